This is an optimization exercise on Yosys and OpenROAD, whose aim is small area, not a production implementation.
RTL that was checked went through simulation tests only; none was proved equivalent to the original.
Order is by start time. A run may have started before the one above it ended, and the first run may already hold edits.
Some runs may be left out. An edit can pass the tests and still lose a function that they never use.
Only the layout flow was run in runs 5 and 6; the RTL was not checked for function there.

--- flow/design.v ---
package aes_pkg;
    typedef logic [128-1:0] block_t;
    typedef logic [32-1:0] word_t;
    typedef logic [8-1:0] byte_t;
endpackage
module inv_sbox_core (input logic [7:0] z, input logic kill, output logic [7:0] q);
  wire t0 = z[1] ^ z[2];
  wire t1 = z[4] ^ z[7];
  wire t2 = z[3] ^ t0;
  wire t3 = z[2] ^ z[4];
  wire t4 = z[1] ^ z[5];
  wire t5 = z[0] ^ t2;
  wire t6 = z[4] ^ t4;
  wire t7 = z[6] ^ t1;
  wire t8 = z[0] ^ t1;
  wire t9 = z[0] ^ t6;
  wire t10 = z[5] ^ t3;
  wire t11 = z[6] ^ t3;
  wire t12 = z[6] ^ t5;
  wire t13 = t2 ^ t7;
  wire D = t4;
  wire T1 = z[0];
  wire T2 = t2;
  wire T3 = z[6];
  wire T4 = t5;
  wire T6 = z[5];
  wire T8 = z[1];
  wire T9 = z[2];
  wire T10 = t0;
  wire T13 = t12;
  wire T14 = t9;
  wire T15 = t6;
  wire T16 = t3;
  wire T17 = z[4];
  wire T19 = t8;
  wire T20 = t1;
  wire T22 = t7;
  wire T23 = t13;
  wire T24 = z[3];
  wire T25 = z[7];
  wire T26 = t11;
  wire T27 = t10;
  wire M1 = T13 & T6;
  wire M2 = T23 & T8;
  wire M3 = T14 ^ M1;
  wire M4 = T19 & D;
  wire M5 = M4 ^ M1;
  wire M6 = T3 & T16;
  wire M7 = T22 & T9;
  wire M8 = T26 ^ M6;
  wire M9 = T20 & T17;
  wire M10 = M9 ^ M6;
  wire M11 = T1 & T15;
  wire M12 = T4 & T27;
  wire M13 = M12 ^ M11;
  wire M14 = T2 & T10;
  wire M15 = M14 ^ M11;
  wire M16 = M3 ^ M2;
  wire M17 = M5 ^ T24;
  wire M18 = M8 ^ M7;
  wire M19 = M10 ^ M15;
  wire M20_p = M16 ^ M13;
  wire M20 = M20_p & ~kill;
  wire M21_p = M17 ^ M15;
  wire M21 = M21_p & ~kill;
  wire M22_p = M18 ^ M13;
  wire M22 = M22_p & ~kill;
  wire M23_p = M19 ^ T25;
  wire M23 = M23_p & ~kill;
  wire M24 = M22 ^ M23;
  wire M25 = M22 & M20;
  wire M26 = M21 ^ M25;
  wire M27 = M20 ^ M21;
  wire M28 = M23 ^ M25;
  wire M29 = M28 & M27;
  wire M30 = M26 & M24;
  wire M31 = M20 & M23;
  wire M32 = M27 & M31;
  wire M33 = M27 ^ M25;
  wire M34 = M21 & M22;
  wire M35 = M24 & M34;
  wire M36 = M24 ^ M25;
  wire M37 = M21 ^ M29;
  wire M38 = M32 ^ M33;
  wire M39 = M23 ^ M30;
  wire M40 = M35 ^ M36;
  wire M41 = M38 ^ M40;
  wire M42 = M37 ^ M39;
  wire M43 = M37 ^ M38;
  wire M44 = M39 ^ M40;
  wire M45 = M42 ^ M41;
  wire M46 = M44 & T6;
  wire M47 = M40 & T8;
  wire M48 = M39 & D;
  wire M49 = M43 & T16;
  wire M50 = M38 & T9;
  wire M51 = M37 & T17;
  wire M52 = M42 & T15;
  wire M53 = M45 & T27;
  wire M54 = M41 & T10;
  wire M55 = M44 & T13;
  wire M56 = M40 & T23;
  wire M57 = M39 & T19;
  wire M58 = M43 & T3;
  wire M59 = M38 & T22;
  wire M60 = M37 & T20;
  wire M61 = M42 & T1;
  wire M62 = M45 & T4;
  wire M63 = M41 & T2;
  wire l0 = M57 ^ M62;
  wire l1 = M46 ^ M47;
  wire l2 = M56 ^ l0;
  wire l3 = M58 ^ M61;
  wire l4 = M52 ^ M53;
  wire l5 = M49 ^ M51;
  wire l6 = M63 ^ l2;
  wire l7 = l1 ^ l4;
  wire l8 = M49 ^ M50;
  wire l9 = l1 ^ l8;
  wire l10 = M52 ^ M54;
  wire l11 = l5 ^ l10;
  wire l12 = M59 ^ M62;
  wire l13 = l3 ^ l12;
  wire l14 = M60 ^ l2;
  wire l15 = l3 ^ l14;
  wire l16 = M46 ^ M48;
  wire l17 = l5 ^ l7;
  wire l18 = l16 ^ l17;
  wire l19 = M55 ^ M56;
  wire l20 = M58 ^ M59;
  wire l21 = l6 ^ l19;
  wire l22 = l20 ^ l21;
  assign q[0] = l9;
  assign q[1] = l15;
  assign q[2] = l18;
  assign q[3] = l7;
  assign q[4] = l13;
  assign q[5] = l22;
  assign q[6] = l6;
  assign q[7] = l11;
endmodule
module inv_sbox_out (input logic [7:0] q, output logic [7:0] s);
  wire p0 = q[4] ^ q[7];
  wire p1 = q[2] ^ q[3];
  wire p2 = q[0] ^ q[4];
  wire p3 = p0 ^ p1;
  wire p4 = q[1] ^ p3;
  wire p5 = p2 ^ p4;
  wire p6 = q[0] ^ p0;
  wire p7 = q[3] ^ p2;
  wire p8 = q[4] ^ q[5];
  wire p9 = q[5] ^ p5;
  wire p10 = q[6] ^ p7;
  wire p11 = p1 ^ p10;
  assign s[0] = p8;
  assign s[1] = p7;
  assign s[2] = p6;
  assign s[3] = p11;
  assign s[4] = p3;
  assign s[5] = p5;
  assign s[6] = p9;
  assign s[7] = p0;
endmodule
module inv_sub_bytes_core (input logic [127:0] state_in, input logic kill, output logic [127:0] state_out);
  for (genvar i = 0; i < 16; i++) begin : g_byte
    inv_sbox_core u_sbox (.z(state_in[8*i +: 8]), .kill(kill), .q(state_out[8*i +: 8]));
  end
endmodule
module inv_sub_bytes_out (input logic [127:0] state_in, output logic [127:0] state_out);
  for (genvar i = 0; i < 16; i++) begin : g_byte
    inv_sbox_out u_out (.q(state_in[8*i +: 8]), .s(state_out[8*i +: 8]));
  end
endmodule
module inv_mix_col (input logic [31:0] a, output logic [31:0] o);
  wire x32 = a[28] ^ a[19];
  wire x33 = a[15] ^ a[3];
  wire x34 = a[20] ^ a[11];
  wire x35 = a[31] ^ a[7];
  wire x36 = a[27] ^ a[23];
  wire x37 = a[17] ^ a[1];
  wire x38 = a[24] ^ a[8];
  wire x39 = a[25] ^ a[9];
  wire x40 = a[16] ^ a[0];
  wire x41 = a[2] ^ a[4];
  wire x42 = a[10] ^ a[12];
  wire x43 = a[18] ^ x33;
  wire x44 = a[22] ^ a[6];
  wire x45 = a[30] ^ a[14];
  wire x46 = x38 ^ x40;
  wire x47 = a[26] ^ x32;
  wire x48 = a[13] ^ a[5];
  wire x49 = a[29] ^ a[21];
  wire x50 = x36 ^ x41;
  wire x51 = x34 ^ x47;
  wire x52 = x37 ^ x44;
  wire x53 = x39 ^ x45;
  wire x54 = a[19] ^ x35;
  wire x55 = a[31] ^ x53;
  wire x56 = x34 ^ x42;
  wire x57 = a[26] ^ a[11];
  wire x58 = x48 ^ x49;
  wire x59 = a[2] ^ x54;
  wire x60 = a[12] ^ x43;
  wire x61 = x32 ^ x42;
  wire x62 = a[18] ^ x46;
  wire x63 = x50 ^ x51;
  wire x64 = a[27] ^ a[10];
  wire x65 = a[29] ^ a[22];
  wire x66 = x41 ^ x46;
  wire x67 = a[13] ^ a[6];
  wire x68 = a[23] ^ x57;
  wire x69 = a[4] ^ x56;
  wire x70 = x51 ^ x60;
  wire x71 = a[30] ^ x34;
  wire x72 = a[7] ^ x52;
  wire x73 = a[14] ^ x38;
  wire x74 = a[26] ^ a[28];
  wire x75 = a[24] ^ x35;
  wire x76 = a[15] ^ x47;
  wire x77 = x43 ^ x50;
  wire x78 = a[21] ^ x73;
  wire x79 = a[20] ^ x62;
  wire x80 = x36 ^ x37;
  wire x81 = a[15] ^ x63;
  wire x82 = a[23] ^ x71;
  wire x83 = a[16] ^ a[9];
  wire x84 = a[1] ^ x40;
  wire x85 = a[17] ^ x40;
  wire x86 = a[5] ^ x37;
  wire x87 = x67 ^ x76;
  wire x88 = x42 ^ x65;
  wire x89 = x45 ^ x72;
  wire x90 = x64 ^ x87;
  wire x91 = a[1] ^ x35;
  wire x92 = a[3] ^ x58;
  wire x93 = x48 ^ x74;
  wire x94 = x39 ^ x49;
  wire x95 = x50 ^ x61;
  wire x96 = x33 ^ x55;
  wire x97 = x35 ^ x43;
  wire x98 = x36 ^ x69;
  wire x99 = a[18] ^ x52;
  wire x100 = x39 ^ x59;
  wire x101 = a[21] ^ x37;
  wire x102 = a[31] ^ x84;
  wire x103 = a[8] ^ x33;
  wire x104 = a[5] ^ x38;
  wire x105 = a[25] ^ a[0];
  wire x106 = a[7] ^ x85;
  wire x107 = x68 ^ x88;
  wire x108 = a[17] ^ a[15];
  wire x109 = x59 ^ x83;
  wire x110 = a[19] ^ x82;
  wire x111 = a[11] ^ x97;
  wire x112 = x36 ^ x100;
  wire x113 = a[3] ^ x93;
  wire x114 = x46 ^ x89;
  wire x115 = a[8] ^ x58;
  wire x116 = x43 ^ x54;
  wire x117 = a[16] ^ x92;
  wire x118 = x68 ^ x116;
  wire x119 = a[3] ^ x91;
  wire x120 = a[0] ^ x57;
  wire x121 = a[14] ^ x94;
  wire x122 = a[4] ^ x64;
  wire x123 = x86 ^ x96;
  wire x124 = x80 ^ x111;
  wire x125 = x58 ^ x70;
  wire x126 = x61 ^ x96;
  wire x127 = a[12] ^ x113;
  wire x128 = x79 ^ x86;
  wire x129 = a[3] ^ x98;
  wire x130 = x77 ^ x105;
  wire x131 = x44 ^ x46;
  wire x132 = a[2] ^ x32;
  wire x133 = x90 ^ x106;
  wire x134 = x75 ^ x92;
  wire x135 = x60 ^ x65;
  wire x136 = a[18] ^ x109;
  wire x137 = a[23] ^ x75;
  wire x138 = a[17] ^ x70;
  wire x139 = x52 ^ x81;
  wire x140 = x71 ^ x104;
  wire x141 = a[10] ^ x112;
  wire x142 = a[4] ^ x93;
  wire x143 = a[27] ^ x44;
  wire x144 = a[24] ^ x133;
  wire x145 = a[9] ^ a[11];
  wire x146 = a[25] ^ x67;
  wire x147 = a[27] ^ x142;
  wire x148 = a[13] ^ x94;
  wire x149 = a[9] ^ x122;
  wire x150 = x35 ^ x81;
  wire x151 = x78 ^ x149;
  wire x152 = x49 ^ x128;
  wire x153 = x63 ^ x114;
  wire x154 = a[29] ^ x39;
  wire x155 = a[0] ^ x125;
  wire x156 = x83 ^ x97;
  wire x157 = x62 ^ x89;
  wire x158 = x48 ^ x82;
  wire x159 = x135 ^ x145;
  wire x160 = x35 ^ x101;
  wire x161 = x36 ^ x146;
  wire x162 = x78 ^ x130;
  wire x163 = x70 ^ x131;
  wire x164 = x61 ^ x152;
  wire x165 = a[25] ^ x108;
  wire x166 = a[26] ^ x165;
  wire x167 = x59 ^ x120;
  wire x168 = x66 ^ x101;
  wire x169 = x79 ^ x147;
  wire x170 = a[10] ^ x124;
  wire x171 = x129 ^ x157;
  wire x172 = a[15] ^ x80;
  wire x173 = x56 ^ x148;
  wire x174 = x167 ^ x172;
  wire x175 = x104 ^ x110;
  wire x176 = x98 ^ x156;
  wire x177 = x102 ^ x161;
  wire x178 = x126 ^ x143;
  wire x179 = x72 ^ x121;
  wire x180 = x53 ^ x155;
  wire x181 = x127 ^ x168;
  wire x182 = x77 ^ x179;
  wire x183 = x91 ^ x95;
  wire x184 = x103 ^ x141;
  wire x185 = x90 ^ x160;
  wire x186 = x107 ^ x123;
  wire x187 = x95 ^ x117;
  wire x188 = x154 ^ x169;
  wire x189 = a[8] ^ x102;
  wire x190 = x136 ^ x140;
  wire x191 = x69 ^ x134;
  wire x192 = x55 ^ x187;
  wire x193 = x53 ^ x185;
  wire x194 = x55 ^ x163;
  wire x195 = x39 ^ x118;
  wire x196 = x66 ^ x173;
  wire x197 = x166 ^ x175;
  wire x198 = x106 ^ x159;
  wire x199 = x105 ^ x150;
  wire x200 = x66 ^ x178;
  wire x201 = x99 ^ x191;
  wire x202 = a[16] ^ x170;
  wire x203 = x103 ^ x183;
  wire x204 = x132 ^ x177;
  wire x205 = x100 ^ x158;
  wire x206 = a[7] ^ x180;
  wire x207 = x119 ^ x151;
  wire x208 = a[24] ^ x195;
  wire x209 = a[3] ^ x189;
  wire x210 = x115 ^ x139;
  wire x211 = x99 ^ x205;
  wire x212 = a[27] ^ x201;
  wire x213 = x107 ^ x209;
  wire x214 = x137 ^ x138;
  assign o[24] = x171;
  assign o[25] = ~x186;
  assign o[26] = ~x212;
  assign o[27] = ~x208;
  assign o[28] = x162;
  assign o[29] = x207;
  assign o[30] = x176;
  assign o[31] = ~x181;
  assign o[16] = x200;
  assign o[17] = ~x182;
  assign o[18] = ~x192;
  assign o[19] = ~x202;
  assign o[20] = x144;
  assign o[21] = x204;
  assign o[22] = x203;
  assign o[23] = ~x188;
  assign o[8] = x153;
  assign o[9] = ~x193;
  assign o[10] = ~x210;
  assign o[11] = ~x184;
  assign o[12] = x190;
  assign o[13] = x197;
  assign o[14] = x199;
  assign o[15] = ~x164;
  assign o[0] = x194;
  assign o[1] = ~x211;
  assign o[2] = ~x206;
  assign o[3] = ~x174;
  assign o[4] = x213;
  assign o[5] = x198;
  assign o[6] = x214;
  assign o[7] = ~x196;
endmodule
module inv_mix_columns (input logic [127:0] state_in, output logic [127:0] state_out);
  for (genvar c = 0; c < 4; c++) begin : g_col
    inv_mix_col u_col (.a(state_in[32*c +: 32]), .o(state_out[32*c +: 32]));
  end
endmodule
module aes_inv_round
(
    input  logic            clk,
    input  logic            rst,
    input  logic            in_valid,
    input  aes_pkg::block_t cipher_block,
    input  aes_pkg::block_t round_key,
    output logic            out_valid,
    output aes_pkg::block_t plain_block
);
    localparam int num_rows = 32 / 8;
    aes_pkg::block_t key_added;
    aes_pkg::block_t mixed;
    aes_pkg::block_t stage1_q;
    aes_pkg::block_t shifted;
    aes_pkg::block_t subbed;
    aes_pkg::block_t result_q;
    logic [2-1:0] valid_pipe;
    assign key_added = cipher_block ^ round_key;
    inv_mix_columns inv_mix_columns_i
    (
        .state_in  (key_added),
        .state_out (mixed)
    );
    always_ff @(posedge clk)
    begin
        stage1_q <= mixed;
    end
    for (genvar c = 0; c < 4; c++)
    begin : g_col
        for (genvar r = 0; r < num_rows; r++)
        begin : g_row
            localparam int src_col = (c - r + 4) % 4;
            localparam int dst_lsb = (4 - 1 - c) * 32
                                   + (num_rows - 1 - r) * 8;
            localparam int src_lsb = (4 - 1 - src_col) * 32
                                   + (num_rows - 1 - r) * 8;
            assign shifted[dst_lsb +: 8] =
                stage1_q[src_lsb +: 8];
        end
    end
    inv_sub_bytes_core inv_sub_bytes_core_i
    (
        .state_in  (shifted),
        .kill      (rst),
        .state_out (subbed)
    );
    always_ff @(posedge clk)
    begin
        if (rst | valid_pipe[0])
        begin
            result_q <= subbed;
        end
    end
    inv_sub_bytes_out inv_sub_bytes_out_i
    (
        .state_in  (result_q),
        .state_out (plain_block)
    );
    always_ff @(posedge clk)
    begin
        if (rst)
        begin
            valid_pipe <= '0;
        end
        else
        begin
            valid_pipe <= {valid_pipe[2-2:0], in_valid};
        end
    end
    assign out_valid = valid_pipe[2-1];
endmodule
--- flow/flow/run.sh ---
#!/bin/bash
# Own layout flow: the standard layout (standard.sh), except that
#  - Yosys's ABC step uses the area-oriented mapping script in flow/custom.abc
#    (registers, their names and the rest of the synthesis are as in the standard flow);
#  - the port buffers placed on every input and output are the smallest buffer cell.
set -euo pipefail
W=$(pwd)
FLOWDIR=$W/flow
# Synthesis script: ORFS's synth.tcl with only the ABC script swapped
sed "s#log_cmd abc {\*}\$abc_args#log_cmd abc {*}[lreplace \$abc_args 1 1 $FLOWDIR/custom.abc]#" \
    "$FLOW_HOME/scripts/synth.tcl" > "$W/own_synth_core.tcl"
grep -q "custom.abc" "$W/own_synth_core.tcl"
sed "s#source \$::env(SCRIPTS_DIR)/synth.tcl#source $W/own_synth_core.tcl#" \
    "$W/synth_recipe.tcl" > "$W/own_synth.tcl"
grep -q "own_synth_core.tcl" "$W/own_synth.tcl"
sed -e "s#SYNTH_SCRIPT=[^ ]*synth_recipe.tcl#SYNTH_SCRIPT=$W/own_synth.tcl#" \
    -e "s#^make #make 'BUFFER_PORTS_ARGS=-buffer_cell sky130_fd_sc_hd__buf_1' #" \
    "$W/standard.sh" > "$W/own_standard.sh"
grep -q "own_synth.tcl" "$W/own_standard.sh"
grep -q "BUFFER_PORTS_ARGS" "$W/own_standard.sh"
bash "$W/own_standard.sh" finish > "$W/flow_make.log" 2>&1
--- flow/flow/custom.abc ---
strash; dch; amap; topo; upsize -D 4000; dnsize -D 4000
--- flow/standard.sh ---
#!/bin/bash
# synth_recipe.tcl (not shown) runs the flow's synth.tcl, then flattens the netlist and writes it again
# the make line also repeats each setting of config.mk as NAME=value (left out here)
make -C /OpenROAD-flow-scripts/flow DESIGN_CONFIG=/design/flow/config.mk WORK_HOME=/design/flow/orfs CLKGATE_MAP_FILE= SYNTH_SCRIPT=/design/flow/synth_recipe.tcl "${@:-finish}"
--- flow/config.mk ---
export PLATFORM = sky130hd
export DESIGN_NAME = aes_inv_round
export DESIGN_NICKNAME = aes_inv_round
export VERILOG_FILES = /design/flow/design.v
export SDC_FILE = /design/flow/constraint.sdc
export NUM_CORES = 4
export LEC_CHECK = 0
export CAP_MARGIN = 20
export CORE_MARGIN = 2
export CORE_UTILIZATION = 55
export GPL_TIMING_DRIVEN = 0
export SLEW_MARGIN = 20
--- flow/constraint.sdc ---
create_clock -name core_clock -period 5.0 [get_ports {clk}]
set_input_delay 1.0000 -clock core_clock [delete_from_list [all_inputs] [get_ports {clk}]]
set_output_delay 1.0000 -clock core_clock [all_outputs]
set_load 0.01 [all_outputs]
==> out/metrics.cfg, run 1 <==
[logic_synthesis]
yosys_warnings = 1
postSynthCellCount = 4770
seq_area_frac_synth_pct = 22.8
yosys_register_bits = 258
avgSynthCellArea_um2 = 5.92
synthTopCellsByArea = o22ai_1 (15%), a21oi_1 (15%), nor2_1 (14%), edfxtp_1 (14%), clkinv_1 (10%)
synth_top_area_share_pct = 14.9
syn_area_um2 = 28200
synth_top_area_cell = o22ai_1
ys_types = 26
synth_nets = 5077

[global_route]
grt.overflow.total = 0
track_usage_pct = 30.8
grt_pass1_wl_mm = 136
antenna_found_initial = 1
grt_max_degree = 56
grt_pass1_vias = 28100

[floorplan]
die_h_um = 231
core_um2 = 51000
ios = 388
rows = 83
die_w_um = 231
start_util_pct = 55.4
die-area_um2 = 53200

[critical_path]
end_kind = flop
worstPathRequired_ps = 5300
slowest_delay_ps = 450
cpMostUsedCell = nor2_1
critPathLaunchType = flop
r2r_cells = 26
cp.depth = 26
slowest_stage = o211ai_1
worst_path_dominant_cell_family = compound AO/OA/AOI/OAI gates
crit_buf_inv = 5
crit_arrival_ps = 5120
r2r_slack_ps = 190
crit_fanout = 5
crit_type = flop to flop

[timing]
fin_crit_ps = 4810
report.final.hold_viol_count = 0
final_max_slew_viol_count = 0
setup_viol_count_final = 0
max_freq_mhz = 208
whs_ps = 456
clock_skew_ps = 19.6
relSlewSlack_pct = 32.9
fin_ws_ps = 187
worst_pin_slew_ps = 1000
fin_crit_sh_pct = 96.3

[routing]
via_per_inst = 5.58
drt.antenna.violating_nets = 0
drt-initial-drc-count = 2765
vias = 33400
post_drt_wl_per_cell_um = 14.8
wl_mm = 88.2
dr.pass1.iters = 6
drc = 0

[min_path]
whs_path_depth = 2
hold_class = flop to flop

[place]
dpl-instance-area_um2 = 30600
dp_hpwl_mm = 68.9
port_buffers = 387
place_congestion = 1.03
dpl.cell_count = 5840
dp_slack_ps = -475

[clock_tree]
cts_tree = done
clock_latency_ps = 570
htree_num_levels = 2
cts_num_sinks = 258
cts_root_buf = clkbuf_16
cts_hold_buffers = 0
path_clk_slew_ps = 60
cts_buffers = 34
clk_path_buf_depth = 3

[layout]
insertedDiodeCount = 0
layout.nets = 5580
final_area_um2 = 34000
syn2layout_area_growth_pct = 20.4
drive_gt1_share_pct = 12.1
layout_common_cells = nor2_1 (1,061), a21oi_1 (720), clkinv_1 (702), o22ai_1 (591), buf_1 (386)
fin_cells = 5979
mostFrequentLayoutCell = nor2_1

[job]
cap_violations = 0

[outcome]
status = complete, no violations

==> worst min-delay path, cell delays in order (launching register included) <==
cell	delay, ps
dfxtp_1	300
clkinv_1	70
nor2_1	40
==> registers in the layout, indices dropped and copies added (netlist names) <==
signal / flops
stage1_q: 128
result_q: 128
valid_pipe: 2
==> layout make-up <==
type,count,area [um^2]
clock inverter,11,119
multi-input combinational,3605,19500
sequential,258,6460
timing repair buffer,467,2110
fill,4735,17000
tap,680,851
clock buffer,51,1050
buffer,128,961
inverter,779,2930
==> kinds of logic after synthesis <==
family | synth area share (%)
compound gates | 39.0
xor+xnor | 1.77
fa+ha+maj | 2.13
buf+inv | 13.8
flops | 22.8
simple gates | 20.5
==> routing by layer <==
layer  share of wire, %  vias to the layer above  global-route usage, %
li1                   -                    17800                      -
met1                 43                    14200                   40.8
met2                 46                     1205                   50.9
met3                7.2                      232                   3.90
met4                3.8                        0                   12.5
met5                  0                        -                      0
==> path summary, 6_finish.rpt <==
kind | startpoint | to
setup / recovery | stage1_q[66]$_DFF_P_ | result_q[101]$_DFFE_PP_
hold / removal | valid_pipe[0]$_SDFF_PP0_ | valid_pipe[1]$_SDFF_PP0_
setup reg to reg | stage1_q[66]$_DFF_P_ | result_q[101]$_DFFE_PP_
hold reg to reg | valid_pipe[0]$_SDFF_PP0_ | valid_pipe[1]$_SDFF_PP0_
==> synth_stat cells, drive strengths merged <==
library cell  instances
o21ai               432
a31oi                 1
dfxtp               130
o211ai               14
xnor2                25
nor2               1087
xor2                 32
a22oi                18
clkinv              778
a32oi                14
o32ai                 1
inv                   1
ha                   48
nand3                14
o31ai                 4
nand2               359
o22ai               672
nor2b                30
or2                  15
nand2b                1
buf                 128
o311ai               12
and2                  2
a21oi               823
edfxtp              128
a221oi                1
==> per-stage QoR <==
| stage | utilization [%] | TNS [ps] |
|---|---|---|
| global placement | 59.9 | -713360 |
| CTS | 62.9 | -106 |
| floorplan | - | 0 |
| finish | 66.7 | 0 |
| global route | 66.7 | -2060 |
| detailed placement | 60.1 | -6520 |
==> repair_timing <==
action / CTS / global route
pin swaps: 5 / 51
gates resized for setup: 58 / 416
endpoints found under the setup margin: 36 / 106
setup buffers: 13 / 64
Power of run 1 is not shown: default switching activity piles up to over one toggle a cycle in this logic, so the estimate is an artifact.
==> run 2, diff against run 1 <==
==> flow/flow/custom.abc (replaced) <==
strash; dch; amap
==> run 2 against run 1 <==
Compared with the run above:
- non-clock buffer count is 22 lower
- via count fell by 0.79%
- largest cell class unchanged
- design area is 0.18% lower
- first-iteration DRC count decreased by 6.6%
- synthesized cell count unchanged
- worst hold slack lost 0.65 ps
- routed wire length shrank 1.3%
- final cell count shrank 0.37%
- still clean
- flip-flop and latch count unchanged
- register-to-register slack hardly changed
- die area stayed put
==> out/metrics.cfg, run 2 <==
[critical_path]
worstPathRequired_ps = 5300  ; about the same
r2r_slack_ps = 190  ; about the same
crit_type = flop to flop
r2r_cells = 23  ; -12%
critPathLaunchType = flop
r2r_start = stage1_q[122]$_DFF_P_
crit_arrival_ps = 5110  ; about the same
crit_fanout = 4  ; -1
end_kind = flop
r2r_end = result_q[125]$_DFFE_PP_

[clock_tree]
clk_path_buf_depth = 3  ; unchanged
cts_hold_buffers = 0  ; unchanged
clock_latency_ps = 560  ; about the same
htree_num_levels = 2  ; unchanged
path_clk_slew_ps = 60  ; about the same
cts_buffers = 34  ; unchanged
cts_tree = done
cts_root_buf = clkbuf_16
cts_num_sinks = 258  ; unchanged

[floorplan]
start_util_pct = 55.4  ; unchanged
die_h_um = 231  ; unchanged
die-area_um2 = 53200  ; unchanged
die_w_um = 231  ; unchanged
ios = 388  ; unchanged
rows = 83  ; unchanged
core_um2 = 51000  ; unchanged

[timing]
clock_skew_ps = 17.7  ; -1.87 ps
worst_pin_slew_ps = 905  ; -100 ps
max_freq_mhz = 208  ; about the same
final_max_slew_viol_count = 0  ; unchanged
setup_viol_count_final = 0  ; unchanged
relSlewSlack_pct = 39.6  ; +6.7 points
fin_crit_ps = 4810  ; -0.330 ps
fin_ws_ps = 188  ; +0.330 ps
fin_crit_sh_pct = 96.3  ; about the same
whs_ps = 456  ; -0.655 ps
report.final.hold_viol_count = 0  ; unchanged

[routing]
via_per_inst = 5.56  ; -0.42%
drt-initial-drc-count = 2582  ; -6.6%
dr.pass1.iters = 5  ; -1
post_drt_wl_per_cell_um = 14.6  ; -0.97%
drc = 0  ; unchanged
drt.antenna.violating_nets = 0  ; unchanged
vias = 33100  ; -0.79%
wl_mm = 87.1  ; -1.3%

[logic_synthesis]
synth_top_area_cell = o22ai_1
postSynthCellCount = 4770  ; unchanged
seq_area_frac_synth_pct = 22.8  ; unchanged
ys_types = 25  ; -3.8%
synth_edf_count = 128  ; unchanged
ys.flop_type = dfxtp_1
yosys_warnings = 1  ; unchanged
ys_async_sr_fraction_pct = 0  ; unchanged
syn_area_um2 = 28200  ; unchanged
synth_nets = 5077  ; unchanged
synth_top_area_share_pct = 14.9  ; unchanged
avgSynthCellArea_um2 = 5.92  ; unchanged
synthTopCellsByCount = nor2_1 (1,087), a21oi_1 (823), clkinv_1 (779), o22ai_1 (672), o21ai_0 (432)
yosys_register_bits = 258  ; unchanged
synthTopCellsByArea = o22ai_1 (15%), a21oi_1 (15%), nor2_1 (14%), edfxtp_1 (14%), clkinv_1 (10%)
synth.most_common_cell = nor2_1

[layout]
drive_gt1_share_pct = 12.0  ; -0.082 points
mostFrequentLayoutCell = nor2_1
insertedDiodeCount = 0  ; unchanged
reg.largest.list = result_q (128), stage1_q (128), valid_pipe (2)
postLayoutCoreUtil_pct = 66.6  ; -0.12 points
layout_common_cells = nor2_1 (1,056), clkinv_1 (707), a21oi_1 (698), o22ai_1 (604), buf_1 (386)
syn2layout_area_growth_pct = 20.2
n_fill_cell = 4840  ; +2.2%
layout.nets = 5558  ; -0.39%
final_area_um2 = 33900  ; -0.18%

[place]
dp_hpwl_mm = 67.6  ; -1.9%
dpl-instance-area_um2 = 30600  ; about the same
port_buffers = 387  ; unchanged
dp_slack_ps = -488  ; -13.4 ps
place_congestion = 1.03  ; +0.31%

[global_route]
grt_pass1_wl_mm = 130  ; -4.0%
grt_max_degree = 50  ; -11%
grt_pass1_vias = 27000  ; -3.9%
grt.overflow.total = 0  ; unchanged
track_usage_pct = 29.6  ; -1.2 points
antenna_found_initial = 0  ; -1

[min_path]
holdPathEnd = valid_pipe[1]$_SDFF_PP0_
whs_path_depth = 2  ; unchanged
min-delay-start = valid_pipe[0]$_SDFF_PP0_
hold_class = flop to flop

[job]
cap_violations = 0  ; unchanged

[outcome]
status = complete, no violations

[run 2: worst max-delay path by stage]
| stage | start | endpoint | slack [ps] | cells past startpoint |
|---|---|---|---|---|
| 2_1_floorplan | rst | result_q[0]$_DFFE_PP_ | 350 | 2 |
| 3_3_place_gp | rst | result_q[2]$_DFFE_PP_ | -5380 | 3 |
| 3_5_place_dp | rst | result_q[5]$_DFFE_PP_ | -490 | 18 |
| 4_1_cts | stage1_q[50]$_DFF_P_ | result_q[21]$_DFFE_PP_ | -40 | 28 |
| 5_1_grt | stage1_q[2]$_DFF_P_ | result_q[37]$_DFFE_PP_ | -180 | 27 |
| 6_report | stage1_q[122]$_DFF_P_ | result_q[125]$_DFFE_PP_ | 190 | 23 |
[run 2: what timing repair did]
item                                    4_1_cts  5_1_grt
endpoints found under the setup margin       34       95
cloned                                        0        0
pin swaps                                     6       50
setup buffers                                10       45
gates resized for setup                      52      439
[run 2: area by class of cell]
class | instances | area [um^2] | share of cell area, %
buffer | 128 | 961 | 2.83
clock buffer | 50 | 1070 | 3.15
clock inverter | 12 | 100 | 0.295
inverter | 779 | 2930 | 8.62
multi-input combinational | 3605 | 19600 | 57.9
sequential | 258 | 6460 | 19.0
tap | 680 | 851 | 2.51
timing repair buffer | 445 | 1930 | 5.70
[run 2: through the flow]
step	TNS, ps	instances
floorplan	0	4770
global placement	-1066800	5837
detailed placement	-9440	5840
CTS	-44.7	5912
global route	-2110	5957
finish	0	5957
[run 2: layer usage]
layer	wire, um	up-vias	GRT usage (%)	part of all wire [%]
met5	0	-	0	0
met2	39700	1150	49.1	46
met3	5720	200	4.43	6.6
li1	-	17700	-	-
met4	2960	0	9.78	3.4
met1	38700	14000	39.5	44
[run 2: kinds of logic (layout without fill, tap and decap cells)]
kind of cell | Yosys count | in the layout | share of synthesized area, %
AOI/OAI and AO/OA | 1992 | 1992 | 39.0
and+or+nand+nor | 1508 | 1508 | 20.5
buffers and inverters | 907 | 1414 | 13.8
DFF | 258 | 258 | 22.8
xor gates and xnor gates | 57 | 57 | 1.77
adders and majority gates | 48 | 48 | 2.13
[run 2: worst max-delay path, cell delays in order, from the launching register on]
cell	delay, ps
dfxtp_1	380
clkinv_1	150
o22ai_2	260
ha_4	250
o22ai_2	220
clkinv_1	160
nor2_1	200
o21ai_0	150
o21ai_0	470
clkinv_1	250
a21oi_1	220
nor2_1	70
nor2_1	160
clkinv_1	160
o22ai_2	260
a21oi_1	110
nor2_1	170
clkinv_1	130
a21oi_1	220
nor2_1	80
a21oi_2	170
nor2_1	70
a21oi_2	140
o21ai_0	100
Power of run 2 is left out for the same reason.
==> run 3, diff against run 2 <==
==> flow/design.v (replaced) <==
package aes_pkg;
    typedef logic [128-1:0] block_t;
    typedef logic [32-1:0] word_t;
    typedef logic [8-1:0] byte_t;
endpackage
module inv_sbox_core (input logic [7:0] z, input logic kill, output logic [7:0] q);
  wire t0 = z[0] ^ z[5];
  wire t1 = z[1] ^ t0;
  wire t2 = z[3] ^ z[6];
  wire t3 = z[2] ^ t0;
  wire t4 = z[4] ^ t1;
  wire t5 = z[0] ^ z[6];
  wire t6 = z[7] ^ t2;
  wire t7 = z[2] ^ t5;
  wire t8 = z[4] ^ t2;
  wire t9 = z[5] ^ t4;
  wire t10 = z[5] ^ t7;
  wire t11 = z[7] ^ t1;
  wire t12 = z[7] ^ t3;
  wire t13 = t4 ^ t6;
  wire D = t11;
  wire T1 = t3;
  wire T2 = z[6];
  wire T3 = z[5];
  wire T4 = t10;
  wire T6 = t13;
  wire T8 = t8;
  wire T9 = z[4];
  wire T10 = t2;
  wire T13 = t7;
  wire T14 = t12;
  wire T15 = z[7];
  wire T16 = t4;
  wire T17 = t1;
  wire T19 = z[2];
  wire T20 = t0;
  wire T22 = z[0];
  wire T23 = t5;
  wire T24 = z[3];
  wire T25 = z[1];
  wire T26 = t9;
  wire T27 = t6;
  wire M1 = T13 & T6;
  wire M2 = T23 & T8;
  wire M3 = T14 ^ M1;
  wire M4 = T19 & D;
  wire M5 = M4 ^ M1;
  wire M6 = T3 & T16;
  wire M7 = T22 & T9;
  wire M8 = T26 ^ M6;
  wire M9 = T20 & T17;
  wire M10 = M9 ^ M6;
  wire M11 = T1 & T15;
  wire M12 = T4 & T27;
  wire M13 = M12 ^ M11;
  wire M14 = T2 & T10;
  wire M15 = M14 ^ M11;
  wire M16 = M3 ^ M2;
  wire M17 = M5 ^ T24;
  wire M18 = M8 ^ M7;
  wire M19 = M10 ^ M15;
  wire M20_p = M16 ^ M13;
  wire M20 = M20_p & ~kill;
  wire M21_p = M17 ^ M15;
  wire M21 = M21_p & ~kill;
  wire M22_p = M18 ^ M13;
  wire M22 = M22_p & ~kill;
  wire M23_p = M19 ^ T25;
  wire M23 = M23_p & ~kill;
  wire M24 = M22 ^ M23;
  wire M25 = M22 & M20;
  wire M26 = M21 ^ M25;
  wire M27 = M20 ^ M21;
  wire M28 = M23 ^ M25;
  wire M29 = M28 & M27;
  wire M30 = M26 & M24;
  wire M31 = M20 & M23;
  wire M32 = M27 & M31;
  wire M33 = M27 ^ M25;
  wire M34 = M21 & M22;
  wire M35 = M24 & M34;
  wire M36 = M24 ^ M25;
  wire M37 = M21 ^ M29;
  wire M38 = M32 ^ M33;
  wire M39 = M23 ^ M30;
  wire M40 = M35 ^ M36;
  wire M41 = M38 ^ M40;
  wire M42 = M37 ^ M39;
  wire M43 = M37 ^ M38;
  wire M44 = M39 ^ M40;
  wire M45 = M42 ^ M41;
  wire M46 = M44 & T6;
  wire M47 = M40 & T8;
  wire M48 = M39 & D;
  wire M49 = M43 & T16;
  wire M50 = M38 & T9;
  wire M51 = M37 & T17;
  wire M52 = M42 & T15;
  wire M53 = M45 & T27;
  wire M54 = M41 & T10;
  wire M55 = M44 & T13;
  wire M56 = M40 & T23;
  wire M57 = M39 & T19;
  wire M58 = M43 & T3;
  wire M59 = M38 & T22;
  wire M60 = M37 & T20;
  wire M61 = M42 & T1;
  wire M62 = M45 & T4;
  wire M63 = M41 & T2;
  wire l0 = M46 ^ M47;
  wire l1 = M50 ^ M51;
  wire l2 = M55 ^ M61;
  wire l3 = M59 ^ M62;
  wire l4 = M47 ^ M48;
  wire l5 = l1 ^ l4;
  wire l6 = M49 ^ M50;
  wire l7 = l0 ^ l6;
  wire l8 = M52 ^ M53;
  wire l9 = l0 ^ l8;
  wire l10 = M53 ^ M54;
  wire l11 = l1 ^ l10;
  wire l12 = M56 ^ M62;
  wire l13 = l2 ^ l12;
  wire l14 = M57 ^ M63;
  wire l15 = l2 ^ l14;
  wire l16 = M58 ^ M61;
  wire l17 = l3 ^ l16;
  wire l18 = M60 ^ M63;
  wire l19 = l3 ^ l18;
  assign q[0] = l15;
  assign q[1] = l5;
  assign q[2] = l19;
  assign q[3] = l17;
  assign q[4] = l11;
  assign q[5] = l7;
  assign q[6] = l13;
  assign q[7] = l9;
endmodule
module inv_sbox_out (input logic [7:0] q, output logic [7:0] s);
  wire p0 = q[3] ^ q[7];
  wire p1 = q[4] ^ p0;
  wire p2 = q[1] ^ p1;
  wire p3 = q[6] ^ p2;
  wire p4 = q[0] ^ p3;
  wire p5 = q[2] ^ q[5];
  wire p6 = q[4] ^ p4;
  wire p7 = q[5] ^ p0;
  wire p8 = q[4] ^ p7;
  wire p9 = p4 ^ p5;
  wire p10 = q[0] ^ q[3];
  wire p11 = p9 ^ p10;
  assign s[0] = q[0];
  assign s[1] = p7;
  assign s[2] = p1;
  assign s[3] = p6;
  assign s[4] = p2;
  assign s[5] = p9;
  assign s[6] = p11;
  assign s[7] = p8;
endmodule
module inv_sub_bytes_core (input logic [127:0] state_in, input logic kill, output logic [127:0] state_out);
  for (genvar i = 0; i < 16; i++) begin : g_byte
    inv_sbox_core u_sbox (.z(state_in[8*i +: 8]), .kill(kill), .q(state_out[8*i +: 8]));
  end
endmodule
module inv_sub_bytes_out (input logic [127:0] state_in, output logic [127:0] state_out);
  for (genvar i = 0; i < 16; i++) begin : g_byte
    inv_sbox_out u_out (.q(state_in[8*i +: 8]), .s(state_out[8*i +: 8]));
  end
endmodule
module inv_mix_col (input logic [31:0] a, output logic [31:0] o);
  wire x32 = a[27] ^ a[19];
  wire x33 = a[11] ^ a[3];
  wire x34 = a[20] ^ a[4];
  wire x35 = a[28] ^ a[12];
  wire x36 = a[23] ^ a[15];
  wire x37 = a[31] ^ a[7];
  wire x38 = a[17] ^ a[1];
  wire x39 = a[25] ^ a[9];
  wire x40 = a[29] ^ a[21];
  wire x41 = a[13] ^ a[5];
  wire x42 = x36 ^ x37;
  wire x43 = a[22] ^ a[6];
  wire x44 = a[30] ^ a[14];
  wire x45 = a[18] ^ x33;
  wire x46 = a[2] ^ x32;
  wire x47 = a[26] ^ a[0];
  wire x48 = a[16] ^ a[10];
  wire x49 = a[24] ^ a[8];
  wire x50 = a[28] ^ x34;
  wire x51 = a[12] ^ x34;
  wire x52 = x41 ^ x43;
  wire x53 = a[19] ^ x35;
  wire x54 = a[3] ^ x35;
  wire x55 = x42 ^ x45;
  wire x56 = x42 ^ x46;
  wire x57 = x32 ^ x33;
  wire x58 = x38 ^ x40;
  wire x59 = x39 ^ x41;
  wire x60 = a[26] ^ a[10];
  wire x61 = a[21] ^ a[13];
  wire x62 = a[11] ^ a[2];
  wire x63 = a[29] ^ a[5];
  wire x64 = a[27] ^ a[18];
  wire x65 = x47 ^ x50;
  wire x66 = a[20] ^ x53;
  wire x67 = a[30] ^ x52;
  wire x68 = a[4] ^ x54;
  wire x69 = x48 ^ x51;
  wire x70 = a[14] ^ x40;
  wire x71 = x43 ^ x70;
  wire x72 = a[15] ^ a[7];
  wire x73 = a[31] ^ a[23];
  wire x74 = a[22] ^ x63;
  wire x75 = x44 ^ x74;
  wire x76 = a[6] ^ x61;
  wire x77 = x44 ^ x76;
  wire x78 = a[11] ^ x56;
  wire x79 = x34 ^ x57;
  wire x80 = x35 ^ x57;
  wire x81 = a[27] ^ x55;
  wire x82 = a[26] ^ x55;
  wire x83 = a[24] ^ x82;
  wire x84 = a[8] ^ x56;
  wire x85 = a[10] ^ x84;
  wire x86 = a[9] ^ x69;
  wire x87 = a[25] ^ x65;
  wire x88 = x38 ^ x47;
  wire x89 = a[16] ^ x49;
  wire x90 = x45 ^ x47;
  wire x91 = x40 ^ x59;
  wire x92 = x44 ^ x91;
  wire x93 = x72 ^ x92;
  wire x94 = a[21] ^ x89;
  wire x95 = a[18] ^ x48;
  wire x96 = a[0] ^ x49;
  wire x97 = a[5] ^ x96;
  wire x98 = x51 ^ x58;
  wire x99 = a[17] ^ a[2];
  wire x100 = x75 ^ x99;
  wire x101 = a[24] ^ x37;
  wire x102 = a[20] ^ x54;
  wire x103 = x64 ^ x102;
  wire x104 = x100 ^ x103;
  wire x105 = a[16] ^ a[0];
  wire x106 = a[1] ^ x77;
  wire x107 = x93 ^ x104;
  wire x108 = a[8] ^ x62;
  wire x109 = x78 ^ x88;
  wire x110 = x78 ^ x87;
  wire x111 = x81 ^ x86;
  wire x112 = x67 ^ x80;
  wire x113 = a[23] ^ x112;
  wire x114 = x75 ^ x79;
  wire x115 = a[15] ^ x114;
  wire x116 = x38 ^ x48;
  wire x117 = x81 ^ x116;
  wire x118 = a[1] ^ x107;
  wire x119 = x79 ^ x118;
  wire x120 = x71 ^ x80;
  wire x121 = a[7] ^ x120;
  wire x122 = a[1] ^ x85;
  wire x123 = x68 ^ x122;
  wire x124 = x117 ^ x119;
  wire x125 = x75 ^ x124;
  wire x126 = a[17] ^ x66;
  wire x127 = x83 ^ x126;
  wire x128 = x66 ^ x90;
  wire x129 = x93 ^ x128;
  wire x130 = a[19] ^ x39;
  wire x131 = x83 ^ x130;
  wire x132 = x77 ^ x109;
  wire x133 = x75 ^ x96;
  wire x134 = x36 ^ x79;
  wire x135 = x129 ^ x132;
  wire x136 = a[3] ^ x39;
  wire x137 = x85 ^ x136;
  wire x138 = a[24] ^ x71;
  wire x139 = x101 ^ x105;
  wire x140 = x110 ^ x137;
  wire x141 = x104 ^ x139;
  wire x142 = a[31] ^ x77;
  wire x143 = x79 ^ x142;
  wire x144 = x93 ^ x140;
  wire x145 = x138 ^ x144;
  wire x146 = x64 ^ x91;
  wire x147 = x94 ^ x146;
  wire x148 = x65 ^ x147;
  wire x149 = a[23] ^ x121;
  wire x150 = x139 ^ x149;
  wire x151 = x140 ^ x150;
  wire x152 = x89 ^ x134;
  wire x153 = x132 ^ x152;
  wire x154 = x127 ^ x153;
  wire x155 = a[7] ^ x100;
  wire x156 = x90 ^ x155;
  wire x157 = a[12] ^ x156;
  wire x158 = x69 ^ x91;
  wire x159 = x62 ^ x158;
  wire x160 = x138 ^ x139;
  wire x161 = x159 ^ x160;
  wire x162 = x70 ^ x161;
  wire x163 = x109 ^ x162;
  wire x164 = x42 ^ x163;
  wire x165 = x97 ^ x159;
  wire x166 = x120 ^ x164;
  wire x167 = x131 ^ x163;
  wire x168 = x67 ^ x163;
  wire x169 = x71 ^ x166;
  wire x170 = x137 ^ x169;
  wire x171 = x58 ^ x95;
  wire x172 = x66 ^ x171;
  wire x173 = x97 ^ x172;
  wire x174 = x52 ^ x94;
  wire x175 = a[4] ^ x161;
  wire x176 = x166 ^ x175;
  wire x177 = x174 ^ x176;
  wire x178 = a[23] ^ x106;
  wire x179 = x95 ^ x178;
  wire x180 = a[12] ^ x179;
  wire x181 = x46 ^ x180;
  wire x182 = x35 ^ x181;
  wire x183 = x67 ^ x180;
  wire x184 = x87 ^ x183;
  wire x185 = x154 ^ x184;
  wire x186 = a[31] ^ x138;
  wire x187 = x60 ^ x64;
  wire x188 = x136 ^ x187;
  wire x189 = a[4] ^ x188;
  wire x190 = x186 ^ x189;
  wire x191 = a[25] ^ x190;
  assign o[24] = ~x166;
  assign o[25] = ~x177;
  assign o[26] = ~x145;
  assign o[27] = ~x131;
  assign o[28] = ~x167;
  assign o[29] = x111;
  assign o[30] = ~x143;
  assign o[31] = ~x157;
  assign o[16] = ~x135;
  assign o[17] = ~x148;
  assign o[18] = ~x141;
  assign o[19] = ~x117;
  assign o[20] = ~x125;
  assign o[21] = x123;
  assign o[22] = ~x113;
  assign o[23] = ~x191;
  assign o[8] = ~x168;
  assign o[9] = ~x173;
  assign o[10] = ~x151;
  assign o[11] = ~x137;
  assign o[12] = ~x170;
  assign o[13] = x110;
  assign o[14] = ~x115;
  assign o[15] = ~x182;
  assign o[0] = ~x119;
  assign o[1] = ~x165;
  assign o[2] = ~x154;
  assign o[3] = ~x109;
  assign o[4] = ~x129;
  assign o[5] = x127;
  assign o[6] = ~x121;
  assign o[7] = ~x185;
endmodule
module inv_mix_columns (input logic [127:0] state_in, output logic [127:0] state_out);
  for (genvar c = 0; c < 4; c++) begin : g_col
    inv_mix_col u_col (.a(state_in[32*c +: 32]), .o(state_out[32*c +: 32]));
  end
endmodule
module aes_inv_round
(
    input  logic            clk,
    input  logic            rst,
    input  logic            in_valid,
    input  aes_pkg::block_t cipher_block,
    input  aes_pkg::block_t round_key,
    output logic            out_valid,
    output aes_pkg::block_t plain_block
);
    localparam int num_rows = 32 / 8;
    aes_pkg::block_t key_added;
    aes_pkg::block_t mixed;
    aes_pkg::block_t stage1_q;
    aes_pkg::block_t shifted;
    aes_pkg::block_t subbed;
    aes_pkg::block_t result_q;
    logic [2-1:0] valid_pipe;
    assign key_added = cipher_block ^ round_key;
    inv_mix_columns inv_mix_columns_i
    (
        .state_in  (key_added),
        .state_out (mixed)
    );
    always_ff @(posedge clk)
    begin
        stage1_q <= mixed;
    end
    for (genvar c = 0; c < 4; c++)
    begin : g_col
        for (genvar r = 0; r < num_rows; r++)
        begin : g_row
            localparam int src_col = (c - r + 4) % 4;
            localparam int dst_lsb = (4 - 1 - c) * 32
                                   + (num_rows - 1 - r) * 8;
            localparam int src_lsb = (4 - 1 - src_col) * 32
                                   + (num_rows - 1 - r) * 8;
            assign shifted[dst_lsb +: 8] =
                stage1_q[src_lsb +: 8];
        end
    end
    inv_sub_bytes_core inv_sub_bytes_core_i
    (
        .state_in  (shifted),
        .kill      (rst),
        .state_out (subbed)
    );
    always_ff @(posedge clk)
    begin
        if (rst | valid_pipe[0])
        begin
            result_q <= subbed;
        end
    end
    inv_sub_bytes_out inv_sub_bytes_out_i
    (
        .state_in  (result_q),
        .state_out (plain_block)
    );
    always_ff @(posedge clk)
    begin
        if (rst)
        begin
            valid_pipe <= '0;
        end
        else
        begin
            valid_pipe <= {valid_pipe[2-2:0], in_valid};
        end
    end
    assign out_valid = valid_pipe[2-1];
endmodule
==> run 3 against run 2 <==
Compared with the run above:
- synthesized cell count down 4.8%
- critical endpoint is now stage1_q[76]$_DFF_P_
- via count down 8.3%
- highest routed layer unchanged
- count of clock-buffer cells in the layout up 4
- final cell count down 4.9%
- non-clock buffer count down 48
- synthesized area down 3.9%
==> out/metrics.cfg, run 3 <==
[timing]
fin_crit_ps = 4680  ; -136 ps
relSlewSlack_pct = 42.4  ; +2.8 points
max_freq_mhz = 214  ; +2.9%
clock_skew_ps = 12.4  ; -5.27 ps
fin_crit_sh_pct = 93.5  ; -2.7 points
report.final.hold_viol_count = 0  ; unchanged
fin_ws_ps = 324  ; +136 ps
fin_tns_setup_ps = 0  ; unchanged
worst_pin_slew_ps = 855  ; -49.4 ps
setup_viol_count_final = 0  ; unchanged
final_max_slew_viol_count = 0  ; unchanged

[logic_synthesis]
postSynthCellCount = 4539  ; -4.8%
yosys_warnings = 1  ; unchanged
synth_edf_count = 128  ; unchanged
synth_nets = 4846  ; -4.5%
synth_top_area_share_pct = 14.7  ; -0.21 points
yosys_register_bits = 258  ; unchanged
avgSynthCellArea_um2 = 5.98  ; +1.0%
ys.flop_type = dfxtp_1
ys_types = 24  ; -4.0%
synth.most_common_cell = nor2_1
synth_top_area_cell = o22ai_1
ys_async_sr_fraction_pct = 0  ; unchanged
synthTopCellsByCount = nor2_1 (957), clkinv_1 (799), a21oi_1 (655), o22ai_1 (637), o21ai_0 (475)
syn_area_um2 = 27100  ; -3.9%
seq_area_frac_synth_pct = 23.7  ; +0.91 points
synthTopCellsByArea = o22ai_1 (15%), edfxtp_1 (14%), nor2_1 (13%), a21oi_1 (12%), clkinv_1 (11%)

[floorplan]
start_util_pct = 55.6  ; +0.20 points
die_h_um = 226  ; -1.9%
ios = 388  ; unchanged
die-area_um2 = 51200  ; -3.8%
die_w_um = 226  ; -1.9%
rows = 81  ; -2.4%
core_um2 = 48800  ; -4.2%

[layout]
final_area_um2 = 31600  ; -7.0%
layout_common_cells = nor2_1 (953), clkinv_1 (787), a21oi_1 (610), o22ai_1 (581), o21ai_0 (425)
layout.nets = 5280  ; -5.0%
drive_gt1_share_pct = 6.82  ; -5.2 points
reg.largest.list = result_q (128), stage1_q (128), valid_pipe (2)
mostFrequentLayoutCell = nor2_1
fin_cells = 5663  ; -4.9%
insertedDiodeCount = 0  ; unchanged
syn2layout_area_growth_pct = 16.3

[place]
dpl-instance-area_um2 = 29500  ; -3.5%
port_buffers = 387  ; unchanged
place_congestion = 1.01  ; -2.0%
dp_slack_ps = -884  ; -396 ps
dpl.cell_count = 5594  ; -4.2%
dp_hpwl_mm = 61.0  ; -9.8%

[clock_tree]
cts_num_sinks = 258  ; unchanged
cts_buffers = 35  ; +2.9%
cts_tree = done
clk_path_buf_depth = 3  ; unchanged
path_clk_slew_ps = 60  ; about the same
cts_root_buf = clkbuf_16
clock_latency_ps = 550  ; about the same
cts_hold_buffers = 0  ; unchanged
htree_num_levels = 2  ; unchanged

[min_path]
whs_path_depth = 1  ; -1
min-delay-start = valid_pipe[0]$_SDFF_PP0_
holdPathEnd = valid_pipe[1]$_SDFF_PP0_
hold_class = flop to flop

[routing]
wl_mm = 75.6  ; -13%
drt-initial-drc-count = 2093  ; -19%
drt.antenna.violating_nets = 0  ; unchanged
post_drt_wl_per_cell_um = 13.4  ; -8.6%
drc = 0  ; unchanged
dr.pass1.iters = 6  ; +1
via_per_inst = 5.36  ; -3.6%
vias = 30300  ; -8.3%

[global_route]
grt_pass1_vias = 25400  ; -6.2%
grt.overflow.total = 0  ; unchanged
antenna_found_initial = 0  ; unchanged
track_usage_pct = 28.3  ; -1.3 points
grt_pass1_wl_mm = 119  ; -8.3%
grt_max_degree = 49  ; -2.0%

[critical_path]
r2r_slack_ps = 400  ; +210 ps
r2r_end = result_q[10]$_DFFE_PP_
crit_arrival_ps = 5090  ; -20 ps
crit_fanout = 5  ; +1
r2r_cells = 25  ; +8.7%
worstPathRequired_ps = 5420  ; +120 ps
critPathLaunchType = primary input
crit_start = round_key[73]
end_kind = flop
r2r_start = stage1_q[72]$_DFF_P_
crit_type = primary input to flop

[job]
cap_violations = 0  ; unchanged

[outcome]
status = complete, no violations

-- run 3: cell count changes in the layout (fill, tap and decap cells not counted), sizes merged, moves of 35 or more --
cell    previous run  this run
a21oi            823       655
buf              573       525
clkinv           718       791
inv               71        14
nor2            1087       957
o21ai            432       475
o22ai            672       637
-- run 3: kinds of logic after synthesis --
kind of cell,synth area share [%]
xor+xnor,1.19
flops,23.7
buf+inv,14.6
fa+ha+maj,2.21
simple gates,19.9
compound gates,38.4
-- run 3: worst max path at each step --
stage	to	slack, ps	depth (start not counted)
2_1_floorplan	stage1_q[89]$_DFF_P_	440	23
3_3_place_gp	result_q[65]$_DFFE_PP_	-3460	2
3_5_place_dp	stage1_q[121]$_DFF_P_	-880	24
4_1_cts	stage1_q[121]$_DFF_P_	5	24
5_1_grt	result_q[123]$_DFFE_PP_	-70	19
6_report	stage1_q[76]$_DFF_P_	320	21
-- run 3: stage by stage --
step	hold WS, ps	utilization [%]
after CTS	515	63.0
after floorplan	430	-
final	508	64.6
after global routing	519	64.6
after detailed placement	509	60.5
after global placement	500	60.3
-- run 3: cell type report --
type / count / area, um^2
timing repair buffer: 397 / 1590
tap: 664 / 831
multi-input combinational: 3354 / 17600
sequential: 258 / 6450
clock buffer: 54 / 1080
fill: 4746 / 17300
inverter: 799 / 3000
buffer: 128 / 961
clock inverter: 9 / 97.6
-- run 3: what timing repair did --
action | 4_1_cts | 5_1_grt
setup buffers | 0 | 6
endpoints found under the setup margin | 12 | 128
pin swaps | 0 | 6
resized for setup | 17 | 202
-- run 3: worst max-delay path, cell delays in order --
cell and delay, ps:
buf_1 90, nor2_1 50, a21oi_1 310, clkinv_1 200
o22ai_1 360, clkinv_1 210, o22ai_1 230, nor2_1 60
a21oi_1 330, clkinv_1 230, o22ai_1 270, xor2_1 330
nor2_1 70, a21oi_1 330, nand2_1 120, o21ai_2 150
inv_2 100, nor2_1 200, a21oi_4 70, a21oi_1 270
o21ai_0 110
-- run 3: per-layer routing --
layer,GRT usage [%],share of wire (%)
met1,38.8,47
met2,46.6,45
met3,3.42,6.3
met5,0,0
met4,8.43,2.5
Power of run 3 is left out for the same reason.
==> run 4, diff against run 3 <==
--- a/flow/config.mk
+++ b/flow/config.mk
@@ -8,5 +8,7 @@
 export CAP_MARGIN = 20
 export CORE_MARGIN = 2
 export CORE_UTILIZATION = 55
+export CTS_CLUSTER_DIAMETER = 100
+export CTS_CLUSTER_SIZE = 20
 export GPL_TIMING_DRIVEN = 0
 export SLEW_MARGIN = 20
==> run 4 against run 3 <==
Compared with the run above:
- still clean on timing, DRC and antenna
- design area down 1.9%
- routed wire length down 1.4%
- global-route usage down 0.54 points
- count of clock-buffer cells in the layout down 27
- worst hold slack better by 7.3 ps
- setup slack worse by 4.4 ps
- non-clock buffer count unchanged
- sequential share of layout area up 0.40 points
- first-iteration DRC count down 0.72%
- critical path depth up 1
- maximum frequency about the same
- final cell count down 0.55%
==> out/metrics.cfg, run 4 <==
[routing]
dr.pass1.iters = 8  ; +2
vias = 30100  ; -0.72%
post_drt_wl_per_cell_um = 13.2  ; -0.84%
drt.antenna.violating_nets = 0  ; unchanged
wl_mm = 74.6  ; -1.4%
drt-initial-drc-count = 2078  ; -0.72%
via_per_inst = 5.35  ; -0.17%
drc = 0  ; unchanged

[global_route]
grt.overflow.total = 0  ; unchanged
antenna_found_initial = 0  ; unchanged
grt_pass1_wl_mm = 118  ; -1.2%
grt_max_degree = 49  ; unchanged
grt_pass1_vias = 25000  ; -1.6%
track_usage_pct = 27.7  ; -0.54 points

[logic_synthesis]
synth_top_area_share_pct = 14.7  ; unchanged
ys_async_sr_fraction_pct = 0  ; unchanged
synthTopCellsByArea = o22ai_1 (15%), edfxtp_1 (14%), nor2_1 (13%), a21oi_1 (12%), clkinv_1 (11%)
synth_top_area_cell = o22ai_1
synth.most_common_cell = nor2_1
yosys_register_bits = 258  ; unchanged
yosys_warnings = 1  ; unchanged
synth_edf_count = 128  ; unchanged
synthTopCellsByCount = nor2_1 (957), clkinv_1 (799), a21oi_1 (655), o22ai_1 (637), o21ai_0 (475)
avgSynthCellArea_um2 = 5.98  ; unchanged
ys_types = 24  ; unchanged
synth_nets = 4846  ; unchanged
syn_area_um2 = 27100  ; unchanged
postSynthCellCount = 4539  ; unchanged
ys.flop_type = dfxtp_1
seq_area_frac_synth_pct = 23.7  ; unchanged

[timing]
fin_ws_ps = 320  ; -4.37 ps
whs_ps = 515  ; +7.33 ps
fin_crit_ps = 4680  ; +4.36 ps
setup_viol_count_final = 0  ; unchanged
max_freq_mhz = 214  ; about the same
relSlewSlack_pct = 40.3  ; -2.1 points
clock_skew_ps = 18.8  ; +6.34 ps
fin_crit_sh_pct = 93.6  ; about the same
final_max_slew_viol_count = 0  ; unchanged
worst_pin_slew_ps = 886  ; +30.8 ps
rsz0062_at_grt = yes
report.final.hold_viol_count = 0  ; unchanged

[layout]
n_fill_cell = 4823  ; +1.6%
layout.nets = 5263  ; -0.32%
mostFrequentLayoutCell = nor2_1
final_area_um2 = 31000  ; -1.9%
layout_common_cells = nor2_1 (953), clkinv_1 (786), a21oi_1 (610), o22ai_1 (577), o21ai_0 (424)
reg.largest.list = result_q (128), stage1_q (128), valid_pipe (2)
drive_gt1_share_pct = 6.38  ; -0.44 points
seq_area_um2 = 6450  ; unchanged
postLayoutCoreUtil_pct = 63.4  ; -1.2 points
multi_input_area_um2 = 17600  ; about the same
syn2layout_area_growth_pct = 14.1
insertedDiodeCount = 0  ; unchanged

[critical_path]
worstPathRequired_ps = 5450  ; +30 ps
cpMostUsedCell = clkinv_1
worstPathCellList = buf_1 -> nor2_1 -> a21oi_1 -> clkinv_1 -> o22ai_1 -> clkinv_1 -> o22ai_1 -> clkinv_1 -> o22ai_1 -> clkinv_1 -> o22ai_1 -> clkinv_1 -> o22ai_1 -> nand2_1 -> o21ai_0 -> clkinv_1 -> nor2_1 -> a21oi_2 -> o21ai_1 -> clkinv_1 -> o22ai_1 -> xor2_1
critPathLaunchType = primary input
crit_fanout = 5  ; unchanged
slowest_delay_ps = 380  ; +20 ps
cp.depth = 22  ; +4.8%
crit_buf_inv = 8  ; +3
slowest_stage = a21oi_1
crit_type = primary input to flop
crit_arrival_ps = 5130  ; +40 ps
r2r_cells = 22  ; -12%
r2r_end = result_q[10]$_DFFE_PP_
worst_path_dominant_cell_family = compound AO/OA/AOI/OAI gates
r2r_start = stage1_q[72]$_DFF_P_
end_kind = flop
r2r_slack_ps = 390  ; about the same

[place]
dpl-instance-area_um2 = 29500  ; unchanged
dp_slack_ps = -884  ; unchanged
port_buffers = 387  ; unchanged
place_congestion = 1.01  ; unchanged
dp_hpwl_mm = 61.0  ; unchanged

[clock_tree]
path_clk_slew_ps = 80  ; +20 ps
cts_root_buf = clkbuf_16
clk_path_buf_depth = 3  ; unchanged
clock_latency_ps = 530  ; -20 ps
cts_buffers = 18  ; -49%
cts_num_sinks = 258  ; unchanged
cts_tree = done
htree_num_levels = 1  ; -1

[min_path]
min-delay-start = valid_pipe[0]$_SDFF_PP0_
hold_class = flop to flop
whs_path_depth = 1  ; unchanged
holdPathEnd = valid_pipe[1]$_SDFF_PP0_

[floorplan]
die-area_um2 = 51200  ; unchanged
rows = 81  ; unchanged
ios = 388  ; unchanged
die_w_um = 226  ; unchanged
start_util_pct = 55.6  ; unchanged
core_um2 = 48800  ; unchanged
die_h_um = 226  ; unchanged

[outcome]
status = complete, no violations

[job]
cap_violations = 0  ; unchanged

[run 4: cell counts after synthesis]
No cell type changed its count.
[run 4: routing by layer]
metal / GRT usage (%) / wire length (um) / vias to the layer above
met5: 0 / 0 / -
met4: 6.32 / 1730 / 0
met3: 2.76 / 4540 / 108
met2: 46.0 / 33200 / 868
met1: 38.9 / 35100 / 12400
li1: - / - / 16800
[run 4: worst reg2reg max path, stage by stage, from the launching register on]
cell      delay, ps
dfxtp_1         370
clkinv_1        170
o22ai_2         260
ha_1            340
a21oi_2         280
clkinv_1        130
o22ai_1         220
or2_1           200
nor2_1           60
a21oi_1         180
a21oi_1          90
o21ai_1         220
clkinv_1        200
o32ai_1         420
clkinv_1        230
o22ai_1         350
nand2_1         120
o21ai_2          90
nor2_2           80
nand2_1          90
o21ai_2          80
nor2_1          110
a21oi_1          50
[run 4: kinds of logic (layout without fill, tap and decap cells)]
group / count (synthesis) / count (layout) / synth area share (%)
AO/OA/AOI/OAI: 1865 / 1865 / 38.4
XOR/XNOR: 37 / 37 / 1.19
adder cells (fa/ha/maj): 48 / 48 / 2.21
buffers and inverters: 927 / 1356 / 14.6
flip-flops: 258 / 258 / 23.7
AND/OR/NAND/NOR: 1404 / 1404 / 19.9
[run 4: worst max path at each step]
stage | end | start | slack [ps]
floorplan | stage1_q[89]$_DFF_P_ | round_key[71] | 440
global placement | result_q[65]$_DFFE_PP_ | rst | -3460
detailed placement | stage1_q[121]$_DFF_P_ | round_key[127] | -880
CTS | stage1_q[12]$_DFF_P_ | round_key[21] | 20
global route | result_q[123]$_DFFE_PP_ | stage1_q[120]$_DFF_P_ | -100
finish | stage1_q[12]$_DFF_P_ | cipher_block[15] | 320
[run 4: metrics by stage]
| stage | std cells | TNS, ps |
|---|---|---|
| final | 5632 | 0 |
| after global routing | 5632 | -778 |
| after CTS | 5626 | 0 |
| after detailed placement | 5594 | -10780 |
| after global placement | 5590 | -570120 |
| after floorplan | 4539 | 0 |
[run 4: cell type report]
| cell class | instances | share of cell area (%) |
|---|---|---|
| multi-input combinational | 3354 | 56.8 |
| sequential | 258 | 20.8 |
| tap | 664 | 2.68 |
| timing repair buffer | 397 | 5.15 |
| buffer | 128 | 3.10 |
| inverter | 799 | 9.69 |
| clock inverter | 5 | 0.166 |
| clock buffer | 27 | 1.64 |
[run 4: timing repair]
action	in CTS	in global routing
resized for setup	18	203
setup buffers	0	6
hold buffers	0	0
endpoints found under the hold margin	0	0
pin swaps	0	6
endpoints found under the setup margin	12	127
Power of run 4 is left out for the same reason.
==> run 5, diff against run 4 <==
--- a/flow/design.v
+++ b/flow/design.v
@@ -169,198 +169,199 @@
   end
 endmodule
 module inv_mix_col (input logic [31:0] a, output logic [31:0] o);
-  wire x32 = a[27] ^ a[19];
-  wire x33 = a[11] ^ a[3];
+  wire x32 = a[11] ^ a[3];
+  wire x33 = a[27] ^ a[19];
   wire x34 = a[20] ^ a[4];
   wire x35 = a[28] ^ a[12];
-  wire x36 = a[23] ^ a[15];
-  wire x37 = a[31] ^ a[7];
-  wire x38 = a[17] ^ a[1];
-  wire x39 = a[25] ^ a[9];
-  wire x40 = a[29] ^ a[21];
-  wire x41 = a[13] ^ a[5];
+  wire x36 = a[31] ^ a[23];
+  wire x37 = a[15] ^ a[7];
+  wire x38 = a[25] ^ a[9];
+  wire x39 = a[17] ^ a[1];
+  wire x40 = a[13] ^ a[5];
+  wire x41 = a[29] ^ a[21];
   wire x42 = x36 ^ x37;
   wire x43 = a[22] ^ a[6];
   wire x44 = a[30] ^ a[14];
-  wire x45 = a[18] ^ x33;
-  wire x46 = a[2] ^ x32;
+  wire x45 = a[2] ^ x33;
+  wire x46 = a[18] ^ x32;
   wire x47 = a[26] ^ a[0];
   wire x48 = a[16] ^ a[10];
   wire x49 = a[24] ^ a[8];
-  wire x50 = a[28] ^ x34;
-  wire x51 = a[12] ^ x34;
-  wire x52 = x41 ^ x43;
-  wire x53 = a[19] ^ x35;
-  wire x54 = a[3] ^ x35;
+  wire x50 = a[12] ^ x34;
+  wire x51 = a[28] ^ x34;
+  wire x52 = x40 ^ x43;
+  wire x53 = a[4] ^ x35;
+  wire x54 = a[20] ^ x35;
   wire x55 = x42 ^ x45;
   wire x56 = x42 ^ x46;
   wire x57 = x32 ^ x33;
   wire x58 = x38 ^ x40;
-  wire x59 = x39 ^ x41;
+  wire x59 = x41 ^ x48;
   wire x60 = a[26] ^ a[10];
   wire x61 = a[21] ^ a[13];
   wire x62 = a[11] ^ a[2];
   wire x63 = a[29] ^ a[5];
   wire x64 = a[27] ^ a[18];
-  wire x65 = x47 ^ x50;
-  wire x66 = a[20] ^ x53;
-  wire x67 = a[30] ^ x52;
-  wire x68 = a[4] ^ x54;
-  wire x69 = x48 ^ x51;
-  wire x70 = a[14] ^ x40;
-  wire x71 = x43 ^ x70;
-  wire x72 = a[15] ^ a[7];
-  wire x73 = a[31] ^ a[23];
-  wire x74 = a[22] ^ x63;
-  wire x75 = x44 ^ x74;
-  wire x76 = a[6] ^ x61;
-  wire x77 = x44 ^ x76;
-  wire x78 = a[11] ^ x56;
-  wire x79 = x34 ^ x57;
-  wire x80 = x35 ^ x57;
-  wire x81 = a[27] ^ x55;
-  wire x82 = a[26] ^ x55;
-  wire x83 = a[24] ^ x82;
-  wire x84 = a[8] ^ x56;
-  wire x85 = a[10] ^ x84;
-  wire x86 = a[9] ^ x69;
-  wire x87 = a[25] ^ x65;
-  wire x88 = x38 ^ x47;
-  wire x89 = a[16] ^ x49;
-  wire x90 = x45 ^ x47;
-  wire x91 = x40 ^ x59;
-  wire x92 = x44 ^ x91;
-  wire x93 = x72 ^ x92;
-  wire x94 = a[21] ^ x89;
-  wire x95 = a[18] ^ x48;
-  wire x96 = a[0] ^ x49;
-  wire x97 = a[5] ^ x96;
-  wire x98 = x51 ^ x58;
+  wire x65 = x47 ^ x51;
+  wire x66 = a[30] ^ x52;
+  wire x67 = a[3] ^ x53;
+  wire x68 = a[19] ^ x54;
+  wire x69 = x49 ^ x59;
+  wire x70 = a[14] ^ x43;
+  wire x71 = x38 ^ x39;
+  wire x72 = a[22] ^ x63;
+  wire x73 = x44 ^ x72;
+  wire x74 = a[6] ^ x44;
+  wire x75 = x61 ^ x74;
+  wire x76 = a[19] ^ x62;
+  wire x77 = a[8] ^ a[15];
+  wire x78 = a[3] ^ x64;
+  wire x79 = a[31] ^ a[7];
+  wire x80 = x34 ^ x57;
+  wire x81 = a[11] ^ x55;
+  wire x82 = a[27] ^ x48;
+  wire x83 = x56 ^ x82;
+  wire x84 = x35 ^ x57;
+  wire x85 = a[24] ^ a[26];
+  wire x86 = x56 ^ x85;
+  wire x87 = a[8] ^ a[10];
+  wire x88 = x55 ^ x87;
+  wire x89 = a[9] ^ x50;
+  wire x90 = a[25] ^ x65;
+  wire x91 = x39 ^ x47;
+  wire x92 = x41 ^ x70;
+  wire x93 = a[0] ^ x69;
+  wire x94 = a[5] ^ x93;
+  wire x95 = a[16] ^ x49;
+  wire x96 = x44 ^ x58;
+  wire x97 = x37 ^ x96;
+  wire x98 = x46 ^ x47;
   wire x99 = a[17] ^ a[2];
-  wire x100 = x75 ^ x99;
-  wire x101 = a[24] ^ x37;
-  wire x102 = a[20] ^ x54;
-  wire x103 = x64 ^ x102;
-  wire x104 = x100 ^ x103;
-  wire x105 = a[16] ^ a[0];
-  wire x106 = a[1] ^ x77;
-  wire x107 = x93 ^ x104;
-  wire x108 = a[8] ^ x62;
-  wire x109 = x78 ^ x88;
-  wire x110 = x78 ^ x87;
-  wire x111 = x81 ^ x86;
-  wire x112 = x67 ^ x80;
-  wire x113 = a[23] ^ x112;
-  wire x114 = x75 ^ x79;
-  wire x115 = a[15] ^ x114;
-  wire x116 = x38 ^ x48;
-  wire x117 = x81 ^ x116;
-  wire x118 = a[1] ^ x107;
-  wire x119 = x79 ^ x118;
-  wire x120 = x71 ^ x80;
-  wire x121 = a[7] ^ x120;
-  wire x122 = a[1] ^ x85;
-  wire x123 = x68 ^ x122;
-  wire x124 = x117 ^ x119;
-  wire x125 = x75 ^ x124;
-  wire x126 = a[17] ^ x66;
-  wire x127 = x83 ^ x126;
-  wire x128 = x66 ^ x90;
-  wire x129 = x93 ^ x128;
-  wire x130 = a[19] ^ x39;
-  wire x131 = x83 ^ x130;
-  wire x132 = x77 ^ x109;
-  wire x133 = x75 ^ x96;
-  wire x134 = x36 ^ x79;
-  wire x135 = x129 ^ x132;
-  wire x136 = a[3] ^ x39;
-  wire x137 = x85 ^ x136;
-  wire x138 = a[24] ^ x71;
-  wire x139 = x101 ^ x105;
-  wire x140 = x110 ^ x137;
-  wire x141 = x104 ^ x139;
-  wire x142 = a[31] ^ x77;
-  wire x143 = x79 ^ x142;
-  wire x144 = x93 ^ x140;
-  wire x145 = x138 ^ x144;
-  wire x146 = x64 ^ x91;
-  wire x147 = x94 ^ x146;
-  wire x148 = x65 ^ x147;
-  wire x149 = a[23] ^ x121;
-  wire x150 = x139 ^ x149;
-  wire x151 = x140 ^ x150;
-  wire x152 = x89 ^ x134;
-  wire x153 = x132 ^ x152;
-  wire x154 = x127 ^ x153;
-  wire x155 = a[7] ^ x100;
-  wire x156 = x90 ^ x155;
-  wire x157 = a[12] ^ x156;
-  wire x158 = x69 ^ x91;
-  wire x159 = x62 ^ x158;
-  wire x160 = x138 ^ x139;
-  wire x161 = x159 ^ x160;
-  wire x162 = x70 ^ x161;
-  wire x163 = x109 ^ x162;
-  wire x164 = x42 ^ x163;
-  wire x165 = x97 ^ x159;
-  wire x166 = x120 ^ x164;
-  wire x167 = x131 ^ x163;
-  wire x168 = x67 ^ x163;
-  wire x169 = x71 ^ x166;
-  wire x170 = x137 ^ x169;
-  wire x171 = x58 ^ x95;
-  wire x172 = x66 ^ x171;
-  wire x173 = x97 ^ x172;
-  wire x174 = x52 ^ x94;
-  wire x175 = a[4] ^ x161;
-  wire x176 = x166 ^ x175;
-  wire x177 = x174 ^ x176;
-  wire x178 = a[23] ^ x106;
-  wire x179 = x95 ^ x178;
-  wire x180 = a[12] ^ x179;
-  wire x181 = x46 ^ x180;
-  wire x182 = x35 ^ x181;
-  wire x183 = x67 ^ x180;
-  wire x184 = x87 ^ x183;
-  wire x185 = x154 ^ x184;
-  wire x186 = a[31] ^ x138;
-  wire x187 = x60 ^ x64;
-  wire x188 = x136 ^ x187;
-  wire x189 = a[4] ^ x188;
-  wire x190 = x186 ^ x189;
-  wire x191 = a[25] ^ x190;
-  assign o[24] = ~x166;
-  assign o[25] = ~x177;
-  assign o[26] = ~x145;
-  assign o[27] = ~x131;
-  assign o[28] = ~x167;
-  assign o[29] = x111;
-  assign o[30] = ~x143;
-  assign o[31] = ~x157;
-  assign o[16] = ~x135;
-  assign o[17] = ~x148;
-  assign o[18] = ~x141;
-  assign o[19] = ~x117;
-  assign o[20] = ~x125;
-  assign o[21] = x123;
-  assign o[22] = ~x113;
+  wire x100 = x73 ^ x99;
+  wire x101 = x54 ^ x78;
+  wire x102 = a[16] ^ a[0];
+  wire x103 = a[24] ^ x79;
+  wire x104 = x76 ^ x77;
+  wire x105 = a[23] ^ a[1];
+  wire x106 = a[18] ^ x105;
+  wire x107 = x75 ^ x106;
+  wire x108 = x41 ^ x50;
+  wire x109 = x39 ^ x52;
+  wire x110 = x81 ^ x90;
+  wire x111 = x81 ^ x91;
+  wire x112 = x83 ^ x89;
+  wire x113 = x39 ^ x83;
+  wire x114 = a[19] ^ x38;
+  wire x115 = x86 ^ x114;
+  wire x116 = a[3] ^ x38;
+  wire x117 = x88 ^ x116;
+  wire x118 = a[24] ^ x70;
+  wire x119 = x73 ^ x80;
+  wire x120 = a[15] ^ x119;
+  wire x121 = a[7] ^ x84;
+  wire x122 = x92 ^ x121;
+  wire x123 = x75 ^ x80;
+  wire x124 = a[2] ^ x101;
+  wire x125 = x97 ^ x109;
+  wire x126 = x124 ^ x125;
+  wire x127 = x123 ^ x126;
+  wire x128 = a[31] ^ x123;
+  wire x129 = a[1] ^ x67;
+  wire x130 = x88 ^ x129;
+  wire x131 = x42 ^ x73;
+  wire x132 = x126 ^ x131;
+  wire x133 = a[23] ^ x66;
+  wire x134 = x84 ^ x133;
+  wire x135 = a[17] ^ x68;
+  wire x136 = x86 ^ x135;
+  wire x137 = x73 ^ x113;
+  wire x138 = x75 ^ x111;
+  wire x139 = a[18] ^ a[1];
+  wire x140 = x135 ^ x139;
+  wire x141 = x94 ^ x140;
+  wire x142 = a[12] ^ a[7];
+  wire x143 = x98 ^ x142;
+  wire x144 = x100 ^ x143;
+  wire x145 = a[28] ^ x48;
+  wire x146 = x45 ^ x145;
+  wire x147 = x107 ^ x146;
+  wire x148 = x58 ^ x62;
+  wire x149 = x50 ^ x148;
+  wire x150 = x94 ^ x149;
+  wire x151 = x102 ^ x103;
+  wire x152 = x51 ^ x95;
+  wire x153 = x110 ^ x117;
+  wire x154 = x101 ^ x151;
+  wire x155 = x100 ^ x154;
+  wire x156 = x97 ^ x118;
+  wire x157 = x153 ^ x156;
+  wire x158 = x53 ^ x102;
+  wire x159 = x104 ^ x158;
+  wire x160 = x107 ^ x159;
+  wire x161 = x73 ^ x151;
+  wire x162 = x152 ^ x161;
+  wire x163 = x138 ^ x162;
+  wire x164 = x42 ^ x84;
+  wire x165 = x117 ^ x164;
+  wire x166 = x92 ^ x117;
+  wire x167 = x66 ^ x165;
+  wire x168 = x115 ^ x165;
+  wire x169 = a[23] ^ x151;
+  wire x170 = x122 ^ x169;
+  wire x171 = x153 ^ x170;
+  wire x172 = a[23] ^ x87;
+  wire x173 = x146 ^ x172;
+  wire x174 = x124 ^ x173;
+  wire x175 = a[26] ^ a[9];
+  wire x176 = a[15] ^ x175;
+  wire x177 = x68 ^ x176;
+  wire x178 = a[29] ^ x64;
+  wire x179 = x58 ^ x178;
+  wire x180 = x65 ^ x179;
+  wire x181 = x95 ^ x180;
+  wire x182 = a[28] ^ x41;
+  wire x183 = x71 ^ x182;
+  wire x184 = x124 ^ x183;
+  wire x185 = x181 ^ x184;
+  wire x186 = x127 ^ x137;
+  wire x187 = x163 ^ x168;
+  wire x188 = x163 ^ x167;
+  wire x189 = x132 ^ x138;
+  wire x190 = x167 ^ x177;
+  wire x191 = x171 ^ x174;
+  wire x192 = x163 ^ x166;
+  assign o[24] = ~x192;
+  assign o[25] = ~x185;
+  assign o[26] = ~x157;
+  assign o[27] = ~x115;
+  assign o[28] = ~x187;
+  assign o[29] = x112;
+  assign o[30] = ~x128;
+  assign o[31] = ~x144;
+  assign o[16] = ~x132;
+  assign o[17] = ~x181;
+  assign o[18] = ~x155;
+  assign o[19] = ~x113;
+  assign o[20] = ~x186;
+  assign o[21] = x130;
+  assign o[22] = ~x134;
   assign o[23] = ~x191;
-  assign o[8] = ~x168;
-  assign o[9] = ~x173;
-  assign o[10] = ~x151;
-  assign o[11] = ~x137;
-  assign o[12] = ~x170;
+  assign o[8] = ~x188;
+  assign o[9] = ~x141;
+  assign o[10] = ~x171;
+  assign o[11] = ~x117;
+  assign o[12] = ~x163;
   assign o[13] = x110;
-  assign o[14] = ~x115;
-  assign o[15] = ~x182;
-  assign o[0] = ~x119;
-  assign o[1] = ~x165;
-  assign o[2] = ~x154;
-  assign o[3] = ~x109;
-  assign o[4] = ~x129;
-  assign o[5] = x127;
-  assign o[6] = ~x121;
-  assign o[7] = ~x185;
+  assign o[14] = ~x120;
+  assign o[15] = ~x147;
+  assign o[0] = ~x127;
+  assign o[1] = ~x150;
+  assign o[2] = ~x160;
+  assign o[3] = ~x111;
+  assign o[4] = ~x189;
+  assign o[5] = x136;
+  assign o[6] = ~x122;
+  assign o[7] = ~x190;
 endmodule
 module inv_mix_columns (input logic [127:0] state_in, output logic [127:0] state_out);
   for (genvar c = 0; c < 4; c++) begin : g_col
--- a/flow/flow/run.sh
+++ b/flow/flow/run.sh
@@ -2,7 +2,9 @@
 # Own layout flow: the standard layout (standard.sh), except that
 #  - Yosys's ABC step uses the area-oriented mapping script in flow/custom.abc
 #    (registers, their names and the rest of the synthesis are as in the standard flow);
-#  - the port buffers placed on every input and output are the smallest buffer cell.
+#  - the port buffers placed on every input and output are the smallest buffer cell;
+#  - no extra buffers on nets that only join an internal wire to an output port
+#    (SYNTH_INSBUF=0): the port buffer already separates them.
 set -euo pipefail
 W=$(pwd)
 FLOWDIR=$W/flow
@@ -14,7 +16,7 @@
     "$W/synth_recipe.tcl" > "$W/own_synth.tcl"
 grep -q "own_synth_core.tcl" "$W/own_synth.tcl"
 sed -e "s#SYNTH_SCRIPT=[^ ]*synth_recipe.tcl#SYNTH_SCRIPT=$W/own_synth.tcl#" \
-    -e "s#^make #make 'BUFFER_PORTS_ARGS=-buffer_cell sky130_fd_sc_hd__buf_1' #" \
+    -e "s#^make #make 'BUFFER_PORTS_ARGS=-buffer_cell sky130_fd_sc_hd__buf_1' SYNTH_INSBUF=0 #" \
     "$W/standard.sh" > "$W/own_standard.sh"
 grep -q "own_synth.tcl" "$W/own_standard.sh"
 grep -q "BUFFER_PORTS_ARGS" "$W/own_standard.sh"
==> run 5 against run 4 <==
Compared with the run above:
- global-route usage rose by 1.3 points
- design area fell by 4.8%
- non-clock buffer count fell by 126
- maximum frequency rose by 0.95%
- via count fell by 0.44%
- register-to-register slack got worse by 30 ps
- setup slack improved by 44 ps
- routed wire length rose by 1.1%
- flip-flop and latch count did not move
- largest cell class unchanged
- highest routed layer is now met5
==> out/metrics.cfg, run 5 <==
[outcome]
status = complete, no violations

[floorplan]
ios = 388  ; unchanged
die_h_um = 222  ; -1.9%
die-area_um2 = 49300  ; -3.7%
rows = 79  ; -2.5%
start_util_pct = 55.9  ; +0.30 points
die_w_um = 222  ; -1.9%
core_um2 = 46800  ; -4.3%

[routing]
post_drt_wl_per_cell_um = 13.8  ; +4.4%
drt-initial-drc-count = 2150  ; +3.5%
wl_mm = 75.4  ; +1.1%
via_per_inst = 5.50  ; +2.8%
vias = 30000  ; -0.44%
dr.pass1.iters = 5  ; -3
drt.antenna.violating_nets = 0  ; unchanged
drc = 0  ; unchanged

[critical_path]
crit_buf_inv = 3  ; -5
cpMostUsedCell = nor2_1
crit_arrival_ps = 4900  ; -230 ps
r2r_cells = 21  ; -4.5%
r2r_slack_ps = 360  ; -30 ps
worst_path_dominant_cell_family = compound AO/OA/AOI/OAI gates
worstPathRequired_ps = 5260  ; -190 ps
worstPathCellList = clkinv_1 -> o22ai_2 -> ha_1 -> o22ai_2 -> clkinv_1 -> o22ai_1 -> or2_0 -> nor2_1 -> a21oi_1 -> a21oi_1 -> o21ai_0 -> nor2_1 -> o32ai_2 -> nor2_1 -> a21oi_1 -> clkinv_1 -> o22ai_1 -> or2_1 -> nor2_1 -> a21oi_2 -> o21ai_0
r2r_start = stage1_q[104]$_DFF_P_
slowest_stage = o32ai_2
crit_fanout = 5  ; unchanged
r2r_end = result_q[42]$_DFFE_PP_
slowest_delay_ps = 490  ; +110 ps
end_kind = flop
crit_type = flop to flop
critPathLaunchType = flop

[place]
dpl-instance-area_um2 = 28400  ; -3.7%
dp_slack_ps = -537  ; +347 ps
port_buffers = 387  ; unchanged
dp_hpwl_mm = 62.2  ; +2.0%
place_congestion = 0.989  ; -2.0%

[global_route]
grt.overflow.total = 0  ; unchanged
antenna_found_initial = 2  ; +2
grt_pass1_vias = 25700  ; +3.1%
track_usage_pct = 29.1  ; +1.3 points
grt_pass1_wl_mm = 120  ; +1.8%
grt_max_degree = 46  ; -6.1%

[layout]
mostFrequentLayoutCell = nor2_1
layout_common_cells = nor2_1 (1,039), clkinv_1 (734), a21oi_1 (703), o22ai_1 (575), o21ai_0 (407)
n_fill_cell = 4611  ; -4.4%
reg.largest.list = result_q (128), stage1_q (128), valid_pipe (2)
layout.nets = 5143  ; -2.3%
final_area_um2 = 29500  ; -4.8%
drive_gt1_share_pct = 2.79  ; -3.6 points
syn2layout_area_growth_pct = 12.9

[logic_synthesis]
synth_nets = 4725  ; -2.5%
seq_area_frac_synth_pct = 24.7  ; +0.93 points
ys_async_sr_fraction_pct = 0  ; unchanged
ys_types = 24  ; unchanged
synth_edf_count = 128  ; unchanged
synth_top_area_share_pct = 14.9  ; +0.26 points
yosys_warnings = 1  ; unchanged
synthTopCellsByArea = nor2_1 (15%), edfxtp_1 (15%), o22ai_1 (14%), a21oi_1 (14%), clkinv_1 (11%)
synth.most_common_cell = nor2_1
yosys_register_bits = 258  ; unchanged
avgSynthCellArea_um2 = 5.91  ; -1.1%
synthTopCellsByCount = nor2_1 (1,040), clkinv_1 (743), a21oi_1 (734), o22ai_1 (600), o21ai_0 (447)
postSynthCellCount = 4418  ; -2.7%
ys.flop_type = dfxtp_1
synth_top_area_cell = nor2_1
syn_area_um2 = 26100  ; -3.8%

[min_path]
holdPathEnd = valid_pipe[1]$_SDFF_PP0_
min-delay-start = valid_pipe[0]$_SDFF_PP0_
whs_path_depth = 1  ; unchanged
hold_class = flop to flop

[timing]
clock_skew_ps = 12.9  ; -5.90 ps
fin_ws_ps = 363  ; +43.8 ps
report.final.hold_viol_count = 0  ; unchanged
max_freq_mhz = 216  ; +0.95%
worst_pin_slew_ps = 969  ; +83.2 ps
fin_crit_ps = 4640  ; -43.8 ps
relSlewSlack_pct = 34.7  ; -5.6 points
final_max_slew_viol_count = 0  ; unchanged
fin_crit_sh_pct = 92.7  ; -0.88 points
setup_viol_count_final = 0  ; unchanged

[clock_tree]
cts_root_buf = clkbuf_16
cts_buffers = 17  ; -1
cts_num_sinks = 258  ; unchanged
path_clk_slew_ps = 80  ; about the same
clock_latency_ps = 520  ; about the same
cts_tree = done
cts_hold_buffers = 0  ; unchanged
htree_num_levels = 1  ; unchanged
clk_path_buf_depth = 3  ; unchanged

[job]
cap_violations = 0  ; unchanged

-- run 5: worst max-delay path by stage --
stage                                      from                     end  slack [ps]  cells after the start
after CTS                 stage1_q[101]$_DFF_P_   result_q[3]$_DFFE_PP_        -0.8                     17
after global routing      stage1_q[104]$_DFF_P_  result_q[42]$_DFFE_PP_         -60                     21
after global placement                      rst  result_q[27]$_DFFE_PP_       -3730                      2
final                     stage1_q[104]$_DFF_P_  result_q[42]$_DFFE_PP_         360                     21
after floorplan                             rst   result_q[0]$_DFFE_PP_         700                      1
after detailed placement          round_key[71]    stage1_q[72]$_DFF_P_        -540                     17
-- run 5: metal layers --
layer | track usage [%] | part of all wire, % | vias up
li1 | - | - | 16500
met1 | 38.4 | 45 | 12400
met2 | 50.0 | 46 | 913
met3 | 2.97 | 6.3 | 132
met4 | 9.09 | 2.9 | 2
met5 | 0 | 0.013 | -
-- run 5: cell type report --
| class | instances | area, um^2 | share of cell area, % |
|---|---|---|---|
| multi-input cells | 3417 | 17400 | 58.9 |
| flip-flops and latches | 258 | 6450 | 21.9 |
| inverters | 743 | 2790 | 9.46 |
| repair buffers | 399 | 1610 | 5.46 |
| well taps | 607 | 759 | 2.58 |
| clock buffers | 26 | 480 | 1.63 |
| clock inverters | 3 | 25.0 | 0.0849 |
| diodes | 1 | 2.50 | 0.00849 |
-- run 5: cells by family (layout without fill, tap and decap cells) --
group	count (synthesis)	in the layout	share of synthesized area, %
and+or+nand+nor	1463	1463	21.5
xor gates and xnor gates	25	25	0.838
other	0	1	0
buffers and inverters	743	1171	10.7
AOI/OAI and AO/OA	1881	1881	40.0
adders and majority gates	48	48	2.30
DFF	258	258	24.7
-- run 5: timing repair --
| action | in CTS | in global routing |
|---|---|---|
| resized for setup | 9 | 143 |
| setup buffers | 0 | 8 |
| setup endpoints to repair | 11 | 123 |
| pin swaps | 1 | 6 |
-- run 5: stage by stage --
step / utilization (%) / std cells / TNS, ps / hold WS [ps]
2_1_floorplan: - / 4418 / 0 / 430
3_3_place_gp: 60.6 / 5412 / -624520 / 433
3_5_place_dp: 60.8 / 5416 / -5910 / 464
4_1_cts: 62.0 / 5445 / -0.849 / 477
5_1_grt: 63.1 / 5453 / -323 / 486
6_report: 63.1 / 5454 / 0 / 472
Power of run 5 is left out for the same reason.
==> run 6, diff against run 5 <==
--- a/flow/config.mk
+++ b/flow/config.mk
@@ -8,7 +8,7 @@
 export CAP_MARGIN = 20
 export CORE_MARGIN = 2
 export CORE_UTILIZATION = 55
-export CTS_CLUSTER_DIAMETER = 100
-export CTS_CLUSTER_SIZE = 20
+export CTS_CLUSTER_DIAMETER = 110
+export CTS_CLUSTER_SIZE = 26
 export GPL_TIMING_DRIVEN = 0
 export SLEW_MARGIN = 20
==> run 6 against run 5 <==
Compared with the run above:
- via count did not move
- count of clock-buffer cells in the layout fell by 7
- maximum frequency fell by 0.40%
- highest routed layer unchanged
==> out/metrics.cfg, run 6 <==
[layout]
drive_gt1_share_pct = 2.73  ; -0.059 points
syn2layout_area_growth_pct = 12.6
mostFrequentLayoutCell = nor2_1
layout.nets = 5140  ; -0.058%
reg.largest.list = result_q (128), stage1_q (128), valid_pipe (2)
layout_common_cells = nor2_1 (1,039), clkinv_1 (734), a21oi_1 (702), o22ai_1 (576), o21ai_0 (406)
n_fill_cell = 4608  ; -0.065%
postLayoutCoreUtil_pct = 62.9  ; -0.16 points

[timing]
setup_viol_count_final = 0  ; unchanged
clock_skew_ps = 19.4  ; +6.47 ps
final_max_slew_viol_count = 0  ; unchanged
fin_crit_sh_pct = 93.1  ; +0.37 points
fin_tns_setup_ps = 0  ; unchanged
worst_pin_slew_ps = 872  ; -97.4 ps
report.final.hold_viol_count = 0  ; unchanged
relSlewSlack_pct = 41.3  ; +6.6 points
whs_ps = 471  ; -0.658 ps
fin_crit_ps = 4660  ; +18.6 ps
fin_ws_ps = 345  ; -18.6 ps
max_freq_mhz = 215  ; -0.40%

[critical_path]
crit_type = flop to flop
cpMostUsedCell = clkinv_1
crit_fanout = 5  ; unchanged
crit_start = stage1_q[104]$_DFF_P_
slowest_stage = dfxtp_1
worstPathCellList = clkinv_1 -> o22ai_2 -> ha_1 -> o22ai_2 -> clkinv_1 -> o22ai_1 -> or2_0 -> nor2_1 -> a21oi_1 -> a21oi_1 -> o21ai_0 -> nor2b_2 -> nand2_1 -> o21ai_1 -> clkinv_1 -> o22ai_2 -> clkinv_1 -> o22ai_1 -> or2_1 -> nor2_1 -> a21oi_2 -> o21ai_0
r2r_cells = 22  ; +4.8%
slowest_delay_ps = 410  ; -80 ps
critPathLaunchType = flop
end_kind = flop
worstPathRequired_ps = 5250  ; about the same
crit_arrival_ps = 4900  ; about the same
r2r_start = stage1_q[104]$_DFF_P_

[floorplan]
rows = 79  ; unchanged
start_util_pct = 55.9  ; unchanged
die_h_um = 222  ; unchanged
ios = 388  ; unchanged
die_w_um = 222  ; unchanged
die-area_um2 = 49300  ; unchanged
core_um2 = 46800  ; unchanged

[logic_synthesis]
postSynthCellCount = 4418  ; unchanged
synthTopCellsByCount = nor2_1 (1,040), clkinv_1 (743), a21oi_1 (734), o22ai_1 (600), o21ai_0 (447)
synth_edf_count = 128  ; unchanged
synth.most_common_cell = nor2_1
ys.flop_type = dfxtp_1
synth_nets = 4725  ; unchanged
seq_area_frac_synth_pct = 24.7  ; unchanged
yosys_warnings = 1  ; unchanged
syn_area_um2 = 26100  ; unchanged
synthTopCellsByArea = nor2_1 (15%), edfxtp_1 (15%), o22ai_1 (14%), a21oi_1 (14%), clkinv_1 (11%)
ys_types = 24  ; unchanged
yosys_register_bits = 258  ; unchanged
synth_top_area_share_pct = 14.9  ; unchanged
avgSynthCellArea_um2 = 5.91  ; unchanged
ys_async_sr_fraction_pct = 0  ; unchanged
synth_top_area_cell = nor2_1

[global_route]
antenna_found_initial = 2  ; unchanged
grt_pass1_vias = 25700  ; +0.074%
grt_pass1_wl_mm = 120  ; -0.14%
use_met3_pct = 3.25  ; +0.28 points
top_usage_layer = met2
grt_max_degree = 46  ; unchanged
grt.overflow.total = 0  ; unchanged
track_usage_pct = 29.0  ; -0.096 points
grtUsageMet2_pct = 50.1  ; +0.10 points
use_met1_pct = 38.4  ; -0.072 points

[clock_tree]
htree_num_levels = 1  ; unchanged
clk_path_buf_depth = 3  ; unchanged
clock_latency_ps = 510  ; about the same
path_clk_slew_ps = 100  ; +20 ps
cts_buffers = 14  ; -3
cts_num_sinks = 258  ; unchanged
cts_tree = done
cts_root_buf = clkbuf_16

[routing]
drc = 0  ; unchanged
post_drt_wl_per_cell_um = 13.8  ; +0.13%
wl_mm = 75.4  ; about the same
drt-initial-drc-count = 2163  ; +0.60%
dr.pass1.iters = 7  ; +2
vias = 30000  ; unchanged
drt.antenna.violating_nets = 0  ; unchanged
via_per_inst = 5.50  ; about the same

[min_path]
hold_class = flop to flop
min-delay-start = valid_pipe[0]$_SDFF_PP0_
whs_path_depth = 1  ; unchanged

[place]
port_buffers = 387  ; unchanged
place_congestion = 0.989  ; unchanged
dp_hpwl_mm = 62.2  ; unchanged
dp_slack_ps = -537  ; unchanged

[outcome]
status = complete, no violations

[job]
cap_violations = 0  ; unchanged

-- run 6: final timing paths --
path	slack, ps	end
worst max-delay path	340	result_q[42]$_DFFE_PP_
worst min-delay path	470	valid_pipe[1]$_SDFF_PP0_
worst max register to register	340	result_q[42]$_DFFE_PP_
worst min register to register	470	valid_pipe[1]$_SDFF_PP0_
-- run 6: cells by family (layout without fill, tap and decap cells) --
group / count (synthesis) / count (layout) / synth area share (%)
compound gates: 1881 / 1881 / 40.0
simple gates: 1463 / 1463 / 21.5
buf+inv: 743 / 1166 / 10.7
flops: 258 / 258 / 24.7
fa+ha+maj: 48 / 48 / 2.30
xor+xnor: 25 / 25 / 0.838
other cells: 0 / 1 / 0
-- run 6: repair_timing --
| action | CTS | global route |
|---|---|---|
| pin swaps | 0 | 6 |
| hold buffers | 0 | 0 |
| resized for setup | 10 | 140 |
| setup buffers | 0 | 8 |
| setup endpoints to repair | 11 | 123 |
-- run 6: area by class of cell --
cell class                 instances  area [um^2]  area share, %
antenna                            1         2.50        0.00851
tap                              607          759           2.58
sequential                       258         6450           21.9
inverter                         743         2790           9.48
clock buffer                      19          412           1.40
multi-input combinational       3417        17400           59.0
timing repair buffer             399         1610           5.47
clock inverter                     5         32.5          0.111
-- run 6: per-layer routing --
metal | up-vias | part of all wire [%]
met5 | - | 0.016
met4 | 2 | 2.6
met3 | 108 | 6.1
met2 | 884 | 46
met1 | 12500 | 46
li1 | 16500 | -
-- run 6: critical path: cells and delay by family, from the launching register on --
kind	cells	cell delay (ps)
flops	1	410
compound gates	11	2080
fa+ha+maj	1	330
simple gates	6	960
buf+inv	4	640
-- run 6: through the flow --
| step | area, um^2 | cells |
|---|---|---|
| after detailed placement | 28400 | 5416 |
| after global placement | 28300 | 5412 |
| after floorplan | 26100 | 4418 |
| after global routing | 29400 | 5448 |
| after CTS | 28900 | 5440 |
| final | 29400 | 5449 |
Power of run 6 is left out for the same reason.
==> run 7, diff against run 6 <==
--- a/flow/design.v
+++ b/flow/design.v
@@ -3,7 +3,7 @@
     typedef logic [32-1:0] word_t;
     typedef logic [8-1:0] byte_t;
 endpackage
-module inv_sbox_core (input logic [7:0] z, input logic kill, output logic [7:0] q);
+module inv_sbox_core_b0 (input logic [7:0] z, input logic kill, output logic [7:0] q);
   wire t0 = z[0] ^ z[5];
   wire t1 = z[1] ^ t0;
   wire t2 = z[3] ^ z[6];
@@ -159,9 +159,22 @@
   assign s[7] = p8;
 endmodule
 module inv_sub_bytes_core (input logic [127:0] state_in, input logic kill, output logic [127:0] state_out);
-  for (genvar i = 0; i < 16; i++) begin : g_byte
-    inv_sbox_core u_sbox (.z(state_in[8*i +: 8]), .kill(kill), .q(state_out[8*i +: 8]));
-  end
+  inv_sbox_core_b0 u_sbox_0 (.z(state_in[7:0]), .kill(kill), .q(state_out[7:0]));
+  inv_sbox_core_b0 u_sbox_1 (.z(state_in[15:8]), .kill(kill), .q(state_out[15:8]));
+  inv_sbox_core_b0 u_sbox_2 (.z(state_in[23:16]), .kill(kill), .q(state_out[23:16]));
+  inv_sbox_core_b0 u_sbox_3 (.z(state_in[31:24]), .kill(kill), .q(state_out[31:24]));
+  inv_sbox_core_b0 u_sbox_4 (.z(state_in[39:32]), .kill(kill), .q(state_out[39:32]));
+  inv_sbox_core_b0 u_sbox_5 (.z(state_in[47:40]), .kill(kill), .q(state_out[47:40]));
+  inv_sbox_core_b0 u_sbox_6 (.z(state_in[55:48]), .kill(kill), .q(state_out[55:48]));
+  inv_sbox_core_b0 u_sbox_7 (.z(state_in[63:56]), .kill(kill), .q(state_out[63:56]));
+  inv_sbox_core_b0 u_sbox_8 (.z(state_in[71:64]), .kill(kill), .q(state_out[71:64]));
+  inv_sbox_core_b0 u_sbox_9 (.z(state_in[79:72]), .kill(kill), .q(state_out[79:72]));
+  inv_sbox_core_b0 u_sbox_10 (.z(state_in[87:80]), .kill(kill), .q(state_out[87:80]));
+  inv_sbox_core_b0 u_sbox_11 (.z(state_in[95:88]), .kill(kill), .q(state_out[95:88]));
+  inv_sbox_core_b0 u_sbox_12 (.z(state_in[103:96]), .kill(kill), .q(state_out[103:96]));
+  inv_sbox_core_b0 u_sbox_13 (.z(state_in[111:104]), .kill(kill), .q(state_out[111:104]));
+  inv_sbox_core_b0 u_sbox_14 (.z(state_in[119:112]), .kill(kill), .q(state_out[119:112]));
+  inv_sbox_core_b0 u_sbox_15 (.z(state_in[127:120]), .kill(kill), .q(state_out[127:120]));
 endmodule
 module inv_sub_bytes_out (input logic [127:0] state_in, output logic [127:0] state_out);
   for (genvar i = 0; i < 16; i++) begin : g_byte
@@ -169,199 +182,195 @@
   end
 endmodule
 module inv_mix_col (input logic [31:0] a, output logic [31:0] o);
-  wire x32 = a[11] ^ a[3];
-  wire x33 = a[27] ^ a[19];
-  wire x34 = a[20] ^ a[4];
-  wire x35 = a[28] ^ a[12];
-  wire x36 = a[31] ^ a[23];
-  wire x37 = a[15] ^ a[7];
-  wire x38 = a[25] ^ a[9];
-  wire x39 = a[17] ^ a[1];
-  wire x40 = a[13] ^ a[5];
-  wire x41 = a[29] ^ a[21];
+  wire x32 = a[19] ^ a[11];
+  wire x33 = a[27] ^ a[3];
+  wire x34 = a[28] ^ a[12];
+  wire x35 = a[20] ^ a[4];
+  wire x36 = a[31] ^ a[7];
+  wire x37 = a[23] ^ a[15];
+  wire x38 = a[17] ^ a[1];
+  wire x39 = a[25] ^ a[9];
+  wire x40 = a[21] ^ a[13];
+  wire x41 = a[29] ^ a[5];
   wire x42 = x36 ^ x37;
-  wire x43 = a[22] ^ a[6];
-  wire x44 = a[30] ^ a[14];
-  wire x45 = a[2] ^ x33;
-  wire x46 = a[18] ^ x32;
-  wire x47 = a[26] ^ a[0];
-  wire x48 = a[16] ^ a[10];
-  wire x49 = a[24] ^ a[8];
-  wire x50 = a[12] ^ x34;
-  wire x51 = a[28] ^ x34;
+  wire x43 = a[30] ^ a[14];
+  wire x44 = a[22] ^ a[6];
+  wire x45 = a[10] ^ x33;
+  wire x46 = a[26] ^ x32;
+  wire x47 = a[24] ^ a[18];
+  wire x48 = a[8] ^ a[2];
+  wire x49 = a[16] ^ a[0];
+  wire x50 = a[20] ^ x34;
+  wire x51 = a[4] ^ x34;
   wire x52 = x40 ^ x43;
-  wire x53 = a[4] ^ x35;
-  wire x54 = a[20] ^ x35;
-  wire x55 = x42 ^ x45;
-  wire x56 = x42 ^ x46;
+  wire x53 = a[27] ^ x35;
+  wire x54 = a[11] ^ x35;
+  wire x55 = x42 ^ x46;
+  wire x56 = x42 ^ x45;
   wire x57 = x32 ^ x33;
   wire x58 = x38 ^ x40;
-  wire x59 = x41 ^ x48;
-  wire x60 = a[26] ^ a[10];
-  wire x61 = a[21] ^ a[13];
-  wire x62 = a[11] ^ a[2];
-  wire x63 = a[29] ^ a[5];
-  wire x64 = a[27] ^ a[18];
-  wire x65 = x47 ^ x51;
-  wire x66 = a[30] ^ x52;
-  wire x67 = a[3] ^ x53;
-  wire x68 = a[19] ^ x54;
+  wire x59 = x41 ^ x47;
+  wire x60 = a[18] ^ a[2];
+  wire x61 = a[29] ^ a[21];
+  wire x62 = a[19] ^ a[10];
+  wire x63 = a[13] ^ a[5];
+  wire x64 = a[26] ^ a[3];
+  wire x65 = x48 ^ x51;
+  wire x66 = a[12] ^ x54;
+  wire x67 = a[28] ^ x53;
+  wire x68 = a[6] ^ x52;
   wire x69 = x49 ^ x59;
-  wire x70 = a[14] ^ x43;
+  wire x70 = a[22] ^ x43;
   wire x71 = x38 ^ x39;
-  wire x72 = a[22] ^ x63;
-  wire x73 = x44 ^ x72;
-  wire x74 = a[6] ^ x44;
-  wire x75 = x61 ^ x74;
-  wire x76 = a[19] ^ x62;
-  wire x77 = a[8] ^ a[15];
-  wire x78 = a[3] ^ x64;
-  wire x79 = a[31] ^ a[7];
-  wire x80 = x34 ^ x57;
-  wire x81 = a[11] ^ x55;
-  wire x82 = a[27] ^ x48;
-  wire x83 = x56 ^ x82;
-  wire x84 = x35 ^ x57;
-  wire x85 = a[24] ^ a[26];
-  wire x86 = x56 ^ x85;
-  wire x87 = a[8] ^ a[10];
-  wire x88 = x55 ^ x87;
-  wire x89 = a[9] ^ x50;
-  wire x90 = a[25] ^ x65;
-  wire x91 = x39 ^ x47;
-  wire x92 = x41 ^ x70;
-  wire x93 = a[0] ^ x69;
-  wire x94 = a[5] ^ x93;
-  wire x95 = a[16] ^ x49;
-  wire x96 = x44 ^ x58;
-  wire x97 = x37 ^ x96;
-  wire x98 = x46 ^ x47;
-  wire x99 = a[17] ^ a[2];
-  wire x100 = x73 ^ x99;
-  wire x101 = x54 ^ x78;
-  wire x102 = a[16] ^ a[0];
-  wire x103 = a[24] ^ x79;
-  wire x104 = x76 ^ x77;
-  wire x105 = a[23] ^ a[1];
-  wire x106 = a[18] ^ x105;
-  wire x107 = x75 ^ x106;
-  wire x108 = x41 ^ x50;
-  wire x109 = x39 ^ x52;
-  wire x110 = x81 ^ x90;
-  wire x111 = x81 ^ x91;
-  wire x112 = x83 ^ x89;
-  wire x113 = x39 ^ x83;
-  wire x114 = a[19] ^ x38;
-  wire x115 = x86 ^ x114;
-  wire x116 = a[3] ^ x38;
-  wire x117 = x88 ^ x116;
-  wire x118 = a[24] ^ x70;
-  wire x119 = x73 ^ x80;
-  wire x120 = a[15] ^ x119;
-  wire x121 = a[7] ^ x84;
-  wire x122 = x92 ^ x121;
-  wire x123 = x75 ^ x80;
-  wire x124 = a[2] ^ x101;
-  wire x125 = x97 ^ x109;
-  wire x126 = x124 ^ x125;
-  wire x127 = x123 ^ x126;
-  wire x128 = a[31] ^ x123;
-  wire x129 = a[1] ^ x67;
-  wire x130 = x88 ^ x129;
-  wire x131 = x42 ^ x73;
-  wire x132 = x126 ^ x131;
-  wire x133 = a[23] ^ x66;
-  wire x134 = x84 ^ x133;
-  wire x135 = a[17] ^ x68;
-  wire x136 = x86 ^ x135;
-  wire x137 = x73 ^ x113;
-  wire x138 = x75 ^ x111;
-  wire x139 = a[18] ^ a[1];
-  wire x140 = x135 ^ x139;
-  wire x141 = x94 ^ x140;
-  wire x142 = a[12] ^ a[7];
-  wire x143 = x98 ^ x142;
-  wire x144 = x100 ^ x143;
-  wire x145 = a[28] ^ x48;
-  wire x146 = x45 ^ x145;
-  wire x147 = x107 ^ x146;
-  wire x148 = x58 ^ x62;
-  wire x149 = x50 ^ x148;
-  wire x150 = x94 ^ x149;
-  wire x151 = x102 ^ x103;
-  wire x152 = x51 ^ x95;
-  wire x153 = x110 ^ x117;
-  wire x154 = x101 ^ x151;
-  wire x155 = x100 ^ x154;
-  wire x156 = x97 ^ x118;
-  wire x157 = x153 ^ x156;
-  wire x158 = x53 ^ x102;
-  wire x159 = x104 ^ x158;
-  wire x160 = x107 ^ x159;
-  wire x161 = x73 ^ x151;
-  wire x162 = x152 ^ x161;
-  wire x163 = x138 ^ x162;
-  wire x164 = x42 ^ x84;
-  wire x165 = x117 ^ x164;
-  wire x166 = x92 ^ x117;
-  wire x167 = x66 ^ x165;
-  wire x168 = x115 ^ x165;
-  wire x169 = a[23] ^ x151;
-  wire x170 = x122 ^ x169;
-  wire x171 = x153 ^ x170;
-  wire x172 = a[23] ^ x87;
-  wire x173 = x146 ^ x172;
-  wire x174 = x124 ^ x173;
-  wire x175 = a[26] ^ a[9];
-  wire x176 = a[15] ^ x175;
-  wire x177 = x68 ^ x176;
-  wire x178 = a[29] ^ x64;
-  wire x179 = x58 ^ x178;
-  wire x180 = x65 ^ x179;
-  wire x181 = x95 ^ x180;
-  wire x182 = a[28] ^ x41;
-  wire x183 = x71 ^ x182;
-  wire x184 = x124 ^ x183;
-  wire x185 = x181 ^ x184;
-  wire x186 = x127 ^ x137;
-  wire x187 = x163 ^ x168;
-  wire x188 = x163 ^ x167;
-  wire x189 = x132 ^ x138;
-  wire x190 = x167 ^ x177;
-  wire x191 = x171 ^ x174;
-  wire x192 = x163 ^ x166;
-  assign o[24] = ~x192;
-  assign o[25] = ~x185;
-  assign o[26] = ~x157;
-  assign o[27] = ~x115;
-  assign o[28] = ~x187;
-  assign o[29] = x112;
+  wire x72 = a[14] ^ x44;
+  wire x73 = x61 ^ x72;
+  wire x74 = a[30] ^ x63;
+  wire x75 = x44 ^ x74;
+  wire x76 = a[16] ^ a[23];
+  wire x77 = a[15] ^ a[7];
+  wire x78 = x34 ^ x57;
+  wire x79 = a[19] ^ x56;
+  wire x80 = a[3] ^ x47;
+  wire x81 = x55 ^ x80;
+  wire x82 = x35 ^ x57;
+  wire x83 = a[16] ^ a[18];
+  wire x84 = x56 ^ x83;
+  wire x85 = a[0] ^ a[2];
+  wire x86 = x55 ^ x85;
+  wire x87 = a[17] ^ x50;
+  wire x88 = a[1] ^ x65;
+  wire x89 = x39 ^ x48;
+  wire x90 = a[8] ^ x69;
+  wire x91 = a[13] ^ x90;
+  wire x92 = a[24] ^ x49;
+  wire x93 = x44 ^ x58;
+  wire x94 = x37 ^ x93;
+  wire x95 = x46 ^ x48;
+  wire x96 = x41 ^ x70;
+  wire x97 = a[25] ^ a[10];
+  wire x98 = x75 ^ x97;
+  wire x99 = a[28] ^ x64;
+  wire x100 = x54 ^ x99;
+  wire x101 = a[0] ^ x77;
+  wire x102 = a[24] ^ a[8];
+  wire x103 = a[26] ^ a[9];
+  wire x104 = a[25] ^ x67;
+  wire x105 = a[31] ^ x103;
+  wire x106 = x73 ^ x105;
+  wire x107 = x62 ^ x76;
+  wire x108 = a[12] ^ x53;
+  wire x109 = x41 ^ x50;
+  wire x110 = x39 ^ x52;
+  wire x111 = x81 ^ x87;
+  wire x112 = x79 ^ x88;
+  wire x113 = x86 ^ x104;
+  wire x114 = x39 ^ x81;
+  wire x115 = x79 ^ x89;
+  wire x116 = a[27] ^ x38;
+  wire x117 = x86 ^ x116;
+  wire x118 = a[11] ^ x38;
+  wire x119 = x84 ^ x118;
+  wire x120 = a[0] ^ x70;
+  wire x121 = a[7] ^ x78;
+  wire x122 = x73 ^ x121;
+  wire x123 = a[15] ^ x96;
+  wire x124 = x82 ^ x123;
+  wire x125 = a[23] ^ x78;
+  wire x126 = x75 ^ x125;
+  wire x127 = a[31] ^ x68;
+  wire x128 = x82 ^ x127;
+  wire x129 = a[9] ^ x66;
+  wire x130 = x84 ^ x129;
+  wire x131 = x103 ^ x104;
+  wire x132 = x91 ^ x131;
+  wire x133 = a[20] ^ a[15];
+  wire x134 = x95 ^ x133;
+  wire x135 = x98 ^ x134;
+  wire x136 = a[4] ^ x47;
+  wire x137 = x45 ^ x136;
+  wire x138 = x106 ^ x137;
+  wire x139 = x102 ^ x107;
+  wire x140 = x108 ^ x139;
+  wire x141 = a[20] ^ x47;
+  wire x142 = x106 ^ x140;
+  wire x143 = x50 ^ x58;
+  wire x144 = x62 ^ x143;
+  wire x145 = x91 ^ x144;
+  wire x146 = x101 ^ x102;
+  wire x147 = x112 ^ x119;
+  wire x148 = x100 ^ x146;
+  wire x149 = x88 ^ x141;
+  wire x150 = x98 ^ x148;
+  wire x151 = x94 ^ x120;
+  wire x152 = x147 ^ x151;
+  wire x153 = x68 ^ x140;
+  wire x154 = x149 ^ x153;
+  wire x155 = x56 ^ x59;
+  wire x156 = x66 ^ x94;
+  wire x157 = x155 ^ x156;
+  wire x158 = x114 ^ x157;
+  wire x159 = x42 ^ x78;
+  wire x160 = x158 ^ x159;
+  wire x161 = x75 ^ x158;
+  wire x162 = a[31] ^ x146;
+  wire x163 = x51 ^ x162;
+  wire x164 = x124 ^ x162;
+  wire x165 = x147 ^ x164;
+  wire x166 = x38 ^ x123;
+  wire x167 = x148 ^ x166;
+  wire x168 = x149 ^ x167;
+  wire x169 = x126 ^ x163;
+  wire x170 = x113 ^ x142;
+  wire x171 = x169 ^ x170;
+  wire x172 = x119 ^ x171;
+  wire x173 = x42 ^ x82;
+  wire x174 = x68 ^ x173;
+  wire x175 = x117 ^ x173;
+  wire x176 = a[5] ^ x64;
+  wire x177 = x92 ^ x176;
+  wire x178 = x58 ^ x177;
+  wire x179 = x65 ^ x178;
+  wire x180 = x59 ^ x118;
+  wire x181 = x137 ^ x180;
+  wire x182 = x131 ^ x181;
+  wire x183 = x179 ^ x182;
+  wire x184 = x115 ^ x160;
+  wire x185 = x96 ^ x172;
+  wire x186 = x73 ^ x160;
+  wire x187 = x172 ^ x175;
+  wire x188 = x172 ^ x174;
+  assign o[24] = ~x186;
+  assign o[25] = ~x179;
+  assign o[26] = ~x150;
+  assign o[27] = ~x114;
+  assign o[28] = ~x157;
+  assign o[29] = x130;
   assign o[30] = ~x128;
-  assign o[31] = ~x144;
-  assign o[16] = ~x132;
-  assign o[17] = ~x181;
-  assign o[18] = ~x155;
-  assign o[19] = ~x113;
-  assign o[20] = ~x186;
-  assign o[21] = x130;
-  assign o[22] = ~x134;
-  assign o[23] = ~x191;
-  assign o[8] = ~x188;
-  assign o[9] = ~x141;
-  assign o[10] = ~x171;
-  assign o[11] = ~x117;
-  assign o[12] = ~x163;
-  assign o[13] = x110;
-  assign o[14] = ~x120;
-  assign o[15] = ~x147;
-  assign o[0] = ~x127;
-  assign o[1] = ~x150;
-  assign o[2] = ~x160;
-  assign o[3] = ~x111;
-  assign o[4] = ~x189;
-  assign o[5] = x136;
+  assign o[31] = ~x168;
+  assign o[16] = ~x188;
+  assign o[17] = ~x132;
+  assign o[18] = ~x165;
+  assign o[19] = ~x119;
+  assign o[20] = ~x171;
+  assign o[21] = x112;
+  assign o[22] = ~x126;
+  assign o[23] = ~x138;
+  assign o[8] = ~x161;
+  assign o[9] = ~x145;
+  assign o[10] = ~x142;
+  assign o[11] = ~x115;
+  assign o[12] = ~x184;
+  assign o[13] = x113;
+  assign o[14] = ~x124;
+  assign o[15] = ~x154;
+  assign o[0] = ~x185;
+  assign o[1] = ~x183;
+  assign o[2] = ~x152;
+  assign o[3] = ~x117;
+  assign o[4] = ~x187;
+  assign o[5] = x111;
   assign o[6] = ~x122;
-  assign o[7] = ~x190;
+  assign o[7] = ~x135;
 endmodule
 module inv_mix_columns (input logic [127:0] state_in, output logic [127:0] state_out);
   for (genvar c = 0; c < 4; c++) begin : g_col
==> flow/flow/custom.abc (replaced) <==
strash; &get -n; &dch -f; &nf -R 1000; &put
--- a/flow/config.mk
+++ b/flow/config.mk
@@ -8,7 +8,7 @@
 export CAP_MARGIN = 20
 export CORE_MARGIN = 2
 export CORE_UTILIZATION = 55
-export CTS_CLUSTER_DIAMETER = 110
-export CTS_CLUSTER_SIZE = 26
+export CTS_CLUSTER_DIAMETER = 100
+export CTS_CLUSTER_SIZE = 20
 export GPL_TIMING_DRIVEN = 0
 export SLEW_MARGIN = 20
==> run 7 against run 6 <==
Compared with the run above:
- die area shrank 2.4%
- critical endpoint is now result_q[34]$_DFFE_PP_
- via count is 38% lower
- sequential share of layout area increased by 0.83 points
- core utilization is 0.73 points lower
- critical path depth shrank 5
- routed wire length fell by 26%
- final cell count fell by 30%
- register-to-register slack about the same
- synthesized cell count fell by 37%
- worst hold slack worse by 9.4 ps
==> out/metrics.cfg, run 7 <==
[global_route]
antenna_found_initial = 0  ; -2
grt_max_degree = 58  ; +26%
grt.overflow.total = 0  ; unchanged
grt_pass1_wl_mm = 90.2  ; -25%
grt_pass1_vias = 18700  ; -27%
track_usage_pct = 22.8  ; -6.2 points

[routing]
vias = 18400  ; -38%
drt-initial-drc-count = 628  ; -71%
dr.pass1.iters = 5  ; -2
via_per_inst = 4.85  ; -12%
wl_mm = 55.6  ; -26%
drt.antenna.violating_nets = 0  ; unchanged
post_drt_wl_per_cell_um = 14.6  ; +5.5%
drc = 0  ; unchanged

[critical_path]
critPathLaunchType = flop
cpMostUsedCell = xnor2_1
end_kind = flop
worstPathCellList = xnor2_1 -> clkinv_1 -> ha_1 -> xnor2_1 -> xor2_1 -> nor2_1 -> xnor2_1 -> xnor2_1 -> nor2_1 -> nand2_1 -> xor2_1 -> mux2i_2 -> xor2_1 -> xnor2_1 -> nor2b_1 -> xor2_1 -> xnor2_1
worst_path_dominant_cell_family = XOR/XNOR gates
slowest_delay_ps = 460  ; +50 ps
crit_type = flop to flop
worstPathRequired_ps = 5240  ; about the same
slowest_stage = dfxtp_1
crit_fanout = 6  ; +1
crit_buf_inv = 1  ; -3
crit_arrival_ps = 4900  ; about the same

[logic_synthesis]
ys_async_sr_fraction_pct = 0  ; unchanged
synth_top_area_share_pct = 43.0  ; +28 points
synth.most_common_cell = xnor2_1
synthTopCellsByArea = xnor2_1 (43%), edfxtp_1 (15%), xor2_1 (15%), dfxtp_1 (10%), nand2_1 (3.4%)
synth_nets = 3094  ; -35%
ys_types = 27  ; +13%
ys.flop_type = dfxtp_1
syn_area_um2 = 25500  ; -2.4%
seq_area_frac_synth_pct = 25.3  ; +0.61 points
postSynthCellCount = 2787  ; -37%
avgSynthCellArea_um2 = 9.15  ; +55%
synth_edf_count = 128  ; unchanged
yosys_register_bits = 258  ; unchanged
synth_top_area_cell = xnor2_1
yosys_warnings = 1  ; unchanged
synthTopCellsByCount = xnor2_1 (1,251), xor2_1 (438), nand2_1 (231), nor2_1 (163), dfxtp_1 (130)

[floorplan]
die_h_um = 219  ; -1.2%
die-area_um2 = 48100  ; -2.4%
start_util_pct = 55.9  ; +0.063 points
rows = 78  ; -1.3%
core_um2 = 45600  ; -2.5%
ios = 388  ; unchanged
die_w_um = 219  ; -1.2%

[clock_tree]
cts_buffers = 17  ; +3
cts_num_sinks = 258  ; unchanged
cts_tree = done
post_cts.repair.setup_buffers = 0  ; unchanged
path_clk_slew_ps = 90  ; about the same
clock_latency_ps = 500  ; about the same
clk_path_buf_depth = 3  ; unchanged
cts_hold_buffers = 0  ; unchanged
cts_root_buf = clkbuf_16
htree_num_levels = 1  ; unchanged

[layout]
layout.nets = 3504  ; -32%
drive_gt1_share_pct = 1.06  ; -1.7 points
insertedDiodeCount = 0  ; -1
syn2layout_area_growth_pct = 11.2
mostFrequentLayoutCell = xnor2_1
layout_common_cells = xnor2_1 (1,247), xor2_1 (438), buf_1 (386), nand2_1 (231), nor2_1 (163)
reg.largest.list = result_q (128), stage1_q (128), valid_pipe (2)

[timing]
fin_ws_ps = 347  ; +2.03 ps
final_max_slew_viol_count = 0  ; unchanged
fin_crit_sh_pct = 93.1  ; about the same
rsz0062_at_grt = no
relSlewSlack_pct = 49.5  ; +8.3 points
max_freq_mhz = 215  ; about the same
setup_viol_count_final = 0  ; unchanged
worst_pin_slew_ps = 752  ; -120 ps
clock_skew_ps = 18.7  ; -0.659 ps
fin_crit_ps = 4650  ; -2.03 ps
report.final.hold_viol_count = 0  ; unchanged

[place]
port_buffers = 387  ; unchanged
dp_hpwl_mm = 48.0  ; -23%
dp_slack_ps = 265  ; +802 ps
place_congestion = 0.938  ; -5.1%

[job]
cap_violations = 0  ; unchanged

[outcome]
status = complete, no violations

[min_path]
hold_class = flop to flop

## run 7: kinds of logic (layout without fill, tap and decap cells)
family	Yosys count	after routing	synth area share (%)
AO/OA/AOI/OAI	152	152	3.28
adder cells (fa/ha/maj)	48	48	2.36
XOR/XNOR	1690	1690	58.1
multiplexers	8	8	0.324
AND/OR/NAND/NOR	540	540	9.30
buffers and inverters	91	511	1.34
flip-flops	258	258	25.3
## run 7: path summary, 6_finish.rpt
check | start | to | slack [ps] | cells after the start
worst min register to register | valid_pipe[0]$_SDFF_PP0_ | valid_pipe[1]$_SDFF_PP0_ | 460 | 1
worst max-delay path | stage1_q[5]$_DFF_P_ | result_q[34]$_DFFE_PP_ | 350 | 17
worst min-delay path | valid_pipe[0]$_SDFF_PP0_ | valid_pipe[1]$_SDFF_PP0_ | 460 | 1
worst max register to register | stage1_q[5]$_DFF_P_ | result_q[34]$_DFFE_PP_ | 350 | 17
## run 7: area by class of cell
type                    instances  area, um^2
clock inverters                 2        25.0
flip-flops and latches        258        6450
repair buffers                391        1540
multi-input cells            2438       18800
clock buffers                  27         484
fillers                      4031       17200
inverters                      91         342
well taps                     600         751
## run 7: routing by layer
layer,global-route usage (%),wire length [um],vias up
met4,5.29,1100,0
li1,-,-,9578
met3,2.04,1630,65
met2,42.3,28300,305
met1,28.4,24500,8500
met5,0,0,-
## run 7: metrics by stage
step	instance area [um^2]	setup TNS, ps	utilization, %	hold WS, ps	std cells
floorplan	25500	0	-	430	2787
global placement	27700	-620920	60.8	447	3774
detailed placement	27800	0	61.0	458	3778
CTS	28300	0	62.1	461	3807
global route	28300	0	62.2	476	3807
finish	28300	0	62.2	462	3807
## run 7: what timing repair did
| item | CTS | global route |
|---|---|---|
| hold endpoints to repair | 0 | 0 |
| endpoints found under the setup margin | 0 | 22 |
| resized for setup | 0 | 16 |
Power of run 7 is left out for the same reason.
==> run 8, diff against run 7 <==
--- a/flow/design.v
+++ b/flow/design.v
@@ -182,195 +182,189 @@
   end
 endmodule
 module inv_mix_col (input logic [31:0] a, output logic [31:0] o);
-  wire x32 = a[19] ^ a[11];
-  wire x33 = a[27] ^ a[3];
-  wire x34 = a[28] ^ a[12];
-  wire x35 = a[20] ^ a[4];
-  wire x36 = a[31] ^ a[7];
-  wire x37 = a[23] ^ a[15];
-  wire x38 = a[17] ^ a[1];
-  wire x39 = a[25] ^ a[9];
-  wire x40 = a[21] ^ a[13];
-  wire x41 = a[29] ^ a[5];
+  wire x32 = a[27] ^ a[19];
+  wire x33 = a[11] ^ a[3];
+  wire x34 = a[20] ^ a[4];
+  wire x35 = a[28] ^ a[12];
+  wire x36 = a[31] ^ a[23];
+  wire x37 = a[15] ^ a[7];
+  wire x38 = a[25] ^ a[9];
+  wire x39 = a[17] ^ a[1];
+  wire x40 = a[13] ^ a[5];
+  wire x41 = a[29] ^ a[21];
   wire x42 = x36 ^ x37;
-  wire x43 = a[30] ^ a[14];
-  wire x44 = a[22] ^ a[6];
-  wire x45 = a[10] ^ x33;
-  wire x46 = a[26] ^ x32;
-  wire x47 = a[24] ^ a[18];
-  wire x48 = a[8] ^ a[2];
-  wire x49 = a[16] ^ a[0];
-  wire x50 = a[20] ^ x34;
-  wire x51 = a[4] ^ x34;
-  wire x52 = x40 ^ x43;
-  wire x53 = a[27] ^ x35;
-  wire x54 = a[11] ^ x35;
-  wire x55 = x42 ^ x46;
-  wire x56 = x42 ^ x45;
-  wire x57 = x32 ^ x33;
-  wire x58 = x38 ^ x40;
-  wire x59 = x41 ^ x47;
-  wire x60 = a[18] ^ a[2];
-  wire x61 = a[29] ^ a[21];
-  wire x62 = a[19] ^ a[10];
-  wire x63 = a[13] ^ a[5];
-  wire x64 = a[26] ^ a[3];
-  wire x65 = x48 ^ x51;
-  wire x66 = a[12] ^ x54;
-  wire x67 = a[28] ^ x53;
-  wire x68 = a[6] ^ x52;
-  wire x69 = x49 ^ x59;
-  wire x70 = a[22] ^ x43;
-  wire x71 = x38 ^ x39;
-  wire x72 = a[14] ^ x44;
-  wire x73 = x61 ^ x72;
-  wire x74 = a[30] ^ x63;
-  wire x75 = x44 ^ x74;
-  wire x76 = a[16] ^ a[23];
-  wire x77 = a[15] ^ a[7];
-  wire x78 = x34 ^ x57;
-  wire x79 = a[19] ^ x56;
-  wire x80 = a[3] ^ x47;
-  wire x81 = x55 ^ x80;
-  wire x82 = x35 ^ x57;
-  wire x83 = a[16] ^ a[18];
-  wire x84 = x56 ^ x83;
-  wire x85 = a[0] ^ a[2];
-  wire x86 = x55 ^ x85;
-  wire x87 = a[17] ^ x50;
-  wire x88 = a[1] ^ x65;
-  wire x89 = x39 ^ x48;
-  wire x90 = a[8] ^ x69;
-  wire x91 = a[13] ^ x90;
-  wire x92 = a[24] ^ x49;
-  wire x93 = x44 ^ x58;
-  wire x94 = x37 ^ x93;
-  wire x95 = x46 ^ x48;
-  wire x96 = x41 ^ x70;
-  wire x97 = a[25] ^ a[10];
-  wire x98 = x75 ^ x97;
-  wire x99 = a[28] ^ x64;
-  wire x100 = x54 ^ x99;
-  wire x101 = a[0] ^ x77;
-  wire x102 = a[24] ^ a[8];
-  wire x103 = a[26] ^ a[9];
-  wire x104 = a[25] ^ x67;
-  wire x105 = a[31] ^ x103;
-  wire x106 = x73 ^ x105;
-  wire x107 = x62 ^ x76;
-  wire x108 = a[12] ^ x53;
-  wire x109 = x41 ^ x50;
-  wire x110 = x39 ^ x52;
-  wire x111 = x81 ^ x87;
-  wire x112 = x79 ^ x88;
-  wire x113 = x86 ^ x104;
-  wire x114 = x39 ^ x81;
-  wire x115 = x79 ^ x89;
-  wire x116 = a[27] ^ x38;
-  wire x117 = x86 ^ x116;
-  wire x118 = a[11] ^ x38;
-  wire x119 = x84 ^ x118;
-  wire x120 = a[0] ^ x70;
-  wire x121 = a[7] ^ x78;
-  wire x122 = x73 ^ x121;
-  wire x123 = a[15] ^ x96;
-  wire x124 = x82 ^ x123;
-  wire x125 = a[23] ^ x78;
-  wire x126 = x75 ^ x125;
-  wire x127 = a[31] ^ x68;
-  wire x128 = x82 ^ x127;
-  wire x129 = a[9] ^ x66;
-  wire x130 = x84 ^ x129;
-  wire x131 = x103 ^ x104;
-  wire x132 = x91 ^ x131;
-  wire x133 = a[20] ^ a[15];
-  wire x134 = x95 ^ x133;
-  wire x135 = x98 ^ x134;
-  wire x136 = a[4] ^ x47;
-  wire x137 = x45 ^ x136;
-  wire x138 = x106 ^ x137;
-  wire x139 = x102 ^ x107;
-  wire x140 = x108 ^ x139;
-  wire x141 = a[20] ^ x47;
-  wire x142 = x106 ^ x140;
-  wire x143 = x50 ^ x58;
-  wire x144 = x62 ^ x143;
-  wire x145 = x91 ^ x144;
-  wire x146 = x101 ^ x102;
-  wire x147 = x112 ^ x119;
-  wire x148 = x100 ^ x146;
-  wire x149 = x88 ^ x141;
-  wire x150 = x98 ^ x148;
-  wire x151 = x94 ^ x120;
-  wire x152 = x147 ^ x151;
-  wire x153 = x68 ^ x140;
-  wire x154 = x149 ^ x153;
-  wire x155 = x56 ^ x59;
-  wire x156 = x66 ^ x94;
-  wire x157 = x155 ^ x156;
-  wire x158 = x114 ^ x157;
-  wire x159 = x42 ^ x78;
-  wire x160 = x158 ^ x159;
-  wire x161 = x75 ^ x158;
-  wire x162 = a[31] ^ x146;
-  wire x163 = x51 ^ x162;
-  wire x164 = x124 ^ x162;
-  wire x165 = x147 ^ x164;
-  wire x166 = x38 ^ x123;
-  wire x167 = x148 ^ x166;
-  wire x168 = x149 ^ x167;
-  wire x169 = x126 ^ x163;
-  wire x170 = x113 ^ x142;
+  wire x43 = a[22] ^ a[6];
+  wire x44 = a[30] ^ a[14];
+  wire x45 = a[2] ^ x32;
+  wire x46 = a[27] ^ a[18];
+  wire x47 = x32 ^ x33;
+  wire x48 = a[26] ^ a[0];
+  wire x49 = a[16] ^ a[10];
+  wire x50 = a[24] ^ x46;
+  wire x51 = a[11] ^ x45;
+  wire x52 = x35 ^ x47;
+  wire x53 = a[8] ^ x51;
+  wire x54 = a[10] ^ x33;
+  wire x55 = x40 ^ x43;
+  wire x56 = a[28] ^ x34;
+  wire x57 = x35 ^ x41;
+  wire x58 = x38 ^ x57;
+  wire x59 = x42 ^ x54;
+  wire x60 = x44 ^ x47;
+  wire x61 = x39 ^ x56;
+  wire x62 = a[29] ^ a[22];
+  wire x63 = a[5] ^ x62;
+  wire x64 = x39 ^ x46;
+  wire x65 = a[26] ^ x50;
+  wire x66 = x48 ^ x51;
+  wire x67 = a[24] ^ a[8];
+  wire x68 = x56 ^ x67;
+  wire x69 = a[30] ^ x55;
+  wire x70 = x51 ^ x58;
+  wire x71 = x32 ^ x49;
+  wire x72 = x40 ^ x60;
+  wire x73 = x60 ^ x63;
+  wire x74 = x34 ^ x73;
+  wire x75 = x70 ^ x72;
+  wire x76 = a[20] ^ x64;
+  wire x77 = x39 ^ x66;
+  wire x78 = a[26] ^ a[15];
+  wire x79 = x61 ^ x78;
+  wire x80 = a[23] ^ x79;
+  wire x81 = x59 ^ x80;
+  wire x82 = a[16] ^ x46;
+  wire x83 = a[4] ^ x35;
+  wire x84 = a[1] ^ x83;
+  wire x85 = x43 ^ x57;
+  wire x86 = a[14] ^ x85;
+  wire x87 = x53 ^ x59;
+  wire x88 = x55 ^ x81;
+  wire x89 = x42 ^ x77;
+  wire x90 = x59 ^ x82;
+  wire x91 = x37 ^ x76;
+  wire x92 = x75 ^ x91;
+  wire x93 = x58 ^ x88;
+  wire x94 = x38 ^ x65;
+  wire x95 = x42 ^ x47;
+  wire x96 = x41 ^ x55;
+  wire x97 = x36 ^ x71;
+  wire x98 = a[31] ^ x74;
+  wire x99 = a[0] ^ x71;
+  wire x100 = x65 ^ x84;
+  wire x101 = x48 ^ x68;
+  wire x102 = x36 ^ x101;
+  wire x103 = a[25] ^ x69;
+  wire x104 = a[9] ^ x86;
+  wire x105 = a[16] ^ x77;
+  wire x106 = x84 ^ x87;
+  wire x107 = a[18] ^ x45;
+  wire x108 = a[21] ^ a[6];
+  wire x109 = a[23] ^ a[13];
+  wire x110 = x108 ^ x109;
+  wire x111 = x44 ^ x110;
+  wire x112 = x94 ^ x95;
+  wire x113 = x39 ^ x90;
+  wire x114 = a[15] ^ x74;
+  wire x115 = x38 ^ x87;
+  wire x116 = x96 ^ x98;
+  wire x117 = x77 ^ x92;
+  wire x118 = x74 ^ x92;
+  wire x119 = x34 ^ x95;
+  wire x120 = x93 ^ x94;
+  wire x121 = x86 ^ x93;
+  wire x122 = a[7] ^ x47;
+  wire x123 = x86 ^ x122;
+  wire x124 = a[4] ^ x97;
+  wire x125 = x75 ^ x124;
+  wire x126 = x52 ^ x69;
+  wire x127 = a[23] ^ x126;
+  wire x128 = a[25] ^ x61;
+  wire x129 = x89 ^ x128;
+  wire x130 = x69 ^ x95;
+  wire x131 = x93 ^ x130;
+  wire x132 = x59 ^ x103;
+  wire x133 = x102 ^ x132;
+  wire x134 = x53 ^ x96;
+  wire x135 = x80 ^ x134;
+  wire x136 = x96 ^ x119;
+  wire x137 = x118 ^ x136;
+  wire x138 = x39 ^ x119;
+  wire x139 = x100 ^ x138;
+  wire x140 = a[7] ^ x105;
+  wire x141 = x102 ^ x104;
+  wire x142 = x99 ^ x141;
+  wire x143 = x98 ^ x100;
+  wire x144 = x140 ^ x143;
+  wire x145 = a[9] ^ a[12];
+  wire x146 = x34 ^ x145;
+  wire x147 = x90 ^ x146;
+  wire x148 = x39 ^ x67;
+  wire x149 = x136 ^ x148;
+  wire x150 = x144 ^ x149;
+  wire x151 = a[13] ^ x99;
+  wire x152 = x40 ^ x67;
+  wire x153 = x70 ^ x151;
+  wire x154 = x68 ^ x153;
+  wire x155 = x57 ^ x152;
+  wire x156 = x76 ^ x155;
+  wire x157 = a[29] ^ x82;
+  wire x158 = x151 ^ x156;
+  wire x159 = x38 ^ x40;
+  wire x160 = x157 ^ x159;
+  wire x161 = x101 ^ x160;
+  wire x162 = x156 ^ x157;
+  wire x163 = x138 ^ x162;
+  wire x164 = x89 ^ x163;
+  wire x165 = a[28] ^ a[1];
+  wire x166 = x49 ^ x165;
+  wire x167 = x111 ^ x166;
+  wire x168 = x107 ^ x167;
+  wire x169 = a[10] ^ a[3];
+  wire x170 = a[31] ^ a[1];
   wire x171 = x169 ^ x170;
-  wire x172 = x119 ^ x171;
-  wire x173 = x42 ^ x82;
-  wire x174 = x68 ^ x173;
-  wire x175 = x117 ^ x173;
-  wire x176 = a[5] ^ x64;
-  wire x177 = x92 ^ x176;
-  wire x178 = x58 ^ x177;
-  wire x179 = x65 ^ x178;
-  wire x180 = x59 ^ x118;
-  wire x181 = x137 ^ x180;
-  wire x182 = x131 ^ x181;
-  wire x183 = x179 ^ x182;
-  wire x184 = x115 ^ x160;
-  wire x185 = x96 ^ x172;
-  wire x186 = x73 ^ x160;
-  wire x187 = x172 ^ x175;
-  wire x188 = x172 ^ x174;
-  assign o[24] = ~x186;
-  assign o[25] = ~x179;
-  assign o[26] = ~x150;
-  assign o[27] = ~x114;
-  assign o[28] = ~x157;
-  assign o[29] = x130;
-  assign o[30] = ~x128;
-  assign o[31] = ~x168;
-  assign o[16] = ~x188;
-  assign o[17] = ~x132;
-  assign o[18] = ~x165;
-  assign o[19] = ~x119;
-  assign o[20] = ~x171;
-  assign o[21] = x112;
-  assign o[22] = ~x126;
-  assign o[23] = ~x138;
-  assign o[8] = ~x161;
-  assign o[9] = ~x145;
+  wire x172 = x100 ^ x171;
+  wire x173 = x104 ^ x172;
+  wire x174 = a[12] ^ a[7];
+  wire x175 = x48 ^ x174;
+  wire x176 = a[17] ^ x175;
+  wire x177 = x107 ^ x176;
+  wire x178 = a[3] ^ x39;
+  wire x179 = x73 ^ x177;
+  wire x180 = x100 ^ x177;
+  wire x181 = x178 ^ x180;
+  wire x182 = x133 ^ x181;
+  assign o[24] = ~x121;
+  assign o[25] = ~x164;
+  assign o[26] = ~x133;
+  assign o[27] = ~x112;
+  assign o[28] = ~x120;
+  assign o[29] = x147;
+  assign o[30] = ~x116;
+  assign o[31] = ~x179;
+  assign o[16] = ~x137;
+  assign o[17] = ~x161;
+  assign o[18] = ~x144;
+  assign o[19] = ~x113;
+  assign o[20] = ~x125;
+  assign o[21] = x106;
+  assign o[22] = ~x127;
+  assign o[23] = ~x173;
+  assign o[8] = ~x131;
+  assign o[9] = ~x158;
   assign o[10] = ~x142;
   assign o[11] = ~x115;
-  assign o[12] = ~x184;
-  assign o[13] = x113;
-  assign o[14] = ~x124;
-  assign o[15] = ~x154;
-  assign o[0] = ~x185;
-  assign o[1] = ~x183;
-  assign o[2] = ~x152;
-  assign o[3] = ~x117;
-  assign o[4] = ~x187;
-  assign o[5] = x111;
-  assign o[6] = ~x122;
-  assign o[7] = ~x135;
+  assign o[12] = ~x135;
+  assign o[13] = x129;
+  assign o[14] = ~x114;
+  assign o[15] = ~x168;
+  assign o[0] = ~x118;
+  assign o[1] = ~x154;
+  assign o[2] = ~x150;
+  assign o[3] = ~x89;
+  assign o[4] = ~x117;
+  assign o[5] = x139;
+  assign o[6] = ~x123;
+  assign o[7] = ~x182;
 endmodule
 module inv_mix_columns (input logic [127:0] state_in, output logic [127:0] state_out);
   for (genvar c = 0; c < 4; c++) begin : g_col
==> run 8 against run 7 <==
Compared with the run above:
- first-iteration DRC count rose by 8.8%
- flip-flop and latch count unchanged
- global-route usage fell by 0.11 points
- register-to-register slack gained 20 ps
- synthesized area shrank 0.13%
- die area shrank 0.13%
- worst hold slack gained 78 ps
- critical path depth unchanged
- synthesized cell count down 0.29%
- setup slack improved by 18 ps
- routed wire length barely moved
- clock skew increased by 9.8 ps
- critical endpoint is now result_q[114]$_DFFE_PP_
==> out/metrics.cfg, run 8 <==
[routing]
drc = 0  ; unchanged
post_drt_wl_per_cell_um = 14.6  ; +0.18%
drt.antenna.violating_nets = 0  ; unchanged
drt-initial-drc-count = 683  ; +8.8%
wl_mm = 55.6  ; about the same
dr.pass1.iters = 4  ; -1
vias = 18400  ; -0.12%
via_per_inst = 4.85  ; about the same

[timing]
fin_crit_sh_pct = 92.7  ; -0.37 points
setup_viol_count_final = 0  ; unchanged
final_max_slew_viol_count = 0  ; unchanged
relSlewSlack_pct = 29.8  ; -20 points
fin_ws_ps = 365  ; +18.5 ps
clock_skew_ps = 28.5  ; +9.83 ps
report.final.hold_viol_count = 0  ; unchanged
max_freq_mhz = 216  ; +0.40%
worst_pin_slew_ps = 1050  ; +293 ps
fin_crit_ps = 4630  ; -18.5 ps

[logic_synthesis]
yosys_register_bits = 258  ; unchanged
synthTopCellsByCount = xnor2_1 (1,277), xor2_1 (410), nand2_1 (229), nor2_1 (170), dfxtp_1 (130)
synthTopCellsByArea = xnor2_1 (44%), edfxtp_1 (15%), xor2_1 (14%), dfxtp_1 (10%), nand2_1 (3.4%)
synth_top_area_cell = xnor2_1
synth.most_common_cell = xnor2_1
seq_area_frac_synth_pct = 25.3  ; +0.034 points
synth_nets = 3086  ; -0.26%
ys_types = 27  ; unchanged
synth_top_area_share_pct = 43.9  ; +0.95 points
ys.flop_type = dfxtp_1
postSynthCellCount = 2779  ; -0.29%
ys_async_sr_fraction_pct = 0  ; unchanged
yosys_warnings = 1  ; unchanged
syn_area_um2 = 25500  ; -0.13%
synth_edf_count = 128  ; unchanged
avgSynthCellArea_um2 = 9.16  ; +0.15%

[critical_path]
crit_start = stage1_q[21]$_DFF_P_
worst_path_dominant_cell_family = XOR/XNOR gates
crit_buf_inv = 1  ; unchanged
worstPathRequired_ps = 5270  ; +30 ps
crit_fanout = 6  ; unchanged
slowest_stage = dfxtp_1
crit_type = flop to flop
cpMostUsedCell = xnor2_1
crit_arrival_ps = 4900  ; about the same
slowest_delay_ps = 460  ; about the same
critPathLaunchType = flop
r2r_start = stage1_q[21]$_DFF_P_
worstPathCellList = xnor2_1 -> clkinv_1 -> ha_1 -> xnor2_1 -> xor2_1 -> nor2_1 -> xnor2_1 -> xnor2_1 -> nor2_1 -> nand2_1 -> xor2_1 -> mux2i_1 -> xor2_1 -> xnor2_1 -> nor2b_1 -> xor2_1 -> xnor2_1
end_kind = flop

[floorplan]
core_um2 = 45600  ; unchanged
rows = 78  ; unchanged
die-area_um2 = 48000  ; -0.13%
ios = 388  ; unchanged
die_w_um = 219  ; about the same
start_util_pct = 55.9  ; -0.074 points
die_h_um = 219  ; about the same

[global_route]
grt_pass1_wl_mm = 89.8  ; -0.44%
grt.overflow.total = 0  ; unchanged
antenna_found_initial = 0  ; unchanged
grt_max_degree = 51  ; -12%
grt_pass1_vias = 18500  ; -0.75%
track_usage_pct = 22.7  ; -0.11 points

[clock_tree]
post_cts.repair.setup_buffers = 0  ; unchanged
cts_num_sinks = 258  ; unchanged
cts_buffers = 17  ; unchanged
cts_root_buf = clkbuf_16
path_clk_slew_ps = 90  ; about the same
clock_latency_ps = 520  ; +20 ps
cts_tree = done
htree_num_levels = 1  ; unchanged
clk_path_buf_depth = 3  ; unchanged

[job]
cap_violations = 0  ; unchanged

[layout]
mostFrequentLayoutCell = xnor2_1
insertedDiodeCount = 0  ; unchanged
layout_common_cells = xnor2_1 (1,272), xor2_1 (410), buf_1 (386), nand2_1 (229), nor2_1 (167)
drive_gt1_share_pct = 1.34  ; +0.28 points
reg.largest.list = result_q (128), stage1_q (128), valid_pipe (2)
syn2layout_area_growth_pct = 11.4
layout.nets = 3496  ; -0.23%

[min_path]
min-delay-start = valid_pipe[0]$_SDFF_PP0_
hold_class = flop to flop

[place]
dp_slack_ps = 250  ; -15.4 ps
dp_hpwl_mm = 47.2  ; -1.6%
place_congestion = 0.916  ; -2.4%
port_buffers = 387  ; unchanged

[outcome]
status = complete, no violations

==> run 8: changes by cell type after synthesis, sizes merged, moves of 4 or more <==
cell    delta
o21ai     -13
nor2       +7
nor3       +4
mux2       +5
nand2b     -4
xnor2     +26
clkinv     -5
xor2      -28
==> run 8: cell families (layout without fill, tap and decap cells) <==
family | after synthesis | count (layout) | share of synthesized area [%]
compound gates | 136 | 136 | 2.92
xor+xnor | 1687 | 1687 | 58.0
fa+ha+maj | 48 | 48 | 2.36
buf+inv | 86 | 507 | 1.27
flops | 258 | 258 | 25.3
mux | 16 | 16 | 0.663
simple gates | 548 | 548 | 9.44
==> run 8: what timing repair did <==
| action | 4_1_cts | 5_1_grt |
|---|---|---|
| resized for setup | 0 | 20 |
| hold buffers | 0 | 0 |
| endpoints found under the setup margin | 0 | 25 |
==> run 8: layer usage <==
metal  global-route usage (%)  part of all wire, %
met3                     2.33                  3.3
met5                        0                    0
met2                     40.7                   49
met4                     4.93                  2.0
met1                     29.4                   46
==> run 8: worst paths after layout <==
path	end	slack, ps	depth (start not counted)
worst min-delay path	valid_pipe[1]$_SDFF_PP0_	540	1
worst max-delay path	result_q[114]$_DFFE_PP_	370	17
worst max register to register	result_q[114]$_DFFE_PP_	370	17
worst min register to register	valid_pipe[1]$_SDFF_PP0_	540	1
==> run 8: per-stage QoR <==
step | utilization, % | hold WS (ps) | cell area [um^2] | std cells | setup TNS [ps]
floorplan | - | 430 | 25500 | 2779 | 0
global placement | 60.7 | 534 | 27700 | 3766 | -661890
detailed placement | 60.9 | 536 | 27800 | 3770 | 0
CTS | 62.0 | 532 | 28300 | 3800 | 0
global route | 62.2 | 544 | 28400 | 3800 | -4.86
finish | 62.2 | 540 | 28400 | 3800 | 0
==> run 8: layout make-up <==
| cell class | count | area (um^2) |
|---|---|---|
| fillers | 4081 | 17200 |
| inverters | 86 | 323 |
| clock buffers | 25 | 455 |
| multi-input cells | 2435 | 18800 |
| repair buffers | 391 | 1550 |
| clock inverters | 5 | 61.3 |
| flip-flops and latches | 258 | 6450 |
| well taps | 600 | 751 |
Power of run 8 is left out for the same reason.
==> run 9, diff against run 8 <==
--- a/flow/flow/run.sh
+++ b/flow/flow/run.sh
@@ -4,7 +4,9 @@
 #    (registers, their names and the rest of the synthesis are as in the standard flow);
 #  - the port buffers placed on every input and output are the smallest buffer cell;
 #  - no extra buffers on nets that only join an internal wire to an output port
-#    (SYNTH_INSBUF=0): the port buffer already separates them.
+#    (SYNTH_INSBUF=0): the port buffer already separates them;
+#  - no half/full adder extraction before ABC (ADDER_MAP_FILE empty), so ABC maps
+#    the XOR logic itself.
 set -euo pipefail
 W=$(pwd)
 FLOWDIR=$W/flow
@@ -16,7 +18,7 @@
     "$W/synth_recipe.tcl" > "$W/own_synth.tcl"
 grep -q "own_synth_core.tcl" "$W/own_synth.tcl"
 sed -e "s#SYNTH_SCRIPT=[^ ]*synth_recipe.tcl#SYNTH_SCRIPT=$W/own_synth.tcl#" \
-    -e "s#^make #make 'BUFFER_PORTS_ARGS=-buffer_cell sky130_fd_sc_hd__buf_1' SYNTH_INSBUF=0 #" \
+    -e "s#^make #make 'BUFFER_PORTS_ARGS=-buffer_cell sky130_fd_sc_hd__buf_1' SYNTH_INSBUF=0 ADDER_MAP_FILE= #" \
     "$W/standard.sh" > "$W/own_standard.sh"
 grep -q "own_synth.tcl" "$W/own_standard.sh"
 grep -q "BUFFER_PORTS_ARGS" "$W/own_standard.sh"
==> flow/flow/custom.abc (replaced) <==
strash; &get -n; &dch -f; &nf -R 1000 -F 6 -A 4 -C 32; &put
==> run 9 against run 8 <==
Compared with the run above:
- still clean on timing, DRC and antenna
- via count is 1.0% higher
- design area shrank 1.7%
- routed wire length up 2.7%
- sequential share of layout area is 0.40 points higher
- flip-flop and latch count is the same
- synthesized cell count is essentially flat
- critical endpoint is now result_q[106]$_DFFE_PP_
==> out/metrics.cfg, run 9 <==
[floorplan]
die_w_um = 217  ; -0.78%
start_util_pct = 55.5  ; -0.41 points
rows = 78  ; unchanged
die-area_um2 = 47300  ; -1.5%
ios = 388  ; unchanged
die_h_um = 217  ; -0.78%
core_um2 = 45200  ; -0.86%

[global_route]
grt_max_degree = 52  ; +2.0%
grt_pass1_vias = 18600  ; +0.21%
grt.overflow.total = 0  ; unchanged
track_usage_pct = 23.6  ; +0.90 points
antenna_found_initial = 0  ; unchanged
grt_pass1_wl_mm = 91.5  ; +1.9%

[logic_synthesis]
avgSynthCellArea_um2 = 9.02  ; -1.5%
synthTopCellsByCount = xnor2_1 (1,241), xor2_1 (447), nor2_1 (250), nand2_1 (198), dfxtp_1 (130)
synth.most_common_cell = xnor2_1
ys.flop_type = dfxtp_1
synth_top_area_cell = xnor2_1
postSynthCellCount = 2777  ; -0.072%
synthTopCellsByArea = xnor2_1 (43%), xor2_1 (16%), edfxtp_1 (15%), dfxtp_1 (10%), nor2_1 (3.7%)
synth_nets = 3036  ; -1.6%
ys_async_sr_fraction_pct = 0  ; unchanged
seq_area_frac_synth_pct = 25.7  ; +0.41 points
synth_edf_count = 128  ; unchanged
synth_top_area_share_pct = 43.4  ; -0.55 points
yosys_warnings = 1  ; unchanged
yosys_register_bits = 258  ; unchanged
ys_types = 28  ; +3.7%
syn_area_um2 = 25100  ; -1.6%

[critical_path]
crit_arrival_ps = 4770  ; -130 ps
critPathLaunchType = flop
worstPathCellList = xor2_1 -> xnor2_1 -> xnor2_1 -> xor2_1 -> nor2_1 -> xnor2_1 -> o21ai_0 -> clkinv_1 -> a211oi_1 -> a21oi_1 -> xnor2_1 -> xnor2_1 -> nor2_1 -> xor2_1 -> xnor2_1
crit_start = stage1_q[45]$_DFF_P_
cpMostUsedCell = xnor2_1
crit_fanout = 6  ; unchanged
crit_type = flop to flop
slowest_delay_ps = 510  ; +50 ps
end_kind = flop
worstPathRequired_ps = 5250  ; -20 ps
slowest_stage = o21ai_0
r2r_start = stage1_q[45]$_DFF_P_

[layout]
syn2layout_area_growth_pct = 11.2
mostFrequentLayoutCell = xnor2_1
layout_common_cells = xnor2_1 (1,240), xor2_1 (447), buf_1 (386), nor2_1 (250), nand2_1 (198)
reg.largest.list = result_q (128), stage1_q (128), valid_pipe (2)
fin_cells = 3797  ; -0.079%
insertedDiodeCount = 0  ; unchanged
drive_gt1_share_pct = 0.876  ; -0.47 points
layout.nets = 3446  ; -1.4%
final_area_um2 = 27900  ; -1.7%

[clock_tree]
htree_num_levels = 1  ; unchanged
cts_root_buf = clkbuf_16
cts_tree = done
path_clk_slew_ps = 80  ; about the same
clock_latency_ps = 520  ; about the same
cts_buffers = 17  ; unchanged
cts_hold_buffers = 0  ; unchanged
clk_path_buf_depth = 3  ; unchanged
cts_num_sinks = 258  ; unchanged

[place]
dp_hpwl_mm = 47.8  ; +1.2%
dpl-instance-area_um2 = 27400  ; -1.5%
port_buffers = 387  ; unchanged
dpl.cell_count = 3768  ; -0.053%
place_congestion = 0.927  ; +1.2%

[job]
cap_violations = 0  ; unchanged

[timing]
clock_skew_ps = 22.9  ; -5.60 ps
report.final.hold_viol_count = 0  ; unchanged
worst_pin_slew_ps = 1090  ; +43.6 ps
rsz0062_at_grt = no
whs_ps = 467  ; -73.2 ps
relSlewSlack_pct = 26.9  ; -2.9 points
fin_crit_sh_pct = 90.4  ; -2.3 points
fin_crit_ps = 4520  ; -114 ps
final_max_slew_viol_count = 0  ; unchanged
max_freq_mhz = 221  ; +2.5%
setup_viol_count_final = 0  ; unchanged

[min_path]
min-delay-start = valid_pipe[0]$_SDFF_PP0_
hold_class = flop to flop

[routing]
dr.pass1.iters = 5  ; +1
drt.antenna.violating_nets = 0  ; unchanged
via_per_inst = 4.90  ; +1.1%
drt-initial-drc-count = 893  ; +31%
post_drt_wl_per_cell_um = 15.0  ; +2.8%
wl_mm = 57.0  ; +2.7%
drc = 0  ; unchanged
vias = 18600  ; +1.0%

[outcome]
status = complete, no violations

run 9: changes by cell type after synthesis, moves of 10 or more:
cell,change
nor2_1,+80
ha_1,-48
xor2_1,+37
xnor2_1,-36
nand2_1,-31
o21ai_0,+27
nor3_1,-20
and2_0,-15
nand2b_1,-15
o22ai_1,+14
or2_0,-10
run 9: routing by layer:
layer  vias up  global-route usage (%)  share of wire (%)
li1       9541                       -                  -
met1      8600                    30.5                 44
met3        58                    2.23                4.3
met5         -                       0                  0
met2       415                    42.5                 49
met4         0                    5.32                2.0
run 9: layout make-up:
class                   instances  area [um^2]
clock buffers                  26          469
clock inverters                 3         27.5
fillers                      4011        17300
inverters                      83          312
multi-input cells            2436        18300
flip-flops and latches        258         6450
well taps                     600          751
repair buffers                391         1540
run 9: path summary, 6_finish.rpt:
path	end	cells after the start	slack, ps
min	valid_pipe[1]$_SDFF_PP0_	1	470
max reg2reg	result_q[106]$_DFFE_PP_	15	480
max	result_q[106]$_DFFE_PP_	15	480
min reg2reg	valid_pipe[1]$_SDFF_PP0_	1	470
run 9: cells by family (layout without fill, tap and decap cells):
kind of cell | count (synthesis) | in the layout | synth area share (%)
AO/OA/AOI/OAI | 198 | 198 | 4.55
AND/OR/NAND/NOR | 540 | 540 | 9.00
buffers and inverters | 83 | 503 | 1.24
flip-flops | 258 | 258 | 25.7
XOR/XNOR | 1689 | 1689 | 59.1
multiplexers | 9 | 9 | 0.394
run 9: per-stage QoR:
stage / setup WS (ps) / utilization, % / TNS [ps]
after detailed placement: 559 / 60.5 / 0
final: 479 / 61.7 / 0
after global placement: -3400 / 60.3 / -527200
after floorplan: 702 / - / 0
after global routing: 72.0 / 61.7 / 0
after CTS: 513 / 61.6 / 0
run 9: worst max-delay path, delay by kind of cell, from the launching register on:
family	cells	cell delay [ps]
AO/OA/AOI/OAI	3	1030
XOR/XNOR	9	2270
buffers and inverters	1	200
flip-flops	1	460
AND/OR/NAND/NOR	2	300
run 9: what timing repair did:
item                                    4_1_cts  5_1_grt
setup buffers                                 0        0
hold endpoints to repair                      0        0
endpoints found under the setup margin        0        4
gates resized for setup                       0        3
Power of run 9 is left out for the same reason.
==> run 10, diff against run 9 <==
--- a/flow/config.mk
+++ b/flow/config.mk
@@ -8,7 +8,7 @@
 export CAP_MARGIN = 20
 export CORE_MARGIN = 2
 export CORE_UTILIZATION = 55
-export CTS_CLUSTER_DIAMETER = 100
-export CTS_CLUSTER_SIZE = 20
+export CTS_CLUSTER_DIAMETER = 110
+export CTS_CLUSTER_SIZE = 26
 export GPL_TIMING_DRIVEN = 0
 export SLEW_MARGIN = 20
==> run 10 against run 9 <==
Compared with the run above:
- clock skew grew 1.7 ps
- setup slack lost 15 ps
- synthesized cell count is the same
- via count is essentially flat
- routed wire length shrank 0.38%
- highest routed layer unchanged
- still clean on timing, DRC and antenna
- first-iteration DRC count shrank 6.8%
- final cell count shrank 0.13%
- critical path depth is the same
- maximum frequency shrank 0.32%
- critical path type unchanged
==> out/metrics.cfg, run 10 <==
[outcome]
status = complete, no violations

[floorplan]
die_w_um = 217  ; unchanged
rows = 78  ; unchanged
ios = 388  ; unchanged
start_util_pct = 55.5  ; unchanged
die_h_um = 217  ; unchanged
core_um2 = 45200  ; unchanged
die-area_um2 = 47300  ; unchanged

[critical_path]
critPathLaunchType = flop
crit_arrival_ps = 4790  ; +20 ps
crit_fanout = 6  ; unchanged
worstPathRequired_ps = 5260  ; about the same
end_kind = flop
crit_type = flop to flop

[clock_tree]
cts_tree = done
htree_num_levels = 1  ; unchanged
cts_buffers = 14  ; -3
cts_hold_buffers = 0  ; unchanged
cts_num_sinks = 258  ; unchanged
clock_latency_ps = 520  ; about the same
clk_path_buf_depth = 3  ; unchanged
path_clk_slew_ps = 100  ; +20 ps
cts_root_buf = clkbuf_16

[logic_synthesis]
yosys_warnings = 1  ; unchanged
synth.most_common_cell = xnor2_1
avgSynthCellArea_um2 = 9.02  ; unchanged
ys.flop_type = dfxtp_1
synth_nets = 3036  ; unchanged
postSynthCellCount = 2777  ; unchanged
synth_top_area_cell = xnor2_1
seq_area_frac_synth_pct = 25.7  ; unchanged
syn_area_um2 = 25100  ; unchanged
ys_async_sr_fraction_pct = 0  ; unchanged
synthTopCellsByCount = xnor2_1 (1,241), xor2_1 (447), nor2_1 (250), nand2_1 (198), dfxtp_1 (130)
ys_types = 28  ; unchanged
synth_edf_count = 128  ; unchanged
synth_top_area_share_pct = 43.4  ; unchanged
synthTopCellsByArea = xnor2_1 (43%), xor2_1 (16%), edfxtp_1 (15%), dfxtp_1 (10%), nor2_1 (3.7%)
yosys_register_bits = 258  ; unchanged

[routing]
drt.antenna.violating_nets = 0  ; unchanged
wl_mm = 56.8  ; -0.38%
drt-initial-drc-count = 832  ; -6.8%
vias = 18600  ; -0.032%
dr.pass1.iters = 5  ; unchanged
via_per_inst = 4.91  ; about the same
drc = 0  ; unchanged
post_drt_wl_per_cell_um = 15.0  ; -0.25%

[timing]
report.final.hold_viol_count = 0  ; unchanged
fin_crit_sh_pct = 90.7  ; +0.29 points
worst_pin_slew_ps = 1080  ; -6.07 ps
final_max_slew_viol_count = 0  ; unchanged
clock_skew_ps = 24.6  ; +1.67 ps
setup_viol_count_final = 0  ; unchanged
max_freq_mhz = 220  ; -0.32%
rsz0062_at_grt = no
relSlewSlack_pct = 27.3  ; +0.41 points
whs_ps = 484  ; +16.8 ps
fin_crit_ps = 4540  ; +14.7 ps

[layout]
seq_area_um2 = 6450  ; unchanged
syn2layout_area_growth_pct = 10.9
layout_common_cells = xnor2_1 (1,241), xor2_1 (447), buf_1 (386), nor2_1 (250), nand2_1 (198)
multi_input_area_um2 = 18300  ; about the same
insertedDiodeCount = 0  ; unchanged
mostFrequentLayoutCell = xnor2_1
reg.largest.list = result_q (128), stage1_q (128), valid_pipe (2)
layout.nets = 3443  ; -0.087%
drive_gt1_share_pct = 0.752  ; -0.12 points
n_fill_cell = 4003  ; -0.20%
fin_cells = 3792  ; -0.13%

[global_route]
grt_pass1_wl_mm = 91.0  ; -0.51%
grt.overflow.total = 0  ; unchanged
antenna_found_initial = 0  ; unchanged
grt_pass1_vias = 18500  ; -0.34%
grt_max_degree = 52  ; unchanged
track_usage_pct = 23.5  ; -0.14 points

[place]
dpl.cell_count = 3768  ; unchanged
port_buffers = 387  ; unchanged
place_congestion = 0.927  ; unchanged
dp_hpwl_mm = 47.8  ; unchanged

[min_path]
hold_class = flop to flop

[job]
cap_violations = 0  ; unchanged

-- run 10: area by class of cell --
| class | instances | share of cell area (%) |
|---|---|---|
| clock buffers | 21 | 1.43 |
| clock inverters | 3 | 0.131 |
| inverters | 83 | 1.12 |
| multi-input cells | 2436 | 65.9 |
| flip-flops and latches | 258 | 23.2 |
| well taps | 600 | 2.70 |
| repair buffers | 391 | 5.55 |
-- run 10: cell families (layout without fill, tap and decap cells) --
group,Yosys count,after routing,share of synthesized area (%)
and+or+nand+nor,540,540,9.00
muxes,9,9,0.394
buffers and inverters,83,498,1.24
AOI/OAI and AO/OA,198,198,4.55
DFF,258,258,25.7
xor gates and xnor gates,1689,1689,59.1
-- run 10: path summary, 6_finish.rpt --
path	from	end	slack, ps	depth (start not counted)
min	valid_pipe[0]$_SDFF_PP0_	valid_pipe[1]$_SDFF_PP0_	480	1
max	stage1_q[45]$_DFF_P_	result_q[106]$_DFFE_PP_	460	15
min reg2reg	valid_pipe[0]$_SDFF_PP0_	valid_pipe[1]$_SDFF_PP0_	480	1
max reg2reg	stage1_q[45]$_DFF_P_	result_q[106]$_DFFE_PP_	460	15
-- run 10: stage by stage --
stage	util, %	cell area [um^2]	setup WS (ps)	TNS, ps
after CTS	61.5	27800	517	0
final	61.5	27800	465	0
after floorplan	-	25100	702	0
after global placement	60.3	27300	-3400	-527200
after global routing	61.5	27800	5.26	0
after detailed placement	60.5	27400	559	0
-- run 10: metal layers --
| layer | track usage, % | vias up | share of wire (%) |
|---|---|---|---|
| met5 | 0 | - | 0 |
| met4 | 5.00 | 0 | 1.9 |
| met3 | 2.19 | 57 | 3.9 |
| li1 | - | 9531 | - |
| met1 | 30.5 | 8627 | 45 |
| met2 | 42.1 | 393 | 49 |
-- run 10: what timing repair did --
| item | 4_1_cts | 5_1_grt |
|---|---|---|
| endpoints found under the setup margin | 0 | 2 |
| resized for setup | 0 | 1 |
| endpoints found under the hold margin | 0 | 0 |
| setup buffers | 0 | 0 |
-- run 10: critical path, cell delays in order (launching register included) --
cell and delay, ps:
dfxtp_1 460, xor2_1 370, xnor2_1 210, xnor2_1 390, xor2_1 230, nor2_1 100, xnor2_1 160, o21ai_0 530
clkinv_1 200, a211oi_1 360, a21oi_1 160, xnor2_1 350, xnor2_1 140, nor2_1 200, xor2_1 280, xnor2_1 140
Power of run 10 is left out for the same reason.
==> run 11, diff against run 10 <==
--- a/flow/config.mk
+++ b/flow/config.mk
@@ -7,7 +7,7 @@
 export LEC_CHECK = 0
 export CAP_MARGIN = 20
 export CORE_MARGIN = 2
-export CORE_UTILIZATION = 55
+export CORE_UTILIZATION = 60
 export CTS_CLUSTER_DIAMETER = 110
 export CTS_CLUSTER_SIZE = 26
 export GPL_TIMING_DRIVEN = 0
==> run 11 against run 10 <==
Compared with the run above:
- die area down 8.2%
- critical path depth increased by 1
- sequential share of layout area rose by 0.060 points
- design area fell by 0.26%
- setup slack improved by 69 ps
- synthesized cell count stayed put
- critical endpoint is now result_q[82]$_DFFE_PP_
- highest routed layer unchanged
==> out/metrics.cfg, run 11 <==
[outcome]
status = complete, no violations

[floorplan]
rows = 74  ; -5.1%
die_h_um = 208  ; -4.2%
core_um2 = 41000  ; -9.2%
die-area_um2 = 43400  ; -8.2%
die_w_um = 208  ; -4.2%
ios = 388  ; unchanged
start_util_pct = 61.1  ; +5.6 points

[global_route]
antenna_found_initial = 0  ; unchanged
grt_pass1_vias = 19100  ; +3.4%
track_usage_pct = 25.0  ; +1.6 points
grt.overflow.total = 0  ; unchanged
grt_pass1_wl_mm = 91.4  ; +0.44%
grt_max_degree = 56  ; +7.7%

[timing]
fin_tns_setup_ps = 0  ; unchanged
clock_skew_ps = 12.5  ; -12.1 ps
whs_ps = 474  ; -10.0 ps
setup_viol_count_final = 0  ; unchanged
fin_crit_sh_pct = 89.3  ; -1.4 points
final_max_slew_viol_count = 0  ; unchanged
report.final.hold_viol_count = 0  ; unchanged
max_freq_mhz = 224  ; +1.5%
relSlewSlack_pct = 33.5  ; +6.2 points
worst_pin_slew_ps = 991  ; -92.0 ps
rsz0062_at_grt = no
fin_crit_ps = 4470  ; -69.0 ps

[min_path]
min-delay-start = valid_pipe[0]$_SDFF_PP0_
hold_class = flop to flop
whs_path_depth = 1  ; unchanged

[logic_synthesis]
synth_edf_count = 128  ; unchanged
syn_area_um2 = 25100  ; unchanged
synthTopCellsByCount = xnor2_1 (1,241), xor2_1 (447), nor2_1 (250), nand2_1 (198), dfxtp_1 (130)
synth_top_area_cell = xnor2_1
avgSynthCellArea_um2 = 9.02  ; unchanged
synth_top_area_share_pct = 43.4  ; unchanged
postSynthCellCount = 2777  ; unchanged
synth.most_common_cell = xnor2_1
synth_nets = 3036  ; unchanged
yosys_warnings = 1  ; unchanged
ys_types = 28  ; unchanged
synthTopCellsByArea = xnor2_1 (43%), xor2_1 (16%), edfxtp_1 (15%), dfxtp_1 (10%), nor2_1 (3.7%)
ys.flop_type = dfxtp_1
yosys_register_bits = 258  ; unchanged
seq_area_frac_synth_pct = 25.7  ; unchanged
ys_async_sr_fraction_pct = 0  ; unchanged

[routing]
dr.pass1.iters = 5  ; unchanged
wl_mm = 55.0  ; -3.2%
vias = 18700  ; +0.51%
post_drt_wl_per_cell_um = 14.8  ; -1.4%
drt.antenna.violating_nets = 0  ; unchanged
drt-initial-drc-count = 833  ; +0.12%
via_per_inst = 5.02  ; +2.3%
drc = 0  ; unchanged

[critical_path]
crit_type = flop to flop
slowest_stage = mux2i_1
crit_start = stage1_q[117]$_DFF_P_
worstPathCellList = xor2_1 -> xnor2_1 -> xnor2_1 -> xor2_1 -> nor2_1 -> xnor2_1 -> o21ai_0 -> clkinv_1 -> nand2_1 -> xnor2_1 -> mux2i_1 -> xor2_1 -> xnor2_1 -> nor2_1 -> xor2_1 -> xnor2_1
end_kind = flop
crit_arrival_ps = 4720  ; -70 ps
cp.depth = 16  ; +1
worst_path_dominant_cell_family = XOR/XNOR gates
crit_fanout = 5  ; -1
worstPathRequired_ps = 5250  ; about the same
slowest_delay_ps = 460  ; -70 ps
crit_buf_inv = 1  ; unchanged
cpMostUsedCell = xnor2_1
critPathLaunchType = flop
r2r_cells = 16  ; +1
r2r_start = stage1_q[117]$_DFF_P_

[layout]
multi_input_area_um2 = 18300  ; unchanged
insertedDiodeCount = 0  ; unchanged
syn2layout_area_growth_pct = 10.6
mostFrequentLayoutCell = xnor2_1
reg.largest.list = result_q (128), stage1_q (128), valid_pipe (2)
layout_common_cells = xnor2_1 (1,241), xor2_1 (447), buf_1 (386), nor2_1 (250), nand2_1 (198)
layout.nets = 3443  ; unchanged
drive_gt1_share_pct = 0.815  ; +0.063 points
n_fill_cell = 3506  ; -12%
seq_area_um2 = 6450  ; unchanged

[clock_tree]
cts_buffers = 14  ; unchanged
clock_latency_ps = 500  ; -20 ps
cts_num_sinks = 258  ; unchanged
path_clk_slew_ps = 100  ; about the same
htree_num_levels = 1  ; unchanged
post_cts.repair.setup_buffers = 0  ; unchanged
cts_root_buf = clkbuf_16
clk_path_buf_depth = 3  ; unchanged
cts_tree = done

[job]
cap_violations = 0  ; unchanged

[place]
port_buffers = 387  ; unchanged
place_congestion = 0.951  ; +2.6%
dp_hpwl_mm = 46.5  ; -2.7%

[run 11: final timing paths]
| check | to | slack (ps) |
|---|---|---|
| hold reg to reg | valid_pipe[1]$_SDFF_PP0_ | 470 |
| setup / recovery | result_q[82]$_DFFE_PP_ | 530 |
| hold / removal | valid_pipe[1]$_SDFF_PP0_ | 470 |
| setup reg to reg | result_q[82]$_DFFE_PP_ | 530 |
[run 11: cell type report]
| cell class | count | area share [%] |
|---|---|---|
| multi-input combinational | 2436 | 66.0 |
| sequential | 258 | 23.3 |
| timing repair buffer | 391 | 5.56 |
| tap | 532 | 2.40 |
| clock buffer | 20 | 1.50 |
| inverter | 83 | 1.12 |
| clock inverter | 4 | 0.117 |
[run 11: cells by family after synthesis]
family                    synth area share (%)
AOI/OAI and AO/OA                         4.55
xor gates and xnor gates                  59.1
muxes                                    0.394
DFF                                       25.7
and+or+nand+nor                           9.00
buffers and inverters                     1.24
[run 11: worst register-to-register path: stages (launching register included)]
cell,delay (ps)
dfxtp_1,450
xor2_1,360
xnor2_1,210
xnor2_1,360
xor2_1,220
nor2_1,100
xnor2_1,150
o21ai_0,370
clkinv_1,190
nand2_1,160
xnor2_1,150
mux2i_1,460
xor2_1,310
xnor2_1,140
nor2_1,200
xor2_1,280
xnor2_1,110
[run 11: repair_timing]
action,4_1_cts,5_1_grt
setup endpoints to repair,0,2
hold buffers,0,0
resized for setup,0,1
[run 11: metrics by stage]
stage / setup slack (ps) / cell area [um^2] / util (%) / std cells
after CTS: 477 / 27700 / 67.6 / 3724
after global routing: 35.3 / 27700 / 67.6 / 3724
after detailed placement: 520 / 27300 / 66.5 / 3700
final: 534 / 27700 / 67.6 / 3724
after floorplan: 702 / 25100 / - / 2777
after global placement: -3220 / 27200 / 66.3 / 3696
[run 11: routing by layer]
metal  GRT usage (%)  up-vias  part of all wire, %
li1                -     9528                    -
met1            30.9     8691                   43
met2            46.4      400                   50
met3            2.76       83                  4.0
met4            6.23        0                  2.4
met5               0        -                    0
Power of run 11 is left out for the same reason.
==> run 12, diff against run 11 <==
--- a/flow/config.mk
+++ b/flow/config.mk
@@ -7,7 +7,7 @@
 export LEC_CHECK = 0
 export CAP_MARGIN = 20
 export CORE_MARGIN = 2
-export CORE_UTILIZATION = 60
+export CORE_UTILIZATION = 50
 export CTS_CLUSTER_DIAMETER = 110
 export CTS_CLUSTER_SIZE = 26
 export GPL_TIMING_DRIVEN = 0
==> run 12 against run 11 <==
Compared with the run above:
- setup slack lost 91 ps
- routed wire length grew 0.36%
- clock skew down 2.1 ps
- sequential share of layout area fell by 0.18 points
- critical path depth fell by 1
- via count shrank 1.6%
- count of clock-buffer cells in the layout increased by 1
==> out/metrics.cfg, run 12 <==
[floorplan]
die_h_um = 228  ; +9.4%
rows = 82  ; +11%
core_um2 = 49900  ; +22%
die-area_um2 = 51900  ; +20%
ios = 388  ; unchanged
die_w_um = 228  ; +9.4%
start_util_pct = 50.3  ; -11 points

[timing]
report.final.hold_viol_count = 0  ; unchanged
fin_ws_ps = 443  ; -90.6 ps
fin_crit_ps = 4560  ; +90.6 ps
final_max_slew_viol_count = 0  ; unchanged
fin_tns_setup_ps = 0  ; unchanged
setup_viol_count_final = 0  ; unchanged
clock_skew_ps = 10.4  ; -2.06 ps
max_freq_mhz = 219  ; -2.0%
rsz0062_at_grt = no
relSlewSlack_pct = 30.4  ; -3.1 points
whs_ps = 475  ; +1.71 ps
worst_pin_slew_ps = 1040  ; +46.4 ps
fin_crit_sh_pct = 91.1  ; +1.8 points

[clock_tree]
path_clk_slew_ps = 100  ; about the same
cts_hold_buffers = 0  ; unchanged
cts_tree = done
htree_num_levels = 1  ; unchanged
cts_num_sinks = 258  ; unchanged
clock_latency_ps = 510  ; about the same
clk_path_buf_depth = 3  ; unchanged
cts_root_buf = clkbuf_16
cts_buffers = 14  ; unchanged

[critical_path]
worstPathRequired_ps = 5250  ; about the same
worstPathCellList = xor2_1 -> xnor2_1 -> xnor2_1 -> xor2_1 -> nor2_1 -> xor2_1 -> o21ai_0 -> o21ai_0 -> xor2_1 -> xnor2_1 -> clkinv_1 -> xnor2_1 -> nor2_1 -> xor2_1 -> xnor2_1
critPathLaunchType = flop
crit_arrival_ps = 4810  ; +90 ps
worst_path_dominant_cell_family = XOR/XNOR gates
crit_buf_inv = 1  ; unchanged
crit_fanout = 7  ; +2
end_kind = flop
slowest_delay_ps = 600  ; +140 ps
slowest_stage = o21ai_0
crit_type = flop to flop

[layout]
final_area_um2 = 27900  ; +0.79%
reg.largest.list = result_q (128), stage1_q (128), valid_pipe (2)
drive_gt1_share_pct = 0.909  ; +0.094 points
syn2layout_area_growth_pct = 11.5
layout.nets = 3442  ; -0.029%
insertedDiodeCount = 0  ; unchanged
n_fill_cell = 4621  ; +32%
mostFrequentLayoutCell = xnor2_1
layout_common_cells = xnor2_1 (1,240), xor2_1 (447), buf_1 (386), nor2_1 (250), nand2_1 (198)

[global_route]
grt_max_degree = 57  ; +1.8%
antenna_found_initial = 0  ; unchanged
track_usage_pct = 20.9  ; -4.2 points
grt.overflow.total = 0  ; unchanged
grt_pass1_wl_mm = 91.4  ; about the same
grt_pass1_vias = 18800  ; -1.7%

[logic_synthesis]
synth_edf_count = 128  ; unchanged
synth.most_common_cell = xnor2_1
yosys_warnings = 1  ; unchanged
ys_types = 28  ; unchanged
syn_area_um2 = 25100  ; unchanged
synth_nets = 3036  ; unchanged
synth_top_area_share_pct = 43.4  ; unchanged
synthTopCellsByArea = xnor2_1 (43%), xor2_1 (16%), edfxtp_1 (15%), dfxtp_1 (10%), nor2_1 (3.7%)
ys_async_sr_fraction_pct = 0  ; unchanged
ys.flop_type = dfxtp_1
synth_top_area_cell = xnor2_1
yosys_register_bits = 258  ; unchanged
synthTopCellsByCount = xnor2_1 (1,241), xor2_1 (447), nor2_1 (250), nand2_1 (198), dfxtp_1 (130)
postSynthCellCount = 2777  ; unchanged
avgSynthCellArea_um2 = 9.02  ; unchanged
seq_area_frac_synth_pct = 25.7  ; unchanged

[outcome]
status = complete, no violations

[routing]
drc = 0  ; unchanged
drt-initial-drc-count = 747  ; -10%
via_per_inst = 4.76  ; -5.2%
wl_mm = 55.2  ; +0.36%
drt.antenna.violating_nets = 0  ; unchanged
vias = 18400  ; -1.6%
post_drt_wl_per_cell_um = 14.3  ; -3.3%
dr.pass1.iters = 7  ; +2

[place]
dpl-instance-area_um2 = 27400  ; +0.60%
place_congestion = 0.921  ; -3.2%
port_buffers = 387  ; unchanged
dp_hpwl_mm = 47.0  ; +1.2%
dp_slack_ps = 439  ; -81.0 ps

[min_path]
hold_class = flop to flop

[job]
cap_violations = 0  ; unchanged

[run 12: cell counts after synthesis]
Identical to the previous run, type by type.
[run 12: path summary, 6_finish.rpt]
kind	start	cells past startpoint	end	slack, ps
setup / recovery	stage1_q[101]$_DFF_P_	15	result_q[2]$_DFFE_PP_	440
setup reg to reg	stage1_q[101]$_DFF_P_	15	result_q[2]$_DFFE_PP_	440
hold reg to reg	valid_pipe[0]$_SDFF_PP0_	1	valid_pipe[1]$_SDFF_PP0_	480
hold / removal	valid_pipe[0]$_SDFF_PP0_	1	valid_pipe[1]$_SDFF_PP0_	480
[run 12: worst reg2reg max path, cell delays in order, from the launching register on]
cell	delay, ps
dfxtp_1	510
xor2_1	390
xnor2_1	210
xnor2_1	400
xor2_1	240
nor2_1	110
xor2_1	190
o21ai_0	600
o21ai_0	210
xor2_1	360
xnor2_1	190
clkinv_1	130
xnor2_1	150
nor2_1	190
xor2_1	270
xnor2_1	150
[run 12: logic make-up after synthesis]
kind of cell | after synthesis | synth area share (%)
simple gates | 540 | 9.00
compound gates | 198 | 4.55
xor+xnor | 1689 | 59.1
flops | 258 | 25.7
buf+inv | 83 | 1.24
mux | 9 | 0.394
[run 12: metrics by stage]
step	util, %	cells
after floorplan	-	2777
after global placement	54.9	3836
after detailed placement	55.0	3839
after CTS	56.0	3863
after global routing	56.0	3863
final	56.0	3863
[run 12: per-layer routing]
metal,vias to the layer above,GRT usage (%),wire (um)
li1,9526,-,-
met3,65,1.70,1610
met2,310,36.9,26700
met4,0,4.90,1070
met5,-,0,0
met1,8493,27.6,25900
[run 12: timing repair]
action	4_1_cts	5_1_grt
resized for setup	0	5
setup buffers	0	0
endpoints found under the setup margin	0	9
[run 12: cell type report]
| class | count | area (um^2) | share of cell area [%] |
|---|---|---|---|
| clock buffers | 21 | 439 | 1.57 |
| clock inverters | 3 | 47.5 | 0.170 |
| inverters | 83 | 312 | 1.12 |
| multi-input cells | 2436 | 18300 | 65.6 |
| flip-flops and latches | 258 | 6450 | 23.1 |
| well taps | 672 | 841 | 3.01 |
| repair buffers | 390 | 1530 | 5.47 |
Power of run 12 is left out for the same reason.

[port drivers added, routing unchanged]
No port has a modelled driver above. Below, the same layouts with a new extraction and two added sets of constraints. Step 1, drivers: a clkbuf_16 drives clk and a buf_2 each remaining input, both assumed. Step 2 also shifts input and output timing later by t, the mid clock arrival at the registers, as if the neighbouring blocks saw the same clock. Three values: ideal ports, drivers, drivers and shift; two values: the first two.
run | t (ns) | slack for setup (ns) | worst data-port slew with drivers (ns)
run 1 | 0.615 | 0.187 / 0.187 / -0.355 | 0.06
run 2 | 0.609 | 0.187 / 0.187 / -0.312 | 0.05
run 3 | 0.598 | 0.324 / 0.327 / -0.238 | 0.07
run 4 | 0.583 | 0.320 / 0.307 / -0.228 | 0.07
run 5 | 0.570 | 0.363 / 0.363 / -0.171 | 0.05
run 6 | 0.562 | 0.345 / 0.345 / -0.157 | 0.05
run 7 | 0.551 | 0.347 / 0.347 / 0.347 | 0.05
run 8 | 0.568 | 0.365 / 0.365 / 0.365 | 0.05
run 9 | 0.569 | 0.479 / 0.479 / 0.479 | 0.04
run 10 | 0.561 | 0.465 / 0.465 / 0.465 | 0.04
run 11 | 0.550 | 0.534 / 0.534 / 0.534 | 0.04
run 12 | 0.561 | 0.443 / 0.443 / 0.443 | 0.05
With both steps, setup timing fails in 6 of these runs, where it was met with ideal ports. The setup slack of run 3, which loses most, moves by +0.003 ns with the drivers and by -0.562 ns with both steps.
